Source: an optimization exercise on an open RTL-to-GDS flow (aim: small area, a short achievable clock period and few clock cycles per item). Production flows keep margins and buffers that such runs may drop.
Where RTL was checked, it was by simulation tests only, not by an equivalence proof against the original.
Order is by start time. A run may have started before the one above it ended, and the first run may already hold edits.
Some runs may be left out. An edit can pass the tests and still lose a function that they never use.
Only the layout flow was run in runs 12 and 21; the RTL was not checked for function there.
The clock cells of runs 17 to 21 come from the design's own scripts or RTL, not from TritonCTS.
The flow treats the clock pin as an ideal source. Dropping or thinning the clock tree relies on that and would not hold on a real chip.

==> design.v <==
`default_nettype none
package sw_pkg;
    typedef enum logic [1:0] {
        BASE_A = 2'd0,
        BASE_T = 2'd1,
        BASE_G = 2'd2,
        BASE_C = 2'd3
    } base_t;
    typedef logic signed [8-1:0] score_t;
    typedef enum logic [1:0] {
        LOAD_QUERY = 2'd0,
        STREAM_REF = 2'd1,
        DRAIN      = 2'd2
    } load_state_t;
    typedef struct packed {
        score_t             score;
        logic [3-1:0]  row;
        logic [4-1:0]  col;
    } best_t;
endpackage
`default_nettype wire
`timescale 1ns/1ps
`default_nettype none
module sym_loader (
    input  logic            clk,
    input  logic            rst,
    input  logic            i_sym_valid,
    input  sw_pkg::base_t   i_sym,
    input  logic            i_retired,
    output logic            o_sym_credit,
    output logic            o_q_load,
    output sw_pkg::base_t   o_q_base,
    output logic            o_ref_valid,
    output sw_pkg::base_t   o_ref_base,
    output logic            o_ref_last
);
    localparam int PTR_W = $clog2(4);
    sw_pkg::base_t              fifo_mem [4];
    logic [PTR_W-1:0]   wr_ptr;
    logic [PTR_W-1:0]   rd_ptr;
    logic [PTR_W:0]     fifo_cnt;
    sw_pkg::load_state_t        state;
    logic [4-1:0]  base_cnt;
    logic               pop;
    assign pop = (fifo_cnt != '0) && (state != sw_pkg::DRAIN);
    always_ff @(posedge clk) begin
        if (i_sym_valid) begin
            fifo_mem[wr_ptr] <= i_sym;
        end
    end
    always_ff @(posedge clk or posedge rst) begin
        if (rst) begin
            wr_ptr   <= '0;
            rd_ptr   <= '0;
            fifo_cnt <= '0;
        end else begin
            if (i_sym_valid) begin
                wr_ptr <= wr_ptr + 1'b1;
            end
            if (pop) begin
                rd_ptr <= rd_ptr + 1'b1;
            end
            case ({i_sym_valid, pop})
                2'b10:   fifo_cnt <= fifo_cnt + 1'b1;
                2'b01:   fifo_cnt <= fifo_cnt - 1'b1;
                default: fifo_cnt <= fifo_cnt;
            endcase
        end
    end
    always_ff @(posedge clk) begin
        if (pop) begin
            o_q_base   <= fifo_mem[rd_ptr];
            o_ref_base <= fifo_mem[rd_ptr];
        end
    end
    always_ff @(posedge clk or posedge rst) begin
        if (rst) begin
            state          <= sw_pkg::LOAD_QUERY;
            base_cnt       <= '0;
            o_sym_credit   <= 1'b0;
            o_q_load    <= 1'b0;
            o_ref_valid <= 1'b0;
            o_ref_last  <= 1'b0;
        end else begin
            o_sym_credit   <= pop;
            o_q_load    <= pop && (state == sw_pkg::LOAD_QUERY);
            o_ref_valid <= pop && (state == sw_pkg::STREAM_REF);
            o_ref_last  <= pop && (state == sw_pkg::STREAM_REF) && (base_cnt == 16 - 1);
            case (state)
                sw_pkg::LOAD_QUERY: begin
                    if (pop) begin
                        if (base_cnt == 8 - 1) begin
                            base_cnt <= '0;
                            state    <= sw_pkg::STREAM_REF;
                        end else begin
                            base_cnt <= base_cnt + 1'b1;
                        end
                    end
                end
                sw_pkg::STREAM_REF: begin
                    if (pop) begin
                        if (base_cnt == 16 - 1) begin
                            base_cnt <= '0;
                            state    <= sw_pkg::DRAIN;
                        end else begin
                            base_cnt <= base_cnt + 1'b1;
                        end
                    end
                end
                sw_pkg::DRAIN: begin
                    if (i_retired) begin
                        state <= sw_pkg::LOAD_QUERY;
                    end
                end
                default: state <= sw_pkg::LOAD_QUERY;
            endcase
        end
    end
endmodule
`default_nettype wire
`timescale 1ns/1ps
`default_nettype none
module sw_pe (
    input  logic            clk,
    input  logic            rst,
    input  logic            i_clear,
    input  logic            i_q_load,
    input  sw_pkg::base_t   i_q_base,
    input  logic            i_valid,
    input  sw_pkg::base_t   i_base,
    input  sw_pkg::score_t  i_h_diag,
    input  sw_pkg::score_t  i_h_up,
    input  sw_pkg::score_t  i_f_up,
    output sw_pkg::base_t   o_q_base,
    output logic            o_valid,
    output sw_pkg::base_t   o_base,
    output sw_pkg::score_t  o_h,
    output sw_pkg::score_t  o_f,
    output sw_pkg::score_t  o_h_diag
);
    sw_pkg::base_t  q_base;
    sw_pkg::score_t prev_h;
    sw_pkg::score_t prev_e;
    sw_pkg::score_t e_new;
    sw_pkg::score_t f_new;
    sw_pkg::score_t diag_new;
    sw_pkg::score_t h_new;
    localparam logic signed [8-1:0] GAP_O  = 1;
    localparam logic signed [8-1:0] GAP_X  = 1;
    localparam logic signed [8-1:0] S_MAT  = 2;
    localparam logic signed [8-1:0] S_MIS  = (-1);
    localparam logic signed [8-1:0] S_ZERO = '0;
    function automatic logic signed [8-1:0] max_s(input logic signed [8-1:0] a,
                                                          input logic signed [8-1:0] b);
        max_s = (a > b) ? a : b;
    endfunction
    always_comb begin
        e_new    = max_s(prev_h - GAP_O, prev_e - GAP_X);
        f_new    = max_s(i_h_up - GAP_O, i_f_up - GAP_X);
        diag_new = i_h_diag + ((i_base == q_base) ? S_MAT
                                                  : S_MIS);
        h_new    = max_s(max_s(S_ZERO, diag_new), max_s(e_new, f_new));
    end
    always_ff @(posedge clk) begin
        if (i_q_load) begin
            q_base <= i_q_base;
        end
    end
    assign o_q_base = q_base;
    always_ff @(posedge clk or posedge rst) begin
        if (rst) begin
            prev_h  <= '0;
            prev_e  <= '0;
            o_valid <= 1'b0;
        end else begin
            o_valid <= i_valid;
            if (i_clear) begin
                prev_h <= '0;
                prev_e <= '0;
            end else if (i_valid) begin
                prev_h <= h_new;
                prev_e <= e_new;
            end
        end
    end
    always_ff @(posedge clk) begin
        if (i_valid) begin
            o_base   <= i_base;
            o_h      <= h_new;
            o_f      <= f_new;
            o_h_diag <= prev_h;
        end
    end
endmodule
`default_nettype wire
`timescale 1ns/1ps
`default_nettype none
module sw_array (
    input  logic            clk,
    input  logic            rst,
    input  logic                            i_q_load,
    input  sw_pkg::base_t                   i_q_base,
    input  logic                            i_ref_valid,
    input  sw_pkg::base_t                   i_ref_base,
    input  logic                            i_ref_last,
    output logic [8-1:0][8-1:0] o_h,
    output logic [8-1:0]               o_valid,
    output logic [8-1:0][4-1:0]   o_col,
    output logic                            o_done
);
    logic [8:0]    valid_chain;
    sw_pkg::base_t              base_chain [8+1];
    sw_pkg::score_t             h_chain    [8+1];
    sw_pkg::score_t             f_chain    [8+1];
    sw_pkg::score_t             diag_chain [8+1];
    sw_pkg::base_t              q_chain    [8+1];
    logic               q_phase;
    logic               clear;
    logic [4-1:0]  col_cnt;
    logic [4-1:0]  col_pipe [8];
    logic [8-1:0]  last_pipe;
    assign valid_chain[0]   = i_ref_valid;
    assign base_chain[0]    = i_ref_base;
    assign h_chain[0]       = '0;
    assign f_chain[0]       = '0;
    assign diag_chain[0]    = '0;
    assign q_chain[8]  = i_q_base;
    assign clear = i_q_load && !q_phase;
    for (genvar i = 0; i < 8; i++) begin : g_pe
        sw_pe u_pe (
            .clk      (clk),
            .rst      (rst),
            .i_clear  (clear),
            .i_q_load (i_q_load),
            .i_q_base (q_chain[i+1]),
            .i_valid  (valid_chain[i]),
            .i_base   (base_chain[i]),
            .i_h_diag (diag_chain[i]),
            .i_h_up   (h_chain[i]),
            .i_f_up   (f_chain[i]),
            .o_q_base (q_chain[i]),
            .o_valid  (valid_chain[i+1]),
            .o_base   (base_chain[i+1]),
            .o_h      (h_chain[i+1]),
            .o_f      (f_chain[i+1]),
            .o_h_diag (diag_chain[i+1])
        );
    end
    always_ff @(posedge clk or posedge rst) begin
        if (rst) begin
            q_phase   <= 1'b0;
            col_cnt   <= '0;
            last_pipe <= '0;
        end else begin
            if (i_q_load) begin
                q_phase <= 1'b1;
            end else if (i_ref_valid) begin
                q_phase <= 1'b0;
            end
            if (i_ref_valid) begin
                col_cnt <= i_ref_last ? '0 : col_cnt + 1'b1;
            end
            if (valid_chain[0]) begin
                last_pipe[0] <= i_ref_last;
            end
            for (int i = 1; i < 8; i++) begin
                if (valid_chain[i]) begin
                    last_pipe[i] <= last_pipe[i-1];
                end
            end
        end
    end
    always_ff @(posedge clk) begin
        if (valid_chain[0]) begin
            col_pipe[0] <= col_cnt;
        end
        for (int i = 1; i < 8; i++) begin
            if (valid_chain[i]) begin
                col_pipe[i] <= col_pipe[i-1];
            end
        end
    end
    always_comb begin
        for (int i = 0; i < 8; i++) begin
            o_h[i]   = h_chain[i+1];
            o_col[i] = col_pipe[i];
        end
    end
    assign o_valid = valid_chain[8:1];
    assign o_done  = valid_chain[8] && last_pipe[8-1];
endmodule
`default_nettype wire
`timescale 1ns/1ps
`default_nettype none
module best_tracker (
    input  logic            clk,
    input  logic            rst,
    input  logic [8-1:0][8-1:0] i_h,
    input  logic [8-1:0]               i_valid,
    input  logic [8-1:0][4-1:0]   i_col,
    input  logic                            i_done,
    output sw_pkg::best_t   o_best,
    output logic            o_done
);
    sw_pkg::best_t run_best;
    sw_pkg::best_t step_best;
    sw_pkg::best_t cand;
    function automatic logic better(sw_pkg::best_t a, sw_pkg::best_t b);
        logic [4:0] sum_a;
        logic [4:0] sum_b;
        sum_a = a.row + a.col;
        sum_b = b.row + b.col;
        if (a.score != b.score) begin
            better = a.score > b.score;
        end else if (sum_a != sum_b) begin
            better = sum_a < sum_b;
        end else begin
            better = a.row < b.row;
        end
    endfunction
    always_comb begin
        step_best = run_best;
        cand      = run_best;
        for (int i = 0; i < 8; i++) begin
            cand.score = i_h[i];
            cand.row   = 3'(i);
            cand.col   = i_col[i];
            if (i_valid[i] && better(cand, step_best)) begin
                step_best = cand;
            end
        end
    end
    always_ff @(posedge clk or posedge rst) begin
        if (rst) begin
            run_best <= '0;
            o_done   <= 1'b0;
        end else begin
            o_done <= i_done;
            if (o_done) begin
                run_best <= '0;
            end else begin
                run_best <= step_best;
            end
        end
    end
    assign o_best = run_best;
endmodule
`default_nettype wire
`timescale 1ns/1ps
`default_nettype none
module result_port (
    input  logic                clk,
    input  logic                rst,
    input  logic                i_done,
    input  sw_pkg::best_t       i_best,
    input  logic                i_res_credit,
    output logic                o_res_valid,
    output sw_pkg::score_t      o_res_score,
    output logic [3-1:0]   o_res_row,
    output logic [4-1:0]   o_res_col,
    output logic                o_retired
);
    localparam int CRED_W = 4;
    sw_pkg::best_t              held_best;
    logic               held;
    logic [CRED_W-1:0]  credit_cnt;
    logic               send;
    assign send = held && (credit_cnt != '0);
    always_ff @(posedge clk) begin
        if (i_done) begin
            held_best <= i_best;
        end
    end
    always_ff @(posedge clk or posedge rst) begin
        if (rst) begin
            held       <= 1'b0;
            credit_cnt <= '0;
        end else begin
            if (i_done) begin
                held <= 1'b1;
            end else if (send) begin
                held <= 1'b0;
            end
            case ({i_res_credit, send})
                2'b10:   credit_cnt <= credit_cnt + 1'b1;
                2'b01:   credit_cnt <= credit_cnt - 1'b1;
                default: credit_cnt <= credit_cnt;
            endcase
        end
    end
    assign o_res_valid = send;
    assign o_res_score = held_best.score;
    assign o_res_row   = held_best.row;
    assign o_res_col   = held_best.col;
    assign o_retired   = send;
endmodule
`default_nettype wire
`timescale 1ns/1ps
`default_nettype none
module sw_top (
    input  logic                clk,
    input  logic                rst,
    input  logic                i_sym_valid,
    input  sw_pkg::base_t       i_sym,
    input  logic                i_res_credit,
    output logic                o_sym_credit,
    output logic                o_res_valid,
    output sw_pkg::score_t      o_res_score,
    output logic [3-1:0]   o_res_row,
    output logic [4-1:0]   o_res_col
);
    logic                            q_load;
    sw_pkg::base_t                           q_base;
    logic                            ref_valid;
    sw_pkg::base_t                           ref_base;
    logic                            ref_last;
    logic [8-1:0][8-1:0] row_h;
    logic [8-1:0]               row_valid;
    logic [8-1:0][4-1:0]   row_col;
    logic                            row_done;
    sw_pkg::best_t best;
    logic  best_done;
    logic  retired;
    sym_loader u_loader (
        .clk          (clk),
        .rst          (rst),
        .i_sym_valid  (i_sym_valid),
        .i_sym        (i_sym),
        .i_retired    (retired),
        .o_sym_credit (o_sym_credit),
        .o_q_load     (q_load),
        .o_q_base     (q_base),
        .o_ref_valid  (ref_valid),
        .o_ref_base   (ref_base),
        .o_ref_last   (ref_last)
    );
    sw_array u_array (
        .clk    (clk),
        .rst    (rst),
        .i_q_load    (q_load),
        .i_q_base    (q_base),
        .i_ref_valid (ref_valid),
        .i_ref_base  (ref_base),
        .i_ref_last  (ref_last),
        .o_h         (row_h),
        .o_valid     (row_valid),
        .o_col       (row_col),
        .o_done      (row_done)
    );
    best_tracker u_tracker (
        .clk    (clk),
        .rst    (rst),
        .i_h     (row_h),
        .i_valid (row_valid),
        .i_col   (row_col),
        .i_done  (row_done),
        .o_best (best),
        .o_done (best_done)
    );
    result_port u_result (
        .clk          (clk),
        .rst          (rst),
        .i_done       (best_done),
        .i_best       (best),
        .i_res_credit (i_res_credit),
        .o_res_valid  (o_res_valid),
        .o_res_score  (o_res_score),
        .o_res_row    (o_res_row),
        .o_res_col    (o_res_col),
        .o_retired    (retired)
    );
endmodule
`default_nettype wire
==> run.sh <==
#!/bin/bash
# synth_recipe.tcl (not shown) runs the flow's synth.tcl, then flattens the netlist and writes it again
# the make line also repeats each setting of config.mk as NAME=value (left out here)
make -C /OpenROAD-flow-scripts/flow DESIGN_CONFIG=/design/flow/config.mk WORK_HOME=/design/flow/orfs CLKGATE_MAP_FILE= SYNTH_SCRIPT=/design/flow/synth_recipe.tcl finish
==> config.mk <==
export PLATFORM = sky130hd
export DESIGN_NAME = sw_top
export DESIGN_NICKNAME = sw_top
export VERILOG_FILES = /design/flow/design.v
export SDC_FILE = /design/flow/constraint.sdc
export NUM_CORES = 4
export LEC_CHECK = 0
export CAP_MARGIN = 20
export CORE_MARGIN = 2
export CORE_UTILIZATION = 40
export SLEW_MARGIN = 20
==> constraint.sdc <==
create_clock -name core_clock -period 22.0 [get_ports {clk}]
set_input_delay 4.4000 -clock core_clock [delete_from_list [all_inputs] [get_ports {clk}]]
set_output_delay 4.4000 -clock core_clock [all_outputs]
set_load 0.01 [all_outputs]
==> impl_metrics.py, run 1 <==
metrics = {
    "cts": {
        "cts-htree-levels": 2,
        "root_buffer": "clkbuf_16",
        "clock-sinks": 442,
        "cts_buffers": 52,
        "cts_tree": "done",
        "clock_latency_ns": 0.61,
        "clk_pin_slew_ns": 0.06,
        "clockBufferDepth": 3,
    },
    "final_layout": {
        "fill_cells": 8042,
        "diodes": 0,
        "postLayoutCoreUtil": 0.446,
        "layout-drive-gt1-share": 0.0611,
        "area_growth_pct": 10.6,
        "regArea_um2": 12300,
        "fin_area_um2": 37900,
        "instances_no_fill": 4731,
        "final_nets": 4003,
        "multi_input_area_um2": 20400,
    },
    "detailed_routing": {
        "drt-initial-drc-count": 1780,
        "first_pass_iters": 5,
        "drtAntennaViolNets": 0,
        "wl_per_cell_um": 18.2,
        "totalWireLength_um": 86200,
        "drc": 0,
        "vias_per_cell": 5.41,
        "dr_total_vias": 25600,
    },
    "floorplan": {
        "die_y_um": 297,
        "core-area_um2": 85000,
        "die_x_um": 297,
        "dieArea_um2": 88100,
        "start_util": 0.403,
        "io-pin-count": 23,
        "rows": 107,
    },
    "min_path": {
        "min_path_type": "reg -> reg",
        "hold_start": "u_array.col_pipe[2][0]$_DFFE_PP_",
        "hold_depth": 0,
        "holdPathEnd": "u_array.col_pipe[3][0]$_DFFE_PP_",
    },
    "timing": {
        "grt_setup_unrepaired": "false",
        "tightest_slew_ns": 1.01,
        "setup_violations": 0,
        "skew_ns": 0.0257,
        "max_freq_mhz": 49.1,
        "fin_crit_sh": 0.926,
        "drv_slew": 0,
        "hold_violations": 0,
        "relSlewSlack": 0.326,
        "min_period_ns": 20.38,
    },
    "setup_path": {
        "crit_path_max_incr_delay_ns": 0.48,
        "reg2reg_to": "u_tracker.run_best[2]$_DFF_PP0_",
        "cp.arrival_ns": 20.87,
        "crit_fanout": 16,
        "end_kind": "flip-flop",
        "crit_slowest_cell": "fa_1",
        "reg2regPathDepth": 93,
        "required_ns": 22.49,
        "path_class": "reg -> reg",
        "worst-r2r-setup-slack_ns": 1.62,
        "worstReg2RegStart": "u_tracker.run_best[0]$_DFF_PP0_",
        "startpoint_type": "flip-flop",
        "cp_common_cell": "ha_1",
    },
    "global_route": {
        "overflow": 0,
        "antenna_found_initial": 0,
        "grt_max_degree": 77,
        "grt_pass1_wl_um": 138000,
        "grt_util_all_layers": 0.193,
        "grt_pass1_vias": 24900,
    },
    "yosys": {
        "synthArstFlopShare": 0.423,
        "synth_edf_count": 255,
        "synth_ff_type": "edfxtp_1",
        "yosys_warnings": 17,
        "ys_seq_area_frac": 0.360,
        "ys_top_cells_by_area": "edfxtp_1 22%, ha_1 16%, dfrtp_1 14%",
        "synth_top_cell_by_area": "edfxtp_1",
        "netlist_instances": 3511,
        "ys_ff_latch": 442,
        "syn-mean-instance-area_um2": 9.77,
        "synth_top_area_share": 0.223,
        "yosysUniqueCellTypes": 89,
        "synth_area_um2": 34300,
    },
    "place": {
        "place_hpwl_um": 67400,
        "gp_congestion": 0.960,
        "place_area_um2": 35900,
        "io_buffers": 22,
        "dp_cells": 4628,
    },
    "job": {
        "cap_viol_max_count": 0,
    },
    "outcome": {
        "status": "complete, no violations",
    },
}
-- layout make-up --
type,instances,share of cell area
timing repair buffer,66,0.0145
tap,1144,0.0378
multi-input combinational,2651,0.539
clock inverter,34,0.0127
clock buffer,63,0.0376
inverter,331,0.0330
sequential,442,0.326
-- cells by family (layout without fill, tap and decap cells) --
group | after synthesis | count (layout) | synth area share
flip-flops | 442 | 442 | 0.360
other | 1 | 8 | 0.000109
AO/OA/AOI/OAI | 748 | 748 | 0.148
XOR/XNOR | 262 | 262 | 0.0669
AND/OR/NAND/NOR | 922 | 922 | 0.134
multiplexers | 257 | 257 | 0.0770
adder cells (fa/ha/maj) | 454 | 454 | 0.167
buffers and inverters | 425 | 494 | 0.0473
-- cell usage in the layout (no fill, tap or decap), drive strengths merged, types with 159 or more instances in the layout --
cell type,n
xnor2,162
dfrtp,187
edfxtp,255
mux2i,227
nand2,159
inv,333
nor2,287
ha,448
a21oi,164
o21a,168
-- how the worst max path moves through the flow --
stage                                          startpoint                               to  slack, ns  cells past startpoint
final                     u_tracker.run_best[0]$_DFF_PP0_  u_tracker.run_best[2]$_DFF_PP0_       1.62                     93
after global routing      u_tracker.run_best[0]$_DFF_PP0_  u_tracker.run_best[7]$_DFF_PP0_       0.06                     99
after CTS                 u_tracker.run_best[1]$_DFF_PP0_  u_tracker.run_best[2]$_DFF_PP0_       0.16                     94
after detailed placement  u_tracker.run_best[1]$_DFF_PP0_  u_tracker.run_best[2]$_DFF_PP0_      -0.17                     95
after global placement    u_tracker.run_best[1]$_DFF_PP0_  u_tracker.run_best[0]$_DFF_PP0_       0.20                     95
after floorplan           u_tracker.run_best[1]$_DFF_PP0_  u_tracker.run_best[0]$_DFF_PP0_       2.36                    105
-- synthesized netlist by cell type (25+ instances only) --
cell      instances
ha_1            448
inv_1           327
nor2_1          286
edfxtp_1        255
mux2i_1         227
dfrtp_1         187
o21a_1          168
a21oi_1         162
xnor2_1         162
nand2_1         159
o21ai_0         111
xor2_1          100
nor3_1           83
clkbuf_1         76
nor2b_1          66
nand3_1          64
a21o_1           51
a31oi_1          50
nand2b_1         47
nand4_1          45
and3_1           40
o211ai_1         34
nor4_1           26
mux2_2           25
-- repair_timing --
item,CTS,global route
hold buffers,0,0
setup endpoints to repair,9,15
setup buffers,0,6
pin swaps,0,2
gates resized for setup,3,17
-- stage by stage --
| step | setup TNS, ns | setup slack (ns) | hold slack (ns) |
|---|---|---|---|
| 3_3_place_gp | 0 | 0.204 | 0.433 |
| 5_1_grt | 0 | 0.0582 | 0.476 |
| 4_1_cts | 0 | 0.163 | 0.449 |
| 3_5_place_dp | -1.45 | -0.172 | 0.435 |
| 2_1_floorplan | 0 | 2.36 | 0.426 |
| 6_report | 0 | 1.62 | 0.449 |
-- state kept, by name (all words and copies together), names as in the netlist, 16 cells and up --
signal / cells
u_array.g_pe.u_pe.prev_h: 64
u_array.g_pe.u_pe.o_h: 64
u_array.g_pe.u_pe.o_h_diag: 56
u_array.g_pe.u_pe.q_base: 16
u_array.g_pe.u_pe.prev_e: 64
u_array.g_pe.u_pe.o_f: 48
u_array.col_pipe: 32
-- metal layers --
metal,track usage,wire length [um],up-vias
li1,-,-,12800
met1,0.275,41600,12100
met2,0.306,37900,585
met3,0.0304,4740,133
met4,0.0486,1990,0
met5,0,0,-
-- worst max-delay path: cells and delay by family, from the launching register on --
| family | cells | cell delay [ns] |
|---|---|---|
| xor+xnor | 7 | 0.98 |
| fa+ha+maj | 21 | 6.15 |
| buf+inv | 3 | 0.33 |
| simple gates | 25 | 4.46 |
| compound gates | 33 | 6.93 |
| flops | 1 | 0.47 |
| mux | 4 | 0.92 |
Testbench counts, summed over its fixed seeds: cycles 13,448, jobs 384.
Power of run 1 is not shown: default switching activity piles up to over one toggle a cycle in this logic, so the estimate is an artifact.
==> run 2, diff against run 1 <==
==> design.v (replaced) <==
`default_nettype none
package sw_pkg;
    typedef enum logic [1:0] {
        BASE_A = 2'd0,
        BASE_T = 2'd1,
        BASE_G = 2'd2,
        BASE_C = 2'd3
    } base_t;
    typedef logic signed [8-1:0] score_t;
    typedef enum logic [1:0] {
        LOAD_QUERY = 2'd0,
        STREAM_REF = 2'd1,
        DRAIN      = 2'd2
    } load_state_t;
    typedef struct packed {
        score_t             score;
        logic [3-1:0]  row;
        logic [4-1:0]  col;
    } best_t;
endpackage
`default_nettype wire
`timescale 1ns/1ps
`default_nettype none
module sw_pe #(
    parameter int ROW = 0,
    parameter int W   = 5,    
    parameter int WU  = 5     
) (
    input  logic          clk,
    input  logic          rst,
    input  logic          i_step,     
    input  logic          i_valid,    
    input  logic          i_q_we,
    input  logic [1:0]    i_q_base,
    input  logic [1:0]    i_base,     
    input  logic [WU-1:0] i_h_up,     
    output logic [1:0]    o_base,
    output logic [W-1:0]  o_h         
);
    logic [1:0]    q_base;
    logic [WU-1:0] diag;              
    logic [W-1:0]  h_new;
    always_ff @(posedge clk) begin
        if (i_q_we) q_base <= i_q_base;
    end
    always_comb begin
        logic [W:0] d3;
        logic [W:0] m;
        d3 = (ROW == 0) ? ((i_base == q_base) ? 3 : 0)
                        : W'(diag) + ((i_base == q_base) ? 3 : 0);
        m  = d3;
        if (ROW != 0 && (W+1)'(i_h_up) > m) m = (W+1)'(i_h_up);
        if ((W+1)'(o_h) > m) m = (W+1)'(o_h);
        h_new = (m == 0) ? '0 : W'(m - 1'b1);
    end
    always_ff @(posedge clk) begin
        if (i_step) begin
            o_base <= i_base;
            diag   <= i_h_up;
        end
    end
    if (ROW == 0) begin : g_h_rst
        always_ff @(posedge clk or posedge rst) begin
            if (rst) o_h <= '0;
            else if (i_step) o_h <= i_valid ? h_new : '0;
        end
    end else begin : g_h
        always_ff @(posedge clk) begin
            if (i_step) o_h <= i_valid ? h_new : '0;
        end
    end
endmodule
`default_nettype wire
`timescale 1ns/1ps
`default_nettype none
module sw_top (
    input  logic                clk,
    input  logic                rst,
    input  logic                i_sym_valid,
    input  sw_pkg::base_t       i_sym,
    input  logic                i_res_credit,
    output logic                o_sym_credit,
    output logic                o_res_valid,
    output sw_pkg::score_t      o_res_score,
    output logic [3-1:0]   o_res_row,
    output logic [4-1:0]   o_res_col
);
    localparam int NQ = 8;
    localparam int NR = 16;
    localparam int ND = NQ + NR - 1;     
    logic       in_v;
    logic [1:0] in_b;
    logic [4:0] cnt;                     
    logic [4:0] d;                       
    logic       step;
    logic       drain;
    logic       is_ref;
    always_ff @(posedge clk or posedge rst) begin
        if (rst) in_v <= 1'b0;
        else     in_v <= i_sym_valid;
    end
    always_ff @(posedge clk) begin
        in_b <= i_sym;
    end
    assign is_ref = (cnt >= 5'(NQ));
    assign drain  = (d >= 5'(NR));
    assign step   = (in_v && is_ref) || drain;
    always_ff @(posedge clk or posedge rst) begin
        if (rst) begin
            cnt <= '0;
            d   <= '0;
        end else begin
            if (in_v) cnt <= (cnt == 5'(NQ + NR - 1)) ? '0 : cnt + 1'b1;
            if (step) d   <= (d == 5'(ND - 1)) ? '0 : d + 1'b1;
        end
    end
    function automatic int hw(input int row);
        int mx;
        mx = 2 * (row + 1);
        hw = $clog2(mx + 1);
    endfunction
    logic [1:0] base_c [NQ+1];
    logic [4:0] h_c    [NQ+1];           
    logic [NQ-1:0] valid;
    assign base_c[0] = in_b;
    assign h_c[0]    = '0;
    for (genvar i = 0; i < NQ; i++) begin : g_pe
        localparam int W  = hw(i);
        localparam int WU = (i == 0) ? 1 : hw(i - 1);
        logic [W-1:0] h;
        assign valid[i] = (d >= 5'(i)) && (d <= 5'(i + NR - 1));
        sw_pe #(.ROW(i), .W(W), .WU(WU)) u_pe (
            .clk      (clk),
            .rst      (rst),
            .i_step   (step),
            .i_valid  (valid[i]),
            .i_q_we   (in_v && (cnt == 5'(i))),
            .i_q_base (in_b),
            .i_base   (base_c[i]),
            .i_h_up   (h_c[i][WU-1:0]),
            .o_base   (base_c[i+1]),
            .o_h      (h)
        );
        assign h_c[i+1] = 5'(h);
    end
    logic       trk;
    logic [4:0] dl;
    logic [4:0] run_s;
    logic [2:0] run_r;
    logic [3:0] run_c;
    always_ff @(posedge clk or posedge rst) begin
        if (rst) trk <= 1'b0;
        else     trk <= step;
    end
    assign dl = (d == '0) ? 5'(ND - 1) : d - 1'b1;
    logic [4:0] s1 [4];
    logic [2:0] r1 [4];
    logic [4:0] s2 [2];
    logic [2:0] r2 [2];
    logic [4:0] s3;
    logic [2:0] r3;
    logic [4:0] b_s;
    logic [2:0] b_r;
    logic [3:0] b_c;
    logic [3:0] c3;
    always_comb begin
        for (int k = 0; k < 4; k++) begin
            if (h_c[2*k+1] >= h_c[2*k+2]) begin
                s1[k] = h_c[2*k+1];
                r1[k] = 3'(2*k);
            end else begin
                s1[k] = h_c[2*k+2];
                r1[k] = 3'(2*k+1);
            end
        end
        for (int k = 0; k < 2; k++) begin
            if (s1[2*k] >= s1[2*k+1]) begin
                s2[k] = s1[2*k];
                r2[k] = r1[2*k];
            end else begin
                s2[k] = s1[2*k+1];
                r2[k] = r1[2*k+1];
            end
        end
        if (s2[0] >= s2[1]) begin
            s3 = s2[0];
            r3 = r2[0];
        end else begin
            s3 = s2[1];
            r3 = r2[1];
        end
        c3 = 4'(dl - 5'(r3));
        if (dl == '0) begin
            b_s = '0;
            b_r = '0;
            b_c = '0;
        end else begin
            b_s = run_s;
            b_r = run_r;
            b_c = run_c;
        end
        if (s3 > b_s) begin
            b_s = s3;
            b_r = r3;
            b_c = c3;
        end
    end
    always_ff @(posedge clk) begin
        if (trk) begin
            run_s <= b_s;
            run_r <= b_r;
            run_c <= b_c;
        end
    end
    logic done;
    assign done = trk && (dl == 5'(ND - 1));
    logic [4:0] res_s;
    logic [2:0] res_r;
    logic [3:0] res_c;
    logic       held;
    logic       held_n;
    logic       rv;
    logic [3:0] rcred;
    logic [3:0] rcred_n;
    always_ff @(posedge clk) begin
        if (done) begin
            res_s <= b_s;
            res_r <= b_r;
            res_c <= b_c;
        end
    end
    assign held_n  = done || (held && !rv);
    assign rcred_n = rcred + {3'b0, i_res_credit} - {3'b0, rv};
    always_ff @(posedge clk or posedge rst) begin
        if (rst) begin
            held  <= 1'b0;
            rv    <= 1'b0;
            rcred <= '0;
        end else begin
            held  <= held_n;
            rv    <= held_n && (rcred_n != '0);
            rcred <= rcred_n;
        end
    end
    assign o_res_valid = rv;
    assign o_res_score = sw_pkg::score_t'({3'b000, res_s});
    assign o_res_row   = res_r;
    assign o_res_col   = res_c;
    logic [2:0] owed;
    logic [2:0] avail;
    logic       give;
    logic       block;
    logic       osc;
    assign block = held && !rv;
    assign avail = owed + {2'b0, in_v};
    assign give  = (avail != '0) && !block;
    always_ff @(posedge clk or posedge rst) begin
        if (rst) begin
            owed <= '0;
            osc  <= 1'b0;
        end else begin
            owed <= avail - {2'b0, give};
            osc  <= give;
        end
    end
    assign o_sym_credit = osc;
endmodule
`default_nettype wire
==> run 2 against run 1 <==
Effect of this change: worst hold slack better by 0.015 ns; utilization grew 1.1 points; via count shrank 75%; design area decreased by 73%; die area fell by 72%; maximum frequency rose to 3.1 times the previous value; clock skew shrank 0.016 ns; highest routed layer unchanged.
==> impl_metrics.py, run 2 <==
metrics = {
    "timing": {
        "max_freq_mhz": 151,
        "setup_violations": 0,
        "grt_setup_unrepaired": "false",
        "hold_violations": 0,
        "finalSetupTns_ns": 0,
        "tightest_slew_ns": 0.895,
        "drv_slew": 0,
        "relSlewSlack": 0.399,
        "fin_crit_sh": 0.302,
        "min_period_ns": 6.64,
        "skew_ns": 0.0100,
    },
    "global_route": {
        "grt_pass1_vias": 6470,
        "antenna_found_initial": 0,
        "met2_usage": 0.274,
        "met1_usage": 0.215,
        "grt_max_degree": 48,
        "overflow": 0,
        "use_met3": 0.0294,
        "grt_busiest_layer": "met2",
        "grt_util_all_layers": 0.163,
        "grt_pass1_wl_um": 31700,
    },
    "setup_path": {
        "startpoint_type": "flip-flop",
        "worst-r2r-setup-slack_ns": 15.36,
        "required_ns": 22.28,
        "cp.arrival_ns": 6.92,
        "crit_fanout": 13,
        "reg2reg_to": "run_s[0]$_DFFE_PP_",
        "reg2regPathDepth": 26,
        "end_kind": "flip-flop",
        "path_class": "reg -> reg",
        "worstReg2RegStart": "g_pe[6].u_pe.o_h[2]$_SDFFCE_PP0P_",
    },
    "yosys": {
        "yosysUniqueCellTypes": 78,
        "yosys_warnings": 21,
        "ys_seq_area_frac": 0.408,
        "synth_top_cell_by_area": "edfxtp_1",
        "yosysMostFrequentCell": "ha_1",
        "synthArstFlopShare": 0.183,
        "synth_comb_area_leader": "adder cells",
        "synth_area_um2": 9300,
        "synth_mux_area_frac": 0.0560,
        "syn-mean-instance-area_um2": 10.6,
        "yosys.area_share.simple": 0.126,
        "synth_edf_count": 105,
        "netlist_instances": 878,
        "ys_ff_latch": 131,
        "synth_top_area_share": 0.339,
        "ys_top_cells_by_area": "edfxtp_1 34%, ha_1 17%, dfrtp_1 6.5%",
        "synth_xor_area_frac": 0.0452,
        "synth_adder_area_share": 0.187,
        "synth_ff_type": "edfxtp_1",
        "synth_compound_area_frac": 0.136,
        "synth_common_cells": "124 x ha_1, 105 x edfxtp_1, 80 x inv_1, 69 x nand2_1, 51 x nor2_1",
    },
    "final_layout": {
        "largest_register_ffs": 29,
        "area_growth_pct": 11.6,
        "layout-drive-gt1-share": 0.0785,
        "final_nets": 1043,
        "top_register": "g_pe.u_pe.o_h",
        "top_regs": "g_pe.u_pe.o_h: 29 flops, g_pe.u_pe.diag: 24 flops, g_pe.u_pe.q_base: 16 flops",
        "mostFrequentLayoutCells": "124 x ha_1, 105 x edfxtp_1, 78 x inv_1",
        "fill_cells": 2149,
        "diodes": 0,
        "mostFrequentLayoutCell": "ha_1",
    },
    "detailed_routing": {
        "dr_total_vias": 6436,
        "drc": 0,
        "first_pass_iters": 4,
        "wl_per_cell_um": 15.5,
        "vias_per_cell": 5.35,
        "drtAntennaViolNets": 0,
        "totalWireLength_um": 18600,
        "drt-initial-drc-count": 274,
    },
    "floorplan": {
        "core-area_um2": 22700,
        "die_y_um": 156,
        "rows": 55,
        "dieArea_um2": 24500,
        "io-pin-count": 23,
        "start_util": 0.409,
        "die_x_um": 156,
    },
    "cts": {
        "cts-htree-levels": 4,
        "clock_latency_ns": 0.42,
        "post-cts-setup-buffer-count": 0,
        "clk_pin_slew_ns": 0.06,
        "cts_buffers": 17,
        "clockBufferDepth": 2,
        "cts_resized": 0,
        "clock-sinks": 131,
        "ctsHoldBuffers": 0,
        "root_buffer": "clkbuf_16",
        "cts_tree": "done",
    },
    "outcome": {
        "status": "complete, no violations",
    },
    "job": {
        "cap_viol_max_count": 0,
    },
    "min_path": {
        "min_path_type": "reg -> reg",
        "holdPathEnd": "g_pe[5].u_pe.o_base[0]$_DFFE_PP_",
        "hold_start": "g_pe[4].u_pe.o_base[0]$_DFFE_PP_",
        "hold_depth": 0,
    },
    "place": {
        "place_hpwl_um": 14100,
        "gp_congestion": 0.795,
        "io_buffers": 19,
    },
}
## run 2: cell count changes in the layout (fill, tap and decap cells not counted), sizes merged, moves of 160 or more
cell	previous run	this run
o21a	168	8
dfrtp	187	24
ha	448	124
nor2	287	51
mux2i	227	31
inv	333	86
## run 2: critical path, stage by stage (launching register included)
cell	delay, ns
edfxtp_1	0.54
ha_1	0.35
o21a_1	0.11
nor2_1	0.06
nor3_1	0.63
nand2_1	0.11
o21ai_0	0.16
inv_1	0.10
ha_1	0.29
and3_2	0.23
a221oi_4	0.48
mux2i_1	0.30
ha_1	0.26
nand2b_1	0.13
a2111oi_0	0.42
a21oi_1	0.12
and2_1	0.29
or2_2	0.35
nand2_1	0.07
ha_1	0.23
and3_1	0.17
nand3_1	0.08
o21ai_0	0.08
buf_4	0.18
or2b_1	0.31
or3_1	0.34
nand4_1	0.12
## run 2: layout make-up
type	count	area, um2	share of cell area
clock buffers	18	450	0.0434
multi-input cells	653	5130	0.495
repair buffers	21	205	0.0198
clock inverters	14	140	0.0135
inverters	80	300	0.0289
flip-flops and latches	131	3790	0.366
well taps	285	357	0.0344
## run 2: worst max path at each step
stage	startpoint	endpoint	slack [ns]
floorplan	g_pe[4].u_pe.o_h[0]$_SDFFCE_PP0P_	res_c[1]$_DFFE_PP_	15.91
global placement	g_pe[4].u_pe.o_h[0]$_SDFFCE_PP0P_	res_r[0]$_DFFE_PP_	15.58
detailed placement	g_pe[6].u_pe.o_h[3]$_SDFFCE_PP0P_	res_s[0]$_DFFE_PP_	15.45
CTS	g_pe[6].u_pe.o_h[0]$_SDFFCE_PP0P_	res_s[0]$_DFFE_PP_	15.39
global route	g_pe[6].u_pe.o_h[0]$_SDFFCE_PP0P_	run_r[0]$_DFFE_PP_	14.82
finish	g_pe[6].u_pe.o_h[2]$_SDFFCE_PP0P_	run_s[0]$_DFFE_PP_	15.36
## run 2: routing by layer
metal	wire length (um)	part of all wire
met1	8810	0.47
met2	8910	0.48
met3	633	0.034
met4	239	0.013
met5	0	0
## run 2: logic make-up (layout without fill, tap and decap cells)
logic type | Yosys count | count (layout)
adder cells (fa/ha/maj) | 134 | 134
flip-flops | 131 | 131
AO/OA/AOI/OAI | 182 | 182
multiplexers | 49 | 49
other | 1 | 3
buffers and inverters | 96 | 133
AND/OR/NAND/NOR | 237 | 237
XOR/XNOR | 48 | 48
## run 2: stage by stage
| stage | hold slack (ns) | worst slack, ns | std cells | instance area (um2) | util |
|---|---|---|---|---|---|
| CTS | 0.465 | 15.39 | 1202 | 10400 | 0.457 |
| floorplan | 0.447 | 15.91 | 880 | 9310 | - |
| detailed placement | 0.455 | 15.45 | 1170 | 9790 | 0.431 |
| global placement | 0.456 | 15.58 | 1170 | 9790 | 0.431 |
| global route | 0.478 | 14.82 | 1202 | 10400 | 0.457 |
| finish | 0.465 | 15.36 | 1202 | 10400 | 0.457 |
Testbench counts for the RTL of run 2, summed over its fixed seeds: cycles 9,296, jobs 384.
Power of run 2 is left out for the same reason.
==> run 3, diff against run 2 <==
--- a/design.v
+++ b/design.v
@@ -45,9 +45,12 @@
     end
     always_comb begin
+        logic [W:0] dd;
         logic [W:0] d3;
+        logic [W:0] x;
         logic [W:0] m;
-        d3 = (ROW == 0) ? ((i_base == q_base) ? 3 : 0)
-                        : W'(diag) + ((i_base == q_base) ? 3 : 0);
-        m  = d3;
+        dd = (ROW == 0) ? '0 : (W+1)'(diag);
+        d3 = dd + 2'd3;
+        x  = (i_base == q_base) ? d3 : dd;
+        m  = x;
         if (ROW != 0 && (W+1)'(i_h_up) > m) m = (W+1)'(i_h_up);
         if ((W+1)'(o_h) > m) m = (W+1)'(o_h);
@@ -145,13 +148,4 @@
     end
     logic       trk;
-    logic [4:0] dl;
-    logic [4:0] run_s;
-    logic [2:0] run_r;
-    logic [3:0] run_c;
-    always_ff @(posedge clk or posedge rst) begin
-        if (rst) trk <= 1'b0;
-        else     trk <= step;
-    end
-    assign dl = (d == '0) ? 5'(ND - 1) : d - 1'b1;
     logic [4:0] s1 [4];
     logic [2:0] r1 [4];
@@ -160,8 +154,8 @@
     logic [4:0] s3;
     logic [2:0] r3;
-    logic [4:0] b_s;
-    logic [2:0] b_r;
-    logic [3:0] b_c;
-    logic [3:0] c3;
+    always_ff @(posedge clk or posedge rst) begin
+        if (rst) trk <= 1'b0;
+        else     trk <= step;
+    end
     always_comb begin
         for (int k = 0; k < 4; k++) begin
@@ -190,6 +184,31 @@
             r3 = r2[1];
         end
-        c3 = 4'(dl - 5'(r3));
-        if (dl == '0) begin
+    end
+    logic       p_v;                 
+    logic       p_first;             
+    logic       p_done;              
+    logic [3:0] p_dl;                
+    logic [4:0] p_s;
+    logic [2:0] p_r;
+    always_ff @(posedge clk or posedge rst) begin
+        if (rst) p_v <= 1'b0;
+        else     p_v <= trk;
+    end
+    always_ff @(posedge clk) begin
+        p_first <= (d == 5'd1);
+        p_done  <= (d == 5'd0);
+        p_dl    <= (d == 5'd0) ? 4'(ND - 1) : 4'(d - 1'b1);
+        p_s     <= s3;
+        p_r     <= r3;
+    end
+    logic [4:0] run_s;
+    logic [2:0] run_r;
+    logic [3:0] run_c;
+    logic [4:0] b_s;
+    logic [2:0] b_r;
+    logic [3:0] b_c;
+    logic       done;
+    always_comb begin
+        if (p_first) begin
             b_s = '0;
             b_r = '0;
@@ -200,12 +219,12 @@
             b_c = run_c;
         end
-        if (s3 > b_s) begin
-            b_s = s3;
-            b_r = r3;
-            b_c = c3;
-        end
-    end
-    always_ff @(posedge clk) begin
-        if (trk) begin
+        if (p_s > b_s) begin
+            b_s = p_s;
+            b_r = p_r;
+            b_c = p_dl - 4'(p_r);
+        end
+    end
+    always_ff @(posedge clk) begin
+        if (p_v) begin
             run_s <= b_s;
             run_r <= b_r;
@@ -213,6 +232,5 @@
         end
     end
-    logic done;
-    assign done = trk && (dl == 5'(ND - 1));
+    assign done = p_v && p_done;
     logic [4:0] res_s;
     logic [2:0] res_r;
@@ -231,5 +249,10 @@
     end
     assign held_n  = done || (held && !rv);
-    assign rcred_n = rcred + {3'b0, i_res_credit} - {3'b0, rv};
+    logic       rc_in;               
+    always_ff @(posedge clk or posedge rst) begin
+        if (rst) rc_in <= 1'b0;
+        else     rc_in <= i_res_credit;
+    end
+    assign rcred_n = rcred + {3'b0, rc_in} - {3'b0, rv};
     always_ff @(posedge clk or posedge rst) begin
         if (rst) begin
==> run 3 against run 2 <==
Effect of this change: setup slack improved by 0.89 ns; critical endpoint is now o_res_valid; die area rose by 5.4%; still clean; first-iteration DRC count rose by 69%; area after synthesis rose by 5.5%.
==> impl_metrics.py, run 3 <==
metrics = {
    "floorplan": {
        "start_util": 0.406,
        "rows": 57,
        "io-pin-count": 23,
        "die_x_um": 161,
        "die_y_um": 161,
        "dieArea_um2": 25800,
        "core-area_um2": 24200,
    },
    "final_layout": {
        "fill_cells": 2233,
        "top_register": "g_pe.u_pe.o_h",
        "mostFrequentLayoutCells": "119 x ha_1, 105 x edfxtp_1, 104 x inv_1",
        "mostFrequentLayoutCell": "ha_1",
        "largest_register_ffs": 29,
        "layout-drive-gt1-share": 0.0797,
        "postLayoutCoreUtil": 0.453,
        "top_regs": "g_pe.u_pe.o_h: 29 flops, g_pe.u_pe.diag: 24 flops, g_pe.u_pe.q_base: 16 flops",
        "diodes": 0,
        "final_nets": 1093,
        "area_growth_pct": 11.5,
        "fin_area_um2": 10900,
    },
    "timing": {
        "fin_crit_sh": 0.262,
        "finalSetupTns_ns": 0,
        "hold_violations": 0,
        "skew_ns": 0.0107,
        "min_period_ns": 5.76,
        "max_freq_mhz": 174,
        "grt_setup_unrepaired": "false",
        "setup_violations": 0,
        "drv_slew": 0,
        "tightest_slew_ns": 1.04,
        "relSlewSlack": 0.299,
    },
    "global_route": {
        "antenna_found_initial": 0,
        "grt_pass1_wl_um": 33600,
        "met1_usage": 0.218,
        "grt_busiest_layer": "met2",
        "overflow": 0,
        "use_met3": 0.0287,
        "grt_max_degree": 67,
        "grt_pass1_vias": 6772,
        "grt_util_all_layers": 0.161,
        "met2_usage": 0.268,
    },
    "yosys": {
        "yosysUniqueCellTypes": 73,
        "ys_top_cells_by_area": "edfxtp_1 32%, ha_1 15%, dfrtp_1 6.6%",
        "synthArstFlopShare": 0.177,
        "ys_seq_area_frac": 0.420,
        "synth_top_area_share": 0.321,
        "netlist_instances": 939,
        "yosysMostFrequentCell": "ha_1",
        "ys_ff_latch": 147,
        "synth_top_cell_by_area": "edfxtp_1",
        "synth_edf_count": 105,
        "synth_ff_type": "edfxtp_1",
        "yosys_warnings": 21,
        "synth_area_um2": 9810,
        "syn-mean-instance-area_um2": 10.4,
        "synth_common_cells": "119 x ha_1, 106 x inv_1, 105 x edfxtp_1, 55 x nand2_1, 52 x nor2_1",
    },
    "min_path": {
        "hold_depth": 0,
        "hold_start": "trk$_DFF_PP0_",
        "holdPathEnd": "p_v$_DFF_PP0_",
        "min_path_type": "reg -> reg",
    },
    "job": {
        "cap_viol_max_count": 0,
    },
    "setup_path": {
        "startpoint_type": "flip-flop",
        "worst-r2r-setup-slack_ns": 16.48,
        "required_ns": 17.60,
        "cp.arrival_ns": 1.36,
        "cp.buffers_inverters": 1,
        "crit_slowest_cell": "clkdlybuf4s50_1",
        "reg2regPathDepth": 20,
        "cp_top_family": "buffers and inverters",
        "crit_path_max_incr_delay_ns": 0.55,
        "reg2reg_to": "p_r[0]$_DFF_P_",
        "path_class": "reg -> out",
        "worstReg2RegStart": "g_pe[6].u_pe.o_h[2]$_SDFFCE_PP0P_",
        "end_kind": "output pin",
        "path_cells": "clkdlybuf4s50_1",
        "crit_fanout": 3,
    },
    "cts": {
        "cts_resized": 0,
        "clockBufferDepth": 2,
        "root_buffer": "clkbuf_16",
        "cts-htree-levels": 4,
        "clk_pin_slew_ns": 0.07,
        "clock_latency_ns": 0.42,
        "clock-sinks": 147,
        "post-cts-setup-buffer-count": 0,
        "cts_tree": "done",
        "cts_buffers": 17,
        "ctsHoldBuffers": 0,
    },
    "detailed_routing": {
        "vias_per_cell": 5.17,
        "totalWireLength_um": 19800,
        "dr_total_vias": 6733,
        "wl_per_cell_um": 15.2,
        "drtAntennaViolNets": 0,
        "drc": 0,
        "first_pass_iters": 5,
        "drt-initial-drc-count": 462,
    },
    "place": {
        "place_area_um2": 10400,
        "gp_congestion": 0.809,
        "place_hpwl_um": 15000,
        "io_buffers": 19,
    },
    "outcome": {
        "status": "complete, no violations",
    },
}
run 3: cell types whose count changed in the layout (fill, tap and decap cells not counted), sizes merged, moves of 5 or more:
cell,previous run,this run
inv,86,118
mux2i,31,48
dfxtp,2,16
nand2,69,55
nand2b,17,26
nor3,14,22
o21ai,53,45
fa,9,2
mux2,18,25
xor2,23,17
ha,124,119
run 3: logic make-up after synthesis:
kind of cell | synth area share
flops | 0.420
fa+ha+maj | 0.156
compound gates | 0.128
buf+inv | 0.0478
xor+xnor | 0.0402
simple gates | 0.129
mux | 0.0784
other cells | 0.000382
run 3: worst max path at each step:
stage | to | cells past startpoint | start
3_3_place_gp | cnt[1]$_DFFE_PP0P_ | 2 | rst
2_1_floorplan | cnt[0]$_DFFE_PP0P_ | 1 | rst
4_1_cts | o_res_valid | 1 | rv$_DFF_PP0_
3_5_place_dp | cnt[0]$_DFFE_PP0P_ | 2 | rst
5_1_grt | p_r[0]$_DFF_P_ | 20 | g_pe[6].u_pe.o_h[2]$_SDFFCE_PP0P_
6_report | o_res_valid | 1 | rv$_DFF_PP0_
run 3: layout make-up:
class	count	area (um2)	area share
clock buffers	18	450	0.0412
multi-input cells	672	5230	0.478
well taps	324	405	0.0371
flip-flops and latches	147	4120	0.377
inverters	107	402	0.0367
clock inverters	14	128	0.0117
repair buffers	21	205	0.0188
run 3: stage by stage:
stage / instances / setup WS [ns] / hold WS (ns)
6_report: 1303 / 16.24 / 0.361
5_1_grt: 1303 / 15.99 / 0.382
4_1_cts: 1303 / 16.22 / 0.368
3_5_place_dp: 1271 / 16.34 / 0.342
3_3_place_gp: 1271 / 16.39 / 0.337
2_1_floorplan: 941 / 17.08 / 0.331
run 3: layer usage:
metal	routed length, um	vias to the layer above
met5	0	-
met4	263	0
met3	563	22
met2	9360	93
met1	9610	3169
li1	-	3449
Testbench counts for the RTL of run 3, summed over its fixed seeds: cycles 9,304, jobs 384.
Power of run 3 is left out for the same reason.
==> run 4, diff against run 3 <==
--- a/config.mk
+++ b/config.mk
@@ -8,4 +8,6 @@
 export CAP_MARGIN = 20
 export CORE_MARGIN = 2
-export CORE_UTILIZATION = 40
+export CORE_UTILIZATION = 55
+export CTS_BUF_LIST = sky130_fd_sc_hd__clkbuf_8
+export CTS_CLUSTER_SIZE = 30
 export SLEW_MARGIN = 20
==> run 4 against run 3 <==
Effect of this change: global-route usage up 7.4 points; count of clock-buffer cells in the layout decreased by 1; worst hold slack barely moved; highest routed layer unchanged; critical endpoint unchanged; via count grew 3.5%; still clean; die area is 27% lower; clock skew grew 0.0076 ns.
==> impl_metrics.py, run 4 <==
metrics = {
    "cts": {
        "clockBufferDepth": 2,
        "cts-htree-levels": 4,
        "ctsHoldBuffers": 0,
        "clk_pin_slew_ns": 0.10,
        "cts_resized": 0,
        "post-cts-setup-buffer-count": 0,
        "cts_tree": "done",
        "clock-sinks": 147,
        "root_buffer": "clkbuf_8",
        "cts_buffers": 17,
        "clock_latency_ns": 0.46,
    },
    "final_layout": {
        "top_register": "g_pe.u_pe.o_h",
        "area_growth_pct": 8.37,
        "final_nets": 1093,
        "mostFrequentLayoutCells": "119 x ha_1, 105 x inv_1, 105 x edfxtp_1",
        "top_regs": "g_pe.u_pe.o_h: 29 flops, g_pe.u_pe.diag: 24 flops, g_pe.u_pe.q_base: 16 flops",
        "largest_register_ffs": 29,
        "diodes": 0,
        "mostFrequentLayoutCell": "ha_1",
        "layout-drive-gt1-share": 0.0787,
        "fill_cells": 1428,
    },
    "place": {
        "io_buffers": 19,
        "gp_congestion": 0.882,
        "place_hpwl_um": 16100,
    },
    "setup_path": {
        "path_class": "reg -> out",
        "cp_top_family": "buffers and inverters",
        "crit_fanout": 3,
        "crit_path_max_incr_delay_ns": 0.54,
        "crit_slowest_cell": "clkdlybuf4s50_1",
        "cp.arrival_ns": 1.38,
        "required_ns": 17.60,
        "end_kind": "output pin",
        "startpoint_type": "flip-flop",
        "cp.buffers_inverters": 1,
        "path_cells": "clkdlybuf4s50_1",
    },
    "yosys": {
        "yosys_warnings": 21,
        "synth_edf_count": 105,
        "netlist_instances": 939,
        "yosysMostFrequentCell": "ha_1",
        "synth_top_cell_by_area": "edfxtp_1",
        "ys_top_cells_by_area": "edfxtp_1 32%, ha_1 15%, dfrtp_1 6.6%",
        "synth_area_um2": 9810,
        "ys_ff_latch": 147,
        "synth_ff_type": "edfxtp_1",
        "synth_top_area_share": 0.321,
        "ys_seq_area_frac": 0.420,
        "yosysUniqueCellTypes": 73,
        "syn-mean-instance-area_um2": 10.4,
        "synthArstFlopShare": 0.177,
        "synth_common_cells": "119 x ha_1, 106 x inv_1, 105 x edfxtp_1, 55 x nand2_1, 52 x nor2_1",
    },
    "floorplan": {
        "die_x_um": 138,
        "start_util": 0.565,
        "die_y_um": 138,
        "dieArea_um2": 18900,
        "rows": 48,
        "io-pin-count": 23,
        "core-area_um2": 17400,
    },
    "timing": {
        "setup_violations": 0,
        "finalSetupTns_ns": 0,
        "min_period_ns": 5.78,
        "fin_crit_sh": 0.263,
        "grt_setup_unrepaired": "false",
        "max_freq_mhz": 173,
        "drv_slew": 0,
        "relSlewSlack": 0.325,
        "skew_ns": 0.0184,
        "hold_violations": 0,
        "tightest_slew_ns": 1.00,
    },
    "global_route": {
        "grt_util_all_layers": 0.235,
        "overflow": 0,
        "grt_pass1_wl_um": 34300,
        "grt_pass1_vias": 7143,
        "antenna_found_initial": 0,
        "grt_max_degree": 53,
    },
    "detailed_routing": {
        "drtAntennaViolNets": 0,
        "vias_per_cell": 5.79,
        "dr_total_vias": 6971,
        "wl_per_cell_um": 17.4,
        "drt-initial-drc-count": 322,
        "totalWireLength_um": 21000,
        "drc": 0,
        "first_pass_iters": 5,
    },
    "outcome": {
        "status": "complete, no violations",
    },
    "min_path": {
        "min_path_type": "reg -> reg",
    },
    "job": {
        "cap_viol_max_count": 0,
    },
}
## run 4: final cells by class
cell class / instances / area [um2] / area share
multi-input cells: 672 / 5230 / 0.492
flip-flops and latches: 147 / 4120 / 0.388
inverters: 107 / 402 / 0.0378
repair buffers: 21 / 205 / 0.0193
clock inverters: 15 / 160 / 0.0151
clock buffers: 17 / 234 / 0.0220
well taps: 225 / 282 / 0.0265
## run 4: cell families after synthesis
logic type      synth area share
simple gates               0.129
compound gates             0.128
flops                      0.420
buf+inv                   0.0478
fa+ha+maj                  0.156
mux                       0.0784
xor+xnor                  0.0402
other cells             0.000382
## run 4: final timing paths
kind / from / endpoint / slack (ns) / depth (start not counted)
setup / recovery: rv$_DFF_PP0_ / o_res_valid / 16.22 / 1
hold / removal: trk$_DFF_PP0_ / p_v$_DFF_PP0_ / 0.36 / 0
setup reg to reg: g_pe[7].u_pe.q_base[1]$_DFFE_PP_ / g_pe[7].u_pe.o_h[4]$_SDFFCE_PP0P_ / 16.56 / 17
hold reg to reg: trk$_DFF_PP0_ / p_v$_DFF_PP0_ / 0.36 / 0
max in group asynchronous: rst / d[1]$_DFFE_PP0P_ / 16.97 / 2
min in group asynchronous: rst / rcred[0]$_DFF_PP0_ / 4.45 / 2
## run 4: routing by layer
metal  up-vias  global-route usage  part of all wire
met5         -                   0                 0
met4         0              0.0825             0.016
met3        26              0.0430             0.027
met2       136               0.412              0.51
met1      3368               0.291              0.45
li1       3441                   -                 -
## run 4: metrics by stage
step                hold WS, ns  worst slack [ns]  instance area [um2]  utilization  instances
floorplan                 0.331             17.08                 9820            -        941
global placement          0.337             16.45                10200        0.590       1172
global route              0.372             16.04                10600        0.613       1204
CTS                       0.367             16.18                10600        0.613       1204
detailed placement        0.342             16.43                10200        0.590       1172
finish                    0.361             16.22                10600        0.613       1204
Power of run 4 is left out for the same reason.
==> run 5, diff against run 4 <==
--- a/config.mk
+++ b/config.mk
@@ -8,6 +8,7 @@
 export CAP_MARGIN = 20
 export CORE_MARGIN = 2
-export CORE_UTILIZATION = 55
-export CTS_BUF_LIST = sky130_fd_sc_hd__clkbuf_8
-export CTS_CLUSTER_SIZE = 30
+export CORE_UTILIZATION = 60
+export CTS_BUF_LIST = sky130_fd_sc_hd__clkbuf_8 sky130_fd_sc_hd__clkbuf_4
+export CTS_CLUSTER_DIAMETER = 300
+export CTS_CLUSTER_SIZE = 50
 export SLEW_MARGIN = 20
==> run 5 against run 4 <==
Effect of this change: area after synthesis unchanged; highest routed layer unchanged; die area down 8.1%; worst hold slack got worse by 0.0081 ns; still clean; critical endpoint unchanged; routed wire length is 3.0% lower; count of clock-buffer cells in the layout increased by 2; critical path type unchanged; sequential cell count did not move; final cell count shrank 0.75%.
==> impl_metrics.py, run 5 <==
metrics = {
    "place": {
        "place_hpwl_um": 15500,
        "io_buffers": 19,
        "place_area_um2": 10200,
        "gp_congestion": 0.813,
        "dp_slack_ns": 16.44,
        "dp_cells": 1163,
    },
    "cts": {
        "root_buffer": "clkbuf_8",
        "post-cts-setup-buffer-count": 0,
        "clock-sinks": 147,
        "cts_resized": 0,
        "ctsHoldBuffers": 0,
        "clock_latency_ns": 0.44,
        "clk_pin_slew_ns": 0.09,
        "cts-htree-levels": 4,
        "cts_tree": "done",
        "clockBufferDepth": 2,
        "cts_buffers": 17,
    },
    "yosys": {
        "ys_ff_latch": 147,
        "ys_top_cells_by_area": "edfxtp_1 32%, ha_1 15%, dfrtp_1 6.6%",
        "synth_common_cells": "119 x ha_1, 106 x inv_1, 105 x edfxtp_1, 55 x nand2_1, 52 x nor2_1",
        "syn-mean-instance-area_um2": 10.4,
        "yosys_warnings": 21,
        "synth_ff_type": "edfxtp_1",
        "yosysMostFrequentCell": "ha_1",
        "ys_seq_area_frac": 0.420,
        "synth_top_area_share": 0.321,
        "netlist_instances": 939,
        "synth_edf_count": 105,
        "synth_top_cell_by_area": "edfxtp_1",
        "synth_area_um2": 9810,
        "synthArstFlopShare": 0.177,
        "yosysUniqueCellTypes": 73,
    },
    "timing": {
        "min_period_ns": 5.77,
        "max_freq_mhz": 173,
        "finalSetupTns_ns": 0,
        "tightest_slew_ns": 0.976,
        "drv_slew": 0,
        "setup_ws_ns": 16.23,
        "hold_violations": 0,
        "skew_ns": 0.0143,
        "fin_crit_sh": 0.262,
        "setup_violations": 0,
        "relSlewSlack": 0.342,
        "grt_setup_unrepaired": "false",
    },
    "detailed_routing": {
        "vias_per_cell": 5.84,
        "totalWireLength_um": 20400,
        "wl_per_cell_um": 17.0,
        "first_pass_iters": 5,
        "drc": 0,
        "dr_total_vias": 6973,
        "drtAntennaViolNets": 0,
        "drt-initial-drc-count": 373,
    },
    "final_layout": {
        "mostFrequentLayoutCell": "ha_1",
        "area_growth_pct": 7.84,
        "final_nets": 1093,
        "fin_area_um2": 10600,
        "top_regs": "g_pe.u_pe.o_h: 29 flops, g_pe.u_pe.diag: 24 flops, g_pe.u_pe.q_base: 16 flops",
        "instances_no_fill": 1195,
        "layout-drive-gt1-share": 0.0776,
        "diodes": 0,
        "mostFrequentLayoutCells": "119 x ha_1, 105 x inv_1, 105 x edfxtp_1",
        "top_register": "g_pe.u_pe.o_h",
        "largest_register_ffs": 29,
    },
    "setup_path": {
        "worstReg2RegStart": "g_pe[6].u_pe.o_h[2]$_SDFFCE_PP0P_",
        "required_ns": 17.60,
        "critPathLaunch": "rv$_DFF_PP0_",
        "cp.arrival_ns": 1.37,
        "cp.buffers_inverters": 1,
        "startpoint_type": "flip-flop",
        "path_cells": "clkdlybuf4s50_1",
        "crit_fanout": 3,
        "end_kind": "output pin",
        "worst-r2r-setup-slack_ns": 16.62,
        "crit_slowest_cell": "clkdlybuf4s50_1",
        "crit_path_max_incr_delay_ns": 0.55,
        "cp_top_family": "buffers and inverters",
        "path_class": "reg -> out",
    },
    "global_route": {
        "grt_pass1_wl_um": 34100,
        "grt_max_degree": 59,
        "overflow": 0,
        "grt_pass1_vias": 7129,
        "antenna_found_initial": 0,
        "grt_util_all_layers": 0.242,
    },
    "floorplan": {
        "dieArea_um2": 17400,
        "die_x_um": 132,
        "rows": 46,
        "start_util": 0.615,
        "io-pin-count": 23,
        "die_y_um": 132,
        "core-area_um2": 15900,
    },
    "min_path": {
        "hold_start": "trk$_DFF_PP0_",
        "min_path_type": "reg -> reg",
    },
    "outcome": {
        "status": "complete, no violations",
    },
    "job": {
        "cap_viol_max_count": 0,
    },
}
[run 5: final timing paths]
kind / end / depth (start not counted)
min: p_v$_DFF_PP0_ / 0
max in group asynchronous: d[1]$_DFFE_PP0P_ / 2
max reg2reg: p_r[0]$_DFF_P_ / 20
min reg2reg: p_v$_DFF_PP0_ / 0
max: o_res_valid / 1
min in group asynchronous: rcred[3]$_DFF_PP0_ / 2
[run 5: layout make-up]
| type | instances | area (um2) |
|---|---|---|
| sequential | 147 | 4120 |
| clock buffer | 19 | 255 |
| fill | 1210 | 5360 |
| tap | 216 | 270 |
| inverter | 107 | 402 |
| timing repair buffer | 21 | 205 |
| clock inverter | 13 | 98.8 |
| multi-input combinational | 672 | 5230 |
[run 5: per-layer routing]
layer / wire length (um) / part of all wire / GRT usage / up-vias
met2: 9990 / 0.49 / 0.417 / 158
met4: 378 / 0.019 / 0.0845 / 0
met3: 730 / 0.036 / 0.0365 / 31
met1: 9280 / 0.46 / 0.311 / 3350
met5: 0 / 0 / 0 / -
li1: - / - / - / 3434
[run 5: metrics by stage]
stage / hold slack [ns] / utilization
after global placement: 0.334 / 0.642
after detailed placement: 0.335 / 0.642
after CTS: 0.351 / 0.664
after global routing: 0.372 / 0.664
after floorplan: 0.331 / -
final: 0.353 / 0.664
[run 5: cells by family after synthesis]
logic type,Yosys count,share of synthesized area
buf+inv,122,0.0478
simple gates,244,0.129
fa+ha+maj,121,0.156
mux,73,0.0784
xor+xnor,45,0.0402
compound gates,186,0.128
other cells,1,0.000382
flops,147,0.420
Power of run 5 is left out for the same reason.
==> run 6, diff against run 5 <==
--- a/design.v
+++ b/design.v
@@ -45,15 +45,12 @@
     end
     always_comb begin
-        logic [W:0] dd;
-        logic [W:0] d3;
-        logic [W:0] x;
-        logic [W:0] m;
-        dd = (ROW == 0) ? '0 : (W+1)'(diag);
-        d3 = dd + 2'd3;
-        x  = (i_base == q_base) ? d3 : dd;
-        m  = x;
-        if (ROW != 0 && (W+1)'(i_h_up) > m) m = (W+1)'(i_h_up);
-        if ((W+1)'(o_h) > m) m = (W+1)'(o_h);
-        h_new = (m == 0) ? '0 : W'(m - 1'b1);
+        logic [W-1:0] dd;
+        logic [W-1:0] m;
+        dd = (ROW == 0) ? '0 : W'(diag);
+        m  = dd;
+        if (ROW != 0 && W'(i_h_up) > m) m = W'(i_h_up);
+        if (o_h > m) m = o_h;
+        if (i_base == q_base) h_new = dd + 2'd2;
+        else                  h_new = (m == '0) ? '0 : m - 1'b1;
     end
     always_ff @(posedge clk) begin
@@ -185,8 +182,9 @@
         end
     end
-    logic       p_v;                 
-    logic       p_first;             
-    logic       p_done;              
-    logic [3:0] p_dl;                
+    logic       p_v;
+    logic [4:0] p_d;                 
+    logic       p_first;
+    logic       p_done;
+    logic [3:0] p_dl;
     logic [4:0] p_s;
     logic [2:0] p_r;
@@ -196,10 +194,15 @@
     end
     always_ff @(posedge clk) begin
-        p_first <= (d == 5'd1);
-        p_done  <= (d == 5'd0);
-        p_dl    <= (d == 5'd0) ? 4'(ND - 1) : 4'(d - 1'b1);
-        p_s     <= s3;
-        p_r     <= r3;
-    end
+        p_s <= s3;
+        p_r <= r3;
+    end
+    always_comb begin
+        logic [5:0] x;
+        x = {1'b0, d} - 6'd1 - {5'd0, trk};
+        p_d = x[5] ? 5'(x + 6'(ND)) : x[4:0];
+    end
+    assign p_first = (p_d == 5'd0);
+    assign p_done  = (p_d == 5'(ND - 1));
+    assign p_dl    = p_d[3:0];
     logic [4:0] run_s;
     logic [2:0] run_r;
@@ -233,56 +236,37 @@
     end
     assign done = p_v && p_done;
-    logic [4:0] res_s;
-    logic [2:0] res_r;
-    logic [3:0] res_c;
-    logic       held;
-    logic       held_n;
     logic       rv;
     logic [3:0] rcred;
-    logic [3:0] rcred_n;
-    always_ff @(posedge clk) begin
-        if (done) begin
-            res_s <= b_s;
-            res_r <= b_r;
-            res_c <= b_c;
-        end
-    end
-    assign held_n  = done || (held && !rv);
-    logic       rc_in;               
+    logic [1:0] pend;                    
+    logic       rc_in;                   
     always_ff @(posedge clk or posedge rst) begin
         if (rst) rc_in <= 1'b0;
         else     rc_in <= i_res_credit;
     end
-    assign rcred_n = rcred + {3'b0, rc_in} - {3'b0, rv};
+    assign o_res_valid = rv;
+    assign o_res_score = sw_pkg::score_t'({3'b000, run_s});
+    assign o_res_row   = run_r;
+    assign o_res_col   = run_c;
+    logic [2:0] owed;                    
+    logic [2:0] avail;
+    logic       allow;                   
+    logic       give;
+    logic       osc;
+    assign avail = owed + {2'b0, in_v};
+    assign allow = (cnt == 5'(NQ + NR - 5) + {2'b0, owed});
+    assign give  = (avail != '0) && (!allow || (rcred != {2'b0, pend}));
     always_ff @(posedge clk or posedge rst) begin
         if (rst) begin
-            held  <= 1'b0;
+            owed  <= '0;
+            osc   <= 1'b0;
             rv    <= 1'b0;
             rcred <= '0;
-        end else begin
-            held  <= held_n;
-            rv    <= held_n && (rcred_n != '0);
-            rcred <= rcred_n;
-        end
-    end
-    assign o_res_valid = rv;
-    assign o_res_score = sw_pkg::score_t'({3'b000, res_s});
-    assign o_res_row   = res_r;
-    assign o_res_col   = res_c;
-    logic [2:0] owed;
-    logic [2:0] avail;
-    logic       give;
-    logic       block;
-    logic       osc;
-    assign block = held && !rv;
-    assign avail = owed + {2'b0, in_v};
-    assign give  = (avail != '0) && !block;
-    always_ff @(posedge clk or posedge rst) begin
-        if (rst) begin
-            owed <= '0;
-            osc  <= 1'b0;
-        end else begin
-            owed <= avail - {2'b0, give};
-            osc  <= give;
+            pend  <= '0;
+        end else begin
+            owed  <= avail - {2'b0, give};
+            osc   <= give;
+            rv    <= done;
+            rcred <= rcred + {3'b0, rc_in} - {3'b0, rv};
+            pend  <= pend + {1'b0, give && allow} - {1'b0, rv};
         end
     end
==> config.mk (replaced) <==
export PLATFORM = sky130hd
export DESIGN_NAME = sw_top
export DESIGN_NICKNAME = sw_top
export VERILOG_FILES = /design/flow/design.v
export SDC_FILE = /design/flow/constraint.sdc
export NUM_CORES = 4
export LEC_CHECK = 0
export CAP_MARGIN = 20
export CORE_MARGIN = 2
export CORE_UTILIZATION = 40
export SLEW_MARGIN = 20
==> run 6 against run 5 <==
Effect of this change: worst hold slack improved by 0.024 ns; setup slack improved by 0.013 ns; die area rose by 40%; design area fell by 2.8%; area after synthesis fell by 6.0%; final cell count rose by 3.3%; highest routed layer unchanged.
==> impl_metrics.py, run 6 <==
metrics = {
    "final_layout": {
        "mostFrequentLayoutCells": "109 x ha_1, 94 x inv_1, 93 x edfxtp_1",
        "top_regs": "g_pe.u_pe.o_h: 29 flops, g_pe.u_pe.diag: 24 flops, g_pe.u_pe.q_base: 16 flops",
        "mostFrequentLayoutCell": "ha_1",
        "area_growth_pct": 11.6,
        "fill_cells": 2095,
        "top_register": "g_pe.u_pe.o_h",
        "diodes": 0,
        "largest_register_ffs": 29,
        "layout-drive-gt1-share": 0.0780,
        "final_nets": 1053,
    },
    "yosys": {
        "synth_ff_type": "edfxtp_1",
        "synthArstFlopShare": 0.208,
        "yosysMostFrequentCell": "ha_1",
        "synth_top_cell_by_area": "edfxtp_1",
        "synth_common_cells": "109 x ha_1, 96 x inv_1, 93 x edfxtp_1, 66 x nor2_1, 65 x a21oi_1",
        "ys_top_cells_by_area": "edfxtp_1 30%, ha_1 15%, dfrtp_1 7.3%",
        "synth_top_area_share": 0.303,
        "yosysUniqueCellTypes": 76,
        "ys_ff_latch": 130,
        "synth_edf_count": 93,
        "syn-mean-instance-area_um2": 10.1,
        "synth_area_um2": 9220,
        "ys_seq_area_frac": 0.398,
        "yosys_warnings": 21,
        "netlist_instances": 916,
    },
    "cts": {
        "cts-htree-levels": 4,
        "clockBufferDepth": 2,
        "clock_latency_ns": 0.43,
        "cts_buffers": 17,
        "cts_resized": 0,
        "ctsHoldBuffers": 0,
        "cts_tree": "done",
        "clk_pin_slew_ns": 0.06,
        "root_buffer": "clkbuf_16",
        "post-cts-setup-buffer-count": 0,
        "clock-sinks": 130,
    },
    "floorplan": {
        "rows": 55,
        "dieArea_um2": 24300,
        "die_x_um": 156,
        "core-area_um2": 22600,
        "io-pin-count": 23,
        "start_util": 0.407,
        "die_y_um": 156,
    },
    "detailed_routing": {
        "totalWireLength_um": 18700,
        "wl_per_cell_um": 15.2,
        "drt-initial-drc-count": 378,
        "first_pass_iters": 5,
        "drc": 0,
        "routed.top_layer": "met4",
        "wl_met3_um": 586,
        "vias_per_cell": 5.27,
        "drtAntennaViolNets": 0,
        "route.met2.wl_um": 8610,
        "m1WireLength_um": 9300,
        "dr_total_vias": 6506,
    },
    "setup_path": {
        "path_cells": "clkdlybuf4s50_1",
        "worst-r2r-setup-slack_ns": 16.94,
        "end_kind": "output pin",
        "crit_path_max_incr_delay_ns": 0.56,
        "worstReg2RegStart": "g_pe[7].u_pe.o_h[2]$_SDFFCE_PN0P_",
        "crit_slowest_cell": "clkdlybuf4s50_1",
        "critPathLaunch": "rv$_DFF_PP0_",
        "required_ns": 17.60,
        "path_class": "reg -> out",
        "cp.buffers_inverters": 1,
        "crit_fanout": 3,
        "cp_top_family": "buffers and inverters",
        "cp.arrival_ns": 1.35,
        "startpoint_type": "flip-flop",
        "reg2reg_to": "p_s[0]$_DFF_P_",
        "reg2regPathDepth": 21,
    },
    "timing": {
        "fin_crit_sh": 0.261,
        "finalSetupTns_ns": 0,
        "hold_violations": 0,
        "setup_violations": 0,
        "skew_ns": 0.0115,
        "drv_slew": 0,
        "min_period_ns": 5.75,
        "max_freq_mhz": 174,
        "grt_setup_unrepaired": "false",
        "relSlewSlack": 0.326,
        "tightest_slew_ns": 1.01,
    },
    "global_route": {
        "antenna_found_initial": 0,
        "grt_pass1_vias": 6384,
        "grt_util_all_layers": 0.163,
        "overflow": 0,
        "grt_max_degree": 73,
        "grt_pass1_wl_um": 31600,
    },
    "min_path": {
        "hold_start": "trk$_DFF_PP0_",
        "hold_depth": 0,
        "holdPathEnd": "p_v$_DFF_PP0_",
        "min_path_type": "reg -> reg",
    },
    "place": {
        "io_buffers": 19,
        "place_hpwl_um": 13800,
        "gp_congestion": 0.859,
    },
    "job": {
        "cap_viol_max_count": 0,
    },
    "outcome": {
        "status": "complete, no violations",
    },
}
==> run 6: cell types whose count changed in the layout (fill, tap and decap cells not counted), moves of 6 or more <==
cell,delta
nand2b_1,-14
o21ai_0,-8
a211oi_1,+7
clkbuf_8,-18
a31oi_1,+8
edfxtp_1,-12
inv_1,-11
nor3_1,-7
a21oi_1,+23
dfxtp_1,-6
clkbuf_16,+17
nor2_1,+14
or2_2,-6
ha_1,-10
==> run 6: cells by family after synthesis <==
logic type,count (synthesis),share of synthesized area
other,1,0.000407
flip-flops,130,0.398
multiplexers,66,0.0754
XOR/XNOR,43,0.0408
buffers and inverters,118,0.0512
AND/OR/NAND/NOR,236,0.128
AO/OA/AOI/OAI,211,0.154
adder cells (fa/ha/maj),111,0.152
==> run 6: layout make-up <==
cell class                      count  area [um2]  area share
Clock buffer                       19         433      0.0421
Clock inverter                     13         173      0.0168
Inverter                           97         364      0.0354
Multi-Input combinational cell    670        5090       0.495
Sequential cell                   130        3670       0.357
Tap cell                          285         357      0.0347
Timing Repair Buffer               20         198      0.0192
==> run 6: worst max path at each step <==
stage	endpoint	slack (ns)	depth (start not counted)
floorplan	cnt[0]$_DFFE_PP0P_	17.05	1
global route	o_res_valid	16.18	1
finish	o_res_valid	16.25	1
detailed placement	d[0]$_DFFE_PP0P_	16.36	2
global placement	g_pe[0].u_pe.o_h[0]$_DFFE_PP0P_	16.37	2
CTS	o_res_valid	16.23	1
==> run 6: metrics by stage <==
stage          cells  cell area [um2]  setup slack [ns]   util  hold slack [ns]
2_1_floorplan    918             9230             17.05      -            0.354
4_1_cts         1234            10300             16.23  0.454            0.379
6_report        1234            10300             16.25  0.454            0.378
5_1_grt         1234            10300             16.18  0.454            0.405
3_3_place_gp    1202             9680             16.37  0.427            0.361
3_5_place_dp    1202             9680             16.36  0.427            0.363
==> run 6: layer usage <==
layer,track usage,vias to the layer above
li1,-,3369
met1,0.226,3046
met2,0.260,77
met3,0.0336,14
met4,0.0467,0
met5,0,-
Testbench counts for the RTL of run 6, summed over its fixed seeds: cycles 9,304, jobs 384.
Power of run 6 is not shown: the default activity estimate is doubtful for this run.
==> run 7, diff against run 6 <==
==> flow/run.sh (new file) <==
#!/bin/bash
# Standard ORFS layout with two changes: the port buffers are buf_2 instead of
# the default delay-cell buffer, and clock tree synthesis inserts no dummy loads.
set -o pipefail
bash standard.sh \
  'BUFFER_PORTS_ARGS=-buffer_cell sky130_fd_sc_hd__buf_2' \
  'CTS_ARGS=-sink_clustering_enable -repair_clock_nets -dont_use_dummy_load' \
  finish > standard.log 2>&1
==> standard.sh (new file) <==
#!/bin/bash
# synth_recipe.tcl (not shown) runs the flow's synth.tcl, then flattens the netlist and writes it again
# the make line also repeats each setting of config.mk as NAME=value (left out here)
make -C /OpenROAD-flow-scripts/flow DESIGN_CONFIG=/design/flow/config.mk WORK_HOME=/design/flow/orfs CLKGATE_MAP_FILE= SYNTH_SCRIPT=/design/flow/synth_recipe.tcl "${@:-finish}"
--- a/config.mk
+++ b/config.mk
@@ -8,4 +8,4 @@
 export CAP_MARGIN = 20
 export CORE_MARGIN = 2
-export CORE_UTILIZATION = 40
+export CORE_UTILIZATION = 60
 export SLEW_MARGIN = 20
removed: run.sh
==> run 7 against run 6 <==
Effect of this change: maximum frequency up 6.1%; first-iteration DRC count up 28%; count of clock-buffer cells in the layout down 2; critical endpoint is now o_res_score[1].
==> impl_metrics.py, run 7 <==
metrics = {
    "place": {
        "place_hpwl_um": 14400,
        "io_buffers": 19,
        "gp_congestion": 0.898,
    },
    "final_layout": {
        "top_regs": "g_pe.u_pe.o_h: 29 flops, g_pe.u_pe.diag: 24 flops, g_pe.u_pe.q_base: 16 flops",
        "mostFrequentLayoutCell": "ha_1",
        "area_growth_pct": 7.34,
        "diodes": 0,
        "layout-drive-gt1-share": 0.0857,
        "largest_register_ffs": 29,
        "fill_cells": 1215,
        "mostFrequentLayoutCells": "109 x ha_1, 94 x inv_1, 93 x edfxtp_1",
        "final_nets": 1053,
        "top_register": "g_pe.u_pe.o_h",
    },
    "detailed_routing": {
        "drt-initial-drc-count": 485,
        "drc": 0,
        "first_pass_iters": 5,
        "totalWireLength_um": 19200,
        "vias_per_cell": 6.03,
        "wl_per_cell_um": 17.1,
        "dr_total_vias": 6764,
        "drtAntennaViolNets": 0,
    },
    "cts": {
        "clk_pin_slew_ns": 0.06,
        "cts_resized": 0,
        "root_buffer": "clkbuf_16",
        "cts-htree-levels": 4,
        "cts_tree": "done",
        "clockBufferDepth": 2,
        "clock_latency_ns": 0.42,
        "post-cts-setup-buffer-count": 0,
        "cts_buffers": 17,
        "ctsHoldBuffers": 0,
        "clock-sinks": 130,
    },
    "setup_path": {
        "cp.buffers_inverters": 1,
        "startpoint_type": "flip-flop",
        "cp_top_family": "flip-flops",
        "crit_fanout": 2,
        "cp.arrival_ns": 1.02,
        "required_ns": 17.60,
        "path_cells": "buf_2",
        "crit_path_max_incr_delay_ns": 0.44,
        "path_class": "reg -> out",
        "crit_slowest_cell": "edfxtp_1",
        "end_kind": "output pin",
    },
    "timing": {
        "fin_crit_sh": 0.247,
        "relSlewSlack": 0.376,
        "finalSetupTns_ns": 0,
        "tightest_slew_ns": 0.930,
        "max_freq_mhz": 184,
        "setup_violations": 0,
        "grt_setup_unrepaired": "false",
        "skew_ns": 0.0196,
        "min_period_ns": 5.42,
        "hold_violations": 0,
        "drv_slew": 0,
    },
    "yosys": {
        "yosys_warnings": 21,
        "synth_top_area_share": 0.303,
        "yosysMostFrequentCell": "ha_1",
        "syn-mean-instance-area_um2": 10.1,
        "ys_ff_latch": 130,
        "synth_area_um2": 9220,
        "synth_common_cells": "109 x ha_1, 96 x inv_1, 93 x edfxtp_1, 66 x nor2_1, 65 x a21oi_1",
        "synth_edf_count": 93,
        "synth_top_cell_by_area": "edfxtp_1",
        "synth_ff_type": "edfxtp_1",
        "yosysUniqueCellTypes": 76,
        "ys_top_cells_by_area": "edfxtp_1 30%, ha_1 15%, dfrtp_1 7.3%",
        "ys_seq_area_frac": 0.398,
        "netlist_instances": 916,
        "synthArstFlopShare": 0.208,
    },
    "outcome": {
        "status": "complete, no violations",
    },
    "floorplan": {
        "core-area_um2": 15100,
        "start_util": 0.611,
        "die_x_um": 128,
        "die_y_um": 128,
        "rows": 45,
        "io-pin-count": 23,
        "dieArea_um2": 16400,
    },
    "global_route": {
        "grt_pass1_vias": 6766,
        "grt_pass1_wl_um": 31900,
        "grt_util_all_layers": 0.246,
        "antenna_found_initial": 0,
        "grt_max_degree": 67,
        "overflow": 0,
    },
    "job": {
        "cap_viol_max_count": 0,
    },
    "min_path": {
        "min_path_type": "reg -> reg",
    },
}
run 7: layout make-up:
class                      count  area, um2  area share
tap                          188        235      0.0238
clock buffer                  17        425      0.0430
sequential                   130       3670       0.371
multi-input combinational    670       5100       0.515
inverter                      97        364      0.0368
timing repair buffer          20        103      0.0104
run 7: cell families (layout without fill, tap and decap cells):
| group | after synthesis | count (layout) | share of synthesized area |
|---|---|---|---|
| AND/OR/NAND/NOR | 236 | 236 | 0.128 |
| AO/OA/AOI/OAI | 211 | 211 | 0.154 |
| flip-flops | 130 | 130 | 0.398 |
| buffers and inverters | 118 | 134 | 0.0512 |
| adder cells (fa/ha/maj) | 111 | 111 | 0.152 |
| multiplexers | 66 | 66 | 0.0754 |
| XOR/XNOR | 43 | 43 | 0.0408 |
| other | 1 | 3 | 0.000407 |
run 7: final timing paths:
kind                                                   startpoint                              end  slack [ns]  depth (start not counted)
min in group asynchronous                                     rst               rcred[0]$_DFF_PP0_        4.06                          2
worst min register to register                      trk$_DFF_PP0_                    p_v$_DFF_PP0_        0.38                          0
worst min-delay path                                trk$_DFF_PP0_                    p_v$_DFF_PP0_        0.38                          0
worst max-delay path                           run_s[1]$_DFFE_PP_                   o_res_score[1]       16.58                          1
worst max register to register  g_pe[7].u_pe.o_h[2]$_SDFFCE_PN0P_                   p_s[1]$_DFF_P_       16.90                         21
max in group asynchronous                                     rst  g_pe[0].u_pe.o_h[1]$_DFFE_PP0P_       17.50                          2
run 7: metrics by stage:
| step | instances | hold slack, ns | util | instance area [um2] | setup slack [ns] |
|---|---|---|---|---|---|
| detailed placement | 1105 | 0.363 | 0.627 | 9470 | 16.67 |
| floorplan | 918 | 0.354 | - | 9230 | 17.05 |
| finish | 1122 | 0.378 | 0.656 | 9900 | 16.58 |
| global route | 1122 | 0.399 | 0.656 | 9900 | 16.51 |
| global placement | 1105 | 0.368 | 0.627 | 9460 | 16.71 |
| CTS | 1122 | 0.380 | 0.656 | 9890 | 16.58 |
run 7: worst reg2reg max path, cell delays in order (launching register included):
cell and delay [ns]:
edfxtp_1 0.48, inv_1 0.10, ha_1 0.30, nand2_1 0.08
o21ai_0 0.17, a21oi_1 0.09, nor2_1 0.31, mux2i_1 0.41
inv_1 0.08, ha_1 0.27, nand2b_1 0.14, a21oi_1 0.18
nor2b_1 0.08, a221oi_2 0.37, or2_4 0.22, mux2_4 0.30
ha_1 0.26, o21ai_0 0.08, o2bb2ai_1 0.22, and2_1 0.22
a41o_1 0.27, a222oi_1 0.35
run 7: routing by layer:
metal / track usage / up-vias / routed length [um]
met5: 0 / - / 0
met1: 0.301 / 3268 / 8460
met4: 0.0808 / 0 / 216
met2: 0.444 / 122 / 9920
met3: 0.0417 / 19 / 629
li1: - / 3355 / -
Power of run 7 is left out: the tool's default activity adds up to more than one toggle a clock period on the data nets, which glitch-free logic cannot reach.
==> run 8, diff against run 7 <==
==> run.sh (new file) <==
#!/bin/bash
# synth_recipe.tcl (not shown) runs the flow's synth.tcl, then flattens the netlist and writes it again
# the make line also repeats each setting of config.mk as NAME=value (left out here)
make -C /OpenROAD-flow-scripts/flow DESIGN_CONFIG=/design/flow/config.mk WORK_HOME=/design/flow/orfs CLKGATE_MAP_FILE= SYNTH_SCRIPT=/design/flow/synth_recipe.tcl finish
--- a/config.mk
+++ b/config.mk
@@ -8,4 +8,4 @@
 export CAP_MARGIN = 20
 export CORE_MARGIN = 2
-export CORE_UTILIZATION = 60
+export CORE_UTILIZATION = 75
 export SLEW_MARGIN = 20
removed: flow/run.sh
removed: standard.sh
==> run 8 against run 7 <==
Effect of this change: synthesized cell count unchanged; routed wire length increased by 12%; area after synthesis unchanged; utilization increased by 19 points; die area decreased by 19%; via count increased by 6.9%; critical path depth unchanged; count of clock-buffer cells in the layout increased by 3; highest routed layer unchanged.
==> impl_metrics.py, run 8 <==
metrics = {
    "outcome": {
        "status": "complete, no violations",
    },
    "place": {
        "place_area_um2": 9500,
        "place_hpwl_um": 15000,
        "io_buffers": 19,
        "gp_congestion": 0.943,
    },
    "yosys": {
        "yosysUniqueCellTypes": 76,
        "ys_top_cells_by_area": "edfxtp_1 30%, ha_1 15%, dfrtp_1 7.3%",
        "yosys_warnings": 21,
        "ys_ff_latch": 130,
        "synth_common_cells": "109 x ha_1, 96 x inv_1, 93 x edfxtp_1, 66 x nor2_1, 65 x a21oi_1",
        "synth_edf_count": 93,
        "netlist_instances": 916,
        "synth_top_cell_by_area": "edfxtp_1",
        "ys_seq_area_frac": 0.398,
        "synth_ff_type": "edfxtp_1",
        "synth_area_um2": 9220,
        "syn-mean-instance-area_um2": 10.1,
        "yosysMostFrequentCell": "ha_1",
        "synthArstFlopShare": 0.208,
        "synth_top_area_share": 0.303,
    },
    "final_layout": {
        "area_growth_pct": 9.89,
        "largest_register_ffs": 29,
        "fin_area_um2": 10100,
        "mostFrequentLayoutCell": "ha_1",
        "top_regs": "g_pe.u_pe.o_h: 29 flops, g_pe.u_pe.diag: 24 flops, g_pe.u_pe.q_base: 16 flops",
        "diodes": 0,
        "top_register": "g_pe.u_pe.o_h",
        "layout-drive-gt1-share": 0.0748,
        "final_nets": 1053,
        "mostFrequentLayoutCells": "109 x ha_1, 94 x inv_1, 93 x edfxtp_1",
    },
    "global_route": {
        "antenna_found_initial": 0,
        "grt_util_all_layers": 0.340,
        "overflow": 0,
        "grt_max_degree": 67,
        "grt_pass1_vias": 7539,
        "grt_pass1_wl_um": 35200,
    },
    "cts": {
        "cts-htree-levels": 4,
        "post-cts-setup-buffer-count": 0,
        "clock_latency_ns": 0.43,
        "cts_resized": 0,
        "clock-sinks": 130,
        "ctsHoldBuffers": 0,
        "cts_tree": "done",
        "clockBufferDepth": 2,
        "root_buffer": "clkbuf_16",
        "clk_pin_slew_ns": 0.06,
        "cts_buffers": 17,
    },
    "setup_path": {
        "crit_fanout": 3,
        "crit_slowest_cell": "clkdlybuf4s50_1",
        "cp.buffers_inverters": 1,
        "path_cells": "clkdlybuf4s50_1",
        "cp.arrival_ns": 1.38,
        "end_kind": "output pin",
        "startpoint_type": "flip-flop",
        "required_ns": 17.60,
        "cp_top_family": "buffers and inverters",
        "crit_path_max_incr_delay_ns": 0.56,
        "path_class": "reg -> out",
    },
    "timing": {
        "hold_violations": 0,
        "relSlewSlack": 0.332,
        "max_freq_mhz": 173,
        "drv_slew": 0,
        "tightest_slew_ns": 0.989,
        "fin_crit_sh": 0.263,
        "finalSetupTns_ns": 0,
        "setup_violations": 0,
        "grt_setup_unrepaired": "false",
        "min_period_ns": 5.78,
        "skew_ns": 0.00710,
    },
    "floorplan": {
        "io-pin-count": 23,
        "start_util": 0.768,
        "rows": 40,
        "die_x_um": 115,
        "core-area_um2": 12000,
        "die_y_um": 115,
        "dieArea_um2": 13200,
    },
    "job": {
        "cap_viol_max_count": 0,
    },
    "detailed_routing": {
        "dr_total_vias": 7231,
        "totalWireLength_um": 21500,
        "drt-initial-drc-count": 626,
        "wl_per_cell_um": 19.7,
        "vias_per_cell": 6.60,
        "drtAntennaViolNets": 0,
        "drc": 0,
        "first_pass_iters": 8,
    },
    "min_path": {
        "min_path_type": "reg -> reg",
    },
}
-- run 8: cell counts after synthesis --
No cell type changed its count.
-- run 8: cells by family (layout without fill, tap and decap cells) --
| kind of cell | Yosys count | in the layout | share of synthesized area |
|---|---|---|---|
| AND/OR/NAND/NOR | 236 | 236 | 0.128 |
| buffers and inverters | 118 | 149 | 0.0512 |
| other | 1 | 3 | 0.000407 |
| flip-flops | 130 | 130 | 0.398 |
| adder cells (fa/ha/maj) | 111 | 111 | 0.152 |
| AO/OA/AOI/OAI | 211 | 211 | 0.154 |
| XOR/XNOR | 43 | 43 | 0.0408 |
| multiplexers | 66 | 66 | 0.0754 |
-- run 8: through the flow --
step           hold WS (ns)  setup WS (ns)  cells  utilization
5_1_grt               0.416          16.18   1096        0.844
2_1_floorplan         0.354          17.05    918            -
6_report              0.403          16.22   1096        0.844
3_5_place_dp          0.392          16.38   1064        0.791
3_3_place_gp          0.384          16.43   1064        0.791
4_1_cts               0.404          16.22   1096        0.843
-- run 8: per-layer routing --
layer,track usage,vias up,routed length [um]
li1,-,3378,-
met1,0.386,3466,8460
met2,0.614,310,11100
met3,0.0559,77,1210
met4,0.178,0,741
met5,0,-,0
-- run 8: worst paths after layout --
path                                              startpoint                              end  slack [ns]  cells past startpoint
min                                            trk$_DFF_PP0_                    p_v$_DFF_PP0_        0.40                      0
min in group asynchronous                                rst                  rc_in$_DFF_PP0_        4.34                      2
min reg2reg                                    trk$_DFF_PP0_                    p_v$_DFF_PP0_        0.40                      0
max in group asynchronous                                rst  g_pe[0].u_pe.o_h[1]$_DFFE_PP0P_       17.28                      2
max                                             rv$_DFF_PP0_                      o_res_valid       16.22                      1
max reg2reg                g_pe[7].u_pe.o_h[2]$_SDFFCE_PN0P_                   p_r[0]$_DFF_P_       16.73                     22
-- run 8: final cells by class --
type / count / area [um2]
tap: 147 / 184
timing repair buffer: 20 / 198
multi-input combinational: 670 / 5090
clock inverter: 12 / 188
sequential: 130 / 3670
clock buffer: 20 / 437
fill: 650 / 1880
inverter: 97 / 364
Power of run 8 is left out for the same reason.
==> run 9, diff against run 8 <==
--- a/design.v
+++ b/design.v
@@ -44,4 +44,10 @@
         if (i_q_we) q_base <= i_q_base;
     end
+    function automatic logic gt(input logic [W-1:0] a, input logic [W-1:0] b);
+        logic g;
+        g = 1'b0;
+        for (int k = 0; k < W; k++) g = (a[k] & ~b[k]) | ((a[k] | ~b[k]) & g);
+        gt = g;
+    endfunction
     always_comb begin
         logic [W-1:0] dd;
@@ -49,6 +55,6 @@
         dd = (ROW == 0) ? '0 : W'(diag);
         m  = dd;
-        if (ROW != 0 && W'(i_h_up) > m) m = W'(i_h_up);
-        if (o_h > m) m = o_h;
+        if (ROW != 0 && gt(W'(i_h_up), m)) m = W'(i_h_up);
+        if (gt(o_h, m)) m = o_h;
         if (i_base == q_base) h_new = dd + 2'd2;
         else                  h_new = (m == '0) ? '0 : m - 1'b1;
@@ -145,64 +151,7 @@
     end
     logic       trk;
-    logic [4:0] s1 [4];
-    logic [2:0] r1 [4];
-    logic [4:0] s2 [2];
-    logic [2:0] r2 [2];
-    logic [4:0] s3;
-    logic [2:0] r3;
-    always_ff @(posedge clk or posedge rst) begin
-        if (rst) trk <= 1'b0;
-        else     trk <= step;
-    end
-    always_comb begin
-        for (int k = 0; k < 4; k++) begin
-            if (h_c[2*k+1] >= h_c[2*k+2]) begin
-                s1[k] = h_c[2*k+1];
-                r1[k] = 3'(2*k);
-            end else begin
-                s1[k] = h_c[2*k+2];
-                r1[k] = 3'(2*k+1);
-            end
-        end
-        for (int k = 0; k < 2; k++) begin
-            if (s1[2*k] >= s1[2*k+1]) begin
-                s2[k] = s1[2*k];
-                r2[k] = r1[2*k];
-            end else begin
-                s2[k] = s1[2*k+1];
-                r2[k] = r1[2*k+1];
-            end
-        end
-        if (s2[0] >= s2[1]) begin
-            s3 = s2[0];
-            r3 = r2[0];
-        end else begin
-            s3 = s2[1];
-            r3 = r2[1];
-        end
-    end
-    logic       p_v;
-    logic [4:0] p_d;                 
-    logic       p_first;
-    logic       p_done;
-    logic [3:0] p_dl;
-    logic [4:0] p_s;
-    logic [2:0] p_r;
-    always_ff @(posedge clk or posedge rst) begin
-        if (rst) p_v <= 1'b0;
-        else     p_v <= trk;
-    end
-    always_ff @(posedge clk) begin
-        p_s <= s3;
-        p_r <= r3;
-    end
-    always_comb begin
-        logic [5:0] x;
-        x = {1'b0, d} - 6'd1 - {5'd0, trk};
-        p_d = x[5] ? 5'(x + 6'(ND)) : x[4:0];
-    end
-    assign p_first = (p_d == 5'd0);
-    assign p_done  = (p_d == 5'(ND - 1));
-    assign p_dl    = p_d[3:0];
+    logic       first;               
+    logic       done;                
+    logic [3:0] dl;                  
     logic [4:0] run_s;
     logic [2:0] run_r;
@@ -211,7 +160,34 @@
     logic [2:0] b_r;
     logic [3:0] b_c;
-    logic       done;
+    function automatic logic gt5(input logic [4:0] a, input logic [4:0] b);
+        logic g;
+        g = 1'b0;
+        for (int k = 0; k < 5; k++) g = (a[k] & ~b[k]) | ((a[k] | ~b[k]) & g);
+        gt5 = g;
+    endfunction
+    always_ff @(posedge clk or posedge rst) begin
+        if (rst) trk <= 1'b0;
+        else     trk <= step;
+    end
+    assign first = (d == 5'd1);
+    assign done  = trk && (d == 5'd0);
+    assign dl    = (d == 5'd0) ? 4'(ND - 1) : 4'(d - 1'b1);
     always_comb begin
-        if (p_first) begin
+        logic [4:0]    s0;
+        logic [NQ-1:0] c1;               
+        logic [NQ-1:0] c2;               
+        logic [NQ-1:0] sel;
+        logic [2:0]    r;
+        s0 = first ? 5'd0 : run_s;
+        for (int i = 0; i < NQ; i++) begin
+            c1[i] = gt5(h_c[i+1], s0);
+            c2[i] = c1[i] && (h_c[i+1][0] == s0[0]);
+        end
+        sel = (c2 != '0) ? c2 : c1;
+        r = '0;
+        for (int i = NQ - 1; i >= 0; i--) begin
+            if (sel[i]) r = 3'(i);
+        end
+        if (first) begin
             b_s = '0;
             b_r = '0;
@@ -222,12 +198,12 @@
             b_c = run_c;
         end
-        if (p_s > b_s) begin
-            b_s = p_s;
-            b_r = p_r;
-            b_c = p_dl - 4'(p_r);
-        end
-    end
-    always_ff @(posedge clk) begin
-        if (p_v) begin
+        if (c1 != '0) begin
+            b_s = s0 + ((c2 != '0) ? 5'd2 : 5'd1);
+            b_r = r;
+            b_c = dl - 4'(r);
+        end
+    end
+    always_ff @(posedge clk) begin
+        if (trk) begin
             run_s <= b_s;
             run_r <= b_r;
@@ -235,5 +211,4 @@
         end
     end
-    assign done = p_v && p_done;
     logic       rv;
     logic [3:0] rcred;
==> flow/run.sh (new file) <==
#!/bin/bash
# Standard ORFS layout with two changes: the port buffers are buf_2 instead of
# the default delay-cell buffer, and clock tree synthesis inserts no dummy loads.
set -o pipefail
bash standard.sh \
  'BUFFER_PORTS_ARGS=-buffer_cell sky130_fd_sc_hd__buf_2' \
  'CTS_ARGS=-sink_clustering_enable -repair_clock_nets -dont_use_dummy_load' \
  finish > standard.log 2>&1
==> standard.sh (new file) <==
#!/bin/bash
# synth_recipe.tcl (not shown) runs the flow's synth.tcl, then flattens the netlist and writes it again
# the make line also repeats each setting of config.mk as NAME=value (left out here)
make -C /OpenROAD-flow-scripts/flow DESIGN_CONFIG=/design/flow/config.mk WORK_HOME=/design/flow/orfs CLKGATE_MAP_FILE= SYNTH_SCRIPT=/design/flow/synth_recipe.tcl "${@:-finish}"
--- a/config.mk
+++ b/config.mk
@@ -6,6 +6,7 @@
 export NUM_CORES = 4
 export LEC_CHECK = 0
+export ABC_AREA = 1
 export CAP_MARGIN = 20
 export CORE_MARGIN = 2
-export CORE_UTILIZATION = 75
+export CORE_UTILIZATION = 60
 export SLEW_MARGIN = 20
removed: run.sh
==> run 9 against run 8 <==
Effect of this change: still clean on timing, DRC and antenna; critical path depth unchanged; sequential cell count down 9; synthesized cell count increased by 10%; setup slack improved by 0.26 ns; critical endpoint is now o_res_score[2]; highest routed layer unchanged.
==> impl_metrics.py, run 9 <==
metrics = {
    "min_path": {
        "min_path_type": "reg -> reg",
        "hold_start": "g_pe[3].u_pe.o_base[1]$_DFFE_PP_",
    },
    "detailed_routing": {
        "drtAntennaViolNets": 0,
        "vias_per_cell": 5.29,
        "totalWireLength_um": 16600,
        "dr_total_vias": 6435,
        "drt-initial-drc-count": 516,
        "drc": 0,
        "wl_per_cell_um": 13.7,
        "first_pass_iters": 5,
    },
    "cts": {
        "clock_latency_ns": 0.42,
        "clock-sinks": 121,
        "clockBufferDepth": 2,
        "root_buffer": "clkbuf_16",
        "cts_resized": 0,
        "cts_tree": "done",
        "cts-htree-levels": 4,
        "cts_buffers": 17,
        "post-cts-setup-buffer-count": 0,
        "ctsHoldBuffers": 0,
        "clk_pin_slew_ns": 0.05,
    },
    "final_layout": {
        "mostFrequentLayoutCells": "294 x nand2_1, 162 x inv_1, 115 x nand3_1",
        "diodes": 0,
        "layout-drive-gt1-share": 0.0567,
        "largest_register_ffs": 29,
        "final_nets": 1095,
        "area_growth_pct": 8.80,
        "regArea_um2": 3480,
        "mostFrequentLayoutCell": "nand2_1",
        "multi_input_area_um2": 3770,
        "top_register": "g_pe.u_pe.o_h",
        "fill_cells": 1144,
        "top_regs": "g_pe.u_pe.o_h: 29 flops, g_pe.u_pe.diag: 24 flops, g_pe.u_pe.q_base: 16 flops",
    },
    "yosys": {
        "ys_top_cells_by_area": "edfxtp_1 35%, nand2_1 14%, dfrtp_1 8.2%",
        "synth_common_cells": "294 x nand2_1, 162 x inv_1, 115 x nand3_1, 93 x edfxtp_1, 63 x nor2_1",
        "synth_top_cell_by_area": "edfxtp_1",
        "yosys_warnings": 13,
        "netlist_instances": 1011,
        "yosys.area_share.simple": 0.279,
        "synth_ff_type": "edfxtp_1",
        "synth_mux_area_frac": 0,
        "synth_compound_area_frac": 0.0798,
        "synth_adder_area_share": 0.0754,
        "synth_xor_area_frac": 0.0386,
        "synth_comb_area_leader": "simple AND/OR/NAND/NOR gates",
        "yosysMostFrequentCell": "nand2_1",
        "yosysUniqueCellTypes": 44,
        "synthArstFlopShare": 0.215,
        "synth_top_area_share": 0.352,
        "synth_edf_count": 93,
        "syn-mean-instance-area_um2": 7.85,
        "ys_ff_latch": 121,
        "synth_area_um2": 7930,
        "ys_seq_area_frac": 0.439,
    },
    "global_route": {
        "grt_util_all_layers": 0.252,
        "overflow": 0,
        "antenna_found_initial": 0,
        "grt_pass1_vias": 5980,
        "grt_pass1_wl_um": 28300,
        "grt_max_degree": 76,
    },
    "setup_path": {
        "end_kind": "output pin",
        "path_cells": "buf_2",
        "required_ns": 17.60,
        "crit_path_max_incr_delay_ns": 0.50,
        "path_class": "reg -> out",
        "cp.arrival_ns": 1.11,
        "reg2regPathDepth": 24,
        "path_depth": 1,
        "reg2reg_to": "run_c[2]$_SDFFCE_PP0P_",
        "worst-r2r-setup-slack_ns": 17.59,
        "cp_top_family": "flip-flops",
        "crit_fanout": 7,
        "cp.buffers_inverters": 1,
        "startpoint_type": "flip-flop",
        "critPathLaunch": "run_s[2]$_DFFE_PP_",
        "setup.worst_path.end": "o_res_score[2]",
        "worstReg2RegStart": "d[1]$_DFFE_PP0P_",
        "crit_slowest_cell": "edfxtp_1",
    },
    "place": {
        "gp_congestion": 0.885,
        "place_hpwl_um": 12300,
        "io_buffers": 19,
    },
    "floorplan": {
        "rows": 42,
        "start_util": 0.606,
        "core-area_um2": 13100,
        "die_x_um": 119,
        "dieArea_um2": 14200,
        "io-pin-count": 23,
        "die_y_um": 119,
    },
    "job": {
        "cap_viol_max_count": 0,
    },
    "timing": {
        "skew_ns": 0.0244,
        "min_period_ns": 5.51,
        "tightest_slew_ns": 0.940,
        "setup_violations": 0,
        "hold_violations": 0,
        "relSlewSlack": 0.373,
        "drv_slew": 0,
        "grt_setup_unrepaired": "false",
        "finalSetupTns_ns": 0,
        "fin_crit_sh": 0.251,
        "whs_ns": 0.473,
        "max_freq_mhz": 181,
    },
    "outcome": {
        "status": "complete, no violations",
    },
}
run 9: final cells by class:
type                       count  share of cell area
multi-input combinational    717               0.436
tap                          176              0.0255
timing repair buffer          21              0.0136
inverter                     165              0.0717
sequential                   121               0.404
clock buffer                  17              0.0493
run 9: per-stage QoR:
stage / setup slack [ns] / cells / instance area (um2) / utilization
CTS: 16.48 / 1216 / 8620 / 0.659
finish: 16.49 / 1217 / 8630 / 0.660
global route: 16.46 / 1217 / 8630 / 0.660
detailed placement: 16.68 / 1199 / 8190 / 0.626
global placement: 16.72 / 1199 / 8190 / 0.626
floorplan: 17.08 / 1013 / 7940 / -
run 9: routing by layer:
metal | track usage | vias to the layer above | part of all wire
li1 | - | 3348 | -
met1 | 0.327 | 2921 | 0.46
met2 | 0.415 | 141 | 0.48
met3 | 0.0541 | 25 | 0.042
met4 | 0.0945 | 0 | 0.021
met5 | 0 | - | 0
run 9: how the worst min path moves through the flow:
stage | endpoint | slack, ns | cells after the start
after floorplan | g_pe[2].u_pe.diag[2]$_DFFE_PP_ | 0.42 | 0
after global placement | g_pe[1].u_pe.o_base[0]$_DFFE_PP_ | 0.45 | 0
after detailed placement | g_pe[1].u_pe.o_base[0]$_DFFE_PP_ | 0.46 | 0
after CTS | g_pe[3].u_pe.o_base[0]$_DFFE_PP_ | 0.47 | 0
after global routing | g_pe[4].u_pe.o_base[1]$_DFFE_PP_ | 0.48 | 0
final | g_pe[4].u_pe.o_base[1]$_DFFE_PP_ | 0.47 | 0
run 9: cells by family after synthesis:
kind of cell               after synthesis
and+or+nand+nor                        516
buffers and inverters                  175
DFF                                    121
AOI/OAI and AO/OA                      117
adders and majority gates               46
xor gates and xnor gates                35
other                                    1
Testbench counts for the RTL of run 9, summed over its fixed seeds: cycles 9,296, jobs 384.
Power of run 9 is left out for the same reason.
==> run 10, diff against run 9 <==
==> flow/run.sh (replaced) <==
#!/bin/bash
set -o pipefail
bash standard.sh \
  'BUFFER_PORTS_ARGS=-buffer_cell sky130_fd_sc_hd__buf_2' \
  'CTS_ARGS=-sink_clustering_enable -repair_clock_nets -dont_use_dummy_load -root_buf sky130_fd_sc_hd__clkbuf_16 -buf_list sky130_fd_sc_hd__clkbuf_4' \
  finish > standard.log 2>&1
==> run 10 against run 9 <==
Effect of this change: global-route usage down 0.37 points; via count fell by 1.2%; design area is 3.4% lower; area after synthesis unchanged; utilization shrank 2.3 points; worst hold slack improved by 0.0031 ns; synthesized cell count did not move; largest cell class unchanged; highest routed layer unchanged.
==> impl_metrics.py, run 10 <==
metrics = {
    "outcome": {
        "status": "complete, no violations",
    },
    "setup_path": {
        "worst-r2r-setup-slack_ns": 17.58,
        "cp.buffers_inverters": 1,
        "required_ns": 17.60,
        "cp_top_family": "flip-flops",
        "startpoint_type": "flip-flop",
        "critPathLaunch": "run_s[2]$_DFFE_PP_",
        "path_class": "reg -> out",
        "cp.arrival_ns": 1.06,
        "crit_path_max_incr_delay_ns": 0.51,
        "crit_slowest_cell": "edfxtp_1",
        "path_cells": "buf_2",
        "end_kind": "output pin",
        "worstReg2RegStart": "d[1]$_DFFE_PP0P_",
        "crit_fanout": 7,
    },
    "cts": {
        "clock_latency_ns": 0.36,
        "clk_pin_slew_ns": 0.12,
        "cts_tree": "done",
        "post-cts-setup-buffer-count": 0,
        "ctsHoldBuffers": 0,
        "clockBufferDepth": 2,
        "cts_resized": 0,
        "cts-htree-levels": 4,
        "cts_buffers": 17,
        "clock-sinks": 121,
        "root_buffer": "clkbuf_16",
    },
    "global_route": {
        "grt_pass1_vias": 5926,
        "grt_pass1_wl_um": 27900,
        "grt_util_all_layers": 0.248,
        "grt_max_degree": 76,
        "overflow": 0,
        "antenna_found_initial": 0,
    },
    "floorplan": {
        "die_y_um": 119,
        "die_x_um": 119,
        "rows": 42,
        "start_util": 0.606,
        "io-pin-count": 23,
        "dieArea_um2": 14200,
        "core-area_um2": 13100,
    },
    "yosys": {
        "netlist_instances": 1011,
        "synth_edf_count": 93,
        "synth_top_area_share": 0.352,
        "yosysMostFrequentCell": "nand2_1",
        "synth_common_cells": "294 x nand2_1, 162 x inv_1, 115 x nand3_1, 93 x edfxtp_1, 63 x nor2_1",
        "ys_ff_latch": 121,
        "synth_ff_type": "edfxtp_1",
        "ys_seq_area_frac": 0.439,
        "ys_top_cells_by_area": "edfxtp_1 35%, nand2_1 14%, dfrtp_1 8.2%",
        "synth_area_um2": 7930,
        "yosysUniqueCellTypes": 44,
        "syn-mean-instance-area_um2": 7.85,
        "yosys_warnings": 13,
        "synthArstFlopShare": 0.215,
        "synth_top_cell_by_area": "edfxtp_1",
    },
    "timing": {
        "setup_violations": 0,
        "min_period_ns": 5.46,
        "fin_crit_sh": 0.248,
        "grt_setup_unrepaired": "false",
        "setup_ws_ns": 16.54,
        "hold_violations": 0,
        "relSlewSlack": 0.367,
        "drv_slew": 0,
        "finalSetupTns_ns": 0,
        "skew_ns": 0.0412,
        "max_freq_mhz": 183,
        "tightest_slew_ns": 0.949,
    },
    "final_layout": {
        "multi_input_area_um2": 3770,
        "mostFrequentLayoutCells": "294 x nand2_1, 162 x inv_1, 115 x nand3_1",
        "layout-drive-gt1-share": 0.0558,
        "diodes": 0,
        "top_regs": "g_pe.u_pe.o_h: 29 flops, g_pe.u_pe.diag: 24 flops, g_pe.u_pe.q_base: 16 flops",
        "fill_cells": 1177,
        "final_nets": 1094,
        "mostFrequentLayoutCell": "nand2_1",
        "top_register": "g_pe.u_pe.o_h",
        "largest_register_ffs": 29,
        "area_growth_pct": 5.08,
        "regArea_um2": 3480,
    },
    "detailed_routing": {
        "first_pass_iters": 5,
        "drt-initial-drc-count": 441,
        "drtAntennaViolNets": 0,
        "drc": 0,
        "vias_per_cell": 5.23,
        "wl_per_cell_um": 13.4,
        "totalWireLength_um": 16300,
        "dr_total_vias": 6360,
    },
    "place": {
        "dp_slack_ns": 16.68,
        "io_buffers": 19,
        "place_hpwl_um": 12300,
        "gp_congestion": 0.885,
    },
    "job": {
        "cap_viol_max_count": 0,
    },
    "min_path": {
        "min_path_type": "reg -> reg",
        "hold_start": "g_pe[4].u_pe.o_base[0]$_DFFE_PP_",
    },
}
-- run 10: cell counts after synthesis --
Identical to the previous run, type by type.
-- run 10: final timing paths --
| kind | endpoint | cells after the start |
|---|---|---|
| max in group asynchronous | cnt[3]$_DFFE_PP0P_ | 2 |
| setup reg to reg | run_c[2]$_SDFFCE_PP0P_ | 24 |
| min in group asynchronous | cnt[4]$_DFFE_PP0P_ | 2 |
| hold / removal | g_pe[5].u_pe.o_base[0]$_DFFE_PP_ | 0 |
| setup / recovery | o_res_score[2] | 1 |
| hold reg to reg | g_pe[5].u_pe.o_base[0]$_DFFE_PP_ | 0 |
-- run 10: logic make-up after synthesis --
logic type,Yosys count,synth area share
flip-flops,121,0.439
adder cells (fa/ha/maj),46,0.0754
other,1,0.000473
AO/OA/AOI/OAI,117,0.0798
buffers and inverters,175,0.0872
AND/OR/NAND/NOR,516,0.279
XOR/XNOR,35,0.0386
-- run 10: final cells by class --
| class | instances | area share |
|---|---|---|
| multi-input combinational | 717 | 0.452 |
| sequential | 121 | 0.418 |
| inverter | 165 | 0.0743 |
| tap | 176 | 0.0264 |
| clock buffer | 17 | 0.0174 |
| timing repair buffer | 20 | 0.0123 |
-- run 10: layer usage --
layer,up-vias,global-route usage,part of all wire
li1,3358,-,-
met5,-,0,0
met2,103,0.408,0.48
met3,20,0.0570,0.042
met4,0,0.0789,0.018
met1,2879,0.326,0.46
-- run 10: stage by stage --
step	cells	util	hold slack (ns)	area [um2]
6_report	1216	0.637	0.477	8340
5_1_grt	1216	0.637	0.490	8340
4_1_cts	1216	0.637	0.479	8340
3_5_place_dp	1199	0.626	0.462	8190
3_3_place_gp	1199	0.626	0.454	8190
2_1_floorplan	1013	-	0.424	7940
Power of run 10 is left out for the same reason.
==> run 11, diff against run 10 <==
==> flow/run.sh (replaced) <==
#!/bin/bash
# Standard ORFS layout with three changes: the port buffers are buf_2 instead
# of the default delay-cell buffer; clock tree synthesis uses a clkbuf_16 root
# and clkbuf_4 leaves and no dummy loads; after it, flow/post_cts.tcl gives
# clkbuf_8 to the leaves whose flip-flop clock pins see a slew above 90 ps.
set -o pipefail
bash standard.sh \
  'BUFFER_PORTS_ARGS=-buffer_cell sky130_fd_sc_hd__buf_2' \
  'CTS_ARGS=-sink_clustering_enable -repair_clock_nets -dont_use_dummy_load -root_buf sky130_fd_sc_hd__clkbuf_16 -buf_list sky130_fd_sc_hd__clkbuf_4' \
  "POST_CTS_TCL=$PWD/flow/post_cts.tcl" \
  finish > standard.log 2>&1
==> flow/post_cts.tcl (new file) <==
# After CTS with small leaf buffers: give clkbuf_8 to every clock buffer
# whose flip-flop clock pins see a slew above 90 ps, then re-legalize.
set_propagated_clock [all_clocks]
estimate_parasitics -placement
set upsized 0
foreach inst [get_cells -quiet -filter "ref_name == sky130_fd_sc_hd__clkbuf_4"] {
  set name [get_full_name $inst]
  set worst 0
  set net [get_nets -of_objects [get_pins $name/X]]
  foreach pin [get_pins -of_objects $net -filter "direction == input"] {
    foreach e {rise fall} {
      set s [get_property $pin slew_max_$e]
      if {$s ne "" && $s > $worst} { set worst $s }
    }
  }
  if {$worst > 0.090} {
    replace_cell $inst sky130_fd_sc_hd__clkbuf_8
    incr upsized
  }
}
puts "post_cts: upsized $upsized clock buffers"
detailed_placement
estimate_parasitics -placement
==> run 11 against run 10 <==
Effect of this change: largest cell class unchanged; global-route usage shrank 0.052 points; critical path depth is the same; setup slack lost 0.013 ns; via count is essentially flat; area after synthesis is the same; die area is the same; design area grew 0.38%; utilization grew 0.24 points; final cell count is the same; still clean on timing, DRC and antenna; routed wire length grew 0.45%.
==> impl_metrics.py, run 11 <==
metrics = {
    "yosys": {
        "yosys_warnings": 13,
        "ys_ff_latch": 121,
        "yosysUniqueCellTypes": 44,
        "ys_top_cells_by_area": "edfxtp_1 35%, nand2_1 14%, dfrtp_1 8.2%",
        "synth_common_cells": "294 x nand2_1, 162 x inv_1, 115 x nand3_1, 93 x edfxtp_1, 63 x nor2_1",
        "synth_area_um2": 7930,
        "synth_top_cell_by_area": "edfxtp_1",
        "synthArstFlopShare": 0.215,
        "synth_ff_type": "edfxtp_1",
        "ys_seq_area_frac": 0.439,
        "yosysMostFrequentCell": "nand2_1",
        "synth_edf_count": 93,
        "syn-mean-instance-area_um2": 7.85,
        "synth_top_area_share": 0.352,
        "netlist_instances": 1011,
    },
    "final_layout": {
        "largest_register_ffs": 29,
        "top_register": "g_pe.u_pe.o_h",
        "diodes": 0,
        "layout-drive-gt1-share": 0.0558,
        "area_growth_pct": 5.47,
        "top_regs": "g_pe.u_pe.o_h: 29 flops, g_pe.u_pe.diag: 24 flops, g_pe.u_pe.q_base: 16 flops",
        "mostFrequentLayoutCell": "nand2_1",
        "mostFrequentLayoutCells": "294 x nand2_1, 162 x inv_1, 115 x nand3_1",
        "fin_area_um2": 8370,
        "final_nets": 1094,
    },
    "timing": {
        "finalSetupTns_ns": 0,
        "skew_ns": 0.0317,
        "max_freq_mhz": 183,
        "tightest_slew_ns": 0.959,
        "relSlewSlack": 0.361,
        "hold_violations": 0,
        "drv_slew": 0,
        "fin_crit_sh": 0.249,
        "grt_setup_unrepaired": "false",
        "setup_violations": 0,
        "min_period_ns": 5.47,
    },
    "place": {
        "place_hpwl_um": 12300,
        "place_area_um2": 8190,
        "io_buffers": 19,
        "gp_congestion": 0.885,
    },
    "setup_path": {
        "crit_fanout": 7,
        "path_class": "reg -> out",
        "crit_slowest_cell": "edfxtp_1",
        "crit_path_max_incr_delay_ns": 0.51,
        "cp.arrival_ns": 1.07,
        "end_kind": "output pin",
        "startpoint_type": "flip-flop",
        "cp.buffers_inverters": 1,
        "path_cells": "buf_2",
        "cp_top_family": "flip-flops",
        "required_ns": 17.60,
    },
    "detailed_routing": {
        "wl_per_cell_um": 13.5,
        "drc": 0,
        "totalWireLength_um": 16400,
        "drtAntennaViolNets": 0,
        "drt-initial-drc-count": 501,
        "dr_total_vias": 6359,
        "first_pass_iters": 6,
        "vias_per_cell": 5.23,
    },
    "floorplan": {
        "rows": 42,
        "core-area_um2": 13100,
        "start_util": 0.606,
        "die_y_um": 119,
        "dieArea_um2": 14200,
        "io-pin-count": 23,
        "die_x_um": 119,
    },
    "outcome": {
        "status": "complete, no violations",
    },
    "global_route": {
        "grt_pass1_wl_um": 27900,
        "antenna_found_initial": 0,
        "grt_pass1_vias": 5927,
        "grt_util_all_layers": 0.247,
        "grt_max_degree": 76,
        "overflow": 0,
    },
    "cts": {
        "clk_pin_slew_ns": 0.09,
        "clock_latency_ns": 0.36,
        "clock-sinks": 121,
        "cts_tree": "done",
    },
    "min_path": {
        "min_path_type": "reg -> reg",
    },
    "job": {
        "cap_viol_max_count": 0,
    },
}
run 11: cell count changes in the layout (fill, tap and decap cells not counted):
| cell | previous run | this run |
|---|---|---|
| clkbuf_8 | 0 | 5 |
| clkbuf_4 | 16 | 11 |
run 11: layout make-up:
type | instances | area (um2)
repair buffers | 20 | 103
flip-flops and latches | 121 | 3480
inverters | 165 | 619
well taps | 176 | 220
fillers | 1176 | 4720
multi-input cells | 717 | 3770
clock buffers | 17 | 176
run 11: cells by family after synthesis:
family	count (synthesis)	share of synthesized area
other	1	0.000473
AND/OR/NAND/NOR	516	0.279
buffers and inverters	175	0.0872
flip-flops	121	0.439
XOR/XNOR	35	0.0386
adder cells (fa/ha/maj)	46	0.0754
AO/OA/AOI/OAI	117	0.0798
run 11: per-layer routing:
| metal | vias up | global-route usage | wire length (um) |
|---|---|---|---|
| met5 | - | 0 | 0 |
| met4 | 0 | 0.0766 | 319 |
| met3 | 24 | 0.0556 | 694 |
| met2 | 115 | 0.409 | 7790 |
| met1 | 2868 | 0.326 | 7610 |
| li1 | 3352 | - | - |
run 11: per-stage QoR:
| stage | std cells | utilization | hold slack, ns | setup WS, ns |
|---|---|---|---|---|
| finish | 1216 | 0.640 | 0.474 | 16.53 |
| detailed placement | 1199 | 0.626 | 0.462 | 16.68 |
| global route | 1216 | 0.640 | 0.487 | 16.49 |
| global placement | 1199 | 0.626 | 0.454 | 16.72 |
| floorplan | 1013 | - | 0.424 | 17.08 |
run 11: final timing paths:
| check | from | end | slack [ns] | cells past startpoint |
|---|---|---|---|---|
| max | run_s[2]$_DFFE_PP_ | o_res_score[2] | 16.53 | 1 |
| min | g_pe[2].u_pe.o_base[0]$_DFFE_PP_ | g_pe[3].u_pe.o_base[0]$_DFFE_PP_ | 0.47 | 0 |
| max reg2reg | d[1]$_DFFE_PP0P_ | run_c[2]$_SDFFCE_PP0P_ | 17.59 | 24 |
| min reg2reg | g_pe[2].u_pe.o_base[0]$_DFFE_PP_ | g_pe[3].u_pe.o_base[0]$_DFFE_PP_ | 0.47 | 0 |
| max in group asynchronous | rst | cnt[4]$_DFFE_PP0P_ | 17.16 | 2 |
| min in group asynchronous | rst | rv$_DFF_PP0_ | 4.24 | 2 |
Power of run 11 is left out for the same reason.
==> run 12, diff against run 11 <==
--- a/design.v
+++ b/design.v
@@ -97,9 +97,9 @@
     logic       in_v;
     logic [1:0] in_b;
-    logic [4:0] cnt;                     
+    logic       is_ref;                  
+    logic [2:0] qi;                      
     logic [4:0] d;                       
     logic       step;
     logic       drain;
-    logic       is_ref;
     always_ff @(posedge clk or posedge rst) begin
         if (rst) in_v <= 1'b0;
@@ -109,14 +109,17 @@
         in_b <= i_sym;
     end
-    assign is_ref = (cnt >= 5'(NQ));
-    assign drain  = (d >= 5'(NR));
-    assign step   = (in_v && is_ref) || drain;
+    assign drain = (d >= 5'(NR)) && (d != 5'(ND));
+    assign step  = (in_v && is_ref) || drain;
     always_ff @(posedge clk or posedge rst) begin
         if (rst) begin
-            cnt <= '0;
-            d   <= '0;
+            is_ref <= 1'b0;
+            qi     <= '0;
+            d      <= '0;
         end else begin
-            if (in_v) cnt <= (cnt == 5'(NQ + NR - 1)) ? '0 : cnt + 1'b1;
-            if (step) d   <= (d == 5'(ND - 1)) ? '0 : d + 1'b1;
+            if (in_v && !is_ref) qi <= qi + 1'b1;
+            if (in_v && !is_ref && qi == 3'(NQ - 1)) is_ref <= 1'b1;
+            if (in_v && is_ref && d == 5'(NR - 1))   is_ref <= 1'b0;
+            if (step)               d <= d + 1'b1;
+            else if (d == 5'(ND))   d <= '0;
         end
     end
@@ -141,5 +144,5 @@
             .i_step   (step),
             .i_valid  (valid[i]),
-            .i_q_we   (in_v && (cnt == 5'(i))),
+            .i_q_we   (in_v && !is_ref && (qi == 3'(i))),
             .i_q_base (in_b),
             .i_base   (base_c[i]),
@@ -171,6 +174,6 @@
     end
     assign first = (d == 5'd1);
-    assign done  = trk && (d == 5'd0);
-    assign dl    = (d == 5'd0) ? 4'(ND - 1) : 4'(d - 1'b1);
+    assign done  = trk && (d == 5'(ND));
+    assign dl    = 4'(d - 1'b1);
     always_comb begin
         logic [4:0]    s0;
@@ -229,5 +232,5 @@
     logic       osc;
     assign avail = owed + {2'b0, in_v};
-    assign allow = (cnt == 5'(NQ + NR - 5) + {2'b0, owed});
+    assign allow = is_ref && (d == 5'(NQ + NR - 5 - NQ) + {2'b0, owed});
     assign give  = (avail != '0) && (!allow || (rcred != {2'b0, pend}));
     always_ff @(posedge clk or posedge rst) begin
==> run 12 against run 11 <==
Effect of this change: via count increased by 0.74%; critical path type unchanged; setup slack worse by 0.034 ns; count of clock-buffer cells in the layout is the same; design area up 0.85%; synthesized cell count down 0.99%.
==> impl_metrics.py, run 12 <==
metrics = {
    "final_layout": {
        "top_register": "g_pe.u_pe.o_h",
        "area_growth_pct": 5.54,
        "largest_register_ffs": 29,
        "postLayoutCoreUtil": 0.642,
        "fill_cells": 1181,
        "top_regs": "g_pe.u_pe.o_h: 29 flops, g_pe.u_pe.diag: 24 flops, g_pe.u_pe.q_base: 16 flops",
        "mostFrequentLayoutCells": "278 x nand2_1, 156 x inv_1, 99 x nand3_1",
        "mostFrequentLayoutCell": "nand2_1",
        "layout-drive-gt1-share": 0.0952,
        "diodes": 0,
        "final_nets": 1084,
    },
    "timing": {
        "relSlewSlack": 0.414,
        "hold_violations": 0,
        "fin_crit_sh": 0.250,
        "tightest_slew_ns": 0.873,
        "finalSetupTns_ns": 0,
        "setup_ws_ns": 16.49,
        "drv_slew": 0,
        "grt_setup_unrepaired": "false",
        "max_freq_mhz": 182,
        "skew_ns": 0.0288,
        "setup_violations": 0,
        "min_period_ns": 5.51,
    },
    "setup_path": {
        "cp.buffers_inverters": 1,
        "critPathLaunch": "run_s[2]$_DFFE_PP_",
        "required_ns": 17.60,
        "crit_fanout": 7,
        "startpoint_type": "flip-flop",
        "worstReg2RegStart": "d[1]$_DFFE_PP0P_",
        "cp_top_family": "flip-flops",
        "crit_slowest_cell": "edfxtp_1",
        "cp.arrival_ns": 1.11,
        "worst-r2r-setup-slack_ns": 17.54,
        "reg2reg_to": "run_c[2]$_SDFFCE_PP0P_",
        "path_cells": "buf_2",
        "reg2regPathDepth": 24,
        "end_kind": "output pin",
        "crit_path_max_incr_delay_ns": 0.53,
        "path_class": "reg -> out",
    },
    "yosys": {
        "synth_compound_area_frac": 0.0872,
        "ys_top_cells_by_area": "edfxtp_1 35%, nand2_1 13%, dfrtp_1 7.8%",
        "yosys.area_share.simple": 0.275,
        "synth_mux_area_frac": 0,
        "synth_adder_area_share": 0.0764,
        "yosys_warnings": 13,
        "syn-mean-instance-area_um2": 7.99,
        "synth_ff_type": "edfxtp_1",
        "synth_edf_count": 93,
        "netlist_instances": 1001,
        "ys_ff_latch": 120,
        "synth_top_area_share": 0.349,
        "synthArstFlopShare": 0.208,
        "yosysMostFrequentCell": "nand2_1",
        "yosysUniqueCellTypes": 45,
        "synth_top_cell_by_area": "edfxtp_1",
        "synth_common_cells": "278 x nand2_1, 157 x inv_1, 99 x nand3_1, 93 x edfxtp_1, 49 x nor2_1",
        "synth_area_um2": 8000,
        "synth_xor_area_frac": 0.0372,
        "ys_seq_area_frac": 0.432,
        "synth_comb_area_leader": "simple AND/OR/NAND/NOR gates",
    },
    "min_path": {
        "min_path_type": "reg -> reg",
        "hold_start": "g_pe[2].u_pe.o_base[0]$_DFFE_PP_",
        "hold_depth": 0,
        "holdPathEnd": "g_pe[3].u_pe.o_base[0]$_DFFE_PP_",
    },
    "floorplan": {
        "rows": 42,
        "core-area_um2": 13100,
        "start_util": 0.609,
        "io-pin-count": 23,
        "die_y_um": 119,
        "die_x_um": 119,
        "dieArea_um2": 14300,
    },
    "cts": {
        "clock_latency_ns": 0.36,
        "clock-sinks": 120,
        "cts_tree": "done",
        "clk_pin_slew_ns": 0.09,
    },
    "place": {
        "io_buffers": 19,
        "place_hpwl_um": 12600,
        "gp_congestion": 0.843,
        "dp_slack_ns": 16.75,
    },
    "detailed_routing": {
        "first_pass_iters": 5,
        "drt-initial-drc-count": 406,
        "drtAntennaViolNets": 0,
        "dr_total_vias": 6406,
        "vias_per_cell": 5.32,
        "drc": 0,
        "wl_per_cell_um": 13.9,
        "totalWireLength_um": 16800,
    },
    "global_route": {
        "grt_max_degree": 54,
        "grt_pass1_wl_um": 28500,
        "grt_util_all_layers": 0.253,
        "antenna_found_initial": 0,
        "grt_pass1_vias": 6082,
        "overflow": 0,
    },
    "outcome": {
        "status": "complete, no violations",
    },
    "job": {
        "cap_viol_max_count": 0,
    },
}
## run 12: final cells by class
cell class | instances | area, um2 | area share
Inverter | 171 | 642 | 0.0761
Clock buffer | 17 | 189 | 0.0224
Timing Repair Buffer | 20 | 103 | 0.0122
Sequential cell | 120 | 3460 | 0.410
Tap cell | 176 | 220 | 0.0261
Multi-Input combinational cell | 701 | 3830 | 0.454
## run 12: cells by family after synthesis
| group | count (synthesis) |
|---|---|
| compound gates | 125 |
| xor+xnor | 34 |
| fa+ha+maj | 47 |
| buf+inv | 182 |
| flops | 120 |
| other cells | 1 |
| simple gates | 492 |
## run 12: worst max path at each step
stage	cells after the start	slack, ns	end
2_1_floorplan	1	17.11	d[0]$_DFFE_PP0P_
3_3_place_gp	2	16.74	d[2]$_DFFE_PP0P_
3_5_place_dp	2	16.75	rc_in$_DFF_PP0_
5_1_grt	1	16.46	o_res_score[2]
6_report	1	16.49	o_res_score[2]
## run 12: stage by stage
stage	hold slack [ns]	std cells	area, um2
after global placement	0.453	1188	8250
final	0.474	1205	8440
after detailed placement	0.459	1188	8250
after floorplan	0.421	1003	8000
after global routing	0.484	1205	8440
## run 12: per-layer routing
| layer | track usage | part of all wire | vias to the layer above |
|---|---|---|---|
| met3 | 0.0580 | 0.049 | 17 |
| met5 | 0 | 0 | - |
| met2 | 0.413 | 0.48 | 134 |
| met4 | 0.0794 | 0.015 | 0 |
| li1 | - | - | 3327 |
| met1 | 0.338 | 0.46 | 2928 |
Power of run 12 is left out for the same reason.
==> run 13, diff against run 12 <==
--- a/design.v
+++ b/design.v
@@ -97,9 +97,9 @@
     logic       in_v;
     logic [1:0] in_b;
-    logic       is_ref;                  
-    logic [2:0] qi;                      
+    logic [4:0] cnt;                     
     logic [4:0] d;                       
     logic       step;
     logic       drain;
+    logic       is_ref;
     always_ff @(posedge clk or posedge rst) begin
         if (rst) in_v <= 1'b0;
@@ -109,17 +109,14 @@
         in_b <= i_sym;
     end
-    assign drain = (d >= 5'(NR)) && (d != 5'(ND));
-    assign step  = (in_v && is_ref) || drain;
+    assign is_ref = (cnt >= 5'(NQ));
+    assign drain  = (d >= 5'(NR));
+    assign step   = (in_v && is_ref) || drain;
     always_ff @(posedge clk or posedge rst) begin
         if (rst) begin
-            is_ref <= 1'b0;
-            qi     <= '0;
-            d      <= '0;
+            cnt <= '0;
+            d   <= '0;
         end else begin
-            if (in_v && !is_ref) qi <= qi + 1'b1;
-            if (in_v && !is_ref && qi == 3'(NQ - 1)) is_ref <= 1'b1;
-            if (in_v && is_ref && d == 5'(NR - 1))   is_ref <= 1'b0;
-            if (step)               d <= d + 1'b1;
-            else if (d == 5'(ND))   d <= '0;
+            if (in_v) cnt <= (cnt == 5'(NQ + NR - 1)) ? '0 : cnt + 1'b1;
+            if (step) d   <= (d == 5'(ND - 1)) ? '0 : d + 1'b1;
         end
     end
@@ -144,5 +141,5 @@
             .i_step   (step),
             .i_valid  (valid[i]),
-            .i_q_we   (in_v && !is_ref && (qi == 3'(i))),
+            .i_q_we   (in_v && (cnt == 5'(i))),
             .i_q_base (in_b),
             .i_base   (base_c[i]),
@@ -174,6 +171,6 @@
     end
     assign first = (d == 5'd1);
-    assign done  = trk && (d == 5'(ND));
-    assign dl    = 4'(d - 1'b1);
+    assign done  = trk && (d == 5'd0);
+    assign dl    = (d == 5'd0) ? 4'(ND - 1) : 4'(d - 1'b1);
     always_comb begin
         logic [4:0]    s0;
@@ -232,5 +229,5 @@
     logic       osc;
     assign avail = owed + {2'b0, in_v};
-    assign allow = is_ref && (d == 5'(NQ + NR - 5 - NQ) + {2'b0, owed});
+    assign allow = (cnt == 5'(NQ + NR - 5) + {2'b0, owed});
     assign give  = (avail != '0) && (!allow || (rcred != {2'b0, pend}));
     always_ff @(posedge clk or posedge rst) begin
==> flow/run.sh (replaced) <==
#!/bin/bash
# Standard ORFS layout with four changes: the port buffers are buf_2 instead
# of the default delay-cell buffer; clock tree synthesis uses a clkbuf_16 root
# and clkbuf_4 leaves and no dummy loads; after it, flow/post_cts.tcl gives
# clkbuf_8 to the leaves whose flip-flop clock pins see a slew above 90 ps;
# timing repair aims for 17 ns of setup slack, that is a 5 ns clock.
set -o pipefail
bash standard.sh \
  'BUFFER_PORTS_ARGS=-buffer_cell sky130_fd_sc_hd__buf_2' \
  'CTS_ARGS=-sink_clustering_enable -repair_clock_nets -dont_use_dummy_load -root_buf sky130_fd_sc_hd__clkbuf_16 -buf_list sky130_fd_sc_hd__clkbuf_4' \
  "POST_CTS_TCL=$PWD/flow/post_cts.tcl" \
  SETUP_SLACK_MARGIN=17.0 \
  finish > standard.log 2>&1
==> run 13 against run 12 <==
Effect of this change: maximum frequency up 3.1%; via count up 0.30%; clock skew up 0.0017 ns; routed wire length down 1.8%; die area down 0.76%; first-iteration DRC count up 14%; non-clock buffer count up 6; critical path depth unchanged; setup slack better by 0.17 ns; sequential cell count up 1; utilization up 0.13 points.
==> impl_metrics.py, run 13 <==
metrics = {
    "outcome": {
        "status": "complete, no violations",
    },
    "cts": {
        "clk_pin_slew_ns": 0.09,
        "clock_latency_ns": 0.36,
        "clock-sinks": 121,
        "cts_tree": "done",
    },
    "yosys": {
        "synth_area_um2": 7930,
        "synth_edf_count": 93,
        "synth_top_cell_by_area": "edfxtp_1",
        "syn-mean-instance-area_um2": 7.85,
        "yosysMostFrequentCell": "nand2_1",
        "ys_top_cells_by_area": "edfxtp_1 35%, nand2_1 14%, dfrtp_1 8.2%",
        "yosys_warnings": 13,
        "ys_seq_area_frac": 0.439,
        "synth_top_area_share": 0.352,
        "netlist_instances": 1011,
        "ys_ff_latch": 121,
        "synth_common_cells": "294 x nand2_1, 162 x inv_1, 115 x nand3_1, 93 x edfxtp_1, 63 x nor2_1",
        "synthArstFlopShare": 0.215,
        "yosysUniqueCellTypes": 44,
        "synth_ff_type": "edfxtp_1",
    },
    "global_route": {
        "overflow": 0,
        "grt_max_degree": 76,
        "antenna_found_initial": 0,
        "grt_pass1_vias": 5949,
        "grt_util_all_layers": 0.248,
        "grt_pass1_wl_um": 28000,
    },
    "final_layout": {
        "final_nets": 1100,
        "largest_register_ffs": 29,
        "fin_area_um2": 8420,
        "mostFrequentLayoutCell": "nand2_1",
        "top_regs": "g_pe.u_pe.o_h: 29 flops, g_pe.u_pe.diag: 24 flops, g_pe.u_pe.q_base: 16 flops",
        "top_register": "g_pe.u_pe.o_h",
        "area_growth_pct": 6.17,
        "layout-drive-gt1-share": 0.0621,
        "fill_cells": 1170,
        "diodes": 0,
        "mostFrequentLayoutCells": "294 x nand2_1, 161 x inv_1, 115 x nand3_1",
    },
    "place": {
        "place_area_um2": 8190,
        "io_buffers": 19,
        "place_hpwl_um": 12300,
        "gp_congestion": 0.885,
    },
    "timing": {
        "drv_slew": 0,
        "fin_crit_sh": 0.243,
        "setup_violations": 0,
        "grt_setup_unrepaired": "true",
        "tightest_slew_ns": 0.950,
        "skew_ns": 0.0305,
        "max_freq_mhz": 187,
        "hold_violations": 0,
        "min_period_ns": 5.34,
        "relSlewSlack": 0.366,
        "finalSetupTns_ns": 0,
    },
    "detailed_routing": {
        "drtAntennaViolNets": 0,
        "drt-initial-drc-count": 462,
        "wl_per_cell_um": 13.5,
        "totalWireLength_um": 16500,
        "vias_per_cell": 5.26,
        "dr_total_vias": 6425,
        "first_pass_iters": 5,
        "drc": 0,
    },
    "job": {
        "cap_viol_max_count": 0,
    },
    "setup_path": {
        "worst-r2r-setup-slack_ns": 17.59,
        "cp.buffers_inverters": 1,
        "path_cells": "buf_2",
        "startpoint_type": "flip-flop",
        "crit_fanout": 2,
        "end_kind": "output pin",
        "cp.arrival_ns": 0.94,
        "required_ns": 17.60,
        "crit_path_max_incr_delay_ns": 0.42,
        "path_class": "reg -> out",
        "crit_slowest_cell": "edfxtp_1",
        "cp_top_family": "flip-flops",
    },
    "floorplan": {
        "start_util": 0.606,
        "core-area_um2": 13100,
        "die_y_um": 119,
        "rows": 42,
        "io-pin-count": 23,
        "dieArea_um2": 14200,
        "die_x_um": 119,
    },
    "min_path": {
        "min_path_type": "reg -> reg",
    },
}
==> run 13: cell count changes after synthesis, moves of 3 or more <==
cell,previous run,this run
inv_2,14,2
nand3_1,99,115
nor2_1,49,63
a31oi_1,5,2
o221ai_1,0,3
nand2_2,14,1
inv_1,157,162
nand3_2,6,1
o21ai_2,5,0
o211ai_1,5,2
nand2_1,278,294
==> run 13: final cells by class <==
class	instances	area (um2)	area share
Multi-Input combinational cell	717	3770	0.447
Timing Repair Buffer	26	154	0.0183
Inverter	165	623	0.0740
Tap cell	176	220	0.0261
Sequential cell	121	3480	0.414
Clock buffer	17	176	0.0209
==> run 13: cell families after synthesis <==
logic type / share of synthesized area
compound gates: 0.0798
xor+xnor: 0.0386
fa+ha+maj: 0.0754
buf+inv: 0.0872
flops: 0.439
other cells: 0.000473
simple gates: 0.279
==> run 13: per-layer routing <==
layer	vias to the layer above	wire, um	track usage
li1	3365	-	-
met1	2902	7640	0.325
met2	134	7860	0.411
met3	24	702	0.0575
met4	0	302	0.0781
met5	-	0	0
==> run 13: path summary, 6_finish.rpt <==
kind / from / depth (start not counted) / to
min reg2reg: g_pe[2].u_pe.o_base[0]$_DFFE_PP_ / 0 / g_pe[3].u_pe.o_base[0]$_DFFE_PP_
min in group asynchronous: rst / 2 / rv$_DFF_PP0_
max: run_s[2]$_DFFE_PP_ / 1 / o_res_score[2]
max in group asynchronous: rst / 2 / cnt[4]$_DFFE_PP0P_
min: g_pe[2].u_pe.o_base[0]$_DFFE_PP_ / 0 / g_pe[3].u_pe.o_base[0]$_DFFE_PP_
max reg2reg: d[1]$_DFFE_PP0P_ / 24 / run_c[2]$_SDFFCE_PP0P_
==> run 13: stage by stage <==
step,hold WS [ns],cells,worst slack (ns),util
3_3_place_gp,0.454,1199,16.72,0.626
5_1_grt,0.487,1222,16.62,0.644
3_5_place_dp,0.462,1199,16.68,0.626
6_report,0.473,1222,16.66,0.644
2_1_floorplan,0.424,1013,17.08,-
Testbench counts for the RTL of run 13, summed over its fixed seeds: cycles 9,296, jobs 384.
Power of run 13 is left out for the same reason.
==> run 14, diff against run 13 <==
--- a/design.v
+++ b/design.v
@@ -97,26 +97,26 @@
     logic       in_v;
     logic [1:0] in_b;
-    logic [4:0] cnt;                     
+    logic       is_ref;                  
+    logic [2:0] qi;                      
     logic [4:0] d;                       
     logic       step;
     logic       drain;
-    logic       is_ref;
-    always_ff @(posedge clk or posedge rst) begin
-        if (rst) in_v <= 1'b0;
-        else     in_v <= i_sym_valid;
-    end
-    always_ff @(posedge clk) begin
+    always_ff @(posedge clk) begin
+        in_v <= i_sym_valid;
         in_b <= i_sym;
     end
-    assign is_ref = (cnt >= 5'(NQ));
-    assign drain  = (d >= 5'(NR));
-    assign step   = (in_v && is_ref) || drain;
+    assign drain = (d >= 5'(NR)) && (d != 5'(ND));
+    assign step  = (in_v && is_ref) || drain;
     always_ff @(posedge clk or posedge rst) begin
         if (rst) begin
-            cnt <= '0;
-            d   <= '0;
+            is_ref <= 1'b0;
+            qi     <= '0;
+            d      <= '0;
         end else begin
-            if (in_v) cnt <= (cnt == 5'(NQ + NR - 1)) ? '0 : cnt + 1'b1;
-            if (step) d   <= (d == 5'(ND - 1)) ? '0 : d + 1'b1;
+            if (in_v && !is_ref) qi <= qi + 1'b1;
+            if (in_v && !is_ref && qi == 3'(NQ - 1)) is_ref <= 1'b1;
+            if (in_v && is_ref && d == 5'(NR - 1))   is_ref <= 1'b0;
+            if (step)               d <= d + 1'b1;
+            else if (d == 5'(ND))   d <= '0;
         end
     end
@@ -141,5 +141,5 @@
             .i_step   (step),
             .i_valid  (valid[i]),
-            .i_q_we   (in_v && (cnt == 5'(i))),
+            .i_q_we   (in_v && !is_ref && (qi == 3'(i))),
             .i_q_base (in_b),
             .i_base   (base_c[i]),
@@ -150,5 +150,4 @@
         assign h_c[i+1] = 5'(h);
     end
-    logic       trk;
     logic       first;               
     logic       done;                
@@ -166,11 +165,7 @@
         gt5 = g;
     endfunction
-    always_ff @(posedge clk or posedge rst) begin
-        if (rst) trk <= 1'b0;
-        else     trk <= step;
-    end
     assign first = (d == 5'd1);
-    assign done  = trk && (d == 5'd0);
-    assign dl    = (d == 5'd0) ? 4'(ND - 1) : 4'(d - 1'b1);
+    assign done  = (d == 5'(ND));
+    assign dl    = 4'(d - 1'b1);
     always_comb begin
         logic [4:0]    s0;
@@ -205,17 +200,16 @@
     end
     always_ff @(posedge clk) begin
-        if (trk) begin
-            run_s <= b_s;
-            run_r <= b_r;
-            run_c <= b_c;
-        end
+        run_s <= b_s;
+        run_r <= b_r;
+        run_c <= b_c;
     end
     logic       rv;
-    logic [3:0] rcred;
-    logic [1:0] pend;                    
+    logic [3:0] spare;
     logic       rc_in;                   
-    always_ff @(posedge clk or posedge rst) begin
-        if (rst) rc_in <= 1'b0;
-        else     rc_in <= i_res_credit;
+    always_ff @(posedge clk) begin
+        rc_in <= i_res_credit;
+    end
+    always_ff @(posedge clk) begin
+        rv <= done;
     end
     assign o_res_valid = rv;
@@ -229,19 +223,15 @@
     logic       osc;
     assign avail = owed + {2'b0, in_v};
-    assign allow = (cnt == 5'(NQ + NR - 5) + {2'b0, owed});
-    assign give  = (avail != '0) && (!allow || (rcred != {2'b0, pend}));
+    assign allow = is_ref && (d == 5'(NQ + NR - 5 - NQ) + {2'b0, owed});
+    assign give  = (avail != '0) && (!allow || (spare != '0));
     always_ff @(posedge clk or posedge rst) begin
         if (rst) begin
             owed  <= '0;
             osc   <= 1'b0;
-            rv    <= 1'b0;
-            rcred <= '0;
-            pend  <= '0;
+            spare <= '0;
         end else begin
             owed  <= avail - {2'b0, give};
             osc   <= give;
-            rv    <= done;
-            rcred <= rcred + {3'b0, rc_in} - {3'b0, rv};
-            pend  <= pend + {1'b0, give && allow} - {1'b0, rv};
+            spare <= spare + {3'b0, rc_in} - {3'b0, give && allow};
         end
     end
==> run 14 against run 13 <==
Effect of this change: count of clock-buffer cells in the layout is the same; first-iteration DRC count shrank 6.5%; area after synthesis shrank 3.1%; global-route usage grew 0.87 points; worst hold slack lost 0.0073 ns; design area shrank 2.9%; non-clock buffer count shrank 2; critical path type unchanged; maximum frequency grew 1.9%; sequential share of layout area shrank 0.67 points; via count grew 1.5%; routed wire length grew 0.61%; largest cell class unchanged.
==> impl_metrics.py, run 14 <==
metrics = {
    "final_layout": {
        "final_nets": 1069,
        "layout-drive-gt1-share": 0.0845,
        "diodes": 0,
        "instances_no_fill": 1190,
        "area_growth_pct": 6.41,
        "mostFrequentLayoutCell": "nand2_1",
        "top_regs": "g_pe.u_pe.o_h: 29 flops, g_pe.u_pe.diag: 24 flops, g_pe.u_pe.q_base: 16 flops",
        "regArea_um2": 3330,
        "multi_input_area_um2": 3680,
        "top_register": "g_pe.u_pe.o_h",
        "largest_register_ffs": 29,
        "fill_cells": 1066,
        "postLayoutCoreUtil": 0.651,
        "mostFrequentLayoutCells": "274 x nand2_1, 154 x inv_1, 102 x nand3_1",
    },
    "min_path": {
        "hold_start": "g_pe[5].u_pe.o_base[1]$_DFFE_PP_",
        "hold_depth": 0,
        "holdPathEnd": "g_pe[6].u_pe.o_base[1]$_DFFE_PP_",
        "min_path_type": "reg -> reg",
    },
    "setup_path": {
        "end_kind": "output pin",
        "path_cells": "buf_2",
        "crit_path_max_incr_delay_ns": 0.36,
        "critPathLaunch": "osc$_DFF_PP0_",
        "cp_top_family": "flip-flops",
        "cp.arrival_ns": 0.84,
        "startpoint_type": "flip-flop",
        "worstReg2RegStart": "d[1]$_DFFE_PP0P_",
        "worst-r2r-setup-slack_ns": 17.47,
        "reg2reg_to": "run_c[2]$_SDFFCE_PP0P_",
        "reg2regPathDepth": 22,
        "crit_fanout": 1,
        "required_ns": 17.60,
        "cp.buffers_inverters": 1,
        "path_class": "reg -> out",
        "crit_slowest_cell": "dfrtp_1",
    },
    "timing": {
        "max_freq_mhz": 191,
        "fin_crit_sh": 0.238,
        "finalSetupTns_ns": 0,
        "drv_slew": 0,
        "min_period_ns": 5.24,
        "grt_setup_unrepaired": "true",
        "hold_violations": 0,
        "whs_ns": 0.465,
        "tightest_slew_ns": 0.704,
        "skew_ns": 0.0280,
        "relSlewSlack": 0.527,
        "setup_violations": 0,
    },
    "place": {
        "io_buffers": 19,
        "place_hpwl_um": 12600,
        "dp_cells": 1169,
        "gp_congestion": 0.901,
    },
    "global_route": {
        "grt_pass1_wl_um": 27200,
        "overflow": 0,
        "grt_pass1_vias": 6032,
        "met2_usage": 0.446,
        "antenna_found_initial": 0,
        "use_met3": 0.0556,
        "grt_max_degree": 54,
        "met1_usage": 0.311,
        "grt_util_all_layers": 0.257,
        "grt_busiest_layer": "met2",
    },
    "detailed_routing": {
        "totalWireLength_um": 16600,
        "first_pass_iters": 6,
        "wl_per_cell_um": 14.0,
        "drc": 0,
        "drt-initial-drc-count": 432,
        "vias_per_cell": 5.48,
        "drtAntennaViolNets": 0,
        "dr_total_vias": 6523,
    },
    "floorplan": {
        "io-pin-count": 23,
        "start_util": 0.612,
        "die_y_um": 117,
        "die_x_um": 117,
        "rows": 41,
        "core-area_um2": 12600,
        "dieArea_um2": 13700,
    },
    "yosys": {
        "synth_edf_count": 88,
        "synth_ff_type": "edfxtp_1",
        "yosysMostFrequentCell": "nand2_1",
        "ys_seq_area_frac": 0.432,
        "synth_top_cell_by_area": "edfxtp_1",
        "yosysUniqueCellTypes": 44,
        "netlist_instances": 986,
        "ys_ff_latch": 117,
        "syn-mean-instance-area_um2": 7.80,
        "synth_area_um2": 7690,
        "synthArstFlopShare": 0.162,
        "yosys_warnings": 13,
        "synth_common_cells": "274 x nand2_1, 154 x inv_1, 102 x nand3_1, 88 x edfxtp_1, 62 x nor2_1",
        "ys_top_cells_by_area": "edfxtp_1 34%, nand2_1 13%, inv_1 7.5%",
        "synth_top_area_share": 0.344,
    },
    "cts": {
        "clock_latency_ns": 0.36,
        "clock-sinks": 117,
        "clk_pin_slew_ns": 0.08,
        "cts_tree": "done",
    },
    "job": {
        "cap_viol_max_count": 0,
    },
    "outcome": {
        "status": "complete, no violations",
    },
}
[run 14: cell families (layout without fill, tap and decap cells)]
| logic type | after synthesis | count (layout) | synth area share |
|---|---|---|---|
| xor+xnor | 29 | 29 | 0.0330 |
| other cells | 1 | 3 | 0.000488 |
| simple gates | 495 | 495 | 0.283 |
| compound gates | 123 | 123 | 0.0866 |
| fa+ha+maj | 43 | 43 | 0.0729 |
| flops | 117 | 117 | 0.431 |
| buf+inv | 178 | 208 | 0.0927 |
[run 14: area by class of cell]
class,instances,area share
well taps,172,0.0263
multi-input cells,693,0.449
flip-flops and latches,117,0.407
inverters,167,0.0766
repair buffers,24,0.0200
clock buffers,17,0.0208
[run 14: metrics by stage]
| step | worst slack [ns] | area [um2] |
|---|---|---|
| floorplan | 17.13 | 7700 |
| global placement | 16.94 | 7940 |
| detailed placement | 16.89 | 7940 |
| global route | 16.72 | 8180 |
| finish | 16.76 | 8180 |
[run 14: how the worst max path moves through the flow]
| stage | to | slack (ns) | depth (start not counted) |
|---|---|---|---|
| 6_report | o_sym_credit | 16.76 | 1 |
| 5_1_grt | o_sym_credit | 16.72 | 1 |
| 3_5_place_dp | o_res_score[2] | 16.89 | 1 |
| 3_3_place_gp | o_res_score[2] | 16.94 | 1 |
| 2_1_floorplan | o_res_score[2] | 17.13 | 0 |
[run 14: layer usage]
layer	up-vias	wire length [um]
met1	3010	7060
met5	-	0
met3	32	886
li1	3274	-
met4	0	385
met2	207	8280
Testbench counts for the RTL of run 14, summed over its fixed seeds: cycles 9,296, jobs 384.
Power of run 14 is not shown: the default activity estimate is doubtful for this run.
==> run 15, diff against run 14 <==
--- a/config.mk
+++ b/config.mk
@@ -9,4 +9,4 @@
 export CAP_MARGIN = 20
 export CORE_MARGIN = 2
-export CORE_UTILIZATION = 60
+export CORE_UTILIZATION = 70
 export SLEW_MARGIN = 20
==> run 15 against run 14 <==
Effect of this change: final cell count decreased by 2.6%; maximum frequency decreased by 0.93%; first-iteration DRC count increased by 30%.
==> impl_metrics.py, run 15 <==
metrics = {
    "place": {
        "gp_congestion": 0.910,
        "io_buffers": 19,
        "place_hpwl_um": 12700,
    },
    "setup_path": {
        "worstReg2RegStart": "d[1]$_DFFE_PP0P_",
        "worst-r2r-setup-slack_ns": 17.51,
        "cp_top_family": "flip-flops",
        "cp.arrival_ns": 0.89,
        "end_kind": "output pin",
        "required_ns": 17.60,
        "path_class": "reg -> out",
        "cp.buffers_inverters": 1,
        "startpoint_type": "flip-flop",
        "crit_slowest_cell": "edfxtp_1",
        "path_cells": "buf_2",
        "reg2regPathDepth": 22,
        "crit_path_max_incr_delay_ns": 0.38,
        "crit_fanout": 1,
        "reg2reg_to": "run_c[2]$_SDFFCE_PP0P_",
    },
    "detailed_routing": {
        "dr_total_vias": 6693,
        "totalWireLength_um": 17200,
        "vias_per_cell": 5.77,
        "drtAntennaViolNets": 0,
        "wl_per_cell_um": 14.9,
        "first_pass_iters": 6,
        "drc": 0,
        "drt-initial-drc-count": 560,
    },
    "final_layout": {
        "mostFrequentLayoutCells": "274 x nand2_1, 154 x inv_1, 102 x nand3_1",
        "area_growth_pct": 6.07,
        "largest_register_ffs": 29,
        "multi_input_area_um2": 3680,
        "final_nets": 1070,
        "layout-drive-gt1-share": 0.0854,
        "top_register": "g_pe.u_pe.o_h",
        "mostFrequentLayoutCell": "nand2_1",
        "fill_cells": 818,
        "regArea_um2": 3330,
        "top_regs": "g_pe.u_pe.o_h: 29 flops, g_pe.u_pe.diag: 24 flops, g_pe.u_pe.q_base: 16 flops",
        "diodes": 0,
    },
    "yosys": {
        "yosysMostFrequentCell": "nand2_1",
        "yosysUniqueCellTypes": 44,
        "synth_top_cell_by_area": "edfxtp_1",
        "ys_ff_latch": 117,
        "synth_common_cells": "274 x nand2_1, 154 x inv_1, 102 x nand3_1, 88 x edfxtp_1, 62 x nor2_1",
        "netlist_instances": 986,
        "synth_edf_count": 88,
        "synthArstFlopShare": 0.162,
        "synth_ff_type": "edfxtp_1",
        "syn-mean-instance-area_um2": 7.80,
        "synth_top_area_share": 0.344,
        "ys_top_cells_by_area": "edfxtp_1 34%, nand2_1 13%, inv_1 7.5%",
        "synth_area_um2": 7690,
        "ys_seq_area_frac": 0.432,
        "yosys_warnings": 13,
    },
    "timing": {
        "skew_ns": 0.0269,
        "min_period_ns": 5.29,
        "drv_slew": 0,
        "grt_setup_unrepaired": "true",
        "finalSetupTns_ns": 0,
        "tightest_slew_ns": 0.777,
        "fin_crit_sh": 0.240,
        "relSlewSlack": 0.477,
        "hold_violations": 0,
        "setup_violations": 0,
        "max_freq_mhz": 189,
    },
    "global_route": {
        "grt_pass1_vias": 6476,
        "overflow": 0,
        "antenna_found_initial": 0,
        "grt_util_all_layers": 0.311,
        "grt_pass1_wl_um": 28500,
        "grt_max_degree": 54,
    },
    "min_path": {
        "hold_start": "g_pe[5].u_pe.o_base[0]$_DFFE_PP_",
        "hold_depth": 0,
        "holdPathEnd": "g_pe[6].u_pe.o_base[0]$_DFFE_PP_",
        "min_path_type": "reg -> reg",
    },
    "floorplan": {
        "dieArea_um2": 11800,
        "core-area_um2": 10800,
        "die_x_um": 109,
        "io-pin-count": 23,
        "start_util": 0.712,
        "rows": 38,
        "die_y_um": 109,
    },
    "cts": {
        "clock-sinks": 117,
        "clock_latency_ns": 0.37,
        "clk_pin_slew_ns": 0.07,
        "cts_tree": "done",
    },
    "outcome": {
        "status": "complete, no violations",
    },
    "job": {
        "cap_viol_max_count": 0,
    },
}
==> run 15: cell type report <==
cell class              instances  share of cell area
clock buffers                  17              0.0216
multi-input cells             693               0.451
flip-flops and latches        117               0.408
inverters                     167              0.0769
well taps                     140              0.0215
repair buffers                 25              0.0210
==> run 15: cell families after synthesis <==
family | share of synthesized area
other | 0.000488
buffers and inverters | 0.0927
DFF | 0.431
adders and majority gates | 0.0729
xor gates and xnor gates | 0.0330
AOI/OAI and AO/OA | 0.0866
and+or+nand+nor | 0.283
==> run 15: stage by stage <==
stage / hold slack [ns] / std cells / cell area (um2) / utilization / setup WS, ns
6_report: 0.476 / 1159 / 8160 / 0.756 / 16.71
5_1_grt: 0.497 / 1159 / 8160 / 0.756 / 16.69
3_5_place_dp: 0.469 / 1137 / 7900 / 0.732 / 16.92
3_3_place_gp: 0.454 / 1137 / 7900 / 0.732 / 16.94
2_1_floorplan: 0.424 / 988 / 7700 / - / 17.13
==> run 15: worst max-delay path by stage <==
stage	start	to	cells past startpoint
2_1_floorplan	run_s[2]$_DFF_P_	o_res_score[2]	0
5_1_grt	run_c[1]$_SDFFCE_PP0P_	o_res_col[1]	1
6_report	run_c[1]$_SDFFCE_PP0P_	o_res_col[1]	1
3_5_place_dp	run_s[2]$_DFF_P_	o_res_score[2]	1
3_3_place_gp	run_s[2]$_DFF_P_	o_res_score[2]	1
==> run 15: metal layers <==
metal	up-vias	track usage	wire [um]
met1	3144	0.359	6950
met4	0	0.146	396
met5	-	0	0
met3	40	0.0562	897
li1	3276	-	-
met2	233	0.558	9000
Power of run 15 is not shown: the default activity estimate is doubtful for this run.
==> run 16, diff against run 15 <==
--- a/design.v
+++ b/design.v
@@ -206,8 +206,4 @@
     logic       rv;
     logic [3:0] spare;
-    logic       rc_in;                   
-    always_ff @(posedge clk) begin
-        rc_in <= i_res_credit;
-    end
     always_ff @(posedge clk) begin
         rv <= done;
@@ -233,5 +229,5 @@
             owed  <= avail - {2'b0, give};
             osc   <= give;
-            spare <= spare + {3'b0, rc_in} - {3'b0, give && allow};
+            spare <= spare + {3'b0, i_res_credit} - {3'b0, give && allow};
         end
     end
--- a/config.mk
+++ b/config.mk
@@ -9,4 +9,4 @@
 export CAP_MARGIN = 20
 export CORE_MARGIN = 2
-export CORE_UTILIZATION = 70
+export CORE_UTILIZATION = 60
 export SLEW_MARGIN = 20
==> run 16 against run 15 <==
Effect of this change: still clean; sequential share of layout area is 0.24 points lower; critical path depth unchanged; count of clock-buffer cells in the layout stayed put; routed wire length is 5.1% lower; die area is 15% higher; via count shrank 5.4%; maximum frequency up 0.37%; first-iteration DRC count is 22% lower; global-route usage decreased by 5.1 points; register-to-register slack worse by 0.05 ns; clock skew fell by 0.0030 ns; design area is essentially flat.
==> impl_metrics.py, run 16 <==
metrics = {
    "timing": {
        "relSlewSlack": 0.423,
        "setup_violations": 0,
        "min_period_ns": 5.27,
        "max_freq_mhz": 190,
        "skew_ns": 0.0239,
        "fin_crit_sh": 0.240,
        "grt_setup_unrepaired": "true",
        "hold_violations": 0,
        "tightest_slew_ns": 0.863,
        "finalSetupTns_ns": 0,
        "setup_ws_ns": 16.73,
        "drv_slew": 0,
    },
    "setup_path": {
        "worstReg2RegStart": "d[1]$_DFFE_PP0P_",
        "cp_top_family": "flip-flops",
        "crit_slowest_cell": "edfxtp_1",
        "cp.arrival_ns": 0.87,
        "worst-r2r-setup-slack_ns": 17.46,
        "required_ns": 17.60,
        "startpoint_type": "flip-flop",
        "crit_path_max_incr_delay_ns": 0.36,
        "reg2regPathDepth": 22,
        "reg2reg_to": "run_c[2]$_SDFFCE_PP0P_",
        "path_depth": 1,
        "path_cells": "buf_2",
        "crit_fanout": 1,
        "end_kind": "output pin",
        "path_class": "reg -> out",
        "cp.buffers_inverters": 1,
    },
    "floorplan": {
        "core-area_um2": 12500,
        "io-pin-count": 23,
        "die_x_um": 117,
        "start_util": 0.610,
        "die_y_um": 117,
        "dieArea_um2": 13700,
        "rows": 41,
    },
    "detailed_routing": {
        "first_pass_iters": 5,
        "wl_per_cell_um": 13.9,
        "drt-initial-drc-count": 438,
        "dr_total_vias": 6334,
        "drc": 0,
        "totalWireLength_um": 16400,
        "vias_per_cell": 5.39,
        "drtAntennaViolNets": 0,
    },
    "final_layout": {
        "mostFrequentLayoutCells": "260 x nand2_1, 153 x inv_1, 95 x nand3_1",
        "mostFrequentLayoutCell": "nand2_1",
        "top_regs": "g_pe.u_pe.o_h: 29 flops, g_pe.u_pe.diag: 24 flops, g_pe.u_pe.q_base: 16 flops",
        "final_nets": 1054,
        "layout-drive-gt1-share": 0.0967,
        "fin_area_um2": 8160,
        "largest_register_ffs": 29,
        "diodes": 0,
        "top_register": "g_pe.u_pe.o_h",
        "area_growth_pct": 6.76,
    },
    "yosys": {
        "yosysMostFrequentCell": "nand2_1",
        "yosysUniqueCellTypes": 46,
        "netlist_instances": 971,
        "synth_common_cells": "260 x nand2_1, 154 x inv_1, 95 x nand3_1, 88 x edfxtp_1, 63 x nor2_1",
        "synth_area_um2": 7640,
        "synthArstFlopShare": 0.164,
        "ys_ff_latch": 116,
        "synth_top_area_share": 0.346,
        "ys_top_cells_by_area": "edfxtp_1 35%, nand2_1 13%, inv_1 7.6%",
        "ys_seq_area_frac": 0.432,
        "syn-mean-instance-area_um2": 7.87,
        "synth_top_cell_by_area": "edfxtp_1",
        "synth_ff_type": "edfxtp_1",
        "yosys_warnings": 13,
        "synth_edf_count": 88,
    },
    "global_route": {
        "antenna_found_initial": 0,
        "grt_pass1_wl_um": 27500,
        "grt_pass1_vias": 6040,
        "overflow": 0,
        "grt_util_all_layers": 0.260,
        "grt_max_degree": 47,
    },
    "cts": {
        "cts_tree": "done",
        "clock_latency_ns": 0.36,
        "clk_pin_slew_ns": 0.09,
        "clock-sinks": 116,
    },
    "place": {
        "place_hpwl_um": 12500,
        "io_buffers": 19,
        "gp_congestion": 0.882,
        "dp_slack_ns": 16.68,
        "place_area_um2": 7910,
    },
    "min_path": {
        "hold_start": "g_pe[2].u_pe.o_base[0]$_DFFE_PP_",
        "holdPathEnd": "g_pe[3].u_pe.o_base[0]$_DFFE_PP_",
        "min_path_type": "reg -> reg",
        "hold_depth": 0,
    },
    "job": {
        "cap_viol_max_count": 0,
    },
    "outcome": {
        "status": "complete, no violations",
    },
}
[run 16: cell types whose count changed after synthesis, moves of 2 or more]
cell     delta
nand2_1    -14
nand2_2     +8
nand3_1     -7
a21oi_1     -4
inv_2       -4
o22ai_1     +4
o21ai_0     -3
o21ai_1     +2
[run 16: through the flow]
stage | hold WS, ns | util | std cells
detailed placement | 0.465 | 0.632 | 1153
global placement | 0.452 | 0.632 | 1153
floorplan | 0.424 | - | 973
finish | 0.470 | 0.652 | 1175
global route | 0.492 | 0.652 | 1175
[run 16: area by class of cell]
type | instances | area, um2
multi-input combinational | 682 | 3680
fill | 1095 | 4360
sequential | 116 | 3310
clock buffer | 17 | 164
inverter | 163 | 612
timing repair buffer | 25 | 178
tap | 172 | 215
[run 16: routing by layer]
layer,routed length (um),vias up,global-route usage
li1,-,3238,-
met1,7230,2943,0.324
met2,8210,135,0.449
met3,710,18,0.0628
met4,210,0,0.0776
met5,0,-,0
[run 16: how the worst max path moves through the flow]
stage                                       from                 end  slack, ns
final                     run_r[2]$_SDFFCE_PP0P_        o_res_row[2]      16.73
after detailed placement            i_res_credit  spare[1]$_DFF_PP0_      16.68
after global routing      run_r[1]$_SDFFCE_PP0P_        o_res_row[1]      16.68
after global placement              i_res_credit  spare[1]$_DFF_PP0_      16.69
after floorplan                     i_res_credit  spare[1]$_DFF_PP0_      16.81
[run 16: logic make-up (layout without fill, tap and decap cells)]
group,Yosys count,count (layout),share of synthesized area
other,1,3,0.000491
flip-flops,116,116,0.432
AND/OR/NAND/NOR,486,486,0.283
AO/OA/AOI/OAI,121,121,0.0868
adder cells (fa/ha/maj),43,43,0.0734
buffers and inverters,175,205,0.0914
XOR/XNOR,29,29,0.0332
Testbench counts for the RTL of run 16, summed over its fixed seeds: cycles 9,296, jobs 384.
Power of run 16 is not shown: the default activity estimate is doubtful for this run.
==> run 17, diff against run 16 <==
==> flow/run.sh (replaced) <==
#!/bin/bash
# Standard ORFS layout with these changes: the port buffers are buf_2 instead
# of the default delay-cell buffer; after clock tree synthesis, flow/post_cts.tcl
# replaces the tree with a smaller two-level one (flow/clock_tree.tcl); timing
# repair aims for 17 ns of setup slack, that is a 5 ns clock.
set -o pipefail
bash standard.sh \
  'BUFFER_PORTS_ARGS=-buffer_cell sky130_fd_sc_hd__buf_2' \
  'CTS_ARGS=-sink_clustering_enable -repair_clock_nets -dont_use_dummy_load' \
  "POST_CTS_TCL=$PWD/flow/post_cts.tcl" \
  SETUP_SLACK_MARGIN=17.0 \
  finish > standard.log 2>&1
==> flow/clock_tree.tcl (new file) <==
# Replace the clock tree that CTS built with a two-level tree: the clock port
# drives NROOT clkbuf_16 roots, each root drives NLEAF/NROOT clkbuf_8 leaves,
# each leaf drives the flip-flops of one group. Groups are made by splitting
# the flip-flops in halves by location, along the longer side each time.
proc split_groups { items n } {
  set groups [list $items]
  while {[llength $groups] < $n} {
    set big [lindex [lsort -command {apply {{a b} {expr {[llength $b] - [llength $a]}}}} $groups] 0]
    set idx [lsearch -exact $groups $big]
    set groups [lreplace $groups $idx $idx]
    set xs {}; set ys {}
    foreach s $big { lappend xs [lindex $s 1]; lappend ys [lindex $s 2] }
    set xs [lsort -integer $xs]; set ys [lsort -integer $ys]
    set key [expr {([lindex $xs end] - [lindex $xs 0]) >= ([lindex $ys end] - [lindex $ys 0]) ? 1 : 2}]
    set sorted [lsort -integer -index $key $big]
    set h [expr {[llength $sorted] / 2}]
    lappend groups [lrange $sorted 0 [expr {$h - 1}]] [lrange $sorted $h end]
  }
  return $groups
}
proc centre { g } {
  set sx 0; set sy 0
  foreach s $g { set sx [expr {$sx + [lindex $s 1]}]; set sy [expr {$sy + [lindex $s 2]}] }
  return [list [expr {$sx / [llength $g]}] [expr {$sy / [llength $g]}]]
}
proc rebuild_clock_tree { nroot nleaf root_master leaf_master } {
  set block [ord::get_db_block]
  set db [ord::get_db]
  set clknet [[$block findBTerm clk] getNet]
  # collect register clock pins anywhere below the port, remove the old tree
  set sinks {}
  set todo [list $clknet]
  set oldbufs {}
  while {[llength $todo]} {
    set net [lindex $todo 0]; set todo [lrange $todo 1 end]
    foreach it [$net getITerms] {
      set inst [$it getInst]
      if {[$it isInputSignal] || [$it getIoType] == "INPUT"} {
        set mname [[$inst getMaster] getName]
        if {[string match "*clkbuf*" $mname] || [string match "*clkinv*" $mname]} {
          if {[lsearch -exact $oldbufs $inst] < 0} {
            lappend oldbufs $inst
            lappend todo [[$inst findITerm X] getNet]
          }
        } else {
          set loc [$inst getLocation]
          lappend sinks [list $it [lindex $loc 0] [lindex $loc 1]]
        }
      }
    }
  }
  foreach inst $oldbufs {
    set onet [[$inst findITerm X] getNet]
    foreach it [$inst getITerms] { $it disconnect }
    odb::dbInst_destroy $inst
    if {$onet ne "NULL" && $onet != $clknet} { odb::dbNet_destroy $onet }
  }
  foreach s $sinks { set it [lindex $s 0]; if {[$it getNet] ne "NULL"} { $it disconnect }; $it connect $clknet }
  puts "clock tree: [llength $sinks] sinks, removed [llength $oldbufs] buffers"
  set rm [$db findMaster $root_master]
  set lm [$db findMaster $leaf_master]
  set leaves [split_groups $sinks $nleaf]
  # leaf positions, then group leaves under roots
  set lrec {}
  set k 0
  foreach g $leaves {
    set c [centre $g]
    lappend lrec [list $k [lindex $c 0] [lindex $c 1] $g]
    incr k
  }
  set r 0
  foreach rg [split_groups $lrec $nroot] {
    set c [centre $rg]
    set rinst [odb::dbInst_create $block $rm "clkroot_$r"]
    $rinst setLocation [lindex $c 0] [lindex $c 1]
    $rinst setPlacementStatus PLACED
    set rnet [odb::dbNet_create $block "clknet_root_$r"]
    $rnet setSigType CLOCK
    [$rinst findITerm A] connect $clknet
    [$rinst findITerm X] connect $rnet
    foreach l $rg {
      set k [lindex $l 0]
      set linst [odb::dbInst_create $block $lm "clkleaf_$k"]
      $linst setLocation [lindex $l 1] [lindex $l 2]
      $linst setPlacementStatus PLACED
      set lnet [odb::dbNet_create $block "clknet_leaf_$k"]
      $lnet setSigType CLOCK
      [$linst findITerm A] connect $rnet
      [$linst findITerm X] connect $lnet
      foreach s [lindex $l 3] { set it [lindex $s 0]; $it disconnect; $it connect $lnet }
      puts "clock leaf $k under root $r: [llength [lindex $l 3]] sinks"
    }
    incr r
  }
}
==> flow/post_cts.tcl (replaced) <==
# Runs after ORFS's clock tree synthesis: replaces its H-tree with a
# two-level tree (flow/clock_tree.tcl): the clock port drives two clkbuf_16
# roots, each root drives four clkbuf_8 leaves, each leaf one group of
# about 15 flip-flops. Then re-legalizes the placement.
source [file join [file dirname [info script]] clock_tree.tcl]
rebuild_clock_tree 2 8 sky130_fd_sc_hd__clkbuf_16 sky130_fd_sc_hd__clkbuf_8
detailed_placement
check_placement -verbose
set_propagated_clock [all_clocks]
estimate_parasitics -placement
repair_timing -hold -hold_margin 0 -match_cell_footprint -verbose
detailed_placement
==> run 17 against run 16 <==
Effect of this change: first-iteration DRC count decreased by 11%; register-to-register slack about the same; sequential cell count unchanged; setup slack improved by 0.041 ns; worst hold slack got worse by 0.0032 ns; final cell count decreased by 0.60%; area after synthesis unchanged; critical path type unchanged.
==> impl_metrics.py, run 17 <==
metrics = {
    "yosys": {
        "syn-mean-instance-area_um2": 7.87,
        "yosysUniqueCellTypes": 46,
        "synth_top_cell_by_area": "edfxtp_1",
        "synth_ff_type": "edfxtp_1",
        "synthArstFlopShare": 0.164,
        "ys_top_cells_by_area": "edfxtp_1 35%, nand2_1 13%, inv_1 7.6%",
        "synth_common_cells": "260 x nand2_1, 154 x inv_1, 95 x nand3_1, 88 x edfxtp_1, 63 x nor2_1",
        "ys_ff_latch": 116,
        "ys_seq_area_frac": 0.432,
        "synth_top_area_share": 0.346,
        "yosys_warnings": 13,
        "yosysMostFrequentCell": "nand2_1",
        "netlist_instances": 971,
        "synth_edf_count": 88,
        "synth_area_um2": 7640,
    },
    "detailed_routing": {
        "wl_per_cell_um": 14.1,
        "drt-initial-drc-count": 392,
        "drtAntennaViolNets": 0,
        "first_pass_iters": 5,
        "dr_total_vias": 6339,
        "vias_per_cell": 5.43,
        "drc": 0,
        "totalWireLength_um": 16400,
    },
    "timing": {
        "skew_ns": 0.0278,
        "grt_setup_unrepaired": "true",
        "min_period_ns": 5.23,
        "finalSetupTns_ns": 0,
        "hold_violations": 0,
        "fin_crit_sh": 0.238,
        "relSlewSlack": 0.432,
        "tightest_slew_ns": 0.849,
        "whs_ns": 0.467,
        "drv_slew": 0,
        "max_freq_mhz": 191,
        "setup_violations": 0,
    },
    "setup_path": {
        "worst-r2r-setup-slack_ns": 17.47,
        "crit_path_max_incr_delay_ns": 0.37,
        "cp.arrival_ns": 0.83,
        "cp_top_family": "flip-flops",
        "crit_slowest_cell": "edfxtp_1",
        "required_ns": 17.60,
        "crit_fanout": 1,
        "path_class": "reg -> out",
        "startpoint_type": "flip-flop",
        "path_cells": "buf_2",
        "cp.buffers_inverters": 1,
        "end_kind": "output pin",
    },
    "final_layout": {
        "largest_register_ffs": 29,
        "top_register": "g_pe.u_pe.o_h",
        "mostFrequentLayoutCells": "260 x nand2_1, 153 x inv_1, 95 x nand3_1",
        "area_growth_pct": 6.71,
        "diodes": 0,
        "mostFrequentLayoutCell": "nand2_1",
        "top_regs": "g_pe.u_pe.o_h: 29 flops, g_pe.u_pe.diag: 24 flops, g_pe.u_pe.q_base: 16 flops",
        "final_nets": 1047,
        "layout-drive-gt1-share": 0.0904,
        "fin_area_um2": 8150,
        "postLayoutCoreUtil": 0.651,
        "fill_cells": 1076,
    },
    "floorplan": {
        "die_y_um": 117,
        "start_util": 0.610,
        "dieArea_um2": 13700,
        "io-pin-count": 23,
        "rows": 41,
        "die_x_um": 117,
        "core-area_um2": 12500,
    },
    "place": {
        "io_buffers": 19,
        "place_hpwl_um": 12500,
        "gp_congestion": 0.882,
        "place_area_um2": 7910,
    },
    "cts": {
        "clk_pin_slew_ns": 0.11,
        "clock_latency_ns": 0.31,
        "clock-sinks": 116,
    },
    "min_path": {
        "min_path_type": "reg -> reg",
    },
    "global_route": {
        "grt_pass1_wl_um": 27500,
        "grt_max_degree": 47,
        "grt_util_all_layers": 0.251,
        "overflow": 0,
        "grt_pass1_vias": 6097,
        "antenna_found_initial": 0,
    },
    "outcome": {
        "status": "complete, no violations",
    },
    "job": {
        "cap_viol_max_count": 0,
    },
}
## run 17: cell counts after synthesis
No cell type changed its count.
## run 17: final cells by class
cell class	count	area, um2	area share
buffer	10	160	0.0196
inverter	163	612	0.0750
multi-input combinational	682	3680	0.451
sequential	116	3310	0.406
tap	172	215	0.0264
timing repair buffer	25	178	0.0218
## run 17: per-stage QoR
step | instances | worst slack [ns]
after detailed placement | 1153 | 16.68
after global routing | 1168 | 16.73
after global placement | 1153 | 16.69
final | 1168 | 16.77
after floorplan | 973 | 16.81
## run 17: final timing paths
kind	startpoint	end	cells after the start
setup / recovery	run_r[2]$_SDFFCE_PP0P_	o_res_row[2]	1
hold / removal	g_pe[3].u_pe.o_base[0]$_DFFE_PP_	g_pe[4].u_pe.o_base[0]$_DFFE_PP_	0
setup reg to reg	d[1]$_DFFE_PP0P_	run_c[2]$_SDFFCE_PP0P_	24
hold reg to reg	g_pe[3].u_pe.o_base[0]$_DFFE_PP_	g_pe[4].u_pe.o_base[0]$_DFFE_PP_	0
max in group asynchronous	rst	d[0]$_DFFE_PP0P_	2
min in group asynchronous	rst	g_pe[0].u_pe.o_h[1]$_DFFE_PP0P_	2
## run 17: cell families (layout without fill, tap and decap cells)
| logic type | after synthesis | after routing | synth area share |
|---|---|---|---|
| AOI/OAI and AO/OA | 121 | 121 | 0.0868 |
| adders and majority gates | 43 | 43 | 0.0734 |
| and+or+nand+nor | 486 | 486 | 0.283 |
| DFF | 116 | 116 | 0.432 |
| xor gates and xnor gates | 29 | 29 | 0.0332 |
| other | 1 | 3 | 0.000491 |
| buffers and inverters | 175 | 198 | 0.0914 |
## run 17: routing by layer
metal | vias up | GRT usage | routed length (um)
li1 | 3223 | - | -
met1 | 2944 | 0.320 | 7250
met2 | 150 | 0.458 | 8240
met3 | 22 | 0.0278 | 682
met4 | 0 | 0.0635 | 252
met5 | - | 0 | 0
Power of run 17 is not shown: the default activity estimate is doubtful for this run.
==> run 18, diff against run 17 <==
==> flow/run.sh (replaced) <==
#!/bin/bash
# Standard ORFS layout with these changes: the port buffers are buf_2 instead
# of the default delay-cell buffer; after clock tree synthesis, flow/post_cts.tcl
# replaces the tree with a smaller two-level one (flow/clock_tree.tcl); timing
# repair aims for 16.6 ns of setup slack.
set -o pipefail
bash standard.sh \
  'BUFFER_PORTS_ARGS=-buffer_cell sky130_fd_sc_hd__buf_2' \
  'CTS_ARGS=-sink_clustering_enable -repair_clock_nets -dont_use_dummy_load' \
  "POST_CTS_TCL=$PWD/flow/post_cts.tcl" \
  SETUP_SLACK_MARGIN=16.6 \
  finish > standard.log 2>&1
==> run 18 against run 17 <==
Effect of this change: first-iteration DRC count grew 17%; worst hold slack lost 0.0047 ns; area after synthesis is the same; die area is the same; setup slack lost 0.089 ns; register-to-register slack is essentially flat; global-route usage shrank 0.064 points; highest routed layer unchanged; critical endpoint is now o_res_score[2]; critical path depth is the same; final cell count shrank 0.43%; via count grew 0.82%; routed wire length grew 0.37%; critical path type unchanged.
==> impl_metrics.py, run 18 <==
metrics = {
    "outcome": {
        "status": "complete, no violations",
    },
    "yosys": {
        "syn-mean-instance-area_um2": 7.87,
        "synthArstFlopShare": 0.164,
        "yosysMostFrequentCell": "nand2_1",
        "ys_ff_latch": 116,
        "yosys_warnings": 13,
        "synth_area_um2": 7640,
        "netlist_instances": 971,
        "synth_top_cell_by_area": "edfxtp_1",
        "ys_top_cells_by_area": "edfxtp_1 35%, nand2_1 13%, inv_1 7.6%",
        "yosysUniqueCellTypes": 46,
        "synth_common_cells": "260 x nand2_1, 154 x inv_1, 95 x nand3_1, 88 x edfxtp_1, 63 x nor2_1",
        "synth_ff_type": "edfxtp_1",
        "ys_seq_area_frac": 0.432,
        "synth_edf_count": 88,
        "synth_top_area_share": 0.346,
    },
    "min_path": {
        "min_path_type": "reg -> reg",
    },
    "floorplan": {
        "die_y_um": 117,
        "io-pin-count": 23,
        "rows": 41,
        "dieArea_um2": 13700,
        "die_x_um": 117,
        "core-area_um2": 12500,
        "start_util": 0.610,
    },
    "timing": {
        "setup_violations": 0,
        "max_freq_mhz": 188,
        "grt_setup_unrepaired": "false",
        "fin_crit_sh": 0.242,
        "skew_ns": 0.0387,
        "relSlewSlack": 0.363,
        "setup_ws_ns": 16.68,
        "drv_slew": 0,
        "tightest_slew_ns": 0.955,
        "hold_violations": 0,
        "finalSetupTns_ns": 0,
        "min_period_ns": 5.32,
    },
    "place": {
        "gp_congestion": 0.877,
        "io_buffers": 19,
        "place_hpwl_um": 12400,
        "dp_slack_ns": 16.67,
    },
    "setup_path": {
        "path_class": "reg -> out",
        "required_ns": 17.60,
        "crit_path_max_incr_delay_ns": 0.45,
        "cp_top_family": "flip-flops",
        "crit_slowest_cell": "dfxtp_2",
        "crit_fanout": 7,
        "startpoint_type": "flip-flop",
        "end_kind": "output pin",
        "cp.arrival_ns": 0.92,
        "path_cells": "buf_2",
        "cp.buffers_inverters": 1,
    },
    "final_layout": {
        "layout-drive-gt1-share": 0.0787,
        "top_regs": "g_pe.u_pe.o_h: 29 flops, g_pe.u_pe.diag: 24 flops, g_pe.u_pe.q_base: 16 flops",
        "top_register": "g_pe.u_pe.o_h",
        "final_nets": 1042,
        "diodes": 0,
        "largest_register_ffs": 29,
        "mostFrequentLayoutCells": "260 x nand2_1, 154 x inv_1, 95 x nand3_1",
        "mostFrequentLayoutCell": "nand2_1",
        "area_growth_pct": 5.40,
    },
    "detailed_routing": {
        "wl_per_cell_um": 14.2,
        "dr_total_vias": 6391,
        "totalWireLength_um": 16500,
        "first_pass_iters": 5,
        "drc": 0,
        "vias_per_cell": 5.50,
        "drt-initial-drc-count": 458,
        "drtAntennaViolNets": 0,
    },
    "global_route": {
        "grt_pass1_wl_um": 27500,
        "grt_util_all_layers": 0.251,
        "overflow": 0,
        "antenna_found_initial": 0,
        "grt_max_degree": 73,
        "grt_pass1_vias": 6239,
    },
    "job": {
        "cap_viol_max_count": 0,
    },
    "cts": {
        "clk_pin_slew_ns": 0.09,
        "clock-sinks": 116,
        "clock_latency_ns": 0.32,
    },
}
==> run 18: per-stage QoR <==
stage                     hold WS (ns)  cells   util  area, um2
after floorplan                  0.424    973      -       7650
after global placement           0.450   1153  0.630       7890
after detailed placement         0.465   1153  0.630       7890
after global routing             0.489   1163  0.643       8050
final                            0.462   1163  0.643       8050
==> run 18: area by class of cell <==
class,count,area (um2)
fillers,1080,4460
multi-input cells,682,3660
flip-flops and latches,116,3300
inverters,163,612
well taps,172,215
plain buffers,10,160
repair buffers,20,103
==> run 18: path summary, 6_finish.rpt <==
| check | start | endpoint | slack, ns | depth (start not counted) |
|---|---|---|---|---|
| min in group asynchronous | rst | owed[1]$_DFF_PP0_ | 4.20 | 2 |
| max in group asynchronous | rst | d[0]$_DFFE_PP0P_ | 17.35 | 2 |
| hold / removal | g_pe[3].u_pe.o_base[1]$_DFFE_PP_ | g_pe[4].u_pe.o_base[1]$_DFFE_PP_ | 0.46 | 0 |
| setup reg to reg | d[1]$_DFFE_PP0P_ | run_c[2]$_SDFFCE_PP0P_ | 17.48 | 24 |
| hold reg to reg | g_pe[3].u_pe.o_base[1]$_DFFE_PP_ | g_pe[4].u_pe.o_base[1]$_DFFE_PP_ | 0.46 | 0 |
| setup / recovery | run_s[2]$_DFF_P_ | o_res_score[2] | 16.68 | 1 |
==> run 18: logic make-up after synthesis <==
logic type,Yosys count,synth area share
AOI/OAI and AO/OA,121,0.0868
and+or+nand+nor,486,0.283
adders and majority gates,43,0.0734
DFF,116,0.432
buffers and inverters,175,0.0914
xor gates and xnor gates,29,0.0332
other,1,0.000491
==> run 18: layer usage <==
metal  up-vias  global-route usage  wire length, um
li1       3212                   -                -
met1      2990               0.307             7270
met2       156               0.460             8160
met3        33              0.0340              690
met4         0              0.0753              368
met5         -                   0                0
==> run 18: worst register-to-register path, delay by kind of cell (launching register included) <==
| family | cells | cell delay (ns) |
|---|---|---|
| flops | 1 | 0.58 |
| xor+xnor | 1 | 0.17 |
| compound gates | 1 | 0.15 |
| fa+ha+maj | 4 | 1.20 |
| buf+inv | 2 | 0.23 |
| simple gates | 16 | 1.96 |
Power of run 18 is not shown: the default activity estimate is doubtful for this run.
==> run 19, diff against run 18 <==
--- a/flow/run.sh
+++ b/flow/run.sh
@@ -3,5 +3,5 @@
 # of the default delay-cell buffer; after clock tree synthesis, flow/post_cts.tcl
 # replaces the tree with a smaller two-level one (flow/clock_tree.tcl); timing
-# repair aims for 16.6 ns of setup slack.
+# repair aims for 16.8 ns of setup slack.
 set -o pipefail
 bash standard.sh \
@@ -9,4 +9,4 @@
   'CTS_ARGS=-sink_clustering_enable -repair_clock_nets -dont_use_dummy_load' \
   "POST_CTS_TCL=$PWD/flow/post_cts.tcl" \
-  SETUP_SLACK_MARGIN=16.6 \
+  SETUP_SLACK_MARGIN=16.8 \
   finish > standard.log 2>&1
==> run 19 against run 18 <==
Effect of this change: still clean; via count about the same; utilization grew 0.56 points; die area unchanged; maximum frequency is 1.6% higher; setup slack gained 0.082 ns; critical path depth is the same; clock skew fell by 0.0035 ns.
==> impl_metrics.py, run 19 <==
metrics = {
    "setup_path": {
        "cp.arrival_ns": 0.84,
        "required_ns": 17.60,
        "path_class": "reg -> out",
        "cp.buffers_inverters": 1,
        "worst-r2r-setup-slack_ns": 17.47,
        "cp_top_family": "flip-flops",
        "crit_path_max_incr_delay_ns": 0.38,
        "reg2reg_to": "run_c[2]$_SDFFCE_PP0P_",
        "reg2regPathDepth": 24,
        "end_kind": "output pin",
        "path_cells": "buf_2",
        "worstReg2RegStart": "d[1]$_DFFE_PP0P_",
        "crit_slowest_cell": "edfxtp_1",
        "startpoint_type": "flip-flop",
        "crit_fanout": 1,
    },
    "final_layout": {
        "top_register": "g_pe.u_pe.o_h",
        "multi_input_area_um2": 3660,
        "layout-drive-gt1-share": 0.0854,
        "top_regs": "g_pe.u_pe.o_h: 29 flops, g_pe.u_pe.diag: 24 flops, g_pe.u_pe.q_base: 16 flops",
        "area_growth_pct": 6.32,
        "regArea_um2": 3310,
        "mostFrequentLayoutCells": "260 x nand2_1, 154 x inv_1, 95 x nand3_1",
        "diodes": 0,
        "postLayoutCoreUtil": 0.649,
        "fin_area_um2": 8120,
        "mostFrequentLayoutCell": "nand2_1",
        "fill_cells": 1077,
        "largest_register_ffs": 29,
        "final_nets": 1046,
    },
    "place": {
        "io_buffers": 19,
        "gp_congestion": 0.877,
        "place_hpwl_um": 12400,
        "place_area_um2": 7890,
    },
    "detailed_routing": {
        "first_pass_iters": 5,
        "dr_total_vias": 6387,
        "vias_per_cell": 5.47,
        "drc": 0,
        "totalWireLength_um": 16500,
        "drt-initial-drc-count": 452,
        "wl_per_cell_um": 14.2,
        "drtAntennaViolNets": 0,
    },
    "global_route": {
        "grt_pass1_vias": 6284,
        "grt_util_all_layers": 0.252,
        "antenna_found_initial": 0,
        "overflow": 0,
        "grt_max_degree": 73,
        "grt_pass1_wl_um": 27600,
    },
    "cts": {
        "clk_pin_slew_ns": 0.11,
        "clock_latency_ns": 0.32,
        "clock-sinks": 116,
    },
    "yosys": {
        "ys_seq_area_frac": 0.432,
        "synthArstFlopShare": 0.164,
        "synth_top_cell_by_area": "edfxtp_1",
        "ys_top_cells_by_area": "edfxtp_1 35%, nand2_1 13%, inv_1 7.6%",
        "netlist_instances": 971,
        "ys_ff_latch": 116,
        "yosysMostFrequentCell": "nand2_1",
        "syn-mean-instance-area_um2": 7.87,
        "synth_top_area_share": 0.346,
        "yosys_warnings": 13,
        "synth_ff_type": "edfxtp_1",
        "yosysUniqueCellTypes": 46,
        "synth_edf_count": 88,
        "synth_area_um2": 7640,
        "synth_common_cells": "260 x nand2_1, 154 x inv_1, 95 x nand3_1, 88 x edfxtp_1, 63 x nor2_1",
    },
    "job": {
        "cap_viol_max_count": 0,
    },
    "timing": {
        "relSlewSlack": 0.363,
        "min_period_ns": 5.24,
        "drv_slew": 0,
        "hold_violations": 0,
        "setup_violations": 0,
        "tightest_slew_ns": 0.955,
        "whs_ns": 0.463,
        "fin_crit_sh": 0.238,
        "grt_setup_unrepaired": "true",
        "max_freq_mhz": 191,
        "skew_ns": 0.0352,
        "finalSetupTns_ns": 0,
    },
    "floorplan": {
        "die_y_um": 117,
        "rows": 41,
        "dieArea_um2": 13700,
        "start_util": 0.610,
        "die_x_um": 117,
        "core-area_um2": 12500,
        "io-pin-count": 23,
    },
    "outcome": {
        "status": "complete, no violations",
    },
    "min_path": {
        "min_path_type": "reg -> reg",
        "hold_depth": 0,
        "hold_start": "g_pe[3].u_pe.o_base[1]$_DFFE_PP_",
        "holdPathEnd": "g_pe[4].u_pe.o_base[1]$_DFFE_PP_",
    },
}
==> run 19: cell count changes in the layout (fill, tap and decap cells not counted) <==
cell     delta
buf_2       -5
buf_4       +4
buf_6       +5
dfxtp_1     -3
dfxtp_2     +1
dfxtp_4     +2
==> run 19: cell type report <==
type / instances / share of cell area
flip-flops and latches: 116 / 0.407
repair buffers: 24 / 0.0202
inverters: 163 / 0.0753
well taps: 172 / 0.0265
plain buffers: 10 / 0.0197
multi-input cells: 682 / 0.451
==> run 19: worst max-delay path by stage <==
| stage | start | endpoint | slack (ns) | depth (start not counted) |
|---|---|---|---|---|
| after global routing | run_r[1]$_SDFFCE_PP0P_ | o_res_row[1] | 16.71 | 1 |
| after floorplan | i_res_credit | spare[2]$_DFF_PP0_ | 16.80 | 4 |
| after global placement | i_res_credit | spare[1]$_DFF_PP0_ | 16.70 | 5 |
| final | run_r[2]$_SDFFCE_PP0P_ | o_res_row[2] | 16.76 | 1 |
| after detailed placement | i_res_credit | spare[1]$_DFF_PP0_ | 16.67 | 5 |
==> run 19: worst reg2reg max path, cell delays in order (launching register included) <==
cell and delay [ns]:
dfrtp_1 0.58, inv_1 0.16, ha_1 0.25, nand3_4 0.24, nand2_1 0.38, ha_1 0.34, or2_2 0.27, nand2_1 0.07
nand3_1 0.10, nand3_2 0.11, nand3_2 0.10, nor2_4 0.16, nand2_4 0.11, o21ai_1 0.15, inv_1 0.08, nand2_1 0.06
nand2_1 0.04, nand2_1 0.05, nand2_1 0.08, nand2_1 0.06, nand2_1 0.07, ha_1 0.22, fa_1 0.39, xnor2_1 0.17
nor2_1 0.06
==> run 19: metrics by stage <==
stage / cells / setup slack (ns)
after floorplan: 973 / 16.80
after global placement: 1153 / 16.70
after detailed placement: 1153 / 16.67
after global routing: 1167 / 16.71
final: 1167 / 16.76
==> run 19: cells by family (layout without fill, tap and decap cells) <==
kind of cell,after synthesis,count (layout),share of synthesized area
other cells,1,3,0.000491
fa+ha+maj,43,43,0.0734
buf+inv,175,197,0.0914
simple gates,486,486,0.283
compound gates,121,121,0.0868
xor+xnor,29,29,0.0332
flops,116,116,0.432
==> run 19: routing by layer <==
metal  up-vias  global-route usage  wire length [um]
li1       3219                   -                 -
met1      2974               0.307              7270
met2       157               0.462              8110
met3        37              0.0340               731
met4         0              0.0800               411
met5         -                   0                 0
Power of run 19 is not shown: the default activity estimate is doubtful for this run.
==> run 20, diff against run 19 <==
--- a/design.v
+++ b/design.v
@@ -135,5 +135,7 @@
         localparam int WU = (i == 0) ? 1 : hw(i - 1);
         logic [W-1:0] h;
-        assign valid[i] = (d >= 5'(i)) && (d <= 5'(i + NR - 1));
+        logic [4:0] dmi;
+        assign dmi      = d - 5'(i);
+        assign valid[i] = !dmi[4];
         sw_pe #(.ROW(i), .W(W), .WU(WU)) u_pe (
             .clk      (clk),
==> run 20 against run 19 <==
Effect of this change: still clean on timing, DRC and antenna; area after synthesis decreased by 0.85%; synthesized cell count shrank 0.62%; maximum frequency shrank 0.35%; first-iteration DRC count increased by 5.5%; sequential share of layout area increased by 0.22 points; design area is 0.62% lower; worst hold slack better by 0.012 ns; via count shrank 2.6%; routed wire length decreased by 0.62%; global-route usage shrank 0.21 points; critical endpoint is now o_res_row[0].
==> impl_metrics.py, run 20 <==
metrics = {
    "outcome": {
        "status": "complete, no violations",
    },
    "yosys": {
        "synth_edf_count": 88,
        "ys_ff_latch": 116,
        "synth_ff_type": "edfxtp_1",
        "yosysMostFrequentCell": "nand2_1",
        "syn-mean-instance-area_um2": 7.85,
        "synth_area_um2": 7580,
        "netlist_instances": 965,
        "synth_top_cell_by_area": "edfxtp_1",
        "ys_top_cells_by_area": "edfxtp_1 35%, nand2_1 14%, inv_1 7.7%",
        "synthArstFlopShare": 0.164,
        "synth_common_cells": "283 x nand2_1, 156 x inv_1, 94 x nand3_1, 88 x edfxtp_1, 47 x nor2_1",
        "yosysUniqueCellTypes": 48,
        "ys_seq_area_frac": 0.435,
        "synth_top_area_share": 0.349,
        "yosys_warnings": 13,
    },
    "final_layout": {
        "top_regs": "g_pe.u_pe.o_h: 29 flops, g_pe.u_pe.diag: 24 flops, g_pe.u_pe.q_base: 16 flops",
        "diodes": 0,
        "top_register": "g_pe.u_pe.o_h",
        "mostFrequentLayoutCells": "283 x nand2_1, 156 x inv_1, 94 x nand3_1",
        "mostFrequentLayoutCell": "nand2_1",
        "layout-drive-gt1-share": 0.0787,
        "final_nets": 1043,
        "area_growth_pct": 6.57,
        "fill_cells": 1091,
        "largest_register_ffs": 29,
    },
    "timing": {
        "setup_violations": 0,
        "min_period_ns": 5.25,
        "tightest_slew_ns": 0.717,
        "max_freq_mhz": 190,
        "relSlewSlack": 0.522,
        "finalSetupTns_ns": 0,
        "skew_ns": 0.0253,
        "hold_violations": 0,
        "drv_slew": 0,
        "grt_setup_unrepaired": "true",
        "fin_crit_sh": 0.239,
    },
    "floorplan": {
        "start_util": 0.608,
        "rows": 41,
        "io-pin-count": 23,
        "die_y_um": 116,
        "core-area_um2": 12500,
        "dieArea_um2": 13500,
        "die_x_um": 116,
    },
    "setup_path": {
        "crit_path_max_incr_delay_ns": 0.40,
        "startpoint_type": "flip-flop",
        "required_ns": 17.60,
        "cp.arrival_ns": 0.85,
        "cp_top_family": "flip-flops",
        "cp.buffers_inverters": 1,
        "crit_fanout": 1,
        "crit_slowest_cell": "edfxtp_1",
        "end_kind": "output pin",
        "path_cells": "buf_2",
        "path_class": "reg -> out",
    },
    "global_route": {
        "overflow": 0,
        "grt_max_degree": 55,
        "antenna_found_initial": 0,
        "grt_util_all_layers": 0.250,
        "grt_pass1_vias": 5960,
        "grt_pass1_wl_um": 27000,
    },
    "detailed_routing": {
        "wl_per_cell_um": 14.1,
        "dr_total_vias": 6224,
        "totalWireLength_um": 16400,
        "vias_per_cell": 5.35,
        "drc": 0,
        "first_pass_iters": 5,
        "drt-initial-drc-count": 477,
        "drtAntennaViolNets": 0,
    },
    "cts": {
        "clock-sinks": 116,
        "clock_latency_ns": 0.31,
        "clk_pin_slew_ns": 0.11,
    },
    "place": {
        "place_hpwl_um": 12200,
        "io_buffers": 19,
        "gp_congestion": 0.861,
    },
    "job": {
        "cap_viol_max_count": 0,
    },
    "min_path": {
        "min_path_type": "reg -> reg",
    },
}
==> run 20: cells by family after synthesis <==
kind of cell,count (synthesis),synth area share
AO/OA/AOI/OAI,117,0.0859
buffers and inverters,178,0.0923
AND/OR/NAND/NOR,475,0.271
adder cells (fa/ha/maj),44,0.0756
XOR/XNOR,34,0.0393
other,1,0.000495
flip-flops,116,0.435
==> run 20: layout make-up <==
cell class	instances	area [um2]	area share
well taps	172	215	0.0267
repair buffers	24	164	0.0203
inverters	168	631	0.0781
multi-input cells	673	3600	0.446
flip-flops and latches	116	3310	0.410
plain buffers	10	160	0.0198
==> run 20: routing by layer <==
layer | share of wire | GRT usage
met1 | 0.45 | 0.324
met2 | 0.50 | 0.451
met3 | 0.035 | 0.0239
met4 | 0.018 | 0.0619
met5 | 0 | 0
==> run 20: worst reg2reg max path, delay by kind of cell, from the launching register on <==
family,cells,cell delay (ns)
adder cells (fa/ha/maj),4,1.17
buffers and inverters,2,0.22
AND/OR/NAND/NOR,14,1.81
flip-flops,1,0.53
XOR/XNOR,1,0.16
AO/OA/AOI/OAI,1,0.20
==> run 20: through the flow <==
stage	cell area, um2	std cells	hold WS [ns]	setup slack (ns)	util
floorplan	7580	967	0.424	16.80	-
detailed placement	7840	1149	0.462	16.64	0.629
global placement	7840	1149	0.451	16.69	0.629
global route	8070	1163	0.490	16.73	0.648
finish	8070	1163	0.475	16.75	0.648
==> run 20: final timing paths <==
path                            slack (ns)  cells after the start                          endpoint                              from
max in group asynchronous            17.36                      2                  d[2]$_DFFE_PP0P_                               rst
min in group asynchronous             4.19                      2                  d[4]$_DFFE_PP0P_                               rst
worst min-delay path                  0.47                      0  g_pe[4].u_pe.o_base[0]$_DFFE_PP_  g_pe[3].u_pe.o_base[0]$_DFFE_PP_
worst max-delay path                 16.75                      1                      o_res_row[0]            run_r[0]$_SDFFCE_PP0P_
worst max register to register       17.68                     22            run_c[2]$_SDFFCE_PP0P_                  d[1]$_DFFE_PP0P_
worst min register to register        0.47                      0  g_pe[4].u_pe.o_base[0]$_DFFE_PP_  g_pe[3].u_pe.o_base[0]$_DFFE_PP_
Testbench counts for the RTL of run 20, summed over its fixed seeds: cycles 9,296, jobs 384.
Power of run 20 is not shown: the default activity estimate is doubtful for this run.
==> run 21, diff against run 20 <==
--- a/design.v
+++ b/design.v
@@ -102,6 +102,9 @@
     logic       step;
     logic       drain;
-    always_ff @(posedge clk) begin
-        in_v <= i_sym_valid;
+    always_ff @(posedge clk or posedge rst) begin
+        if (rst) in_v <= 1'b0;
+        else     in_v <= i_sym_valid;
+    end
+    always_ff @(posedge clk) begin
         in_b <= i_sym;
     end
@@ -176,4 +179,6 @@
         logic [NQ-1:0] sel;
         logic [2:0]    r;
+        logic          win;
+        logic          keep;
         s0 = first ? 5'd0 : run_s;
         for (int i = 0; i < NQ; i++) begin
@@ -186,18 +191,9 @@
             if (sel[i]) r = 3'(i);
         end
-        if (first) begin
-            b_s = '0;
-            b_r = '0;
-            b_c = '0;
-        end else begin
-            b_s = run_s;
-            b_r = run_r;
-            b_c = run_c;
-        end
-        if (c1 != '0) begin
-            b_s = s0 + ((c2 != '0) ? 5'd2 : 5'd1);
-            b_r = r;
-            b_c = dl - 4'(r);
-        end
+        win  = (c1 != '0);
+        keep = !first && !win;
+        b_s  = ({5{win}} & (s0 + ((c2 != '0) ? 5'd2 : 5'd1))) | ({5{keep}} & run_s);
+        b_r  = ({3{win}} & r)                                   | ({3{keep}} & run_r);
+        b_c  = ({4{win}} & (dl - 4'(r)))                        | ({4{keep}} & run_c);
     end
     always_ff @(posedge clk) begin
@@ -226,11 +222,12 @@
         if (rst) begin
             owed  <= '0;
-            osc   <= 1'b0;
             spare <= '0;
         end else begin
             owed  <= avail - {2'b0, give};
-            osc   <= give;
             spare <= spare + {3'b0, i_res_credit} - {3'b0, give && allow};
         end
+    end
+    always_ff @(posedge clk) begin
+        osc <= give;
     end
     assign o_sym_credit = osc;
==> run 21 against run 20 <==
Effect of this change: sequential cell count unchanged; die area is 1.9% higher; largest cell class unchanged; sequential share of layout area shrank 1.5 points; design area rose by 2.0%; via count up 1.0%; synthesized cell count up 0.62%; routed wire length grew 1.1%; critical endpoint is now o_res_score[2]; critical path depth unchanged; still clean.
==> impl_metrics.py, run 21 <==
metrics = {
    "final_layout": {
        "top_regs": "g_pe.u_pe.o_h: 29 flops, g_pe.u_pe.diag: 24 flops, g_pe.u_pe.q_base: 16 flops",
        "final_nets": 1048,
        "area_growth_pct": 6.59,
        "mostFrequentLayoutCells": "284 x nand2_1, 150 x inv_1, 86 x nand3_1",
        "layout-drive-gt1-share": 0.101,
        "largest_register_ffs": 29,
        "mostFrequentLayoutCell": "nand2_1",
        "instances_no_fill": 1167,
        "diodes": 0,
        "top_register": "g_pe.u_pe.o_h",
    },
    "global_route": {
        "antenna_found_initial": 0,
        "grt_max_degree": 53,
        "grt_pass1_vias": 6077,
        "grt_pass1_wl_um": 28100,
        "overflow": 0,
        "grt_util_all_layers": 0.244,
    },
    "floorplan": {
        "io-pin-count": 23,
        "die_y_um": 117,
        "dieArea_um2": 13800,
        "rows": 41,
        "core-area_um2": 12600,
        "start_util": 0.612,
        "die_x_um": 117,
    },
    "timing": {
        "skew_ns": 0.0234,
        "hold_violations": 0,
        "max_freq_mhz": 193,
        "drv_slew": 0,
        "setup_violations": 0,
        "relSlewSlack": 0.527,
        "grt_setup_unrepaired": "false",
        "tightest_slew_ns": 0.709,
        "finalSetupTns_ns": 0,
        "fin_crit_sh": 0.236,
        "min_period_ns": 5.18,
        "whs_ns": 0.468,
        "setup_ws_ns": 16.82,
    },
    "yosys": {
        "ys_ff_latch": 116,
        "ys_seq_area_frac": 0.418,
        "synth_top_cell_by_area": "edfxtp_1",
        "synth_comb_area_leader": "simple AND/OR/NAND/NOR gates",
        "synth_ff_type": "edfxtp_1",
        "yosysUniqueCellTypes": 53,
        "netlist_instances": 971,
        "synth_compound_area_frac": 0.0881,
        "yosysMostFrequentCell": "nand2_1",
        "synthArstFlopShare": 0.164,
        "synth_adder_area_share": 0.0748,
        "yosys_warnings": 13,
        "synth_common_cells": "284 x nand2_1, 150 x inv_1, 86 x nand3_1, 81 x edfxtp_1, 50 x o21ai_0",
        "synth_xor_area_frac": 0.0442,
        "synth_area_um2": 7730,
        "synth_top_area_share": 0.315,
        "ys_top_cells_by_area": "edfxtp_1 31%, nand2_1 14%, inv_1 7.3%",
        "yosys.area_share.simple": 0.279,
        "synth_edf_count": 81,
        "syn-mean-instance-area_um2": 7.96,
        "synth_mux_area_frac": 0,
    },
    "setup_path": {
        "worstReg2RegStart": "d[1]$_DFFE_PP0P_",
        "setup.worst_path.end": "o_res_score[2]",
        "cp.arrival_ns": 0.78,
        "path_depth": 1,
        "crit_fanout": 2,
        "cp_top_family": "flip-flops",
        "crit_slowest_cell": "dfxtp_4",
        "worst-r2r-setup-slack_ns": 17.58,
        "startpoint_type": "flip-flop",
        "path_cells": "buf_6",
        "reg2reg_to": "run_c[2]$_DFF_P_",
        "reg2regPathDepth": 23,
        "end_kind": "output pin",
        "required_ns": 17.60,
        "path_class": "reg -> out",
        "critPathLaunch": "run_s[2]$_DFF_P_",
        "crit_path_max_incr_delay_ns": 0.36,
        "cp.buffers_inverters": 1,
    },
    "detailed_routing": {
        "wl_per_cell_um": 14.2,
        "first_pass_iters": 7,
        "dr_total_vias": 6287,
        "drt-initial-drc-count": 450,
        "vias_per_cell": 5.39,
        "drc": 0,
        "totalWireLength_um": 16600,
        "drtAntennaViolNets": 0,
    },
    "outcome": {
        "status": "complete, no violations",
    },
    "place": {
        "dp_cells": 1151,
        "io_buffers": 19,
        "place_hpwl_um": 12300,
        "gp_congestion": 0.892,
        "dp_slack_ns": 16.67,
    },
    "cts": {
        "clock_latency_ns": 0.30,
        "clk_pin_slew_ns": 0.10,
        "clock-sinks": 116,
    },
    "min_path": {
        "min_path_type": "reg -> reg",
    },
    "job": {
        "cap_viol_max_count": 0,
    },
}
run 21: cell types whose count changed after synthesis, sizes merged, moves of 3 or more:
cell    change
nand2       +6
nand3b      +3
edfxtp      -7
inv         -8
buf         +3
nor2       -12
xor2        +6
or2         -3
o21ai       +7
nand3       +3
dfxtp       +7
run 21: worst register-to-register path, stage by stage (launching register included):
cell and delay [ns]:
dfrtp_1 0.49, inv_1 0.18, ha_1 0.25, nand3_4 0.27, nand2_1 0.38, ha_1 0.35
or2_2 0.29, nand2_1 0.07, nand3_1 0.12, nand3_2 0.11, nand3_2 0.10, nor2_4 0.21
nand2_8 0.10, o21a_1 0.21, nand2_1 0.07, nand2_1 0.04, nand2_1 0.05, nand2_1 0.06
nand2_2 0.07, ha_1 0.18, inv_1 0.06, fa_1 0.37, xor2_1 0.16, o21ai_0 0.14
run 21: layout make-up:
type	count	area [um2]
fill	1104	4380
multi-input combinational	681	3780
sequential	116	3250
inverter	162	611
timing repair buffer	26	223
tap	172	215
buffer	10	160
run 21: per-stage QoR:
stage               utilization  area, um2
global route              0.653       8240
floorplan                     -       7730
finish                    0.653       8240
detailed placement        0.629       7940
global placement          0.629       7940
run 21: logic make-up (layout without fill, tap and decap cells):
kind of cell             Yosys count  after routing
other                              1              3
AND/OR/NAND/NOR                  470            470
XOR/XNOR                          39             39
buffers and inverters            176            198
flip-flops                       116            116
adder cells (fa/ha/maj)           45             45
AO/OA/AOI/OAI                    124            124
run 21: worst min path at each step:
stage,start,to,cells past startpoint
detailed placement,run_r[0]$_DFF_P_,run_r[0]$_DFF_P_,2
finish,run_r[0]$_DFF_P_,run_r[0]$_DFF_P_,2
floorplan,g_pe[1].u_pe.o_h[2]$_SDFFCE_PP0P_,g_pe[2].u_pe.diag[2]$_DFFE_PP_,0
global route,run_r[1]$_DFF_P_,run_r[1]$_DFF_P_,2
global placement,run_r[2]$_DFF_P_,run_r[2]$_DFF_P_,2
run 21: layer usage:
metal | track usage | wire length [um] | share of wire | vias to the layer above
met5 | 0 | 0 | 0 | -
met4 | 0.0768 | 393 | 0.024 | 0
met3 | 0.0199 | 589 | 0.035 | 26
met2 | 0.432 | 8200 | 0.49 | 151
met1 | 0.318 | 7420 | 0.45 | 2903
li1 | - | - | - | 3207
Power of run 21 is not shown: the default activity estimate is doubtful for this run.

what the ideal ports hide:
Ports are ideal in the flow. The routed layouts listed here were re-timed in OpenROAD.
Step 1 sets driving cells, clkbuf_16 on the clock port and buf_2 on the other inputs (assumed; they add their load-dependent delay and slew).
Step 2 adds t to the input delays and takes it off the output delays; t is the mean of the earliest and latest rising clock arrival at the registers after step 1. Input paths then give back, and output paths get back, about the clock's delay inside the block.
Three values: ideal ports, drivers, drivers and shift; two values: the first two.
run	t (ns)	setup WS [ns]	hold WS [ns]
run 1	0.657	1.619 / 1.619 / 1.619	0.449 / 0.449 / 0.449
run 2	0.464	15.356 / 15.356 / 15.356	0.465 / 0.465 / 0.465
run 3	0.465	16.244 / 16.199 / 16.482	0.361 / 0.361 / 0.361
run 4	0.486	16.223 / 16.182 / 16.505	0.361 / 0.361 / 0.361
run 5	0.471	16.234 / 16.196 / 16.527	0.353 / 0.353 / 0.353
run 6	0.465	16.247 / 16.202 / 16.666	0.378 / 0.378 / 0.378
run 7	0.458	16.576 / 16.535 / 16.900	0.378 / 0.378 / 0.378
run 8	0.465	16.225 / 16.184 / 16.649	0.403 / 0.403 / 0.403
run 9	0.451	16.487 / 16.444 / 16.894	0.473 / 0.473 / 0.473
run 10	0.385	16.540 / 16.498 / 16.802	0.477 / 0.477 / 0.477
run 11	0.384	16.527 / 16.485 / 16.797	0.474 / 0.474 / 0.474
run 12	0.391	16.494 / 16.451 / 16.842	0.474 / 0.474 / 0.474
run 13	0.384	16.661 / 16.618 / 17.002	0.473 / 0.473 / 0.473
run 14	0.384	16.760 / 16.719 / 17.022	0.465 / 0.465 / 0.465
run 15	0.394	16.710 / 16.670 / 17.017	0.476 / 0.476 / 0.476
run 16	0.389	16.730 / 16.688 / 16.697	0.470 / 0.470 / 0.470
run 17	0.349	16.771 / 16.717 / 16.699	0.467 / 0.467 / 0.467
run 18	0.351	16.682 / 16.630 / 16.681	0.462 / 0.462 / 0.462
run 19	0.350	16.764 / 16.712 / 16.687	0.463 / 0.463 / 0.463
run 20	0.346	16.746 / 16.693 / 16.646	0.475 / 0.475 / 0.475
run 21	0.345	16.818 / 16.764 / 16.688	0.468 / 0.468 / 0.468
After both steps every run listed still meets setup and hold. The setup slack of run 21, which loses most, moves by -0.054 ns with the drivers and by -0.130 ns with both steps. The worst setup slack also covers recovery checks on asynchronous resets.
